Source: an optimization exercise on an open RTL-to-GDS flow (aim: small area, a short achievable clock period and few clock cycles per item). Production flows keep margins and buffers that such runs may drop.
Where RTL was checked, it was by simulation tests only, not by an equivalence proof against the original.
Runs are listed by start time; runs that overlapped did not see each other's results, and the first one shown may already differ from the original design.
Some runs may be left out. An edit can pass the tests and still lose a function that they never use.
Function not checked in runs 4, 5, 7, 9 and 11 to 13: the RTL went through the layout flow alone.
Power figures rest on the tool's default switching activity, not on a simulated workload.

==> design.v <==
module muldiv_unit #(
    parameter int XLEN       = 32,
    parameter int MUL_STAGES = 2
) (
    input  logic            clk,
    input  logic            reset,
    input  logic            flush,
    input  logic            in_valid,
    output logic            in_ready,
    input  logic [2:0]      op,
    input  logic [XLEN-1:0] operand_1,
    input  logic [XLEN-1:0] operand_2,
    output logic            out_valid,
    input  logic            out_ready,
    output logic [XLEN-1:0] result,
    output logic            zero,
    output logic            busy
);
    localparam int CW = $clog2(XLEN + 1);
    localparam logic [CW-1:0]   MUL_LAST   = CW'(MUL_STAGES > 1 ? MUL_STAGES - 2 : 0);
    localparam logic [CW-1:0]   DIV_LAST   = CW'(XLEN);
    localparam logic [XLEN-1:0] SIGNED_MIN = {1'b1, {(XLEN-1){1'b0}}};
    typedef enum logic [1:0] {
        S_IDLE,
        S_MUL,
        S_DIV,
        S_DONE
    } state_t;
    state_t          r_state;
    state_t          w_next;
    logic [1:0]      r_op;         
    logic [XLEN-1:0] r_a;
    logic [XLEN-1:0] r_b;
    logic [XLEN-1:0] r_rem;        
    logic [XLEN-1:0] r_quo;        
    logic [XLEN-1:0] r_dvs;        
    logic            r_neg_q;
    logic            r_neg_r;
    logic [CW-1:0]   r_cnt;
    logic [XLEN-1:0] r_result;
    function automatic logic [XLEN-1:0] mul_calc(input logic [1:0] f,
                                                 input logic [XLEN-1:0] a,
                                                 input logic [XLEN-1:0] b);
        logic            sa;
        logic            sb;
        logic [2*XLEN-1:0] ea;
        logic [2*XLEN-1:0] eb;
        logic [2*XLEN-1:0] p;
        sa = (f == 2'b01) || (f == 2'b10);
        sb = (f == 2'b01);
        ea = {{XLEN{sa & a[XLEN-1]}}, a};
        eb = {{XLEN{sb & b[XLEN-1]}}, b};
        p  = ea * eb;
        mul_calc = (f == 2'b00) ? p[XLEN-1:0] : p[2*XLEN-1:XLEN];
    endfunction
    logic            w_accept;
    logic            w_is_div;
    logic            w_div_zero;
    logic            w_div_ovf;
    logic            w_special;
    logic [XLEN-1:0] w_special_res;
    logic            w_a_neg;
    logic            w_b_neg;
    logic [XLEN-1:0] w_a_mag;
    logic [XLEN-1:0] w_b_mag;
    assign w_accept   = in_valid && (r_state == S_IDLE) && !flush;
    assign w_is_div   = op[2];
    assign w_div_zero = (operand_2 == '0);
    assign w_div_ovf  = !op[0] && (operand_1 == SIGNED_MIN) && (operand_2 == '1);
    assign w_special  = w_div_zero || w_div_ovf;
    assign w_special_res = w_div_zero ? (op[1] ? operand_1 : '1)
                                      : (op[1] ? '0 : operand_1);
    assign w_a_neg = !op[0] && operand_1[XLEN-1];
    assign w_b_neg = !op[0] && operand_2[XLEN-1];
    assign w_a_mag = w_a_neg ? -operand_1 : operand_1;
    assign w_b_mag = w_b_neg ? -operand_2 : operand_2;
    logic [XLEN:0] w_shift;
    logic [XLEN:0] w_diff;
    logic          w_ge;
    assign w_shift = {r_rem, r_quo[XLEN-1]};
    assign w_diff  = w_shift - {1'b0, r_dvs};
    assign w_ge    = !w_diff[XLEN];
    always_ff @(posedge clk or posedge reset) begin
        if (reset) begin
            r_state <= S_IDLE;
        end else begin
            r_state <= w_next;
        end
    end
    always_comb begin
        w_next    = r_state;
        in_ready  = 1'b0;
        out_valid = 1'b0;
        busy      = 1'b1;
        case (r_state)
            S_IDLE: begin
                in_ready = 1'b1;
                busy     = 1'b0;
                if (w_accept) begin
                    if (w_is_div)
                        w_next = w_special ? S_DONE : S_DIV;
                    else
                        w_next = (MUL_STAGES == 1) ? S_DONE : S_MUL;
                end
            end
            S_MUL: if (r_cnt == MUL_LAST) w_next = S_DONE;
            S_DIV: if (r_cnt == DIV_LAST) w_next = S_DONE;
            S_DONE: begin
                out_valid = 1'b1;
                if (out_ready) w_next = S_IDLE;
            end
            default: w_next = S_IDLE;
        endcase
        if (flush) w_next = S_IDLE;
    end
    always_ff @(posedge clk or posedge reset) begin
        if (reset) begin
            r_op     <= '0;
            r_a      <= '0;
            r_b      <= '0;
            r_rem    <= '0;
            r_quo    <= '0;
            r_dvs    <= '0;
            r_neg_q  <= 1'b0;
            r_neg_r  <= 1'b0;
            r_cnt    <= '0;
            r_result <= '0;
        end else begin
            case (r_state)
                S_IDLE: begin
                    if (w_accept) begin
                        r_op    <= op[1:0];
                        r_a     <= operand_1;
                        r_b     <= operand_2;
                        r_rem   <= '0;
                        r_quo   <= w_a_mag;
                        r_dvs   <= w_b_mag;
                        r_neg_q <= w_a_neg ^ w_b_neg;
                        r_neg_r <= w_a_neg;
                        r_cnt   <= '0;
                        if (w_is_div && w_special)
                            r_result <= w_special_res;
                        else if (!w_is_div && MUL_STAGES == 1)
                            r_result <= mul_calc(op[1:0], operand_1, operand_2);
                    end
                end
                S_MUL: begin
                    r_cnt <= r_cnt + 1'b1;
                    if (w_next == S_DONE)
                        r_result <= mul_calc(r_op, r_a, r_b);
                end
                S_DIV: begin
                    if (r_cnt != DIV_LAST) begin
                        r_rem <= w_ge ? w_diff[XLEN-1:0] : w_shift[XLEN-1:0];
                        r_quo <= {r_quo[XLEN-2:0], w_ge};
                        r_cnt <= r_cnt + 1'b1;
                    end else if (!flush) begin
                        if (r_op[1])
                            r_result <= r_neg_r ? -r_rem : r_rem;
                        else
                            r_result <= r_neg_q ? -r_quo : r_quo;
                    end
                end
                default: ;
            endcase
        end
    end
    assign result = r_result;
    assign zero   = out_valid && (r_result == '0);
endmodule
==> run.sh <==
#!/bin/bash
# synth_recipe.tcl (not shown) runs the flow's synth.tcl, then flattens the netlist and writes it again
# the make line also repeats each setting of config.mk as NAME=value (left out here)
make -C /OpenROAD-flow-scripts/flow DESIGN_CONFIG=/design/flow/config.mk WORK_HOME=/design/flow/orfs CLKGATE_MAP_FILE= SYNTH_SCRIPT=/design/flow/synth_recipe.tcl finish
==> config.mk <==
export PLATFORM = sky130hd
export DESIGN_NAME = muldiv_unit
export DESIGN_NICKNAME = muldiv_unit
export VERILOG_FILES = /design/flow/design.v
export SDC_FILE = /design/flow/constraint.sdc
export NUM_CORES = 4
export LEC_CHECK = 0
export CAP_MARGIN = 20
export CORE_MARGIN = 2
export CORE_UTILIZATION = 40
export SLEW_MARGIN = 20
==> constraint.sdc <==
create_clock -name core_clock -period 11.0 [get_ports {clk}]
set_input_delay 2.2000 -clock core_clock [delete_from_list [all_inputs] [get_ports {clk}]]
set_output_delay 2.2000 -clock core_clock [all_outputs]
set_load 0.01 [all_outputs]
==> summary.md, run 1 <==
| Metric | Value |
|---|---|
| Nets@finish | `7484` |
| Insertion delay to the later sink of the worst-skew pair | `0.57 ns` |
| CTS tree | `done` |
| Xor and xnor area share after synthesis | `0.0339` |
| Routed WL per cell | `21.3 µm` |
| Core ar. | `0.131 mm²` |
| Chip width | `367 µm` |
| Global route overflow | `0` |
| GR peak layer | `met2` |
| All-Layer GR Usage | `0.250` |
| Placer Congestion | `0.949` |
| Reg clk slew, reported paths | `0.06 ns` |
| Final Hold Viols | `0` |
| Crit-path leading delay family | `adder cells` |
| Final Instance Area | `0.0564 mm²` |
| Post-synth top area share | `0.428` |
| Post-synthesis simple-gate area fraction | `0.165` |
| Setup TNS | `0 ns` |
| Post-synth EDFFs | `0` |
| H-tree depth | `1` |
| Hold_buf cts | `0` |
| PnR worst setup slack | `1.34 ns` |
| DP Worst Slack | `1.51 ns` |
| Synth cell types | `86` |
| Largest cells by area after synthesis | `fa_1 43%, dfrtp_1 9.6%, inv_1 9.1%` |
| Std cell rows | `133` |
| Final worst path period share | `0.878` |
| Area after DPL | `0.0554 mm²` |
| Synth Cell Area | `0.0527 mm²` |
| Crit path max-delay cell type | `fa_1` |
| Nature of the critical path startpoint | `flop` |
| Final setup viols | `0` |
| Post-route ant nets | `0` |
| Total CTS buffers | `27` |
| Status | `finished clean` |
| Syn_nets | `7599` |
| Top cells by count, synth | `1274 x inv_1, 1187 x nand2_1, 1126 x fa_1` |
| Met3 Use GR | `0.0268` |
| Global Route met1 Usage | `0.330` |
| Clock Sinks | `203` |
| Routed wire length | `166 mm` |
| Sequential fraction of the synthesis area | `0.0964` |
| Min cycle time layout | `9.66 ns` |
| CTS max path bufs | `3` |
| Number of global-route vias before repair | `44400` |
| HPWL Detailed | `133 mm` |
| DRC Markers | `0` |
| Layout area overhead | `7.05%` |
| Fmax | `104 MHz` |
| Vias/cell | `5.36` |
| Compound-gate portion of the synthesized area | `0.0877` |
| Setup Fix Bufs, Post-CTS | `0` |
| Average cell area after synthesis | `8.57 µm²` |
| Crit. End Element | `flop` |
| WP buf/inv | `9` |
| Worst-Margin Slew | `1.14 ns` |
| Initial antenna violation count | `5` |
| Largest family of logic cells by synthesized area | `adder cells` |
| Via count | `41800` |
| YS warnings | `1` |
| Worst hold margin | `0.478 ns` |
| First-pass GRT wire length | `262 mm` |
| Hold Crit Class | `flop to flop` |
| Die height | `367 µm` |
| Worst Path Max Fanout | `20` |
| Post-cts resize count | `0` |
| Synthesized-area fraction occupied by adder cells | `0.493` |
| Length of the first detailed-routing pass in iterations | `7` |
| Root buf cell | `clkbuf_16` |
| Starting Density | `0.402` |
| Primary FF master, synth | `dfrtp_1` |
| Die area | `0.135 mm²` |
| Delay of the slowest critical-path stage | `0.92 ns` |
| WS Path Type | `flop to flop` |
| Leading area contributor after synthesis | `fa_1` |
| RSZ-0062 raised after global routing | `no` |
| Largest net degree at the start of global routing | `99` |
| Share of layout cells above drive strength 1 | `0.0334` |
| Yosys reg bits | `203` |
| IO Pins | `108` |
| Clock skew | `0.0260 ns` |
| DRT iter0 DRCs | `3225` |
| Crit path arrival time | `10.11 ns` |
| PortBufs | `107` |
| Met2 Use GR | `0.425` |
| Mapped Cells | `6144` |
| Maxcap violations | `0` |
| Fin. max-slew vios | `0` |
| Worst path required time | `11.45 ns` |
| Most frequent cell after synthesis | `inv_1` |
| Slew HR | `0.237` |
| Post-synthesis mux area share | `0.00686` |
| Asr flop ratio synth | `1.00` |
final cells by class:
class                      count  area, µm²
antenna                        1       2.50
clock buffer                  33        718
clock inverter                13        224
fill                       13300      74700
inverter                    1275       4790
multi-input combinational   4306      41500
sequential                   203       5090
tap                         1755       2200
timing repair buffer         216       1900
kinds of logic (layout without fill, tap and decap cells):
logic type	after synthesis	after routing
mux	36	36
compound gates	736	736
other cells	0	1
xor+xnor	204	204
flops	203	203
fa+ha+maj	1406	1406
simple gates	1924	1924
buf+inv	1635	1537
final timing paths:
kind / from / end / slack, ns / cells past startpoint
setup / recovery: r_op[0] / r_result[25] / 1.34 / 29
hold / removal: r_a[10] / r_a[10] / 0.48 / 2
setup reg to reg: r_op[0] / r_result[25] / 1.34 / 29
hold reg to reg: r_a[10] / r_a[10] / 0.48 / 2
max in group asynchronous: reset / r_b[13] / 6.65 / 4
min in group asynchronous: reset / r_rem[22] / 2.13 / 2
worst register-to-register path: cells and delay by family (launching register included):
| family | cells | cell delay, ns |
|---|---|---|
| AOI/OAI and AO/OA | 7 | 1.50 |
| DFF | 1 | 0.36 |
| and+or+nand+nor | 3 | 1.21 |
| adders and majority gates | 10 | 4.99 |
| buffers and inverters | 9 | 1.47 |
state kept, by name, summed over array words and instances (netlist names):
name / count
r_a: 32
r_b: 31
r_cnt: 6
r_dvs: 32
r_neg_q: 1
r_neg_r: 1
r_op: 2
r_quo: 32
r_rem: 32
r_result: 32
r_state: 2
cell usage in the layout (no fill, tap or decap), drive strengths merged, types with 8 or more instances in the layout:
cell type	n
clkdlybuf4s50	107
a21o	41
o41ai	13
maj3	23
mux2i	35
nor2	162
dfrtp	203
xor2	84
o22ai	8
inv	1275
o21bai	19
ha	257
xnor2	120
o21a	9
o211ai	18
or2	14
o221ai	8
o21ai	259
or4	16
nor2b	16
a221oi	12
nor3	45
clkbuf	33
fa	1126
or3	30
buf	109
nand2b	24
nand3	44
a211oi	22
nand4	30
nand2	1188
a21oi	185
a2111oi	11
a31oi	17
nor4	20
and2	280
and3	31
o31ai	41
metrics by stage:
stage | instances | util
4_1_cts | 7801 | 0.430
5_1_grt | 7801 | 0.430
6_report | 7802 | 0.430
2_1_floorplan | 6144 | -
3_5_place_dp | 7755 | 0.423
3_3_place_gp | 7754 | 0.423
metal layers:
layer,share of wire,vias up
met4,0.046,0
met2,0.48,1509
met5,0,-
met3,0.062,338
met1,0.41,21600
li1,-,18400
Testbench counts, summed over its fixed seeds: cycles 91,162, ops 4,800.
Power of run 1 is left out: the tool's default activity adds up to more than one toggle a clock period on the data nets, which glitch-free logic cannot reach.
==> run 2, diff against run 1 <==
==> design.v (replaced) <==
module muldiv_unit #(
    parameter int XLEN       = 32,
    parameter int MUL_STAGES = 2
) (
    input  logic            clk,
    input  logic            reset,
    input  logic            flush,
    input  logic            in_valid,
    output logic            in_ready,
    input  logic [2:0]      op,
    input  logic [XLEN-1:0] operand_1,
    input  logic [XLEN-1:0] operand_2,
    output logic            out_valid,
    input  logic            out_ready,
    output logic [XLEN-1:0] result,
    output logic            zero,
    output logic            busy
);
    localparam int W = XLEN + 2;
    typedef enum logic [2:0] {
        P_PREP,     
        P_ALIGN,    
        P_ITER,     
        P_FIX,      
        P_HOLD      
    } phase_t;
    logic            r_idle;
    logic            r_busy;
    logic            r_valid;
    phase_t          r_ph;
    logic [2:0]      r_op;
    logic [W-1:0]    r_x;        
    logic [XLEN-1:0] r_y;        
    logic [XLEN:0]   r_z;        
    logic [4:0]      r_cnt;
    logic            r_prev;     
    logic            r_bneg;     
    logic            r_fix;      
    wire is_div  = r_op[2];
    wire is_rem  = r_op[1];
    wire sdiv    = r_op[2] & ~r_op[0];
    wire a_neg   = sdiv & r_y[XLEN-1];
    wire b_neg   = sdiv & r_z[XLEN-1];
    wire last    = (r_cnt == 5'd0);
    function automatic logic [5:0] nbits(input logic [XLEN-1:0] v);
        nbits = 6'd0;
        for (int i = 0; i < XLEN; i++)
            if (v[i]) nbits = 6'(i + 1);
    endfunction
    function automatic logic [5:0] mag_bits(input logic neg, input logic [XLEN-1:0] x);
        logic pow2;
        pow2 = neg & (&(~x[XLEN-2:0] | x[XLEN-1:1]));
        mag_bits = nbits(neg ? ~x : x) + {5'd0, pow2};
    endfunction
    wire [5:0] na = mag_bits(a_neg, r_y);
    wire [5:0] nb = mag_bits(b_neg, r_z[XLEN-1:0]);
    wire [6:0] jd = {1'b0, na} - {1'b0, nb};
    wire       b_zero = (nb == 6'd0);
    wire       j_neg  = jd[6];
    wire       short_cut = b_zero | j_neg;
    wire [2:0] bd   = {r_y[1:0], r_prev};
    wire bd_one  = bd[1] ^ bd[0];
    wire bd_two  = (bd == 3'b100) | (bd == 3'b011);
    wire bd_neg  = bd[2] & ~(bd[1] & bd[0]);
    logic [W-1:0] add_a;
    logic [W-1:0] add_b;
    logic         add_inv;
    logic [W-1:0] sum;
    wire  [W-1:0] z_ext = {r_z[XLEN], r_z};
    always_comb begin
        add_a   = r_x;
        add_b   = z_ext;
        add_inv = 1'b0;
        case (r_ph)
            P_PREP: begin
                add_a   = '0;
                add_b   = {2'b00, r_y};
                add_inv = a_neg;
            end
            P_ITER: begin
                if (is_div) begin
                    add_b   = z_ext;
                    add_inv = ~r_bneg;
                end else begin
                    add_b   = bd_two ? {z_ext[W-2:0], 1'b0} : (bd_one ? z_ext : '0);
                    add_inv = bd_neg;
                end
            end
            P_FIX: begin
                if (is_div) begin
                    add_a   = '0;
                    add_b   = r_x;
                    add_inv = 1'b1;
                end
            end
            default: ;
        endcase
        sum = add_a + (add_b ^ {W{add_inv}}) + {{(W-1){1'b0}}, add_inv};
    end
    wire q = ~sum[W-1];
    wire            fin_now;
    logic           fin;
    always_comb begin
        fin = 1'b0;
        case (r_ph)
            P_PREP: fin = short_cut;
            P_ITER: fin = last & ~r_fix;
            P_FIX:  fin = 1'b1;
            default: ;
        endcase
    end
    assign fin_now = fin;
    always_ff @(posedge clk or posedge reset) begin
        if (reset) begin
            r_idle  <= 1'b1;
            r_busy  <= 1'b0;
            r_valid <= 1'b0;
        end else if (flush) begin
            r_idle  <= 1'b1;
            r_busy  <= 1'b0;
            r_valid <= 1'b0;
        end else if (r_idle) begin
            if (in_valid) begin
                r_idle <= 1'b0;
                r_busy <= 1'b1;
            end
        end else if (r_valid) begin
            if (out_ready) begin
                r_idle  <= 1'b1;
                r_busy  <= 1'b0;
                r_valid <= 1'b0;
            end
        end else if (fin_now) begin
            r_valid <= 1'b1;
        end
    end
    always_ff @(posedge clk) begin
        if (r_idle) begin
            r_op   <= op;
            r_x    <= '0;
            r_y    <= operand_1;
            r_z    <= {((op == 3'b001) | (op[2] & ~op[0])) & operand_2[XLEN-1], operand_2};
            r_cnt  <= 5'd15;
            r_prev <= 1'b0;
            r_ph   <= op[2] ? P_PREP : P_ITER;
            r_fix  <= (op == 3'b011) & operand_1[XLEN-1];
        end else begin
            case (r_ph)
                P_PREP: begin
                    if (short_cut) begin
                        r_x  <= is_rem ? {2'b00, r_y} : {2'b00, {XLEN{b_zero}}};
                        r_ph <= P_HOLD;
                    end else begin
                        r_x  <= {2'b00, sum[XLEN-1:0]};
                        r_ph <= P_ALIGN;
                    end
                    r_y    <= '0;
                    r_cnt  <= jd[4:0];
                    r_bneg <= b_neg;
                    r_fix  <= is_rem ? a_neg : (a_neg ^ b_neg);
                end
                P_ALIGN: begin
                    r_z  <= r_z << r_cnt;
                    r_ph <= P_ITER;
                end
                P_ITER: begin
                    r_cnt <= r_cnt - 5'd1;
                    if (is_div) begin
                        r_y <= {r_y[XLEN-2:0], q};
                        r_z <= {r_z[XLEN], r_z[XLEN:1]};
                        if (!last)
                            r_x <= q ? sum : r_x;
                        else
                            r_x <= is_rem ? (q ? sum : r_x) : {2'b00, r_y[XLEN-2:0], q};
                    end else begin
                        r_y    <= {sum[1:0], r_y[XLEN-1:2]};
                        r_prev <= r_y[1];
                        if (last && r_op[1:0] == 2'b00)
                            r_x <= {2'b00, sum[1:0], r_y[XLEN-1:2]};
                        else
                            r_x <= {{2{sum[W-1]}}, sum[W-1:2]};
                    end
                    if (last)
                        r_ph <= r_fix ? P_FIX : P_HOLD;
                end
                P_FIX: begin
                    r_x  <= sum;
                    r_ph <= P_HOLD;
                end
                default: ;
            endcase
        end
    end
    assign in_ready  = r_idle;
    assign busy      = r_busy;
    assign out_valid = r_valid;
    assign result    = r_x[XLEN-1:0];
    assign zero      = r_valid & (r_x[XLEN-1:0] == '0);
endmodule
==> run 2 against run 1 <==
  * Register-to-register slack improved by 2.5 ns
  * Global-route usage up 6.5 points
  * Clock skew shrank 0.013 ns
  * Critical path type unchanged
  * Critical endpoint is now r_x[20]
  * Final area decreased by 70%
  * Count of clock-buffer cells in the layout decreased by 15
  * Non-clock buffer count down 70
  * Final cell count shrank 68%
  * Wire length fell by 63%
  * Via count fell by 61%
==> summary.md, run 2 <==
| Metric | Value |
|---|---|
| Die height | `199 µm (-46%)` |
| Sequential fraction of the synthesis area | `0.202 (+0.106)` |
| Std cell rows | `71 (-47%)` |
| Fin. max-slew vios | `0 (unchanged)` |
| Average cell area after synthesis | `7.40 µm² (-14%)` |
| Primary FF master, synth | `edfxtp_1` |
| CP startpoint | `r_op[2]` |
| Layout area overhead | `10.2%` |
| HPWL Detailed | `44.6 mm (-67%)` |
| H-tree depth | `4 (+3)` |
| Syn_nets | `2174 (-71%)` |
| Root buf cell | `clkbuf_16` |
| Fmax | `140 MHz (+36%)` |
| Setup TNS | `0 ns (unchanged)` |
| Slew HR | `0.210 (-0.0271)` |
| Worst-Margin Slew | `1.17 ns (+0.0242 ns)` |
| Final setup viols | `0 (unchanged)` |
| Number of global-route vias before repair | `15500 (-65%)` |
| Synth cell types | `96 (+12%)` |
| PortBufs | `107 (unchanged)` |
| Length of the first detailed-routing pass in iterations | `7 (unchanged)` |
| Starting Density | `0.404 (+0.00264)` |
| Clock Sinks | `116 (-43%)` |
| Largest net degree at the start of global routing | `79 (-20%)` |
| Post-synth top area share | `0.144 (-0.284)` |
| Reg clk slew, reported paths | `0.06 ns (about the same)` |
| Nature of the critical path startpoint | `flop` |
| Biggest regs | `r_x x34, r_z x33, r_y x32` |
| Share of layout cells above drive strength 1 | `0.0798 (+0.0464)` |
| Synth Cell Area | `0.0152 mm² (-71%)` |
| Commonest non-fill, non-tap cell in the layout | `nand2_1` |
| Max FFs per register | `34` |
| Hold Crit Class | `flop to flop` |
| RSZ-0062 raised after global routing | `no` |
| Hold_buf cts | `0 (unchanged)` |
| Via count | `16300 (-61%)` |
| Worst Path Max Fanout | `44 (+120%)` |
| R2R Setup Slk | `3.88 ns (+2.54 ns)` |
| Filler cells | `3861 (-71%)` |
| Worst hold path cell count | `2 (unchanged)` |
| Min cycle time layout | `7.12 ns (-2.54 ns)` |
| Global route overflow | `0 (unchanged)` |
| Worst R2R End | `r_x[20]` |
| IO Pins | `108 (unchanged)` |
| DRT iter0 DRCs | `1944 (-40%)` |
| Clock skew | `0.0126 ns (-0.0134 ns)` |
| Vias/cell | `6.47 (+21%)` |
| Mapped Cells | `2054 (-67%)` |
| Most frequent cell after synthesis | `nand2_1` |
| CTS tree | `done` |
| Commonest cells after routing, fill and taps aside | `254 x nand2_1, 184 x nor2_1, 160 x a21oi_1` |
| Worst path required time | `11.31 ns (-0.14 ns)` |
| Routed wire length | `62.1 mm (-63%)` |
| WS Path Type | `flop to flop` |
| R2r worst-path depth | `26 (-10%)` |
| Setup Fix Bufs, Post-CTS | `0 (unchanged)` |
| Insertion delay to the later sink of the worst-skew pair | `0.46 ns (-0.11 ns)` |
| Final Hold Viols | `0 (unchanged)` |
| Worst r2r src | `r_op[2]` |
| Yosys reg bits | `116 (-43%)` |
| Biggest register | `r_x` |
| Register area | `0.00308 mm² (-40%)` |
| Asr flop ratio synth | `0.0259 (-0.974)` |
| Crit path arrival time | `7.43 ns (-2.68 ns)` |
| All-Layer GR Usage | `0.315 (+0.0653)` |
| Hold_sp | `r_prev` |
| YS warnings | `1 (unchanged)` |
| Initial antenna violation count | `0 (-5)` |
| Die area | `0.0396 mm² (-71%)` |
| Post-cts resize count | `0 (unchanged)` |
| Post-route ant nets | `0 (unchanged)` |
| First-pass GRT wire length | `94.4 mm (-64%)` |
| Nets@finish | `2113 (-72%)` |
| Status | `finished clean` |
| Top cells by count, synth | `255 x nand2_1, 188 x nor2_1, 160 x a21oi_1` |
| DRC Markers | `0 (unchanged)` |
| Post-synth EDFFs | `73 (+73)` |
| Chip width | `199 µm (-46%)` |
| Largest cells by area after synthesis | `edfxtp_1 14%, nand2_1 6.3%, mux2i_1 5.7%` |
| Hold EP | `r_prev` |
| Maxcap violations | `0 (unchanged)` |
| CTS max path bufs | `2 (-1)` |
| Total CTS buffers | `17 (-37%)` |
| Multi-input logic area | `0.0109 mm² (-74%)` |
| Antenna diode count | `0 (-1)` |
| Placer Congestion | `1.00 (+5.7%)` |
| Crit. End Element | `flop` |
| Final worst path period share | `0.648 (-0.231)` |
| Leading area contributor after synthesis | `edfxtp_1` |
| Core ar. | `0.0376 mm² (-71%)` |
| Routed WL per cell | `24.7 µm (+16%)` |
[run 2: cell count changes in the layout (fill, tap and decap cells not counted), moves of 64 or more]
cell,before,now
edfxtp_1,0,73
xnor2_1,120,56
xor2_1,84,15
and2_1,279,18
nand2_1,1187,254
buf_4,108,39
inv_1,1273,71
ha_1,256,46
o21ai_0,254,145
fa_1,1126,2
dfrtp_1,198,2
[run 2: per-layer routing]
layer	vias up	wire length, µm	GRT usage
met2	865	27900	0.497
li1	7440	-	-
met3	202	5390	0.0566
met4	0	3380	0.171
met1	7770	25400	0.410
met5	-	0	0
[run 2: kinds of logic after synthesis]
logic type / Yosys count / synth area share
AO/OA/AOI/OAI: 694 / 0.312
AND/OR/NAND/NOR: 690 / 0.208
buffers and inverters: 299 / 0.0863
multiplexers: 136 / 0.110
flip-flops: 116 / 0.202
XOR/XNOR: 71 / 0.0409
adder cells (fa/ha/maj): 48 / 0.0405
[run 2: critical path, stage by stage, from the launching register on]
cell and delay, ns:
edfxtp_1 0.32, buf_4 0.43, nand3b_4 0.41, inv_1 0.51
nand2_1 0.11, o221ai_1 0.22, a22oi_1 0.13, o22ai_1 0.20
a21boi_0 0.12, o21ai_0 0.15, nand3_1 0.09, o221ai_1 0.11
a32oi_1 0.12, o32ai_1 0.30, o211ai_1 0.17, ha_1 0.27
ha_1 0.30, inv_1 0.07, fa_1 0.40, a21o_1 0.20
a21oi_1 0.22, o21bai_1 0.09, a21oi_1 0.58, or2_1 0.72
o21ai_1 0.14, a2111oi_0 0.44, a211oi_1 0.12
[run 2: area by class of cell]
type | instances | area share
well taps | 511 | 0.0382
clock buffers | 18 | 0.0256
clock inverters | 14 | 0.00635
repair buffers | 146 | 0.0815
inverters | 73 | 0.0164
multi-input cells | 1639 | 0.648
flip-flops and latches | 116 | 0.184
[run 2: stage by stage]
stage                     area [µm²]  hold slack [ns]   util  worst slack [ns]  std cells
final                          16700            0.505  0.446              3.88       2517
after global routing           16700            0.507  0.446              3.39       2517
after CTS                      16700            0.497  0.446              4.06       2517
after detailed placement       16200            0.491  0.431              4.10       2485
after global placement         16200            0.477  0.431              4.19       2485
after floorplan                15200            0.454      -              5.38       2054
[run 2: worst max path at each step]
| stage | slack (ns) | depth (start not counted) | endpoint |
|---|---|---|---|
| global placement | 4.19 | 26 | r_x[20] |
| finish | 3.88 | 26 | r_x[20] |
| floorplan | 5.38 | 27 | r_x[12] |
| global route | 3.39 | 26 | r_x[20] |
| detailed placement | 4.10 | 26 | r_x[27] |
| CTS | 4.06 | 26 | r_x[20] |
Testbench counts for the RTL of run 2, summed over its fixed seeds: cycles 64,143, ops 4,800.
Power of run 2 is not shown: the default activity estimate is doubtful for this run.
==> run 3, diff against run 2 <==
==> design.v (replaced) <==
module muldiv_unit #(
    parameter int XLEN       = 32,
    parameter int MUL_STAGES = 2
) (
    input  logic            clk,
    input  logic            reset,
    input  logic            flush,
    input  logic            in_valid,
    output logic            in_ready,
    input  logic [2:0]      op,
    input  logic [XLEN-1:0] operand_1,
    input  logic [XLEN-1:0] operand_2,
    output logic            out_valid,
    input  logic            out_ready,
    output logic [XLEN-1:0] result,
    output logic            zero,
    output logic            busy
);
    localparam int W = XLEN + 2;
    typedef enum logic [2:0] {
        P_PREP,     
        P_ALIGN,    
        P_ITER,     
        P_FIX,      
        P_ZCHK,     
        P_HOLD      
    } phase_t;
    logic            r_idle;
    logic            r_busy;
    logic            r_valid;
    logic            r_zero;
    phase_t          r_ph;
    logic            r_div;      
    logic            r_rem;      
    logic            r_mlo;      
    logic            r_aneg;     
    logic            r_bneg;     
    logic            r_fix;      
    logic [W-1:0]    r_x;        
    logic [XLEN-1:0] r_y;        
    logic [XLEN:0]   r_z;        
    logic [4:0]      r_cnt;
    logic            r_short;    
    logic            r_bzero;    
    logic            r_bone;     
    logic            r_btwo;     
    logic            r_bsub;     
    wire last = (r_cnt == 5'd0);
    function automatic logic [5:0] lzc32(input logic [31:0] v);
        logic [15:0] zf1; logic [15:0] c1;
        logic [7:0]  zf2; logic [15:0] c2;
        logic [3:0]  zf3; logic [11:0] c3;
        logic [1:0]  zf4; logic [7:0]  c4;
        logic        zf5; logic [4:0]  c5;
        for (int i = 0; i < 16; i++) begin
            zf1[i] = ~v[2*i+1] & ~v[2*i];
            c1[i]  = ~v[2*i+1];
        end
        for (int i = 0; i < 8; i++) begin
            zf2[i]     = zf1[2*i+1] & zf1[2*i];
            c2[2*i+:2] = zf1[2*i+1] ? {1'b1, c1[2*i]} : {1'b0, c1[2*i+1]};
        end
        for (int i = 0; i < 4; i++) begin
            zf3[i]     = zf2[2*i+1] & zf2[2*i];
            c3[3*i+:3] = zf2[2*i+1] ? {1'b1, c2[2*(2*i)+:2]} : {1'b0, c2[2*(2*i+1)+:2]};
        end
        for (int i = 0; i < 2; i++) begin
            zf4[i]     = zf3[2*i+1] & zf3[2*i];
            c4[4*i+:4] = zf3[2*i+1] ? {1'b1, c3[3*(2*i)+:3]} : {1'b0, c3[3*(2*i+1)+:3]};
        end
        zf5 = zf4[1] & zf4[0];
        c5  = zf4[1] ? {1'b1, c4[3:0]} : {1'b0, c4[7:4]};
        lzc32 = zf5 ? 6'd32 : {1'b0, c5};
    endfunction
    wire       pa = r_aneg & (&(~r_y[XLEN-2:0] | r_y[XLEN-1:1]));
    wire       pb = r_bneg & (&(~r_z[XLEN-2:0] | r_z[XLEN-1:1]));
    wire [5:0] la = lzc32(r_aneg ? ~r_y : r_y);
    wire [5:0] lb = lzc32(r_bneg ? ~r_z[XLEN-1:0] : r_z[XLEN-1:0]);
    wire [6:0] jd = {1'b0, lb} - {1'b0, la} + {6'd0, pa} - {6'd0, pb};
    wire       bz = (r_z[XLEN-1:0] == '0);
    logic [W-1:0] add_a;
    logic [W-1:0] add_b;
    logic         add_inv;
    logic [W-1:0] sum;
    wire  [W-1:0] z_ext = {r_z[XLEN], r_z};
    always_comb begin
        add_a   = r_x;
        add_b   = z_ext;
        add_inv = 1'b0;
        case (r_ph)
            P_PREP: begin
                add_a   = '0;
                add_b   = {2'b00, r_y};
                add_inv = r_aneg;
            end
            P_ITER: begin
                if (r_div) begin
                    add_b   = z_ext;
                    add_inv = ~r_bneg;
                end else begin
                    add_b   = r_btwo ? {z_ext[W-2:0], 1'b0} : (r_bone ? z_ext : '0);
                    add_inv = r_bsub;
                end
            end
            P_FIX: begin
                if (r_div) begin
                    add_a   = '0;
                    add_b   = r_x;
                    add_inv = 1'b1;
                end
            end
            default: ;
        endcase
        sum = add_a + (add_b ^ {W{add_inv}}) + {{(W-1){1'b0}}, add_inv};
    end
    wire q = ~sum[W-1];
    logic fin;
    logic zf;
    wire  x_zero = (r_x[XLEN-1:0] == '0);
    always_comb begin
        fin = 1'b0;
        zf  = 1'b0;
        case (r_ph)
            P_ALIGN: begin
                fin = r_short;
                zf  = r_rem ? (r_y == '0) : ~r_bzero;
            end
            P_ITER: begin
                if (last && !r_fix) begin
                    if (r_div) begin
                        fin = ~r_rem;
                        zf  = (r_y[XLEN-2:0] == '0) & ~q;
                    end else begin
                        fin = r_mlo;
                        zf  = (r_y[XLEN-1:2] == '0) & (sum[1:0] == 2'b00);
                    end
                end
            end
            P_FIX: begin
                fin = r_div;
                zf  = x_zero;
            end
            P_ZCHK: begin
                fin = 1'b1;
                zf  = x_zero;
            end
            default: ;
        endcase
    end
    always_ff @(posedge clk or posedge reset) begin
        if (reset) begin
            r_idle  <= 1'b1;
            r_busy  <= 1'b0;
            r_valid <= 1'b0;
            r_zero  <= 1'b0;
        end else if (flush) begin
            r_idle  <= 1'b1;
            r_busy  <= 1'b0;
            r_valid <= 1'b0;
            r_zero  <= 1'b0;
        end else if (r_idle) begin
            if (in_valid) begin
                r_idle <= 1'b0;
                r_busy <= 1'b1;
            end
        end else if (r_valid) begin
            if (out_ready) begin
                r_idle  <= 1'b1;
                r_busy  <= 1'b0;
                r_valid <= 1'b0;
                r_zero  <= 1'b0;
            end
        end else if (fin) begin
            r_valid <= 1'b1;
            r_zero  <= zf;
        end
    end
    always_ff @(posedge clk) begin
        if (r_idle) begin
            r_div  <= op[2];
            r_rem  <= op[2] & op[1];
            r_mlo  <= (op == 3'b000);
            r_aneg <= op[2] & ~op[0] & operand_1[XLEN-1];
            r_bneg <= op[2] & ~op[0] & operand_2[XLEN-1];
            r_fix  <= (op == 3'b011) & operand_1[XLEN-1];
            r_x    <= '0;
            r_y    <= operand_1;
            r_z    <= {((op == 3'b001) | (op[2] & ~op[0])) & operand_2[XLEN-1], operand_2};
            r_cnt  <= 5'd15;
            r_ph   <= op[2] ? P_PREP : P_ITER;
            r_bone <= operand_1[0];
            r_btwo <= operand_1[1] & ~operand_1[0];
            r_bsub <= operand_1[1];
        end else begin
            case (r_ph)
                P_PREP: begin
                    r_x     <= {2'b00, sum[XLEN-1:0]};
                    r_cnt   <= jd[4:0];
                    r_short <= jd[6] | bz;
                    r_bzero <= bz;
                    r_fix   <= r_rem ? r_aneg : (r_aneg ^ r_bneg);
                    r_ph    <= P_ALIGN;
                end
                P_ALIGN: begin
                    if (r_short) begin
                        r_x  <= r_rem ? {2'b00, r_y} : {2'b00, {XLEN{r_bzero}}};
                        r_ph <= P_HOLD;
                    end else begin
                        r_z  <= r_z << r_cnt;
                        r_ph <= P_ITER;
                    end
                    r_y <= '0;
                end
                P_ITER: begin
                    r_cnt <= r_cnt - 5'd1;
                    if (r_div) begin
                        r_y <= {r_y[XLEN-2:0], q};
                        r_z <= {r_z[XLEN], r_z[XLEN:1]};
                        if (!last)
                            r_x <= q ? sum : r_x;
                        else
                            r_x <= r_rem ? (q ? sum : r_x) : {2'b00, r_y[XLEN-2:0], q};
                    end else begin
                        r_y    <= {sum[1:0], r_y[XLEN-1:2]};
                        r_bone <= r_y[2] ^ r_y[1];
                        r_btwo <= (r_y[3:1] == 3'b100) | (r_y[3:1] == 3'b011);
                        r_bsub <= r_y[3] & ~(r_y[2] & r_y[1]);
                        if (last && r_mlo)
                            r_x <= {2'b00, sum[1:0], r_y[XLEN-1:2]};
                        else
                            r_x <= {{2{sum[W-1]}}, sum[W-1:2]};
                    end
                    if (last)
                        r_ph <= r_fix ? P_FIX : ((r_div ? r_rem : ~r_mlo) ? P_ZCHK : P_HOLD);
                end
                P_FIX: begin
                    r_x  <= sum;
                    r_ph <= r_div ? P_HOLD : P_ZCHK;
                end
                P_ZCHK: begin
                    r_ph <= P_HOLD;
                end
                default: ;
            endcase
        end
    end
    assign in_ready  = r_idle;
    assign busy      = r_busy;
    assign out_valid = r_valid;
    assign result    = r_x[XLEN-1:0];
    assign zero      = r_zero;
endmodule
==> run 3 against run 2 <==
  * Still clean on timing, DRC and antenna
  * Utilization is 0.68 points higher
  * Area after synthesis grew 0.86%
  * Non-clock buffer count increased by 13
  * Wire length grew 7.6%
  * First-iteration DRC count up 18%
  * Hold slack gained 0.045 ns
  * Setup slack improved by 0.42 ns
  * Highest routed layer is now met5
==> summary.md, run 3 <==
| Metric | Value |
|---|---|
| HPWL Detailed | `48.7 mm (+9.4%)` |
| Hold_buf cts | `0 (unchanged)` |
| Synth Cell Area | `0.0153 mm² (+0.86%)` |
| Final Hold Viols | `0 (unchanged)` |
| Yosys reg bits | `122 (+5.2%)` |
| Biggest register | `r_x` |
| Crit path arrival time | `7.05 ns (-0.38 ns)` |
| Leading area contributor after synthesis | `edfxtp_1` |
| Setup TNS | `0 ns (unchanged)` |
| Starting Density | `0.407 (+0.00250)` |
| PortBufs | `107 (unchanged)` |
| Die area | `0.0399 mm² (+0.84%)` |
| Power Density | `300 mW/mm²` |
| Average cell area after synthesis | `7.34 µm² (-0.83%)` |
| IO Pins | `108 (unchanged)` |
| Chip width | `200 µm (+0.42%)` |
| Asr flop ratio synth | `0.0328 (+0.00692)` |
| Design Power | `5.12 mW` |
| Post-synth EDFFs | `79 (+8.2%)` |
| Crit. End Element | `flop` |
| PnR worst setup slack | `4.30 ns (+0.421 ns)` |
| Placer Congestion | `0.997 (-0.61%)` |
| Largest cells by area after synthesis | `edfxtp_1 15%, nand2_1 6.4%, o21ai_0 6.2%` |
| Most frequent cell after synthesis | `nand2_1` |
| Fmax | `149 MHz (+6.3%)` |
| Maxcap violations | `0 (unchanged)` |
| Total CTS buffers | `17 (unchanged)` |
| Share of layout cells above drive strength 1 | `0.0771 (-0.00269)` |
| Number of global-route vias before repair | `16000 (+3.4%)` |
| Final worst path period share | `0.609 (-0.0383)` |
| Leakage | `6.54 nW` |
| Primary FF master, synth | `edfxtp_1` |
| Worst Path Max Fanout | `54 (+23%)` |
| Via count | `17100 (+5.4%)` |
| Synth cell types | `90 (-6.3%)` |
| Mapped Cells | `2089 (+1.7%)` |
| Worst-Margin Slew | `1.16 ns (-0.00789 ns)` |
| DP Worst Slack | `4.43 ns (+0.334 ns)` |
| Biggest regs | `r_x x34, r_z x33, r_y x32` |
| Final setup viols | `0 (unchanged)` |
| Post-cts resize count | `0 (unchanged)` |
| Std cell rows | `71 (unchanged)` |
| Top cells by count, synth | `260 x nand2_1, 199 x nor2_1, 191 x o21ai_0` |
| Worst path required time | `11.35 ns (+0.04 ns)` |
| Global route overflow | `0 (unchanged)` |
| Syn_nets | `2214 (+1.8%)` |
| Core ar. | `0.0377 mm² (+0.24%)` |
| Min cycle time layout | `6.70 ns (-0.421 ns)` |
| Setup Fix Bufs, Post-CTS | `0 (unchanged)` |
| Post-route ant nets | `0 (unchanged)` |
| Slew HR | `0.226 (+0.0162)` |
| CTS max path bufs | `2 (unchanged)` |
| Nets@finish | `2162 (+2.3%)` |
| All-Layer GR Usage | `0.335 (+0.0201)` |
| Die height | `200 µm (+0.42%)` |
| DRC Markers | `0 (unchanged)` |
| Nature of the critical path startpoint | `flop` |
| CTS tree | `done` |
| H-tree depth | `4 (unchanged)` |
| First-pass GRT wire length | `101 mm (+6.7%)` |
| Hold Crit Class | `flop to flop` |
| Clock skew | `0.0185 ns (+0.00590 ns)` |
| Antenna diode count | `0 (unchanged)` |
| Reg clk slew, reported paths | `0.07 ns (about the same)` |
| Layout area overhead | `11.2%` |
| Fin. max-slew vios | `0 (unchanged)` |
| Commonest non-fill, non-tap cell in the layout | `nand2_1` |
| Commonest cells after routing, fill and taps aside | `259 x nand2_1, 194 x nor2_1, 191 x o21ai_0` |
| Max FFs per register | `34 (unchanged)` |
| Insertion delay to the later sink of the worst-skew pair | `0.47 ns (about the same)` |
| RSZ-0062 raised after global routing | `no` |
| Clock Sinks | `122 (+5.2%)` |
| Post-synth top area share | `0.155 (+0.0105)` |
| Initial antenna violation count | `1 (+1)` |
| Sequential fraction of the synthesis area | `0.212 (+0.0104)` |
| Max VDD drop | `0.130 mV` |
| Root buf cell | `clkbuf_16` |
| DRT iter0 DRCs | `2290 (+18%)` |
| Routed WL per cell | `26.1 µm (+5.7%)` |
| Vias/cell | `6.70 (+3.5%)` |
| Length of the first detailed-routing pass in iterations | `8 (+1)` |
| WS Path Type | `flop to flop` |
| Largest net degree at the start of global routing | `76 (-3.8%)` |
| YS warnings | `1 (unchanged)` |
| Status | `finished clean` |
| Routed wire length | `66.8 mm (+7.6%)` |
## run 3: worst max-delay path, cell delays in order (launching register included)
cell and delay [ns]:
edfxtp_1 0.32, buf_4 0.26, buf_4 0.66, inv_2 0.39
nor2_2 0.68, buf_4 0.34, nand2_1 0.08, nand2_1 0.13
a21oi_1 0.08, o41ai_1 0.48, ha_1 0.38, a21oi_1 0.19
o21ai_0 0.09, a21o_1 0.22, a221oi_1 0.33, o211ai_1 0.15
o21ai_2 0.26, xnor2_4 0.14, buf_4 0.57, mux2_2 0.41
a221oi_1 0.25, a211oi_1 0.07
## run 3: area by class of cell
type                    instances  area [µm²]
fillers                      3883       20600
well taps                     511         639
multi-input cells            1664       10800
clock buffers                  24         526
flip-flops and latches        122        3260
inverters                      73         274
repair buffers                159        1460
clock inverters                 8        56.3
## run 3: worst paths after layout
kind	slack [ns]	to	start	cells past startpoint
worst max-delay path	4.30	r_x[15]	r_div	21
worst min-delay path	0.55	r_busy	r_busy	2
worst max register to register	4.30	r_x[15]	r_div	21
worst min register to register	0.55	r_busy	r_busy	2
max in group asynchronous	8.85	r_idle	reset	2
min in group asynchronous	1.92	r_busy	reset	2
## run 3: per-stage QoR
stage	hold WS, ns	util	area, µm²	std cells
floorplan	0.466	-	15300	2089
global placement	0.534	0.437	16500	2529
detailed placement	0.538	0.437	16500	2529
CTS	0.553	0.452	17000	2561
global route	0.598	0.452	17000	2561
finish	0.551	0.452	17000	2561
## run 3: logic make-up (layout without fill, tap and decap cells)
family | after synthesis | in the layout | synth area share
xor gates and xnor gates | 69 | 69 | 0.0399
buffers and inverters | 303 | 264 | 0.0844
AOI/OAI and AO/OA | 718 | 718 | 0.311
and+or+nand+nor | 705 | 705 | 0.208
muxes | 119 | 119 | 0.0996
DFF | 122 | 122 | 0.212
adders and majority gates | 53 | 53 | 0.0452
## run 3: where the power goes
part	switching [mW]	internal, mW
Combinational	2.26	1.29
Clock	0.244	0.334
Sequential	0.360	0.632
Total	2.86	2.25
## run 3: metal layers
layer,vias to the layer above,GRT usage,part of all wire
met5,-,0,0.00019
met4,2,0.147,0.049
met3,216,0.0949,0.12
met2,1137,0.511,0.43
met1,8159,0.442,0.40
li1,7635,-,-
Testbench counts for the RTL of run 3, summed over its fixed seeds: cycles 67,440, ops 4,800.
==> run 4, diff against run 3 <==
==> design.v (replaced) <==
module muldiv_unit #(
    parameter int XLEN       = 32,
    parameter int MUL_STAGES = 2
) (
    input  logic            clk,
    input  logic            reset,
    input  logic            flush,
    input  logic            in_valid,
    output logic            in_ready,
    input  logic [2:0]      op,
    input  logic [XLEN-1:0] operand_1,
    input  logic [XLEN-1:0] operand_2,
    output logic            out_valid,
    input  logic            out_ready,
    output logic [XLEN-1:0] result,
    output logic            zero,
    output logic            busy
);
    localparam int W = XLEN + 4;
    logic            r_idle;
    logic            r_busy;
    logic            r_valid;
    logic            r_zero;
    logic            p_prep;     
    logic            p_align;    
    logic            p_div;      
    logic            p_corr;     
    logic            p_neg;      
    logic            p_mul;      
    logic            p_mfix;     
    logic            p_zchk;     
    logic            r_rem;      
    logic            r_mlo;      
    logic            r_mhu;      
    logic            r_aneg;     
    logic            r_bneg;     
    logic            r_qneg;     
    logic            r_bzero;    
    logic            r_last;     
    logic [4:0]      r_cnt;      
    logic            r_bone;     
    logic            r_btwo;     
    logic            r_bsub;     
    logic            r_cone;     
    logic            r_ctwo;     
    logic            r_csub;     
    logic            r_ninv;     
    logic [W-1:0]    r_x;        
    logic [XLEN-1:0] r_y;        
    logic [XLEN:0]   r_z;        
    function automatic logic [5:0] lzc32(input logic [31:0] v);
        logic [15:0] zf1; logic [15:0] c1;
        logic [7:0]  zf2; logic [15:0] c2;
        logic [3:0]  zf3; logic [11:0] c3;
        logic [1:0]  zf4; logic [7:0]  c4;
        logic        zf5; logic [4:0]  c5;
        for (int i = 0; i < 16; i++) begin
            zf1[i] = ~v[2*i+1] & ~v[2*i];
            c1[i]  = ~v[2*i+1];
        end
        for (int i = 0; i < 8; i++) begin
            zf2[i]     = zf1[2*i+1] & zf1[2*i];
            c2[2*i+:2] = zf1[2*i+1] ? {1'b1, c1[2*i]} : {1'b0, c1[2*i+1]};
        end
        for (int i = 0; i < 4; i++) begin
            zf3[i]     = zf2[2*i+1] & zf2[2*i];
            c3[3*i+:3] = zf2[2*i+1] ? {1'b1, c2[2*(2*i)+:2]} : {1'b0, c2[2*(2*i+1)+:2]};
        end
        for (int i = 0; i < 2; i++) begin
            zf4[i]     = zf3[2*i+1] & zf3[2*i];
            c4[4*i+:4] = zf3[2*i+1] ? {1'b1, c3[3*(2*i)+:3]} : {1'b0, c3[3*(2*i+1)+:3]};
        end
        zf5 = zf4[1] & zf4[0];
        c5  = zf4[1] ? {1'b1, c4[3:0]} : {1'b0, c4[7:4]};
        lzc32 = zf5 ? 6'd32 : {1'b0, c5};
    endfunction
    wire       pa = r_aneg & (&(~r_y[XLEN-2:0] | r_y[XLEN-1:1]));
    wire       pb = r_bneg & (&(~r_z[XLEN-2:0] | r_z[XLEN-1:1]));
    wire [5:0] la = lzc32(r_aneg ? ~r_y : r_y);
    wire [5:0] lb = lzc32(r_bneg ? ~r_z[XLEN-1:0] : r_z[XLEN-1:0]);
    wire       bz = (r_z[XLEN-1:0] == '0);
    logic [5:0] r_la;
    logic [5:0] r_lb;
    logic       r_pa;
    logic       r_pb;
    wire [6:0] jd = {1'b0, r_lb} - {1'b0, r_la} + {6'd0, r_pa} - {6'd0, r_pb};
    wire       sc = jd[6] | r_bzero;
    wire [W-1:0] z_ext = {{(W-XLEN-1){r_z[XLEN]}}, r_z};
    wire         a_zero = p_prep | p_neg;
    wire         b_z    = p_div | p_corr | p_mfix | (p_mul & r_bone);
    wire         b_z2   = p_mul & r_btwo;
    wire         b_y    = p_prep;
    wire         b_x    = p_neg;
    wire         inv    = (p_prep & r_aneg) | (p_div & r_ninv) | (p_corr & r_bneg)
                        | p_neg | (p_mul & r_bsub);
    wire [W-1:0] add_a = a_zero ? '0 : r_x;
    wire [W-1:0] add_b = ({W{b_z}}  & z_ext)
                       | ({W{b_z2}} & {z_ext[W-2:0], 1'b0})
                       | ({W{b_y}}  & {{(W-XLEN){r_aneg}}, r_y})
                       | ({W{b_x}}  & r_x);
    wire         c_z    = p_mul & r_cone;
    wire         c_z2   = p_mul & r_ctwo;
    wire         inv2   = p_mul & r_csub;
    wire [W-1:0] add_c = ({W{c_z}}  & {z_ext[W-3:0], 2'b00})
                       | ({W{c_z2}} & {z_ext[W-4:0], 3'b000});
    wire [W-1:0] pp0   = add_b ^ {W{inv}};
    wire [W-1:0] pp1   = add_c ^ {W{inv2}};
    wire [W-1:0] cs_s  = add_a ^ pp0 ^ pp1;
    wire [W-1:0] cs_c  = {(add_a[W-2:0] & pp0[W-2:0]) | (add_a[W-2:0] & pp1[W-2:0])
                          | (pp0[W-2:0] & pp1[W-2:0]), inv};
    wire [W-1:0] sum   = cs_s + cs_c + {{(W-1){1'b0}}, inv2};
    wire q = ~sum[W-1];
    wire x_zero = (r_x[XLEN-1:0] == '0);
    logic fin;
    logic zf;
    always_comb begin
        fin = 1'b0;
        zf  = 1'b0;
        if (p_align & sc) begin
            fin = 1'b1;
            zf  = r_rem ? (r_y == '0) : ~r_bzero;
        end
        if (p_div & r_last & ~r_rem & ~r_qneg) begin
            fin = 1'b1;
            zf  = (r_y[XLEN-2:0] == '0) & ~q;
        end
        if (p_mul & r_last & r_mlo) begin
            fin = 1'b1;
            zf  = (r_y[XLEN-1:4] == '0) & (sum[3:0] == 4'b0000);
        end
        if (p_neg | p_zchk) begin
            fin = 1'b1;
            zf  = x_zero;
        end
    end
    always_ff @(posedge clk or posedge reset) begin
        if (reset) begin
            r_idle  <= 1'b1;
            r_busy  <= 1'b0;
            r_valid <= 1'b0;
            r_zero  <= 1'b0;
        end else if (flush) begin
            r_idle  <= 1'b1;
            r_busy  <= 1'b0;
            r_valid <= 1'b0;
            r_zero  <= 1'b0;
        end else if (r_idle) begin
            if (in_valid) begin
                r_idle <= 1'b0;
                r_busy <= 1'b1;
            end
        end else if (r_valid) begin
            if (out_ready) begin
                r_idle  <= 1'b1;
                r_busy  <= 1'b0;
                r_valid <= 1'b0;
                r_zero  <= 1'b0;
            end
        end else if (fin) begin
            r_valid <= 1'b1;
            r_zero  <= zf;
        end
    end
    always_ff @(posedge clk) begin
        if (r_idle) begin
            p_prep  <= op[2];
            p_align <= 1'b0;
            p_div   <= 1'b0;
            p_corr  <= 1'b0;
            p_neg   <= 1'b0;
            p_mul   <= ~op[2];
            p_mfix  <= 1'b0;
            p_zchk  <= 1'b0;
            r_rem   <= op[2] & op[1];
            r_mlo   <= (op == 3'b000);
            r_mhu   <= (op == 3'b011) & operand_1[XLEN-1];
            r_aneg  <= op[2] & ~op[0] & operand_1[XLEN-1];
            r_bneg  <= op[2] & ~op[0] & operand_2[XLEN-1];
            r_cnt   <= 5'd7;
            r_last  <= 1'b0;
            r_bone  <= operand_1[0];
            r_btwo  <= operand_1[1] & ~operand_1[0];
            r_bsub  <= operand_1[1];
            r_cone  <= operand_1[2] ^ operand_1[1];
            r_ctwo  <= (operand_1[3:1] == 3'b100) | (operand_1[3:1] == 3'b011);
            r_csub  <= operand_1[3] & ~(operand_1[2] & operand_1[1]);
        end else begin
            p_prep <= 1'b0;
            if (p_prep) begin
                p_align <= 1'b1;
                r_la    <= la;
                r_lb    <= lb;
                r_pa    <= pa;
                r_pb    <= pb;
                r_bzero <= bz;
                r_qneg  <= r_aneg ^ r_bneg;
                r_ninv  <= ~r_bneg;
            end
            if (p_align) begin
                p_align <= 1'b0;
                p_div   <= ~sc;
                r_cnt   <= jd[4:0];
                r_last  <= (jd[4:0] == 5'd0);
            end
            if (p_div) begin
                r_cnt  <= r_cnt - 5'd1;
                r_last <= (r_cnt == 5'd1);
                r_ninv <= q ^ r_bneg;
                if (r_last) begin
                    p_div <= 1'b0;
                    if (r_rem) begin
                        p_corr <= ~q;
                        p_neg  <= q & r_aneg;
                        p_zchk <= q & ~r_aneg;
                    end else begin
                        p_neg  <= r_qneg;
                    end
                end
            end
            if (p_corr) begin
                p_corr <= 1'b0;
                p_neg  <= r_aneg;
                p_zchk <= ~r_aneg;
            end
            if (p_mul) begin
                r_cnt  <= r_cnt - 5'd1;
                r_last <= (r_cnt == 5'd1);
                r_bone <= r_y[4] ^ r_y[3];
                r_btwo <= (r_y[5:3] == 3'b100) | (r_y[5:3] == 3'b011);
                r_bsub <= r_y[5] & ~(r_y[4] & r_y[3]);
                r_cone <= r_y[6] ^ r_y[5];
                r_ctwo <= (r_y[7:5] == 3'b100) | (r_y[7:5] == 3'b011);
                r_csub <= r_y[7] & ~(r_y[6] & r_y[5]);
                if (r_last) begin
                    p_mul  <= 1'b0;
                    p_mfix <= r_mhu;
                    p_zchk <= ~r_mhu & ~r_mlo;
                end
            end
            if (p_mfix) begin
                p_mfix <= 1'b0;
                p_zchk <= 1'b1;
            end
            if (p_neg)  p_neg  <= 1'b0;
            if (p_zchk) p_zchk <= 1'b0;
        end
    end
    wire x_sum = p_prep | (p_div & ~(r_last & ~r_rem)) | p_corr | p_neg | p_mfix;
    wire x_quo = p_div & r_last & ~r_rem;
    wire x_sh  = p_mul & ~(r_last & r_mlo);
    wire x_mlo = p_mul & r_last & r_mlo;
    wire x_sc  = p_align & sc;
    always_ff @(posedge clk) begin
        if (r_idle)
            r_x <= '0;
        else if (x_sum)
            r_x <= sum;
        else if (x_quo)
            r_x <= {{(W-XLEN){1'b0}}, r_y[XLEN-2:0], q};
        else if (x_sh)
            r_x <= {{4{sum[W-1]}}, sum[W-1:4]};
        else if (x_mlo)
            r_x <= {{(W-XLEN){1'b0}}, sum[3:0], r_y[XLEN-1:4]};
        else if (x_sc)
            r_x <= {{(W-XLEN){1'b0}}, r_rem ? r_y : {XLEN{r_bzero}}};
        if (r_idle)
            r_y <= operand_1;
        else if (p_align)
            r_y <= '0;
        else if (p_div)
            r_y <= {r_y[XLEN-2:0], q};
        else if (p_mul)
            r_y <= {sum[3:0], r_y[XLEN-1:4]};
        if (r_idle)
            r_z <= {((op == 3'b001) | (op[2] & ~op[0])) & operand_2[XLEN-1], operand_2};
        else if (p_align)
            r_z <= r_z << jd[4:0];
        else if (p_div & ~r_last)
            r_z <= {r_z[XLEN], r_z[XLEN:1]};
    end
    assign in_ready  = r_idle;
    assign busy      = r_busy;
    assign out_valid = r_valid;
    assign result    = r_x[XLEN-1:0];
    assign zero      = r_zero;
endmodule
==> flow/run.sh (new file) <==
#!/bin/bash
# Standard ORFS layout (standard.sh, unchanged synthesis), with
# port buffers of a real drive strength and timing repair aimed below the
# clock period so the achieved period shrinks. Constraints are the standard flow's.
set -euo pipefail
MARGIN=$(cat flow/margin.txt)
bash standard.sh \
  "SETUP_SLACK_MARGIN=${MARGIN}" \
  "BUFFER_PORTS_ARGS=-buffer_cell sky130_fd_sc_hd__buf_4" \
  finish > flow_make.log 2>&1
==> flow/margin.txt (new file) <==
7
==> standard.sh (new file) <==
#!/bin/bash
# synth_recipe.tcl (not shown) runs the flow's synth.tcl, then flattens the netlist and writes it again
# the make line also repeats each setting of config.mk as NAME=value (left out here)
make -C /OpenROAD-flow-scripts/flow DESIGN_CONFIG=/design/flow/config.mk WORK_HOME=/design/flow/orfs CLKGATE_MAP_FILE= SYNTH_SCRIPT=/design/flow/synth_recipe.tcl "${@:-finish}"
removed: run.sh
==> run 4 against run 3 <==
  * Still clean on timing, DRC and antenna
  * Count of clock-buffer cells in the layout is 1 lower
  * Power is 1.7% higher
  * Non-clock buffer count is 108 higher
  * Sequential power is 9.7% lower
  * Die area is 8.9% higher
  * Hold slack worse by 0.080 ns
  * Final cell count is 10% higher
  * Critical endpoint is now r_x[31]
==> summary.md, run 4 <==
| Metric | Value |
|---|---|
| Final Hold Viols | `0 (unchanged)` |
| Max VDD drop | `0.136 mV (+4.2%)` |
| Most frequent cell after synthesis | `nand2_1` |
| Crit path max-delay cell type | `fa_1` |
| Std cell rows | `74 (+4.2%)` |
| CTS max path bufs | `2 (unchanged)` |
| Worst hold margin | `0.471 ns (-0.0800 ns)` |
| DP Worst Slack | `5.70 ns (+1.27 ns)` |
| Max FFs per register | `36 (+5.9%)` |
| Top cells by count, synth | `300 x nand2_1, 193 x a21oi_1, 182 x clkbuf_1` |
| Leakage | `8.07 nW (+23%)` |
| Hold_buf cts | `0 (unchanged)` |
| Number of global-route vias before repair | `17900 (+12%)` |
| Routed wire length | `73.1 mm (+9.5%)` |
| Total CTS buffers | `17 (unchanged)` |
| WP buf/inv | `6 (+1)` |
| Die area | `0.0435 mm² (+8.9%)` |
| Setup TNS | `0 ns (unchanged)` |
| Yosys reg bits | `147 (+20%)` |
| Largest net degree at the start of global routing | `73 (-3.9%)` |
| Chip width | `208 µm (+4.4%)` |
| Global route overflow | `0 (unchanged)` |
| Share of layout cells above drive strength 1 | `0.237 (+0.160)` |
| Slew HR | `0.207 (-0.0199)` |
| PortBufs | `107 (unchanged)` |
| Root buf cell | `clkbuf_16` |
| Post-synth top area share | `0.167 (+0.0122)` |
| First-pass GRT wire length | `109 mm (+8.0%)` |
| Routed WL per cell | `25.9 µm (-0.79%)` |
| Biggest register | `r_x` |
| Final Instance Area | `0.0209 mm² (+23%)` |
| Synth Cell Area | `0.0167 mm² (+9.1%)` |
| Clock Sinks | `147 (+20%)` |
| DRC Markers | `0 (unchanged)` |
| Crit. End Element | `flop` |
| Nets@finish | `2447 (+13%)` |
| Die height | `208 µm (+4.4%)` |
| Vias/cell | `6.61 (-1.3%)` |
| Delay of the slowest critical-path stage | `0.51 ns (-0.17 ns)` |
| CP dominant cell by count | `buf_12` |
| Starting Density | `0.408 (+0.000898)` |
| Initial antenna violation count | `3 (+2)` |
| DRT iter0 DRCs | `2632 (+15%)` |
| Average cell area after synthesis | `7.48 µm² (+2.0%)` |
| Commonest cells after routing, fill and taps aside | `286 x nand2_1, 223 x buf_4, 163 x a21oi_1` |
| Post-route ant nets | `0 (unchanged)` |
| Fmax | `208 MHz (+40%)` |
| Area after DPL | `0.0177 mm² (+7.9%)` |
| Largest cells by area after synthesis | `edfxtp_1 17%, nand2_1 6.7%, dfxtp_1 6.0%` |
| Final worst path period share | `0.436 (-0.173)` |
| All-Layer GR Usage | `0.325 (-0.0108)` |
| Clock skew | `0.0217 ns (+0.00325 ns)` |
| Reg clk slew, reported paths | `0.07 ns (about the same)` |
| Power Density | `249 mW/mm² (-17%)` |
| Crit path arrival time | `5.16 ns (-1.89 ns)` |
| Placer Congestion | `1.01 (+1.5%)` |
| Post-synth EDFFs | `93 (+18%)` |
| Core ar. | `0.0410 mm² (+8.9%)` |
| WS Path Type | `flop to flop` |
| HPWL Detailed | `47.2 mm (-3.1%)` |
| RSZ-0062 raised after global routing | `yes` |
| Worst path cell trace | `buf_12 -> a222oi_1 -> nand2_2 -> buf_12 -> buf_12 -> buf_16 -> xnor2_4 -> fa_1 -> inv_2 -> ha_4 -> nand4_1 -> nor3_2 -> a22oi_2 -> a211oi_4 -> a22oi_2 -> o31ai_2 -> xnor2_1 -> buf_4 -> and3_1 -> o41a_1` |
| Leading area contributor after synthesis | `edfxtp_1` |
| Maxcap violations | `0 (unchanged)` |
| Sequential fraction of the synthesis area | `0.233 (+0.0205)` |
| YS warnings | `1 (unchanged)` |
| Via count | `18700 (+8.9%)` |
| Syn_nets | `2402 (+8.5%)` |
| IO Pins | `108 (unchanged)` |
| Worst Path Max Fanout | `5 (-91%)` |
| Insertion delay to the later sink of the worst-skew pair | `0.48 ns (about the same)` |
| Mapped Cells | `2235 (+7.0%)` |
| Asr flop ratio synth | `0.0272 (-0.00558)` |
| Min cycle time layout | `4.80 ns (-1.90 ns)` |
| Crit-path leading delay family | `compound AO/OA/AOI/OAI gates` |
| H-tree depth | `4 (unchanged)` |
| PnR worst setup slack | `6.20 ns (+1.90 ns)` |
| Worst path required time | `11.36 ns (about the same)` |
| Primary FF master, synth | `edfxtp_1` |
| Synth cell types | `90 (unchanged)` |
| Final setup viols | `0 (unchanged)` |
| Commonest non-fill, non-tap cell in the layout | `nand2_1` |
| Hold Crit Class | `flop to flop` |
| CTS tree | `done` |
| Status | `finished clean` |
| Layout area overhead | `25.1%` |
| Worst-Margin Slew | `1.18 ns (+0.0227 ns)` |
| Fin. max-slew vios | `0 (unchanged)` |
| Biggest regs | `r_x x36, r_z x33, r_y x32` |
| Nature of the critical path startpoint | `flop` |
| Length of the first detailed-routing pass in iterations | `10 (+2)` |
[run 4: changes by cell type after synthesis, sizes merged, moves of 18 or more]
cell and change:
xnor2 +64, a222oi +33, a21oi +49, a22o -18
nand2 +41, o31ai -31, xor2 -27, clkbuf +18
a221oi -36, a22oi +22, nor2 -55, and3 -21
fa +35, inv +58
[run 4: power by group]
part / switching (mW) / internal (mW) / leakage, nW
registers: 0.211 / 0.685 / 1.43
logic: 2.10 / 1.62 / 6.37
clock network: 0.271 / 0.323 / 0.279
total: 2.58 / 2.62 / 8.07
[run 4: kinds of logic after synthesis]
logic type               count (synthesis)  synth area share
AND/OR/NAND/NOR                        719             0.198
AO/OA/AOI/OAI                          706             0.273
buffers and inverters                  375            0.0926
flip-flops                             147             0.233
XOR/XNOR                               106            0.0560
adder cells (fa/ha/maj)                 95            0.0886
multiplexers                            87            0.0590
[run 4: final timing paths]
kind,from,end,slack (ns),depth (start not counted)
setup / recovery,r_aneg,r_x[31],6.20,20
hold / removal,p_zchk,p_zchk,0.47,1
setup reg to reg,r_aneg,r_x[31],6.20,20
hold reg to reg,p_zchk,p_zchk,0.47,1
max in group asynchronous,reset,r_idle,9.18,2
min in group asynchronous,reset,r_valid,1.60,2
[run 4: worst register-to-register path, delay by kind of cell (launching register included)]
family / cells / cell delay, ns
compound gates: 6 / 1.64
buf+inv: 6 / 0.85
fa+ha+maj: 2 / 0.82
simple gates: 4 / 0.70
flops: 1 / 0.44
xor+xnor: 2 / 0.26
[run 4: cell type report]
type                       count  area, µm²
antenna                        1       2.50
clock buffer                  23        500
clock inverter                 9       67.6
fill                        3846      20100
inverter                     130        498
multi-input combinational   1715      12800
sequential                   147       3910
tap                          532        666
timing repair buffer         267       2480
timing repair inverter         2       15.0
[run 4: stage by stage]
| stage | cells | power, mW | util |
|---|---|---|---|
| after global placement | 2682 | 3.40 | 0.433 |
| after global routing | 2825 | 5.43 | 0.510 |
| final | 2826 | 5.20 | 0.510 |
| after floorplan | 2235 | 2.72 | - |
| after detailed placement | 2682 | 3.42 | 0.433 |
| after CTS | 2793 | 4.76 | 0.494 |
[run 4: layer usage]
metal  GRT usage  routed length, µm  vias to the layer above
met1       0.409              27900                     8962
met4       0.194               4880                        0
met3      0.0708               7950                      314
met5           0                  0                        -
li1            -                  -                     8164
met2       0.510              32400                     1242
[run 4: timing repair]
item	4_1_cts	5_1_grt
cloned	14	1
endpoints found under the setup margin	70	55
gates resized for setup	218	87
setup buffers	65	31
pin swaps	102	49
==> run 5, diff against run 4 <==
==> design.v (replaced) <==
module muldiv_unit #(
    parameter int XLEN       = 32,
    parameter int MUL_STAGES = 2
) (
    input  logic            clk,
    input  logic            reset,
    input  logic            flush,
    input  logic            in_valid,
    output logic            in_ready,
    input  logic [2:0]      op,
    input  logic [XLEN-1:0] operand_1,
    input  logic [XLEN-1:0] operand_2,
    output logic            out_valid,
    input  logic            out_ready,
    output logic [XLEN-1:0] result,
    output logic            zero,
    output logic            busy
);
    localparam int W = XLEN + 2;
    logic            r_idle;
    logic            r_busy;
    logic            r_valid;
    logic            r_zero;
    logic            p_prep;     
    logic            p_align;    
    logic            p_div;      
    logic            p_corr;     
    logic            p_neg;      
    logic            p_mul;      
    logic            p_mfix;     
    logic            p_zchk;     
    logic            r_rem;      
    logic            r_mlo;      
    logic            r_mhu;      
    logic            r_aneg;     
    logic            r_bneg;     
    logic            r_qneg;     
    logic            r_bzero;    
    logic            r_last;     
    logic [4:0]      r_cnt;      
    logic            r_bone;     
    logic            r_btwo;     
    logic            r_bsub;     
    logic            r_ninv;     
    logic [W-1:0]    r_x;        
    logic [XLEN-1:0] r_y;        
    logic [XLEN:0]   r_z;        
    function automatic logic [5:0] lzc32(input logic [31:0] v);
        logic [15:0] zf1; logic [15:0] c1;
        logic [7:0]  zf2; logic [15:0] c2;
        logic [3:0]  zf3; logic [11:0] c3;
        logic [1:0]  zf4; logic [7:0]  c4;
        logic        zf5; logic [4:0]  c5;
        for (int i = 0; i < 16; i++) begin
            zf1[i] = ~v[2*i+1] & ~v[2*i];
            c1[i]  = ~v[2*i+1];
        end
        for (int i = 0; i < 8; i++) begin
            zf2[i]     = zf1[2*i+1] & zf1[2*i];
            c2[2*i+:2] = zf1[2*i+1] ? {1'b1, c1[2*i]} : {1'b0, c1[2*i+1]};
        end
        for (int i = 0; i < 4; i++) begin
            zf3[i]     = zf2[2*i+1] & zf2[2*i];
            c3[3*i+:3] = zf2[2*i+1] ? {1'b1, c2[2*(2*i)+:2]} : {1'b0, c2[2*(2*i+1)+:2]};
        end
        for (int i = 0; i < 2; i++) begin
            zf4[i]     = zf3[2*i+1] & zf3[2*i];
            c4[4*i+:4] = zf3[2*i+1] ? {1'b1, c3[3*(2*i)+:3]} : {1'b0, c3[3*(2*i+1)+:3]};
        end
        zf5 = zf4[1] & zf4[0];
        c5  = zf4[1] ? {1'b1, c4[3:0]} : {1'b0, c4[7:4]};
        lzc32 = zf5 ? 6'd32 : {1'b0, c5};
    endfunction
    wire       pa = r_aneg & (&(~r_y[XLEN-2:0] | r_y[XLEN-1:1]));
    wire       pb = r_bneg & (&(~r_z[XLEN-2:0] | r_z[XLEN-1:1]));
    wire [5:0] la = lzc32(r_aneg ? ~r_y : r_y);
    wire [5:0] lb = lzc32(r_bneg ? ~r_z[XLEN-1:0] : r_z[XLEN-1:0]);
    wire       bz = (r_z[XLEN-1:0] == '0);
    logic [5:0] r_la;
    logic [5:0] r_lb;
    logic       r_pa;
    logic       r_pb;
    wire [6:0] jd = {1'b0, r_lb} - {1'b0, r_la} + {6'd0, r_pa} - {6'd0, r_pb};
    wire       sc = jd[6] | r_bzero;
    logic        c_a0;       
    logic        c_bz;       
    logic        c_bz2;      
    logic        c_by;       
    logic        c_bx;       
    logic        c_inv;      
    logic        x_sum;      
    logic        x_quo;      
    logic        x_sh;       
    logic        x_mlo;      
    wire [W-1:0] z_ext = {{(W-XLEN-1){r_z[XLEN]}}, r_z};
    wire [W-1:0] add_a = c_a0 ? '0 : r_x;
    wire [W-1:0] add_b = ({W{c_bz}}  & z_ext)
                       | ({W{c_bz2}} & {z_ext[W-2:0], 1'b0})
                       | ({W{c_by}}  & {{(W-XLEN){r_aneg}}, r_y})
                       | ({W{c_bx}}  & r_x);
    wire [W-1:0] sum   = add_a + (add_b ^ {W{c_inv}}) + {{(W-1){1'b0}}, c_inv};
    wire q = ~sum[W-1];
    wire x_zero = (r_x[XLEN-1:0] == '0);
    logic fin;
    logic zf;
    always_comb begin
        fin = 1'b0;
        zf  = 1'b0;
        if (p_align & sc) begin
            fin = 1'b1;
            zf  = r_rem ? (r_y == '0) : ~r_bzero;
        end
        if (p_div & r_last & ~r_rem & ~r_qneg) begin
            fin = 1'b1;
            zf  = (r_y[XLEN-2:0] == '0) & ~q;
        end
        if (p_mul & r_last & r_mlo) begin
            fin = 1'b1;
            zf  = (r_y[XLEN-1:2] == '0) & (sum[1:0] == 2'b00);
        end
        if (p_neg | p_zchk) begin
            fin = 1'b1;
            zf  = x_zero;
        end
    end
    always_ff @(posedge clk or posedge reset) begin
        if (reset) begin
            r_idle  <= 1'b1;
            r_busy  <= 1'b0;
            r_valid <= 1'b0;
            r_zero  <= 1'b0;
        end else if (flush) begin
            r_idle  <= 1'b1;
            r_busy  <= 1'b0;
            r_valid <= 1'b0;
            r_zero  <= 1'b0;
        end else if (r_idle) begin
            if (in_valid) begin
                r_idle <= 1'b0;
                r_busy <= 1'b1;
            end
        end else if (r_valid) begin
            if (out_ready) begin
                r_idle  <= 1'b1;
                r_busy  <= 1'b0;
                r_valid <= 1'b0;
                r_zero  <= 1'b0;
            end
        end else if (fin) begin
            r_valid <= 1'b1;
            r_zero  <= zf;
        end
    end
    logic       n_prep, n_align, n_div, n_corr, n_neg, n_mul, n_mfix, n_zchk;
    logic       n_last, n_ninv;
    logic       n_bone, n_btwo, n_bsub;
    logic [4:0] n_cnt;
    always_comb begin
        n_prep  = 1'b0;
        n_align = 1'b0;
        n_div   = 1'b0;
        n_corr  = 1'b0;
        n_neg   = 1'b0;
        n_mul   = 1'b0;
        n_mfix  = 1'b0;
        n_zchk  = 1'b0;
        n_last  = r_last;
        n_ninv  = r_ninv;
        n_cnt   = r_cnt;
        n_bone  = r_bone;
        n_btwo  = r_btwo;
        n_bsub  = r_bsub;
        if (r_idle) begin
            n_prep = op[2];
            n_mul  = ~op[2];
            n_cnt  = 5'd15;
            n_last = 1'b0;
            n_bone = operand_1[0];
            n_btwo = operand_1[1] & ~operand_1[0];
            n_bsub = operand_1[1];
        end else begin
            if (p_prep) begin
                n_align = 1'b1;
                n_ninv  = ~r_bneg;
            end
            if (p_align) begin
                n_div  = ~sc;
                n_cnt  = jd[4:0];
                n_last = (jd[4:0] == 5'd0);
            end
            if (p_div) begin
                n_cnt  = r_cnt - 5'd1;
                n_last = (r_cnt == 5'd1);
                n_ninv = q ^ r_bneg;
                if (r_last) begin
                    if (r_rem) begin
                        n_corr = ~q;
                        n_neg  = q & r_aneg;
                        n_zchk = q & ~r_aneg;
                    end else begin
                        n_neg  = r_qneg;
                    end
                end else begin
                    n_div = 1'b1;
                end
            end
            if (p_corr) begin
                n_neg  = r_aneg;
                n_zchk = ~r_aneg;
            end
            if (p_mul) begin
                n_cnt  = r_cnt - 5'd1;
                n_last = (r_cnt == 5'd1);
                n_bone = r_y[2] ^ r_y[1];
                n_btwo = (r_y[3:1] == 3'b100) | (r_y[3:1] == 3'b011);
                n_bsub = r_y[3] & ~(r_y[2] & r_y[1]);
                if (r_last) begin
                    n_mfix = r_mhu;
                    n_zchk = ~r_mhu & ~r_mlo;
                end else begin
                    n_mul = 1'b1;
                end
            end
            if (p_mfix)
                n_zchk = 1'b1;
        end
    end
    wire n_rem  = r_idle ? (op[2] & op[1]) : r_rem;
    wire n_mlo  = r_idle ? (op == 3'b000) : r_mlo;
    wire n_aneg = r_idle ? (op[2] & ~op[0] & operand_1[XLEN-1]) : r_aneg;
    wire n_bneg = r_idle ? (op[2] & ~op[0] & operand_2[XLEN-1]) : r_bneg;
    always_ff @(posedge clk) begin
        p_prep  <= n_prep;
        p_align <= n_align;
        p_div   <= n_div;
        p_corr  <= n_corr;
        p_neg   <= n_neg;
        p_mul   <= n_mul;
        p_mfix  <= n_mfix;
        p_zchk  <= n_zchk;
        r_last  <= n_last;
        r_ninv  <= n_ninv;
        r_cnt   <= n_cnt;
        r_bone  <= n_bone;
        r_btwo  <= n_btwo;
        r_bsub  <= n_bsub;
        r_rem   <= n_rem;
        r_mlo   <= n_mlo;
        r_aneg  <= n_aneg;
        r_bneg  <= n_bneg;
        if (r_idle)
            r_mhu <= (op == 3'b011) & operand_1[XLEN-1];
        if (p_prep) begin
            r_la    <= la;
            r_lb    <= lb;
            r_pa    <= pa;
            r_pb    <= pb;
            r_bzero <= bz;
            r_qneg  <= r_aneg ^ r_bneg;
        end
        c_a0   <= n_prep | n_neg | r_idle;
        c_bz   <= n_div | n_corr | n_mfix | (n_mul & n_bone);
        c_bz2  <= n_mul & n_btwo;
        c_by   <= n_prep;
        c_bx   <= n_neg;
        c_inv  <= (n_prep & n_aneg) | (n_div & n_ninv) | (n_corr & n_bneg) | n_neg
                | (n_mul & n_bsub);
        x_sum  <= n_prep | (n_div & ~(n_last & ~n_rem)) | n_corr | n_neg | n_mfix;
        x_quo  <= n_div & n_last & ~n_rem;
        x_sh   <= n_mul & ~(n_last & n_mlo);
        x_mlo  <= n_mul & n_last & n_mlo;
    end
    wire x_sc = p_align & sc;
    always_ff @(posedge clk) begin
        if (x_sum)
            r_x <= sum;
        else if (x_quo)
            r_x <= {{(W-XLEN){1'b0}}, r_y[XLEN-2:0], q};
        else if (x_sh)
            r_x <= {{2{sum[W-1]}}, sum[W-1:2]};
        else if (x_mlo)
            r_x <= {{(W-XLEN){1'b0}}, sum[1:0], r_y[XLEN-1:2]};
        else if (x_sc)
            r_x <= {{(W-XLEN){1'b0}}, r_rem ? r_y : {XLEN{r_bzero}}};
        if (r_idle)
            r_y <= operand_1;
        else if (p_align)
            r_y <= '0;
        else if (p_div)
            r_y <= {r_y[XLEN-2:0], q};
        else if (p_mul)
            r_y <= {sum[1:0], r_y[XLEN-1:2]};
        if (r_idle)
            r_z <= {((op == 3'b001) | (op[2] & ~op[0])) & operand_2[XLEN-1], operand_2};
        else if (p_align)
            r_z <= r_z << jd[4:0];
        else if (p_div & ~r_last)
            r_z <= {r_z[XLEN], r_z[XLEN:1]};
    end
    assign in_ready  = r_idle;
    assign busy      = r_busy;
    assign out_valid = r_valid;
    assign result    = r_x[XLEN-1:0];
    assign zero      = r_zero;
endmodule
==> flow/margin.txt (replaced) <==
7.5
==> run 5 against run 4 <==
  * Die area fell by 9.6%
  * Flip-flop and latch count rose by 3
  * Via count fell by 12%
  * Register-to-register slack improved by 0.92 ns
  * Critical path depth fell by 5
  * Utilization fell by 0.89 points
  * Setup slack improved by 0.92 ns
  * Wire length fell by 12%
  * Critical endpoint is now r_x[31]
  * Largest power group unchanged
==> summary.md, run 5 <==
| Metric | Value |
|---|---|
| IO Pins | `108 (unchanged)` |
| Final Instance Area | `0.0187 mm² (-10%)` |
| Worst Path Max Fanout | `8 (+3)` |
| First-pass GRT wire length | `95.0 mm (-13%)` |
| All-Layer GR Usage | `0.320 (-0.00469)` |
| Chip width | `198 µm (-4.9%)` |
| Average cell area after synthesis | `7.64 µm² (+2.1%)` |
| CTS max path bufs | `2 (unchanged)` |
| Power Density | `206 mW/mm² (-17%)` |
| Root buf cell | `clkbuf_16` |
| DRT iter0 DRCs | `1968 (-25%)` |
| Post-synth top area share | `0.231 (+0.0638)` |
| Setup TNS | `0 ns (unchanged)` |
| RSZ-0062 raised after global routing | `yes` |
| Min cycle time layout | `3.88 ns (-0.919 ns)` |
| Sequential fraction of the synthesis area | `0.277 (+0.0444)` |
| Post-synth EDFFs | `116 (+25%)` |
| H-tree depth | `4 (unchanged)` |
| Starting Density | `0.404 (-0.00415)` |
| YS warnings | `1 (unchanged)` |
| Slew HR | `0.198 (-0.00866)` |
| Clock skew | `0.0157 ns (-0.00605 ns)` |
| Final Hold Viols | `0 (unchanged)` |
| Yosys reg bits | `150 (+2.0%)` |
| Crit path arrival time | `4.10 ns (-1.06 ns)` |
| Die height | `198 µm (-4.9%)` |
| Synth Cell Area | `0.0151 mm² (-9.7%)` |
| Filler cells | `3564 (-7.3%)` |
| Initial antenna violation count | `0 (-3)` |
| Clock Sinks | `150 (+2.0%)` |
| Largest cells by area after synthesis | `edfxtp_1 23%, a21oi_1 6.5%, mux2i_1 5.4%` |
| WS Path Type | `flop to flop` |
| Final setup viols | `0 (unchanged)` |
| Leakage | `7.45 nW (-7.7%)` |
| Reg clk slew, reported paths | `0.08 ns (about the same)` |
| Commonest non-fill, non-tap cell in the layout | `buf_4` |
| Share of layout cells above drive strength 1 | `0.243 (+0.00637)` |
| Asr flop ratio synth | `0.0267 (-0.000544)` |
| Final worst path period share | `0.353 (-0.0835)` |
| Nets@finish | `2164 (-12%)` |
| Global route overflow | `0 (unchanged)` |
| Via count | `16500 (-12%)` |
| Status | `finished clean` |
| Max VDD drop | `0.123 mV (-9.5%)` |
| Layout area overhead | `24.1%` |
| Top cells by count, synth | `218 x nand2_1, 196 x a21oi_1, 168 x clkbuf_1` |
| Area after DPL | `0.0160 mm² (-9.8%)` |
| DRC Markers | `0 (unchanged)` |
| Routed wire length | `64.6 mm (-12%)` |
| Length of the first detailed-routing pass in iterations | `6 (-4)` |
| Post-route ant nets | `0 (unchanged)` |
| Worst hold path cell count | `2 (+1)` |
| Worst R2R End | `r_x[31]` |
| Antenna diode count | `0 (-1)` |
| Worst path required time | `11.22 ns (-0.14 ns)` |
| Maxcap violations | `0 (unchanged)` |
| Design Power | `3.86 mW (-26%)` |
| Cell total after placement | `2412 (-10%)` |
| Fin. max-slew vios | `0 (unchanged)` |
| Std cell rows | `71 (-4.1%)` |
| HPWL Detailed | `41.1 mm (-13%)` |
| Placer Congestion | `0.949 (-6.2%)` |
| Routed WL per cell | `25.2 µm (-2.7%)` |
| Hold Crit Class | `flop to flop` |
| Hold_sp | `r_ninv` |
| Final core utilization | `0.501 (-0.00892)` |
| Hold EP | `r_ninv` |
| PortBufs | `107 (unchanged)` |
| Syn_nets | `2100 (-13%)` |
| Most frequent cell after synthesis | `nand2_1` |
| Synth cell types | `79 (-12%)` |
| Number of global-route vias before repair | `15500 (-13%)` |
| Insertion delay to the later sink of the worst-skew pair | `0.47 ns (about the same)` |
| Worst r2r src | `c_by` |
| Max FFs per register | `34 (-5.6%)` |
| Commonest cells after routing, fill and taps aside | `237 x buf_4, 210 x nand2_1, 178 x a21oi_1` |
| R2R Setup Slk | `7.12 ns (+0.92 ns)` |
| Fmax | `258 MHz (+24%)` |
| CTS tree | `done` |
| Leading area contributor after synthesis | `edfxtp_1` |
| R2r worst-path depth | `15 (-25%)` |
| Core ar. | `0.0374 mm² (-8.8%)` |
| Nature of the critical path startpoint | `flop` |
| Vias/cell | `6.44 (-2.5%)` |
| Largest net degree at the start of global routing | `66 (-9.6%)` |
| Biggest register | `r_x` |
| Primary FF master, synth | `edfxtp_1` |
| Biggest regs | `r_x x34, r_z x33, r_y x32` |
| Final Instance Count excl. Fillers | `2563 (-9.3%)` |
| Worst-Margin Slew | `1.20 ns (+0.0157 ns)` |
| Die area | `0.0393 mm² (-9.6%)` |
| Total CTS buffers | `17 (unchanged)` |
| Mapped Cells | `1975 (-12%)` |
| Crit. End Element | `flop` |
run 5: cell families after synthesis:
kind of cell | Yosys count | synth area share
AO/OA/AOI/OAI | 633 | 0.272
XOR/XNOR | 67 | 0.0389
adder cells (fa/ha/maj) | 53 | 0.0459
buffers and inverters | 304 | 0.0850
flip-flops | 150 | 0.277
multiplexers | 98 | 0.0708
AND/OR/NAND/NOR | 670 | 0.210
run 5: report_power, final:
group / leakage [nW] / total [mW] / internal, mW / switching [mW]
clock network: 0.310 / 0.654 / 0.352 / 0.301
logic: 5.64 / 2.29 / 0.970 / 1.32
registers: 1.51 / 0.920 / 0.751 / 0.169
total: 7.45 / 3.86 / 2.07 / 1.79
run 5: worst max path at each step:
stage | end | from | slack (ns) | depth (start not counted)
floorplan | r_x[31] | c_by | 7.26 | 16
global placement | x_sum | r_la[0] | 6.41 | 16
detailed placement | r_z[29] | r_lb[0] | 6.33 | 14
CTS | r_x[31] | c_by | 7.19 | 15
global route | r_x[31] | c_by | 7.08 | 15
finish | r_x[31] | c_by | 7.12 | 15
run 5: per-stage QoR:
stage	hold WS [ns]	setup slack (ns)
2_1_floorplan	0.477	7.26
3_3_place_gp	0.508	6.41
3_5_place_dp	0.505	6.33
4_1_cts	0.512	7.19
5_1_grt	0.535	7.08
6_report	0.523	7.12
run 5: layer usage:
metal	up-vias	routed length [µm]	global-route usage	part of all wire
met5	-	0	0	0
met4	0	3990	0.179	0.062
met3	225	5890	0.0419	0.091
met2	1039	29200	0.513	0.45
met1	7900	25500	0.416	0.39
li1	7353	-	-	-
run 5: final cells by class:
type	count	area (µm²)	area share
timing repair buffer	266	2280	0.122
inverter	79	317	0.0169
tap	511	639	0.0341
multi-input combinational	1523	10700	0.569
timing repair inverter	2	12.5	0.000668
clock inverter	14	180	0.00962
clock buffer	18	439	0.0234
sequential	150	4200	0.224
run 5: critical path, cell delays in order, from the launching register on:
cell and delay (ns):
dfxtp_4 0.39, clkbuf_16 0.18, a22o_1 0.21, a221oi_2 0.20, xnor2_1 0.11, ha_1 0.31, a211oi_2 0.21, o21bai_1 0.10
a221o_1 0.36, a221o_1 0.38, o211a_4 0.27, o31a_1 0.28, buf_6 0.14, nand3_4 0.07, o21ai_2 0.06, or3_1 0.34
run 5: repair_timing:
action,in CTS,in global routing
endpoints found under the setup margin,110,101
hold buffers,0,0
cloned,6,2
pin swaps,42,77
setup buffers,89,22
resized for setup,111,128
==> run 6, diff against run 5 <==
--- a/design.v
+++ b/design.v
@@ -18,3 +18,3 @@
 );
-    localparam int W = XLEN + 2;
+    localparam int W = XLEN + 4;
     logic            r_idle;
@@ -43,2 +43,5 @@
     logic            r_bsub;     
+    logic            r_cone;     
+    logic            r_ctwo;     
+    logic            r_csub;     
     logic            r_ninv;     
@@ -90,2 +93,5 @@
     logic        c_inv;      
+    logic        c_cz;       
+    logic        c_cz2;      
+    logic        c_cinv;     
     logic        x_sum;      
@@ -100,3 +106,10 @@
                        | ({W{c_bx}}  & r_x);
-    wire [W-1:0] sum   = add_a + (add_b ^ {W{c_inv}}) + {{(W-1){1'b0}}, c_inv};
+    wire [W-1:0] add_c = ({W{c_cz}}  & {z_ext[W-3:0], 2'b00})
+                       | ({W{c_cz2}} & {z_ext[W-4:0], 3'b000});
+    wire [W-1:0] pp0   = add_b ^ {W{c_inv}};
+    wire [W-1:0] pp1   = add_c ^ {W{c_cinv}};
+    wire [W-1:0] cs_s  = add_a ^ pp0 ^ pp1;
+    wire [W-1:0] cs_c  = {(add_a[W-2:0] & pp0[W-2:0]) | (add_a[W-2:0] & pp1[W-2:0])
+                          | (pp0[W-2:0] & pp1[W-2:0]), c_inv};
+    wire [W-1:0] sum   = cs_s + cs_c + {{(W-1){1'b0}}, c_cinv};
     wire q = ~sum[W-1];
@@ -118,3 +131,3 @@
             fin = 1'b1;
-            zf  = (r_y[XLEN-1:2] == '0) & (sum[1:0] == 2'b00);
+            zf  = (r_y[XLEN-1:4] == '0) & (sum[3:0] == 4'b0000);
         end
@@ -155,3 +168,3 @@
     logic       n_last, n_ninv;
-    logic       n_bone, n_btwo, n_bsub;
+    logic       n_bone, n_btwo, n_bsub, n_cone, n_ctwo, n_csub;
     logic [4:0] n_cnt;
@@ -172,2 +185,5 @@
         n_bsub  = r_bsub;
+        n_cone  = r_cone;
+        n_ctwo  = r_ctwo;
+        n_csub  = r_csub;
         if (r_idle) begin
@@ -175,3 +191,3 @@
             n_mul  = ~op[2];
-            n_cnt  = 5'd15;
+            n_cnt  = 5'd7;
             n_last = 1'b0;
@@ -180,2 +196,5 @@
             n_bsub = operand_1[1];
+            n_cone = operand_1[2] ^ operand_1[1];
+            n_ctwo = (operand_1[3:1] == 3'b100) | (operand_1[3:1] == 3'b011);
+            n_csub = operand_1[3] & ~(operand_1[2] & operand_1[1]);
         end else begin
@@ -213,5 +232,8 @@
                 n_last = (r_cnt == 5'd1);
-                n_bone = r_y[2] ^ r_y[1];
-                n_btwo = (r_y[3:1] == 3'b100) | (r_y[3:1] == 3'b011);
-                n_bsub = r_y[3] & ~(r_y[2] & r_y[1]);
+                n_bone = r_y[4] ^ r_y[3];
+                n_btwo = (r_y[5:3] == 3'b100) | (r_y[5:3] == 3'b011);
+                n_bsub = r_y[5] & ~(r_y[4] & r_y[3]);
+                n_cone = r_y[6] ^ r_y[5];
+                n_ctwo = (r_y[7:5] == 3'b100) | (r_y[7:5] == 3'b011);
+                n_csub = r_y[7] & ~(r_y[6] & r_y[5]);
                 if (r_last) begin
@@ -246,2 +268,5 @@
         r_bsub  <= n_bsub;
+        r_cone  <= n_cone;
+        r_ctwo  <= n_ctwo;
+        r_csub  <= n_csub;
         r_rem   <= n_rem;
@@ -267,2 +292,5 @@
                 | (n_mul & n_bsub);
+        c_cz   <= n_mul & n_cone;
+        c_cz2  <= n_mul & n_ctwo;
+        c_cinv <= n_mul & n_csub;
         x_sum  <= n_prep | (n_div & ~(n_last & ~n_rem)) | n_corr | n_neg | n_mfix;
@@ -279,5 +307,5 @@
         else if (x_sh)
-            r_x <= {{2{sum[W-1]}}, sum[W-1:2]};
+            r_x <= {{4{sum[W-1]}}, sum[W-1:4]};
         else if (x_mlo)
-            r_x <= {{(W-XLEN){1'b0}}, sum[1:0], r_y[XLEN-1:2]};
+            r_x <= {{(W-XLEN){1'b0}}, sum[3:0], r_y[XLEN-1:4]};
         else if (x_sc)
@@ -291,3 +319,3 @@
         else if (p_mul)
-            r_y <= {sum[1:0], r_y[XLEN-1:2]};
+            r_y <= {sum[3:0], r_y[XLEN-1:4]};
         if (r_idle)
==> run 6 against run 5 <==
  * Combinational power is 88% higher
  * Via count is 9.8% higher
  * Setup slack worse by 0.42 ns
  * Fmax is 9.7% lower
  * Global-route usage is 0.53 points higher
  * Final cell count is 11% higher
==> summary.md, run 6 <==
| Metric | Value |
|---|---|
| PortBufs | `107 (unchanged)` |
| All-Layer GR Usage | `0.325 (+0.00533)` |
| Max VDD drop | `0.135 mV (+10%)` |
| Hold Crit Class | `flop to flop` |
| Final Hold Viols | `0 (unchanged)` |
| Max FFs per register | `36 (+5.9%)` |
| Final worst path period share | `0.391 (+0.0378)` |
| Biggest register | `r_x` |
| Placer Congestion | `0.958 (+0.92%)` |
| Worst hold margin | `0.516 ns (-0.00678 ns)` |
| Layout area overhead | `30.7%` |
| Reg clk slew, reported paths | `0.08 ns (about the same)` |
| Crit path max-delay cell type | `fa_1` |
| Fin. max-slew vios | `0 (unchanged)` |
| Cell total after placement | `2610 (+8.2%)` |
| DRC Markers | `0 (unchanged)` |
| Chip width | `210 µm (+5.9%)` |
| Commonest non-fill, non-tap cell in the layout | `buf_4` |
| Nature of the critical path startpoint | `flop` |
| Final Instance Count excl. Fillers | `2847 (+11%)` |
| Worst path cell trace | `buf_12 -> a22o_1 -> a221oi_2 -> xor2_1 -> fa_1 -> inv_2 -> ha_4 -> and4_4 -> o2bb2ai_4 -> o41ai_4 -> buf_4 -> o21ai_4 -> a211oi_4 -> buf_6 -> o31ai_4 -> buf_6 -> xor2_4 -> buf_6 -> buf_6 -> a31oi_4 -> o2111ai_2` |
| Register area | `0.00439 mm² (+4.4%)` |
| Clock skew | `0.0159 ns (+0.000278 ns)` |
| Top cells by count, synth | `256 x nand2_1, 182 x a21oi_1, 170 x clkbuf_1` |
| WP buf/inv | `7 (+5)` |
| Worst-Margin Slew | `1.07 ns (-0.124 ns)` |
| DP Worst Slack | `5.82 ns (-0.510 ns)` |
| Total CTS buffers | `17 (unchanged)` |
| RSZ-0062 raised after global routing | `yes` |
| Via count | `18100 (+9.8%)` |
| Setup TNS | `0 ns (unchanged)` |
| Average cell area after synthesis | `7.91 µm² (+3.5%)` |
| Delay of the slowest critical-path stage | `0.46 ns (+0.07 ns)` |
| Worst path required time | `11.37 ns (+0.15 ns)` |
| First-pass GRT wire length | `107 mm (+13%)` |
| Vias/cell | `6.37 (-1.2%)` |
| Asr flop ratio synth | `0.0253 (-0.00135)` |
| Final setup viols | `0 (unchanged)` |
| Clock Sinks | `158 (+5.3%)` |
| Root buf cell | `clkbuf_16` |
| Leakage | `8.91 nW (+20%)` |
| Post-route ant nets | `0 (unchanged)` |
| Commonest cells after routing, fill and taps aside | `285 x buf_4, 240 x nand2_1, 156 x a21oi_1` |
| IO Pins | `108 (unchanged)` |
| Filler cells | `3864 (+8.4%)` |
| Design Power | `5.95 mW (+54%)` |
| Crit-path leading delay family | `compound AO/OA/AOI/OAI gates` |
| Synth Cell Area | `0.0170 mm² (+12%)` |
| Leading area contributor after synthesis | `edfxtp_1` |
| Insertion delay to the later sink of the worst-skew pair | `0.51 ns (+0.04 ns)` |
| Mapped Cells | `2145 (+8.6%)` |
| Min cycle time layout | `4.30 ns (+0.416 ns)` |
| HPWL Detailed | `47.2 mm (+15%)` |
| Most frequent cell after synthesis | `nand2_1` |
| Largest cells by area after synthesis | `edfxtp_1 21%, nand2_1 5.7%, a21oi_1 5.4%` |
| Crit path arrival time | `4.67 ns (+0.57 ns)` |
| Routed WL per cell | `25.9 µm (+3.0%)` |
| CP dominant cell by count | `buf_6` |
| Core ar. | `0.0419 mm² (+12%)` |
| WS Path Type | `flop to flop` |
| Std cell rows | `75 (+5.6%)` |
| Crit. End Element | `flop` |
| Fmax | `233 MHz (-9.7%)` |
| Nets@finish | `2460 (+14%)` |
| Worst Path Max Fanout | `5 (-3)` |
| Primary FF master, synth | `edfxtp_1` |
| Number of global-route vias before repair | `16800 (+8.5%)` |
| Sequential fraction of the synthesis area | `0.257 (-0.0200)` |
| Hold_buf cts | `0 (unchanged)` |
| Share of layout cells above drive strength 1 | `0.299 (+0.0560)` |
| Slew HR | `0.281 (+0.0828)` |
| Largest net degree at the start of global routing | `67 (+1.5%)` |
| Syn_nets | `2312 (+10%)` |
| Maxcap violations | `0 (unchanged)` |
| Biggest regs | `r_x x36, r_z x33, r_y x32` |
| Yosys reg bits | `158 (+5.3%)` |
| CTS max path bufs | `2 (unchanged)` |
| YS warnings | `1 (unchanged)` |
| Routed wire length | `73.8 mm (+14%)` |
| Synth cell types | `93 (+18%)` |
| Die height | `210 µm (+5.9%)` |
| Multi-input logic area | `0.0127 mm² (+19%)` |
| Length of the first detailed-routing pass in iterations | `6 (unchanged)` |
| DRT iter0 DRCs | `2117 (+7.6%)` |
| CTS tree | `done` |
| PnR worst setup slack | `6.70 ns (-0.416 ns)` |
| Initial antenna violation count | `1 (+1)` |
| H-tree depth | `4 (unchanged)` |
| Die area | `0.0441 mm² (+12%)` |
| Post-synth EDFFs | `118 (+1.7%)` |
| Final core utilization | `0.529 (+0.0276)` |
| Area after DPL | `0.0180 mm² (+13%)` |
| Status | `finished clean` |
| Power Density | `268 mW/mm² (+30%)` |
| Final Instance Area | `0.0222 mm² (+18%)` |
| Starting Density | `0.404 (+0.000845)` |
| Global route overflow | `0 (unchanged)` |
| Post-synth top area share | `0.209 (-0.0219)` |
run 6: timing repair:
action                                  4_1_cts  5_1_grt
cloned                                        7        5
setup buffers                               132       59
gates resized for setup                     209      166
pin swaps                                    73       69
endpoints found under the setup margin      120      124
run 6: path summary, 6_finish.rpt:
path / start / end / slack, ns / cells after the start
worst max-delay path: c_bx / c_inv / 6.70 / 21
worst min-delay path: p_mfix / p_zchk / 0.52 / 2
worst max register to register: c_bx / c_inv / 6.70 / 21
worst min register to register: p_mfix / p_zchk / 0.52 / 2
max in group asynchronous: reset / r_idle / 9.18 / 2
min in group asynchronous: reset / r_busy / 1.57 / 2
run 6: worst min-delay path, delay by kind of cell, from the launching register on:
kind	cells	cell delay [ns]
and+or+nand+nor	1	0.09
DFF	1	0.30
AOI/OAI and AO/OA	1	0.08
run 6: logic make-up after synthesis:
kind of cell / Yosys count / synth area share
flops: 158 / 0.257
simple gates: 632 / 0.167
compound gates: 679 / 0.267
mux: 110 / 0.0751
xor+xnor: 110 / 0.0577
buf+inv: 361 / 0.0881
fa+ha+maj: 95 / 0.0873
run 6: per-layer routing:
metal,track usage,up-vias,part of all wire
met5,0,-,0
met2,0.512,1038,0.45
met3,0.0559,231,0.090
met1,0.419,8773,0.39
met4,0.198,0,0.066
li1,-,8086,-
run 6: power by group:
group / internal (mW) / switching, mW
registers: 0.821 / 0.205
clock network: 0.315 / 0.315
logic: 1.94 / 2.36
run 6: area by class of cell:
type | instances | share of cell area
multi-input combinational | 1628 | 0.575
sequential | 158 | 0.198
timing repair buffer | 354 | 0.146
tap | 539 | 0.0304
inverter | 133 | 0.0236
clock buffer | 19 | 0.0205
clock inverter | 13 | 0.00592
timing repair inverter | 1 | 0.000339
antenna | 2 | 0.000226
Testbench counts for the RTL of run 6, summed over its fixed seeds: cycles 48,886, ops 4,800.
==> run 7, diff against run 6 <==
--- a/design.v
+++ b/design.v
@@ -88,9 +88,14 @@
     logic        c_a0;       
-    logic        c_bz;       
-    logic        c_bz2;      
-    logic        c_by;       
-    logic        c_bx;       
+    logic        c_bzp;      
+    logic        c_bzn;      
+    logic        c_bz2p;     
+    logic        c_bz2n;     
+    logic        c_byp;      
+    logic        c_byn;      
+    logic        c_bxn;      
     logic        c_inv;      
-    logic        c_cz;       
-    logic        c_cz2;      
+    logic        c_czp;      
+    logic        c_czn;      
+    logic        c_cz2p;     
+    logic        c_cz2n;     
     logic        c_cinv;     
@@ -102,10 +107,13 @@
     wire [W-1:0] add_a = c_a0 ? '0 : r_x;
-    wire [W-1:0] add_b = ({W{c_bz}}  & z_ext)
-                       | ({W{c_bz2}} & {z_ext[W-2:0], 1'b0})
-                       | ({W{c_by}}  & {{(W-XLEN){r_aneg}}, r_y})
-                       | ({W{c_bx}}  & r_x);
-    wire [W-1:0] add_c = ({W{c_cz}}  & {z_ext[W-3:0], 2'b00})
-                       | ({W{c_cz2}} & {z_ext[W-4:0], 3'b000});
-    wire [W-1:0] pp0   = add_b ^ {W{c_inv}};
-    wire [W-1:0] pp1   = add_c ^ {W{c_cinv}};
+    wire [W-1:0] src_z  = z_ext;
+    wire [W-1:0] src_z2 = {z_ext[W-2:0], 1'b0};
+    wire [W-1:0] src_y  = {{(W-XLEN){r_aneg}}, r_y};
+    wire [W-1:0] src_z4 = {z_ext[W-3:0], 2'b00};
+    wire [W-1:0] src_z8 = {z_ext[W-4:0], 3'b000};
+    wire [W-1:0] pp0   = ({W{c_bzp}}  & src_z)  | ({W{c_bzn}}  & ~src_z)
+                       | ({W{c_bz2p}} & src_z2) | ({W{c_bz2n}} & ~src_z2)
+                       | ({W{c_byp}}  & src_y)  | ({W{c_byn}}  & ~src_y)
+                       | ({W{c_bxn}}  & ~r_x);
+    wire [W-1:0] pp1   = ({W{c_czp}}  & src_z4) | ({W{c_czn}}  & ~src_z4)
+                       | ({W{c_cz2p}} & src_z8) | ({W{c_cz2n}} & ~src_z8);
     wire [W-1:0] cs_s  = add_a ^ pp0 ^ pp1;
@@ -286,10 +294,15 @@
         c_a0   <= n_prep | n_neg | r_idle;
-        c_bz   <= n_div | n_corr | n_mfix | (n_mul & n_bone);
-        c_bz2  <= n_mul & n_btwo;
-        c_by   <= n_prep;
-        c_bx   <= n_neg;
+        c_bzp  <= (n_div & ~n_ninv) | (n_corr & ~n_bneg) | n_mfix | (n_mul & n_bone & ~n_bsub);
+        c_bzn  <= (n_div & n_ninv) | (n_corr & n_bneg) | (n_mul & n_bone & n_bsub);
+        c_bz2p <= n_mul & n_btwo & ~n_bsub;
+        c_bz2n <= n_mul & n_btwo & n_bsub;
+        c_byp  <= n_prep & ~n_aneg;
+        c_byn  <= n_prep & n_aneg;
+        c_bxn  <= n_neg;
         c_inv  <= (n_prep & n_aneg) | (n_div & n_ninv) | (n_corr & n_bneg) | n_neg
                 | (n_mul & n_bsub);
-        c_cz   <= n_mul & n_cone;
-        c_cz2  <= n_mul & n_ctwo;
+        c_czp  <= n_mul & n_cone & ~n_csub;
+        c_czn  <= n_mul & n_cone & n_csub;
+        c_cz2p <= n_mul & n_ctwo & ~n_csub;
+        c_cz2n <= n_mul & n_ctwo & n_csub;
         c_cinv <= n_mul & n_csub;
--- a/flow/run.sh
+++ b/flow/run.sh
@@ -4,7 +4,8 @@
 # clock period so the achieved period shrinks. Constraints are the standard flow's.
+# flow/knobs.txt holds extra make variables, one per line.
 set -euo pipefail
-MARGIN=$(cat flow/margin.txt)
+mapfile -t KNOBS < <(grep -v '^#' flow/knobs.txt | grep -v '^$')
 bash standard.sh \
-  "SETUP_SLACK_MARGIN=${MARGIN}" \
   "BUFFER_PORTS_ARGS=-buffer_cell sky130_fd_sc_hd__buf_4" \
+  "${KNOBS[@]}" \
   finish > flow_make.log 2>&1
==> flow/knobs.txt (new file) <==
SETUP_SLACK_MARGIN=7.5
removed: flow/margin.txt
==> run 7 against run 6 <==
  * Still clean on timing, DRC and antenna
  * Sequential share of layout area increased by 0.98 points
  * Setup slack got worse by 0.17 ns
  * Flip-flop and latch count increased by 6
  * Sequential power about the same
  * Power decreased by 9.9%
  * Fmax decreased by 3.7%
  * Non-clock buffer count decreased by 53
  * Combinational power decreased by 15%
  * Synthesized cell count increased by 1.7%
  * Utilization decreased by 2.4 points
  * Hold slack got worse by 0.031 ns
  * First-iteration DRC count increased by 22%
  * Critical path type unchanged
  * Highest routed layer unchanged
==> summary.md, run 7 <==
| Metric | Value |
|---|---|
| Commonest non-fill, non-tap cell in the layout | `buf_4` |
| Status | `finished clean` |
| Hold_buf cts | `0 (unchanged)` |
| Share of layout cells above drive strength 1 | `0.244 (-0.0556)` |
| Commonest cells after routing, fill and taps aside | `247 x buf_4, 243 x nand2_1, 210 x mux2i_1` |
| DRC Markers | `0 (unchanged)` |
| Fmax | `224 MHz (-3.7%)` |
| Worst path required time | `11.31 ns (-0.06 ns)` |
| Via count | `18400 (+1.7%)` |
| Sw power | `2.61 mW (-9.1%)` |
| Core ar. | `0.0432 mm² (+2.9%)` |
| Post-route ant nets | `0 (unchanged)` |
| Crit path arrival time | `4.77 ns (+0.10 ns)` |
| Clock skew | `0.0126 ns (-0.00331 ns)` |
| Filler cells | `4004 (+3.6%)` |
| Chip width | `213 µm (+1.6%)` |
| Nets@finish | `2428 (-1.3%)` |
| First-pass GRT wire length | `106 mm (-1.5%)` |
| Leakage | `8.96 nW (+0.59%)` |
| Biggest regs | `r_x x36, r_z x33, r_y x32` |
| Total CTS buffers | `17 (unchanged)` |
| DRT iter0 DRCs | `2580 (+22%)` |
| Top cells by count, synth | `255 x nand2_1, 223 x mux2i_1, 180 x a21oi_1` |
| Yosys reg bits | `164 (+3.8%)` |
| Die height | `213 µm (+1.6%)` |
| Area after DPL | `0.0185 mm² (+2.9%)` |
| CTS tree | `done` |
| Final Hold Viols | `0 (unchanged)` |
| H-tree depth | `4 (unchanged)` |
| Antenna diode count | `0 (-2)` |
| Design Power | `5.36 mW (-9.9%)` |
| Max FFs per register | `36 (unchanged)` |
| Clock power frac | `0.120 (+0.014)` |
| Reg clk slew, reported paths | `0.08 ns (about the same)` |
| Mapped Cells | `2182 (+1.7%)` |
| Max VDD drop | `0.129 mV (-5.1%)` |
| Switching share of power | `0.487 (+0.00432)` |
| Biggest register | `r_x` |
| Starting Density | `0.406 (+0.00145)` |
| Post-synth top area share | `0.202 (-0.00665)` |
| Min cycle time layout | `4.46 ns (+0.165 ns)` |
| Std cell rows | `76 (+1.3%)` |
| Seq pwr share | `0.198 (+0.026)` |
| CTS max path bufs | `2 (unchanged)` |
| Final worst path period share | `0.406 (+0.0150)` |
| Register area | `0.00453 mm² (+3.2%)` |
| Final Instance Area | `0.0218 mm² (-1.7%)` |
| Routed WL per cell | `25.3 µm (-2.3%)` |
| Routed wire length | `72.5 mm (-1.9%)` |
| Power Density | `246 mW/mm² (-8.4%)` |
| Worst hold margin | `0.485 ns (-0.0311 ns)` |
| All-Layer GR Usage | `0.310 (-0.0149)` |
| Fin. max-slew vios | `0 (unchanged)` |
| Combinational share of power | `0.682 (-0.040)` |
| Most frequent cell after synthesis | `nand2_1` |
| Largest cells by area after synthesis | `edfxtp_1 20%, mux2i_1 13%, nand2_1 5.5%` |
| Root buf cell | `clkbuf_16` |
| Number of global-route vias before repair | `17100 (+1.4%)` |
| YS warnings | `1 (unchanged)` |
| Maxcap violations | `0 (unchanged)` |
| Syn_nets | `2349 (+1.6%)` |
| Cell internal pwr | `2.75 mW (-11%)` |
| Crit. End Element | `flop` |
| Multi-input logic area | `0.0129 mm² (+0.95%)` |
| Clock Sinks | `164 (+3.8%)` |
| PortBufs | `107 (unchanged)` |
| Synth cell types | `79 (-15%)` |
| Largest net degree at the start of global routing | `66 (-1.5%)` |
| Asr flop ratio synth | `0.0244 (-0.000926)` |
| Final setup viols | `0 (unchanged)` |
| IO Pins | `108 (unchanged)` |
| Leading area contributor after synthesis | `edfxtp_1` |
| RSZ-0062 raised after global routing | `yes` |
| Post-synth EDFFs | `118 (unchanged)` |
| Placer Congestion | `0.957 (about the same)` |
| Primary FF master, synth | `edfxtp_1` |
| Layout area overhead | `24.4%` |
| Worst Path Max Fanout | `4 (-1)` |
| Setup TNS | `0 ns (unchanged)` |
| Initial antenna violation count | `0 (-1)` |
| Average cell area after synthesis | `8.03 µm² (+1.5%)` |
| Worst-Margin Slew | `0.988 ns (-0.0872 ns)` |
| HPWL Detailed | `46.4 mm (-1.7%)` |
| Die area | `0.0455 mm² (+3.2%)` |
| Sequential fraction of the synthesis area | `0.256 (-0.00134)` |
| Length of the first detailed-routing pass in iterations | `6 (unchanged)` |
| Insertion delay to the later sink of the worst-skew pair | `0.47 ns (-0.04 ns)` |
| Hold Crit Class | `flop to flop` |
| Slew HR | `0.340 (+0.0592)` |
| WS Path Type | `flop to flop` |
| Global route overflow | `0 (unchanged)` |
| Nature of the critical path startpoint | `flop` |
| Vias/cell | `6.45 (+1.3%)` |
| Synth Cell Area | `0.0175 mm² (+3.3%)` |
| Final core utilization | `0.505 (-0.0236)` |
==> run 7: changes by cell type in the layout (fill, tap and decap cells not counted), sizes merged, moves of 31 or more <==
cell    delta
a22o      -31
nor2b     +36
buf       -50
inv       -51
a22oi     -39
a221oi    -32
mux2i    +140
xnor2     -38
==> run 7: power groups by stage <==
stage                     combinational [mW]  clock (mW)  sequential, mW
after floorplan                         1.96           0           0.926
after global placement                  2.47           0            1.15
after detailed placement                2.50           0            1.15
after CTS                               3.12       0.642            1.05
after global routing                    3.84       0.667            1.07
final                                   3.66       0.641            1.06
==> run 7: final cells by class <==
class                   count  area share
clock inverters            13     0.00637
well taps                 585      0.0336
flip-flops and latches    164       0.208
inverters                  84      0.0164
clock buffers              19      0.0213
multi-input cells        1690       0.590
repair buffers            301       0.123
repair inverters            3     0.00143
==> run 7: final timing paths <==
kind	slack (ns)	cells past startpoint	from	endpoint
setup / recovery	6.54	17	r_z[5]	r_x[31]
min in group asynchronous	1.62	2	reset	r_valid
setup reg to reg	6.54	17	r_z[5]	r_x[31]
hold reg to reg	0.48	1	p_mfix	p_zchk
max in group asynchronous	9.16	2	reset	r_idle
hold / removal	0.48	1	p_mfix	p_zchk
==> run 7: metrics by stage <==
stage          setup slack [ns]  std cells
2_1_floorplan              7.07       2182
3_3_place_gp               5.91       2678
3_5_place_dp               5.82       2678
4_1_cts                    6.69       2821
5_1_grt                    6.45       2859
6_report                   6.54       2859
==> run 7: cells by family (layout without fill, tap and decap cells) <==
kind of cell	after synthesis	in the layout	share of synthesized area
AO/OA/AOI/OAI	626	626	0.228
XOR/XNOR	44	44	0.0232
adder cells (fa/ha/maj)	95	95	0.0850
buffers and inverters	329	420	0.0774
flip-flops	164	164	0.256
multiplexers	248	248	0.151
AND/OR/NAND/NOR	676	677	0.179
==> run 7: layer usage <==
layer | GRT usage | share of wire | wire, µm | up-vias
met1 | 0.391 | 0.37 | 27000 | 8846
met2 | 0.488 | 0.45 | 32300 | 1161
met5 | 0 | 0 | 0 | -
met3 | 0.0616 | 0.10 | 7290 | 318
li1 | - | - | - | 8115
met4 | 0.197 | 0.080 | 5830 | 0
==> run 7: timing repair <==
item | 4_1_cts | 5_1_grt
cloned | 6 | 2
gates resized for setup | 153 | 139
pin swaps | 58 | 90
setup buffers | 105 | 35
endpoints found under the setup margin | 120 | 114
==> run 7: worst max-delay path, stage by stage, from the launching register on <==
cell	delay (ns)
edfxtp_1	0.62
mux2i_2	0.34
o2111ai_2	0.15
fa_1	0.50
ha_4	0.29
buf_4	0.13
and3_4	0.21
nand3_2	0.10
o21a_1	0.23
o21ai_2	0.21
a21oi_4	0.11
buf_4	0.15
buf_6	0.11
o21a_1	0.20
o31ai_4	0.37
xor2_2	0.33
nand2_1	0.12
o31ai_1	0.10
==> run 8, diff against run 7 <==
==> design.v: back to that of run 6 <==
==> flow/knobs.txt (replaced) <==
SETUP_SLACK_MARGIN=6.8
TNS_END_PERCENT=10
==> run 8 against run 7 <==
  * Still clean on timing, DRC and antenna
  * First-iteration DRC count fell by 27%
  * Setup slack better by 0.19 ns
  * Global-route usage rose by 0.26 points
  * Sequential share of layout area rose by 1.2 points
  * Critical path type unchanged
  * Largest cell class unchanged
  * Largest power group unchanged
==> summary.md, run 8 <==
| Metric | Value |
|---|---|
| Status | `finished clean` |
| Placer Congestion | `0.973 (+1.6%)` |
| Worst path cell trace | `buf_12 -> a22o_1 -> a221oi_2 -> xor2_1 -> fa_1 -> inv_2 -> ha_4 -> and3_4 -> and2_1 -> a221oi_4 -> o221ai_4 -> a31oi_4 -> o31ai_4 -> a31o_2 -> o311a_1 -> a211oi_2` |
| RSZ-0062 raised after global routing | `yes` |
| DRT iter0 DRCs | `1879 (-27%)` |
| CTS max path bufs | `2 (unchanged)` |
| Worst path required time | `11.36 ns (+0.05 ns)` |
| Setup TNS | `0 ns (unchanged)` |
| Clock skew | `0.0177 ns (+0.00503 ns)` |
| Clock Sinks | `158 (-3.7%)` |
| CTS tree | `done` |
| Layout area overhead | `17.9%` |
| Primary FF master, synth | `edfxtp_1` |
| Post-route ant nets | `0 (unchanged)` |
| PortBufs | `107 (unchanged)` |
| HPWL Detailed | `47.2 mm (+1.5%)` |
| Switching share of power | `0.504 (+0.0172)` |
| Leakage | `8.08 nW (-9.8%)` |
| WS Path Type | `flop to flop` |
| Commonest cells after routing, fill and taps aside | `253 x nand2_1, 234 x buf_4, 175 x a21oi_1` |
| Seq pwr share | `0.207 (+0.009)` |
| Synth Cell Area | `0.0170 mm² (-3.2%)` |
| Crit path max-delay cell type | `fa_1` |
| WP buf/inv | `2 (-1)` |
| Slew HR | `0.285 (-0.0549)` |
| Yosys reg bits | `158 (-3.7%)` |
| Leading area contributor after synthesis | `edfxtp_1` |
| Top cells by count, synth | `256 x nand2_1, 182 x a21oi_1, 170 x clkbuf_1` |
| Worst hold margin | `0.526 ns (+0.0416 ns)` |
| Global route overflow | `0 (unchanged)` |
| Vias/cell | `6.38 (-1.0%)` |
| DP Worst Slack | `5.81 ns (-0.00970 ns)` |
| Nets@finish | `2356 (-3.0%)` |
| First-pass GRT wire length | `103 mm (-2.3%)` |
| Largest cells by area after synthesis | `edfxtp_1 21%, nand2_1 5.7%, a21oi_1 5.4%` |
| Most frequent cell after synthesis | `nand2_1` |
| Initial antenna violation count | `0 (unchanged)` |
| Synth cell types | `93 (+18%)` |
| Filler cells | `4067 (+1.6%)` |
| Commonest non-fill, non-tap cell in the layout | `nand2_1` |
| Post-synth EDFFs | `118 (unchanged)` |
| H-tree depth | `4 (unchanged)` |
| Core ar. | `0.0419 mm² (-2.8%)` |
| Combinational share of power | `0.663 (-0.019)` |
| Hold Crit Class | `flop to flop` |
| Antenna diode count | `0 (unchanged)` |
| Max FFs per register | `36 (unchanged)` |
| Min cycle time layout | `4.27 ns (-0.192 ns)` |
| Starting Density | `0.404 (-0.00145)` |
| Maxcap violations | `0 (unchanged)` |
| Die height | `210 µm (-1.6%)` |
| Multi-input logic area | `0.0118 mm² (-8.6%)` |
| Crit path arrival time | `4.63 ns (-0.14 ns)` |
| Sw power | `2.53 mW (-3.0%)` |
| Asr flop ratio synth | `0.0253 (+0.000926)` |
| Average cell area after synthesis | `7.91 µm² (-1.5%)` |
| Post-synth top area share | `0.209 (+0.00665)` |
| Delay of the slowest critical-path stage | `0.46 ns (-0.16 ns)` |
| Total CTS buffers | `17 (unchanged)` |
| Power Density | `251 mW/mm² (+2.2%)` |
| Mapped Cells | `2145 (-1.7%)` |
| Share of layout cells above drive strength 1 | `0.201 (-0.0424)` |
| Routed WL per cell | `25.3 µm (about the same)` |
| Std cell rows | `75 (-1.3%)` |
| Cell internal pwr | `2.49 mW (-9.4%)` |
| Biggest regs | `r_x x36, r_z x33, r_y x32` |
| Reg clk slew, reported paths | `0.09 ns (about the same)` |
| Max VDD drop | `0.163 mV (+27%)` |
| Final setup viols | `0 (unchanged)` |
| Largest net degree at the start of global routing | `67 (+1.5%)` |
| Chip width | `210 µm (-1.6%)` |
| Register area | `0.00439 mm² (-3.1%)` |
| Number of global-route vias before repair | `16600 (-2.7%)` |
| Syn_nets | `2312 (-1.6%)` |
| Routed wire length | `69.4 mm (-4.2%)` |
| Worst-Margin Slew | `1.07 ns (+0.0808 ns)` |
| Fin. max-slew vios | `0 (unchanged)` |
| Crit. End Element | `flop` |
| Root buf cell | `clkbuf_16` |
| Clock power frac | `0.130 (+0.010)` |
| Crit-path leading delay family | `compound AO/OA/AOI/OAI gates` |
| Worst Path Max Fanout | `5 (+1)` |
| DRC Markers | `0 (unchanged)` |
| YS warnings | `1 (unchanged)` |
| Final worst path period share | `0.388 (-0.0175)` |
| Sequential fraction of the synthesis area | `0.257 (+0.00134)` |
| Biggest register | `r_x` |
| Final Hold Viols | `0 (unchanged)` |
| Length of the first detailed-routing pass in iterations | `5 (-1)` |
| IO Pins | `108 (unchanged)` |
| Die area | `0.0441 mm² (-3.1%)` |
| Insertion delay to the later sink of the worst-skew pair | `0.52 ns (+0.05 ns)` |
| Fmax | `234 MHz (+4.5%)` |
| PnR worst setup slack | `6.73 ns (+0.192 ns)` |
| Via count | `17500 (-5.1%)` |
| All-Layer GR Usage | `0.313 (+0.00258)` |
| Nature of the critical path startpoint | `flop` |
## run 8: cell count changes after synthesis, sizes merged, moves of 29 or more
cell / before / now
mux2i: 223 / 83
a22o: 3 / 34
a221oi: 12 / 44
xnor2: 25 / 63
nor2b: 61 / 25
a22oi: 21 / 60
inv: 82 / 130
o2111ai: 32 / 3
xor2: 18 / 47
## run 8: power groups by stage
stage | Clock (mW) | Combinational (mW) | Sequential (mW)
floorplan | 0 | 2.13 | 0.907
global placement | 0 | 2.73 | 1.11
detailed placement | 0 | 2.75 | 1.11
CTS | 0.662 | 3.09 | 1.03
global route | 0.680 | 3.58 | 1.04
finish | 0.654 | 3.33 | 1.04
## run 8: worst paths after layout
check | from | endpoint | slack [ns] | depth (start not counted)
min | p_mfix | p_zchk | 0.53 | 2
min in group asynchronous | reset | r_valid | 1.57 | 2
max in group asynchronous | reset | r_idle | 9.21 | 2
min reg2reg | p_mfix | p_zchk | 0.53 | 2
max reg2reg | c_bx | r_x[30] | 6.73 | 16
max | c_bx | r_x[30] | 6.73 | 16
## run 8: logic make-up after synthesis
group           after synthesis  synth area share
simple gates                632             0.167
mux                         110            0.0751
buf+inv                     361            0.0881
fa+ha+maj                    95            0.0873
flops                       158             0.257
xor+xnor                    110            0.0577
compound gates              679             0.267
## run 8: area by class of cell
| cell class | instances | area share |
|---|---|---|
| clock buffers | 17 | 0.0213 |
| clock inverters | 15 | 0.00995 |
| inverters | 133 | 0.0256 |
| multi-input cells | 1626 | 0.588 |
| flip-flops and latches | 158 | 0.219 |
| well taps | 539 | 0.0337 |
| repair buffers | 252 | 0.102 |
| repair inverters | 1 | 0.000250 |
## run 8: through the flow
| step | area [µm²] | total power, mW | std cells | util |
|---|---|---|---|---|
| finish | 20000 | 5.02 | 2741 | 0.477 |
| global route | 20000 | 5.31 | 2741 | 0.477 |
| CTS | 19500 | 4.78 | 2713 | 0.464 |
| detailed placement | 17900 | 3.86 | 2611 | 0.427 |
| global placement | 17900 | 3.84 | 2611 | 0.427 |
| floorplan | 17100 | 3.04 | 2145 | - |
## run 8: worst reg2reg max path, stage by stage, from the launching register on
cell,delay [ns]
dfxtp_4,0.42
buf_12,0.16
a22o_1,0.22
a221oi_2,0.20
xor2_1,0.23
fa_1,0.46
inv_2,0.08
ha_4,0.22
and3_4,0.18
and2_1,0.18
a221oi_4,0.35
o221ai_4,0.21
a31oi_4,0.26
o31ai_4,0.12
a31o_2,0.28
o311a_1,0.32
a211oi_2,0.22
## run 8: timing repair
item,CTS,global route
setup buffers,68,25
resized for setup,69,58
hold buffers,0,0
gates cloned,2,3
setup endpoints to repair,51,50
pin swaps,34,40
## run 8: layer usage
layer  global-route usage  part of all wire  vias to the layer above
met4                0.190             0.062                        0
met3               0.0493             0.084                      199
met2                0.491              0.45                      920
li1                     -                 -                     7863
met1                0.408              0.40                     8516
met5                    0                 0                        -
Testbench counts for the RTL of run 8, summed over its fixed seeds: cycles 48,886, ops 4,800.
==> run 9, diff against run 8 <==
--- a/design.v
+++ b/design.v
@@ -24,3 +24,2 @@
     logic            p_prep;     
-    logic            p_align;    
     logic            p_div;      
@@ -30,3 +29,2 @@
     logic            p_mfix;     
-    logic            p_zchk;     
     logic            r_rem;      
@@ -38,2 +36,3 @@
     logic            r_bzero;    
+    logic            r_first;    
     logic            r_last;     
@@ -76,7 +75,9 @@
     endfunction
-    wire       pa = r_aneg & (&(~r_y[XLEN-2:0] | r_y[XLEN-1:1]));
-    wire       pb = r_bneg & (&(~r_z[XLEN-2:0] | r_z[XLEN-1:1]));
-    wire [5:0] la = lzc32(r_aneg ? ~r_y : r_y);
-    wire [5:0] lb = lzc32(r_bneg ? ~r_z[XLEN-1:0] : r_z[XLEN-1:0]);
-    wire       bz = (r_z[XLEN-1:0] == '0);
+    wire       in_aneg = op[2] & ~op[0] & operand_1[XLEN-1];
+    wire       in_bneg = op[2] & ~op[0] & operand_2[XLEN-1];
+    wire       pa = in_aneg & (&(~operand_1[XLEN-2:0] | operand_1[XLEN-1:1]));
+    wire       pb = in_bneg & (&(~operand_2[XLEN-2:0] | operand_2[XLEN-1:1]));
+    wire [5:0] la = lzc32(in_aneg ? ~operand_1 : operand_1);
+    wire [5:0] lb = lzc32(in_bneg ? ~operand_2 : operand_2);
+    wire       bz = (operand_2 == '0);
     logic [5:0] r_la;
@@ -88,9 +89,14 @@
     logic        c_a0;       
-    logic        c_bz;       
-    logic        c_bz2;      
-    logic        c_by;       
-    logic        c_bx;       
+    logic        c_bzp;      
+    logic        c_bzn;      
+    logic        c_bz2p;     
+    logic        c_bz2n;     
+    logic        c_byp;      
+    logic        c_byn;      
+    logic        c_bxn;      
     logic        c_inv;      
-    logic        c_cz;       
-    logic        c_cz2;      
+    logic        c_czp;      
+    logic        c_czn;      
+    logic        c_cz2p;     
+    logic        c_cz2n;     
     logic        c_cinv;     
@@ -102,10 +108,13 @@
     wire [W-1:0] add_a = c_a0 ? '0 : r_x;
-    wire [W-1:0] add_b = ({W{c_bz}}  & z_ext)
-                       | ({W{c_bz2}} & {z_ext[W-2:0], 1'b0})
-                       | ({W{c_by}}  & {{(W-XLEN){r_aneg}}, r_y})
-                       | ({W{c_bx}}  & r_x);
-    wire [W-1:0] add_c = ({W{c_cz}}  & {z_ext[W-3:0], 2'b00})
-                       | ({W{c_cz2}} & {z_ext[W-4:0], 3'b000});
-    wire [W-1:0] pp0   = add_b ^ {W{c_inv}};
-    wire [W-1:0] pp1   = add_c ^ {W{c_cinv}};
+    wire [W-1:0] src_z  = z_ext;
+    wire [W-1:0] src_z2 = {z_ext[W-2:0], 1'b0};
+    wire [W-1:0] src_y  = {{(W-XLEN){r_aneg}}, r_y};
+    wire [W-1:0] src_z4 = {z_ext[W-3:0], 2'b00};
+    wire [W-1:0] src_z8 = {z_ext[W-4:0], 3'b000};
+    wire [W-1:0] pp0   = ({W{c_bzp}}  & src_z)  | ({W{c_bzn}}  & ~src_z)
+                       | ({W{c_bz2p}} & src_z2) | ({W{c_bz2n}} & ~src_z2)
+                       | ({W{c_byp}}  & src_y)  | ({W{c_byn}}  & ~src_y)
+                       | ({W{c_bxn}}  & ~r_x);
+    wire [W-1:0] pp1   = ({W{c_czp}}  & src_z4) | ({W{c_czn}}  & ~src_z4)
+                       | ({W{c_cz2p}} & src_z8) | ({W{c_cz2n}} & ~src_z8);
     wire [W-1:0] cs_s  = add_a ^ pp0 ^ pp1;
@@ -114,4 +123,11 @@
     wire [W-1:0] sum   = cs_s + cs_c + {{(W-1){1'b0}}, c_cinv};
+    wire [W-1:0] zt = cs_s ^ cs_c;
+    wire [W-1:0] zk = cs_s | cs_c;
+    wire [W-1:1] zok = ~(zt[W-1:1] ^ zk[W-2:0]);
+    wire [4:0]   zlow = {1'b0, cs_s[3:0]} + {1'b0, cs_c[3:0]} + {4'd0, c_cinv};
+    wire         sum_lo_zero = (zt[0] == c_cinv) & (&zok[XLEN-1:1]);
+    wire         sum_hi_zero = (zt[4] == zlow[4]) & (&zok[W-1:5]);
     wire q = ~sum[W-1];
     wire x_zero = (r_x[XLEN-1:0] == '0);
+    wire [XLEN-1:0] y_quo = {r_y[XLEN-2:0] & {(XLEN-1){~r_first}}, q};
     logic fin;
@@ -121,3 +137,3 @@
         zf  = 1'b0;
-        if (p_align & sc) begin
+        if (p_prep & sc) begin
             fin = 1'b1;
@@ -127,3 +143,3 @@
             fin = 1'b1;
-            zf  = (r_y[XLEN-2:0] == '0) & ~q;
+            zf  = (y_quo[XLEN-1:1] == '0) & ~q;
         end
@@ -133,3 +149,15 @@
         end
-        if (p_neg | p_zchk) begin
+        if (p_mul & r_last & ~r_mlo & ~r_mhu) begin
+            fin = 1'b1;
+            zf  = sum_hi_zero;
+        end
+        if (p_div & r_last & r_rem & q & ~r_aneg) begin
+            fin = 1'b1;
+            zf  = sum_lo_zero;
+        end
+        if ((p_corr & ~r_aneg) | p_mfix) begin
+            fin = 1'b1;
+            zf  = sum_lo_zero;
+        end
+        if (p_neg) begin
             fin = 1'b1;
@@ -166,3 +194,3 @@
     end
-    logic       n_prep, n_align, n_div, n_corr, n_neg, n_mul, n_mfix, n_zchk;
+    logic       n_prep, n_div, n_corr, n_neg, n_mul, n_mfix;
     logic       n_last, n_ninv;
@@ -172,3 +200,2 @@
         n_prep  = 1'b0;
-        n_align = 1'b0;
         n_div   = 1'b0;
@@ -178,3 +205,2 @@
         n_mfix  = 1'b0;
-        n_zchk  = 1'b0;
         n_last  = r_last;
@@ -201,6 +227,3 @@
             if (p_prep) begin
-                n_align = 1'b1;
-                n_ninv  = ~r_bneg;
-            end
-            if (p_align) begin
+                n_ninv = ~r_bneg;
                 n_div  = ~sc;
@@ -217,3 +240,2 @@
                         n_neg  = q & r_aneg;
-                        n_zchk = q & ~r_aneg;
                     end else begin
@@ -227,3 +249,2 @@
                 n_neg  = r_aneg;
-                n_zchk = ~r_aneg;
             end
@@ -240,3 +261,2 @@
                     n_mfix = r_mhu;
-                    n_zchk = ~r_mhu & ~r_mlo;
                 end else begin
@@ -245,4 +265,2 @@
             end
-            if (p_mfix)
-                n_zchk = 1'b1;
         end
@@ -255,3 +273,2 @@
         p_prep  <= n_prep;
-        p_align <= n_align;
         p_div   <= n_div;
@@ -261,3 +278,2 @@
         p_mfix  <= n_mfix;
-        p_zchk  <= n_zchk;
         r_last  <= n_last;
@@ -277,19 +293,24 @@
             r_mhu <= (op == 3'b011) & operand_1[XLEN-1];
-        if (p_prep) begin
-            r_la    <= la;
-            r_lb    <= lb;
-            r_pa    <= pa;
-            r_pb    <= pb;
-            r_bzero <= bz;
-            r_qneg  <= r_aneg ^ r_bneg;
-        end
+        r_la    <= la;
+        r_lb    <= lb;
+        r_pa    <= pa;
+        r_pb    <= pb;
+        r_bzero <= bz;
+        if (r_idle)
+            r_qneg <= in_aneg ^ in_bneg;
+        r_first <= p_prep;
         c_a0   <= n_prep | n_neg | r_idle;
-        c_bz   <= n_div | n_corr | n_mfix | (n_mul & n_bone);
-        c_bz2  <= n_mul & n_btwo;
-        c_by   <= n_prep;
-        c_bx   <= n_neg;
+        c_bzp  <= (n_div & ~n_ninv) | (n_corr & ~n_bneg) | n_mfix | (n_mul & n_bone & ~n_bsub);
+        c_bzn  <= (n_div & n_ninv) | (n_corr & n_bneg) | (n_mul & n_bone & n_bsub);
+        c_bz2p <= n_mul & n_btwo & ~n_bsub;
+        c_bz2n <= n_mul & n_btwo & n_bsub;
+        c_byp  <= n_prep & ~n_aneg;
+        c_byn  <= n_prep & n_aneg;
+        c_bxn  <= n_neg;
         c_inv  <= (n_prep & n_aneg) | (n_div & n_ninv) | (n_corr & n_bneg) | n_neg
                 | (n_mul & n_bsub);
-        c_cz   <= n_mul & n_cone;
-        c_cz2  <= n_mul & n_ctwo;
+        c_czp  <= n_mul & n_cone & ~n_csub;
+        c_czn  <= n_mul & n_cone & n_csub;
+        c_cz2p <= n_mul & n_ctwo & ~n_csub;
+        c_cz2n <= n_mul & n_ctwo & n_csub;
         c_cinv <= n_mul & n_csub;
@@ -300,8 +321,10 @@
     end
-    wire x_sc = p_align & sc;
+    wire x_sc = p_prep & sc;
     always_ff @(posedge clk) begin
-        if (x_sum)
+        if (x_sc)
+            r_x <= {{(W-XLEN){1'b0}}, r_rem ? r_y : {XLEN{r_bzero}}};
+        else if (x_sum)
             r_x <= sum;
         else if (x_quo)
-            r_x <= {{(W-XLEN){1'b0}}, r_y[XLEN-2:0], q};
+            r_x <= {{(W-XLEN){1'b0}}, y_quo};
         else if (x_sh)
@@ -310,10 +333,6 @@
             r_x <= {{(W-XLEN){1'b0}}, sum[3:0], r_y[XLEN-1:4]};
-        else if (x_sc)
-            r_x <= {{(W-XLEN){1'b0}}, r_rem ? r_y : {XLEN{r_bzero}}};
         if (r_idle)
             r_y <= operand_1;
-        else if (p_align)
-            r_y <= '0;
         else if (p_div)
-            r_y <= {r_y[XLEN-2:0], q};
+            r_y <= y_quo;
         else if (p_mul)
@@ -322,3 +341,3 @@
             r_z <= {((op == 3'b001) | (op[2] & ~op[0])) & operand_2[XLEN-1], operand_2};
-        else if (p_align)
+        else if (p_prep)
             r_z <= r_z << jd[4:0];
==> flow/knobs.txt (replaced) <==
SETUP_SLACK_MARGIN=7.5
==> run 9 against run 8 <==
  * Now fails the layout checks on max-capacitance violations, max-slew violations
  * Fmax is 5.9% lower
  * Power grew 11%
  * Flip-flop and latch count up 5
  * Setup slack got worse by 0.27 ns
  * Final area is 23% higher
  * Non-clock buffer count up 139
  * Critical path type unchanged
  * Critical endpoint is now r_x[26]
==> summary.md, run 9 <==
| Metric | Value |
|---|---|
| CTS tree | `done` |
| Slew HR | `-0.149 (-0.434)` |
| Leading area contributor after synthesis | `edfxtp_1` |
| Length of the first detailed-routing pass in iterations | `10 (+5)` |
| Number of global-route vias before repair | `18600 (+12%)` |
| Nature of the critical path startpoint | `flop` |
| Root buf cell | `clkbuf_16` |
| Final Instance Area | `0.0245 mm² (+23%)` |
| DRT iter0 DRCs | `2510 (+34%)` |
| Vias/cell | `6.41 (+0.34%)` |
| Chip width | `218 µm (+4.0%)` |
| Primary FF master, synth | `edfxtp_1` |
| Maxcap violations | `1 (+1)` |
| Routed wire length | `81.3 mm (+17%)` |
| Average cell area after synthesis | `7.88 µm² (-0.32%)` |
| Critical path endpoint | `r_x[26]` |
| All-Layer GR Usage | `0.327 (+0.0141)` |
| Std cell rows | `78 (+4.0%)` |
| Synth cell types | `91 (-2.2%)` |
| Syn_nets | `2532 (+9.5%)` |
| Crit path max-delay cell type | `fa_1` |
| Most frequent cell after synthesis | `nand2_1` |
| Final core utilization | `0.540 (+0.0632)` |
| IO Pins | `108 (unchanged)` |
| Final Hold Viols | `0 (unchanged)` |
| Final worst path period share | `0.413 (+0.0243)` |
| Commonest non-fill, non-tap cell in the layout | `buf_4` |
| Worst r2r src | `r_z[0]` |
| Worst R2R End | `r_x[26]` |
| Nets@finish | `2697 (+14%)` |
| Leakage | `10.1 nW (+25%)` |
| Asr flop ratio synth | `0.0245 (-0.000777)` |
| Worst-Margin Slew | `1.71 ns (+0.642 ns)` |
| Max VDD drop | `0.145 mV (-12%)` |
| Hold Crit Class | `flop to flop` |
| Min cycle time layout | `4.54 ns (+0.267 ns)` |
| Starting Density | `0.405 (about the same)` |
| Via count | `19900 (+14%)` |
| First-pass GRT wire length | `118 mm (+14%)` |
| CTS max path bufs | `2 (unchanged)` |
| Die height | `218 µm (+4.0%)` |
| Fail Reasons | `max-capacitance violations, max-slew violations` |
| Die area | `0.0477 mm² (+8.1%)` |
| Power Density | `228 mW/mm² (-9.2%)` |
| Commonest cells after routing, fill and taps aside | `302 x buf_4, 212 x nand2_1, 175 x mux2i_1` |
| Metal3 WL | `10.1 mm (+73%)` |
| Synth Cell Area | `0.0184 mm² (+8.3%)` |
| Post-synth EDFFs | `99 (-16%)` |
| PnR worst setup slack | `6.46 ns (-0.267 ns)` |
| Placer Congestion | `1.01 (+3.7%)` |
| DR top layer | `met4` |
| Largest net degree at the start of global routing | `95 (+42%)` |
| Final setup viols | `0 (unchanged)` |
| Status | `finished with violations` |
| Insertion delay to the later sink of the worst-skew pair | `0.47 ns (-0.05 ns)` |
| Routed WL per cell | `26.2 µm (+3.3%)` |
| R2R Setup Slk | `6.46 ns (-0.27 ns)` |
| Largest cells by area after synthesis | `edfxtp_1 16%, mux2i_1 11%, dfxtp_1 6.5%` |
| Post-route ant nets | `0 (unchanged)` |
| Mapped Cells | `2330 (+8.6%)` |
| Sequential fraction of the synthesis area | `0.233 (-0.0246)` |
| Biggest regs | `r_x x36, r_z x33, r_y x32` |
| Total CTS buffers | `17 (unchanged)` |
| Reg clk slew, reported paths | `0.07 ns (-0.02 ns)` |
| WS Path Type | `flop to flop` |
| PortBufs | `107 (unchanged)` |
| CP startpoint | `r_z[0]` |
| Top cells by count, synth | `236 x nand2_1, 206 x mux2i_1, 184 x a21oi_1` |
| Hold_buf cts | `0 (unchanged)` |
| Share of layout cells above drive strength 1 | `0.317 (+0.116)` |
| HPWL Detailed | `52.3 mm (+11%)` |
| Met1 WL | `32.3 mm (+15%)` |
| Filler cells | `4099 (+0.79%)` |
| Area after DPL | `0.0194 mm² (+8.1%)` |
| Clock Sinks | `163 (+3.2%)` |
| H-tree depth | `4 (unchanged)` |
| R2r worst-path depth | `18 (+2)` |
| Worst path cell trace | `mux2i_2 -> o2111ai_2 -> fa_1 -> fa_2 -> fa_2 -> a21oi_4 -> o22ai_4 -> o211ai_1 -> buf_4 -> buf_6 -> a2111oi_4 -> buf_4 -> o31ai_2 -> nand2b_1 -> a21oi_2 -> xor2_1 -> o211a_1 -> a221oi_2` |
| DP Worst Slack | `5.88 ns (+0.0722 ns)` |
| Crit path arrival time | `4.70 ns (+0.07 ns)` |
| Layout area overhead | `33.4%` |
| YS warnings | `1 (unchanged)` |
| Biggest register | `r_x` |
| Clock skew | `0.0168 ns (-0.000844 ns)` |
| Initial antenna violation count | `3 (+3)` |
| Max FFs per register | `36 (unchanged)` |
| Delay of the slowest critical-path stage | `0.49 ns (+0.03 ns)` |
| Met2 wire length | `34.4 mm (+10%)` |
| Fin. max-slew vios | `7 (+7)` |
| Global route overflow | `0 (unchanged)` |
| Worst Path Max Fanout | `3 (-2)` |
| DRC Markers | `0 (unchanged)` |
| Setup TNS | `0 ns (unchanged)` |
| RSZ-0062 raised after global routing | `yes` |
| Post-synth top area share | `0.162 (-0.0470)` |
| Core ar. | `0.0454 mm² (+8.2%)` |
| Crit. End Element | `flop` |
| Yosys reg bits | `163 (+3.2%)` |
| Fmax | `220 MHz (-5.9%)` |
| Worst path required time | `11.17 ns (-0.19 ns)` |
==> run 9: cell types whose count changed in the layout (fill, tap and decap cells not counted), moves of 28 or more <==
cell	delta
ha_1	+28
buf_6	+49
o21ai_1	+47
a22oi_1	-49
buf_4	+68
nand2_1	-41
a22o_1	-34
mux2i_1	+92
nor2b_1	+45
o21ai_0	-45
xnor2_1	-46
==> run 9: worst max-delay path: cells and delay by family (launching register included) <==
family,cells,cell delay (ns)
flops,1,0.47
mux,1,0.29
xor+xnor,1,0.21
simple gates,1,0.12
compound gates,9,1.40
fa+ha+maj,3,1.29
buf+inv,3,0.46
==> run 9: worst min path at each step <==
| stage | to | start | depth (start not counted) |
|---|---|---|---|
| after floorplan | r_first | p_prep | 0 |
| after global placement | r_ninv | r_ninv | 2 |
| after detailed placement | r_ninv | r_ninv | 2 |
| after CTS | r_ninv | r_ninv | 2 |
| after global routing | r_ninv | r_ninv | 2 |
| final | r_ninv | r_ninv | 2 |
==> run 9: kinds of logic after synthesis <==
kind of cell / share of synthesized area
AND/OR/NAND/NOR: 0.179
AO/OA/AOI/OAI: 0.220
buffers and inverters: 0.0918
multiplexers: 0.133
flip-flops: 0.233
adder cells (fa/ha/maj): 0.105
XOR/XNOR: 0.0388
==> run 9: what timing repair did <==
item                                    4_1_cts  5_1_grt
endpoints found under the setup margin      129      122
gates cloned                                  6        6
pin swaps                                   131      143
resized for setup                           283      245
setup buffers                               180       66
==> run 9: final cells by class <==
type                            instances  area, µm²  share of cell area
Multi-Input combinational cell       1761      14700               0.599
Sequential cell                       163       4290               0.175
Timing Repair Buffer                  391       3570               0.146
Tap cell                              600        751              0.0306
Inverter                              158        618              0.0252
Clock buffer                           20        447              0.0182
Clock inverter                         12        118             0.00480
Timing Repair inverter                  3       23.8            0.000970
Antenna cell                            2       5.00            0.000204
==> run 9: stage by stage <==
| step | cells | hold WS (ns) | power (mW) |
|---|---|---|---|
| finish | 3110 | 0.499 | 5.59 |
| global route | 3108 | 0.538 | 5.82 |
| CTS | 3035 | 0.497 | 4.95 |
| detailed placement | 2817 | 0.480 | 3.66 |
| global placement | 2817 | 0.471 | 3.66 |
| floorplan | 2330 | 0.329 | 2.87 |
==> run 9: per-layer routing <==
layer / vias up / track usage
li1: 8669 / -
met1: 9626 / 0.451
met2: 1360 / 0.484
met3: 267 / 0.0713
met4: 0 / 0.154
met5: - / 0
==> run 9: where the power goes <==
| part | internal (mW) | switching, mW | leakage [nW] |
|---|---|---|---|
| registers | 0.824 | 0.236 | 1.58 |
| clock network | 0.323 | 0.281 | 0.283 |
| logic | 1.75 | 2.18 | 8.20 |
| total | 2.90 | 2.69 | 10.1 |
==> run 10, diff against run 9 <==
==> design.v: back to that of run 6 <==
==> flow/knobs.txt (replaced) <==
SETUP_SLACK_MARGIN=6.6
TNS_END_PERCENT=5
==> run 10 against run 9 <==
  * The run now finishes clean
  * Sequential share of layout area up 4.7 points
  * Clock skew decreased by 0.0054 ns
  * Non-clock buffer count shrank 150
  * Final cell count is 12% lower
  * Power fell by 12%
  * Register-to-register slack better by 0.17 ns
  * Global-route usage is 2.4 points lower
  * Die area decreased by 7.5%
  * Critical path type unchanged
  * Critical endpoint is now r_x[25]
==> summary.md, run 10 <==
| Metric | Value |
|---|---|
| Asr flop ratio synth | `0.0253 (+0.000777)` |
| Area after DPL | `0.0179 mm² (-7.7%)` |
| R2R Setup Slk | `6.63 ns (+0.17 ns)` |
| Synth cell types | `93 (+2.2%)` |
| Worst r2r src | `c_by` |
| Crit. End Element | `flop` |
| Sw power | `2.46 mW (-8.8%)` |
| CP dominant cell by count | `a22o_1` |
| Switching share of power | `0.501 (+0.0196)` |
| DRT iter0 DRCs | `1873 (-25%)` |
| Commonest cells after routing, fill and taps aside | `256 x nand2_1, 226 x buf_4, 173 x a21oi_1` |
| Synth Cell Area | `0.0170 mm² (-7.6%)` |
| Biggest register | `r_x` |
| Hold EP | `p_zchk` |
| Routed wire length | `67.9 mm (-16%)` |
| Leakage | `8.01 nW (-20%)` |
| Cell internal pwr | `2.44 mW (-16%)` |
| All-Layer GR Usage | `0.303 (-0.0239)` |
| H-tree depth | `4 (unchanged)` |
| Worst R2R End | `r_x[25]` |
| Most frequent cell after synthesis | `nand2_1` |
| YS warnings | `1 (unchanged)` |
| R2r worst-path depth | `15 (-3)` |
| WP buf/inv | `1 (-2)` |
| RSZ-0062 raised after global routing | `yes` |
| Reg clk slew, reported paths | `0.07 ns (about the same)` |
| Register area | `0.00438 mm² (+2.1%)` |
| Starting Density | `0.404 (about the same)` |
| Design Power | `4.90 mW (-12%)` |
| First-pass GRT wire length | `101 mm (-14%)` |
| Worst path cell trace | `clkbuf_16 -> a22o_1 -> a221oi_2 -> xnor2_1 -> fa_1 -> ha_4 -> and4_1 -> o2bb2ai_2 -> o41ai_4 -> o21ai_4 -> a21o_1 -> a211oi_2 -> nor2_1 -> a221o_1 -> a22o_1` |
| Worst hold path cell count | `2 (unchanged)` |
| Clock skew | `0.0114 ns (-0.00537 ns)` |
| Yosys reg bits | `158 (-3.1%)` |
| Delay of the slowest critical-path stage | `0.48 ns (about the same)` |
| Filler cells | `4124 (+0.61%)` |
| DRC Markers | `0 (unchanged)` |
| Power Density | `248 mW/mm² (+8.7%)` |
| Fmax | `229 MHz (+3.9%)` |
| Crit path max-delay cell type | `fa_1` |
| Vias/cell | `6.35 (-0.90%)` |
| Critical Path Stages | `15 (-3)` |
| Global route overflow | `0 (unchanged)` |
| Worst path required time | `11.25 ns (+0.08 ns)` |
| Max FFs per register | `36 (unchanged)` |
| Layout area overhead | `16.4%` |
| Average cell area after synthesis | `7.91 µm² (+0.32%)` |
| Chip width | `210 µm (-3.8%)` |
| Seq pwr share | `0.212 (+0.022)` |
| CP startpoint | `c_by` |
| Sequential fraction of the synthesis area | `0.257 (+0.0246)` |
| CTS tree | `done` |
| Slew HR | `0.236 (+0.385)` |
| Total CTS buffers | `17 (unchanged)` |
| Multi-input logic area | `0.0116 mm² (-21%)` |
| CTS max path bufs | `2 (unchanged)` |
| Final setup viols | `0 (unchanged)` |
| Commonest non-fill, non-tap cell in the layout | `nand2_1` |
| Root buf cell | `clkbuf_16` |
| Routed WL per cell | `24.9 µm (-4.9%)` |
| Nature of the critical path startpoint | `flop` |
| Status | `finished clean` |
| Hold_sp | `p_mfix` |
| Worst Path Max Fanout | `13 (+10)` |
| Setup TNS | `0 ns (unchanged)` |
| Placer Congestion | `0.976 (-3.2%)` |
| Post-synth EDFFs | `118 (+19%)` |
| Hold Crit Class | `flop to flop` |
| Crit path arrival time | `4.62 ns (-0.08 ns)` |
| Combinational share of power | `0.661 (-0.041)` |
| Post-route ant nets | `0 (unchanged)` |
| Initial antenna violation count | `0 (-3)` |
| Final worst path period share | `0.397 (-0.0156)` |
| Largest net degree at the start of global routing | `67 (-29%)` |
| Crit-path leading delay family | `compound AO/OA/AOI/OAI gates` |
| Biggest regs | `r_x x36, r_z x33, r_y x32` |
| Syn_nets | `2312 (-8.7%)` |
| Clock power frac | `0.127 (+0.019)` |
| Worst-Margin Slew | `1.14 ns (-0.568 ns)` |
| Post-synth top area share | `0.209 (+0.0470)` |
| Largest cells by area after synthesis | `edfxtp_1 21%, nand2_1 5.7%, a21oi_1 5.4%` |
| Min cycle time layout | `4.37 ns (-0.171 ns)` |
| Core ar. | `0.0419 mm² (-7.6%)` |
| Insertion delay to the later sink of the worst-skew pair | `0.50 ns (+0.03 ns)` |
| Via count | `17300 (-13%)` |
| Max VDD drop | `0.135 mV (-6.6%)` |
| Final Hold Viols | `0 (unchanged)` |
| Die height | `210 µm (-3.8%)` |
| Std cell rows | `75 (-3.8%)` |
| Primary FF master, synth | `edfxtp_1` |
| WS Path Type | `flop to flop` |
| Share of layout cells above drive strength 1 | `0.188 (-0.128)` |
| Final Instance Area | `0.0198 mm² (-19%)` |
| Hold_buf cts | `0 (unchanged)` |
| Length of the first detailed-routing pass in iterations | `6 (-4)` |
| HPWL Detailed | `47.3 mm (-9.5%)` |
| PortBufs | `107 (unchanged)` |
| Clock Sinks | `158 (-3.1%)` |
| Fin. max-slew vios | `0 (-7)` |
| Maxcap violations | `0 (-1)` |
| Leading area contributor after synthesis | `edfxtp_1` |
| Number of global-route vias before repair | `16100 (-13%)` |
| IO Pins | `108 (unchanged)` |
| Die area | `0.0441 mm² (-7.5%)` |
| Mapped Cells | `2145 (-7.9%)` |
| Nets@finish | `2345 (-13%)` |
| Top cells by count, synth | `256 x nand2_1, 182 x a21oi_1, 170 x clkbuf_1` |
==> run 10: cell types whose count changed in the layout (fill, tap and decap cells not counted), moves of 45 or more <==
cell / before / now
mux2i_1: 175 / 83
buf_4: 302 / 226
buf_6: 57 / 6
xnor2_1: 15 / 60
a22oi_1: 11 / 59
nor2b_1: 69 / 24
o21ai_1: 53 / 5
o21ai_0: 87 / 133
==> run 10: per-layer routing <==
layer  up-vias  global-route usage  wire length (µm)
met1      8449               0.398             27700
met5         -                   0                 0
met4         0               0.174              4300
li1       7820                   -                 -
met3       175              0.0560              5660
met2       893               0.470             30300
==> run 10: cell families after synthesis <==
group | count (synthesis) | synth area share
compound gates | 679 | 0.267
xor+xnor | 110 | 0.0577
fa+ha+maj | 95 | 0.0873
buf+inv | 361 | 0.0881
flops | 158 | 0.257
mux | 110 | 0.0751
simple gates | 632 | 0.167
==> run 10: repair_timing <==
item | in CTS | in global routing
pin swaps | 17 | 25
cloned | 1 | 4
endpoints found under the setup margin | 40 | 42
resized for setup | 41 | 68
setup buffers | 44 | 35
==> run 10: cell type report <==
cell class                      count  share of cell area
Antenna cell                        1            0.000127
Timing Repair Buffer              241              0.0994
Sequential cell                   158               0.222
Timing Repair inverter              1            0.000253
Clock buffer                       17              0.0215
Multi-Input combinational cell   1626               0.589
Inverter                          133              0.0258
Tap cell                          539              0.0341
Clock inverter                     15             0.00779
==> run 10: worst max path at each step <==
stage	slack [ns]	endpoint
6_report	6.63	r_x[25]
4_1_cts	6.58	r_x[30]
3_3_place_gp	6.11	r_x[34]
2_1_floorplan	6.59	r_x[34]
5_1_grt	6.50	c_inv
3_5_place_dp	5.97	r_x[32]
==> run 10: power by group through the flow <==
stage / logic [mW] / clock network [mW] / registers (mW)
finish: 3.24 / 0.622 / 1.04
global route: 3.49 / 0.649 / 1.05
CTS: 2.97 / 0.631 / 1.05
detailed placement: 2.75 / 0 / 1.09
global placement: 2.74 / 0 / 1.09
floorplan: 2.10 / 0 / 0.907
==> run 10: stage by stage <==
step / hold slack, ns / utilization / setup WS [ns] / instances
6_report: 0.524 / 0.471 / 6.63 / 2731
2_1_floorplan: 0.482 / - / 6.59 / 2145
3_3_place_gp: 0.452 / 0.426 / 6.11 / 2614
4_1_cts: 0.512 / 0.453 / 6.58 / 2691
3_5_place_dp: 0.461 / 0.426 / 5.97 / 2614
5_1_grt: 0.540 / 0.471 / 6.50 / 2730
==> run 10: worst min-delay path, stage by stage, from the launching register on <==
cell and delay, ns:
dfxtp_1 0.31, nor2_1 0.04, o22ai_1 0.13
Testbench counts for the RTL of run 10, summed over its fixed seeds: cycles 48,886, ops 4,800.
==> run 11, diff against run 10 <==
==> design.v: back to that of run 9 <==
==> flow/knobs.txt (replaced) <==
SETUP_SLACK_MARGIN=6.8
TNS_END_PERCENT=10
==> run 11 against run 10 <==
  * Still clean on timing, DRC and antenna
  * Area after synthesis grew 8.3%
  * Synthesized cell count grew 8.6%
  * Fmax shrank 3.1%
==> summary.md, run 11 <==
| Metric | Value |
|---|---|
| Worst r2r src | `r_z[0]` |
| Biggest regs | `r_x x36, r_z x33, r_y x32` |
| Total CTS buffers | `17 (unchanged)` |
| Fmax | `222 MHz (-3.1%)` |
| Starting Density | `0.405 (about the same)` |
| Max FFs per register | `36 (unchanged)` |
| Multi-input logic area | `0.0130 mm² (+12%)` |
| Clock Sinks | `163 (+3.2%)` |
| Register area | `0.00431 mm² (-1.8%)` |
| Worst Path Max Fanout | `3 (-10)` |
| YS warnings | `1 (unchanged)` |
| Antenna diode count | `0 (-1)` |
| Crit. End Element | `flop` |
| Yosys reg bits | `163 (+3.2%)` |
| R2R Setup Slk | `6.49 ns (-0.14 ns)` |
| Syn_nets | `2532 (+9.5%)` |
| WS Path Type | `flop to flop` |
| DRT iter0 DRCs | `2430 (+30%)` |
| Leading area contributor after synthesis | `edfxtp_1` |
| Delay of the slowest critical-path stage | `0.55 ns (+0.07 ns)` |
| Final Hold Viols | `0 (unchanged)` |
| Synth Cell Area | `0.0184 mm² (+8.3%)` |
| Crit path max-delay cell type | `xor2_1` |
| Clock power frac | `0.127 (about the same)` |
| Hold Crit Class | `flop to flop` |
| Leakage | `8.89 nW (+11%)` |
| Std cell rows | `78 (+4.0%)` |
| Asr flop ratio synth | `0.0245 (-0.000777)` |
| Placer Congestion | `0.951 (-2.6%)` |
| Worst hold margin | `0.519 ns (-0.00571 ns)` |
| Routed WL per cell | `25.3 µm (+1.9%)` |
| Hold_sp | `r_ninv` |
| Worst-Margin Slew | `1.28 ns (+0.139 ns)` |
| Number of global-route vias before repair | `17600 (+8.9%)` |
| Synth cell types | `91 (-2.2%)` |
| Core ar. | `0.0454 mm² (+8.2%)` |
| Die height | `218 µm (+4.0%)` |
| Global route overflow | `0 (unchanged)` |
| Largest net degree at the start of global routing | `105 (+57%)` |
| H-tree depth | `4 (unchanged)` |
| Final setup viols | `0 (unchanged)` |
| Fin. max-slew vios | `0 (unchanged)` |
| Worst hold path cell count | `2 (unchanged)` |
| Worst path required time | `11.31 ns (+0.06 ns)` |
| Switching share of power | `0.500 (-0.00165)` |
| Chip width | `218 µm (+4.0%)` |
| Worst R2R End | `r_x[5]` |
| Length of the first detailed-routing pass in iterations | `10 (+4)` |
| Seq pwr share | `0.232 (+0.020)` |
| CTS max path bufs | `2 (unchanged)` |
| Nets@finish | `2553 (+8.9%)` |
| Commonest cells after routing, fill and taps aside | `235 x nand2_1, 235 x buf_4, 200 x mux2i_1` |
| Biggest register | `r_x` |
| Hold EP | `r_ninv` |
| Combinational share of power | `0.641 (-0.020)` |
| Vias/cell | `6.32 (-0.45%)` |
| Sequential fraction of the synthesis area | `0.233 (-0.0246)` |
| PortBufs | `107 (unchanged)` |
| Post-route ant nets | `0 (unchanged)` |
| Worst path cell trace | `buf_6 -> mux2i_2 -> o2111ai_2 -> fa_1 -> fa_2 -> buf_4 -> a211oi_2 -> o21ai_1 -> a31oi_1 -> o21ai_0 -> xor2_1 -> nand2_1 -> a221oi_1 -> a211oi_1 -> a21oi_1` |
| Final worst path period share | `0.410 (+0.0126)` |
| CTS tree | `done` |
| IO Pins | `108 (unchanged)` |
| First-pass GRT wire length | `112 mm (+11%)` |
| Reg clk slew, reported paths | `0.07 ns (about the same)` |
| Maxcap violations | `0 (unchanged)` |
| Initial antenna violation count | `0 (unchanged)` |
| All-Layer GR Usage | `0.311 (+0.00755)` |
| Crit path arrival time | `4.82 ns (+0.20 ns)` |
| Layout area overhead | `16.0%` |
| Setup TNS | `0 ns (unchanged)` |
| R2r worst-path depth | `15 (unchanged)` |
| Post-synth top area share | `0.162 (-0.0470)` |
| Routed wire length | `75.1 mm (+11%)` |
| Root buf cell | `clkbuf_16` |
| Average cell area after synthesis | `7.88 µm² (-0.32%)` |
| Cell internal pwr | `2.38 mW (-2.4%)` |
| Sw power | `2.38 mW (-3.1%)` |
| Power Density | `224 mW/mm² (-9.8%)` |
| Die area | `0.0477 mm² (+8.1%)` |
| DRC Markers | `0 (unchanged)` |
| Min cycle time layout | `4.51 ns (+0.139 ns)` |
| Post-synth EDFFs | `99 (-16%)` |
| Slew HR | `0.143 (-0.0927)` |
| Insertion delay to the later sink of the worst-skew pair | `0.46 ns (-0.04 ns)` |
| RSZ-0062 raised after global routing | `yes` |
| HPWL Detailed | `53.7 mm (+13%)` |
| Filler cells | `4454 (+8.0%)` |
| WP buf/inv | `2 (+1)` |
| Max VDD drop | `0.0919 mV (-32%)` |
| Status | `finished clean` |
| Clock skew | `0.0135 ns (+0.00202 ns)` |
| Nature of the critical path startpoint | `flop` |
| Largest cells by area after synthesis | `edfxtp_1 16%, mux2i_1 11%, dfxtp_1 6.5%` |
| Mapped Cells | `2330 (+8.6%)` |
| Share of layout cells above drive strength 1 | `0.184 (-0.00407)` |
| Most frequent cell after synthesis | `nand2_1` |
| Primary FF master, synth | `edfxtp_1` |
| Top cells by count, synth | `236 x nand2_1, 206 x mux2i_1, 184 x a21oi_1` |
| Via count | `18700 (+8.0%)` |
| Crit-path leading delay family | `compound AO/OA/AOI/OAI gates` |
[run 11: cell types whose count changed in the layout (fill, tap and decap cells not counted), sizes merged, moves of 24 or more]
cell	previous run	this run
a22o	34	0
a22oi	60	16
dfxtp	36	60
ha	56	90
inv	136	161
mux2i	83	206
nor2b	25	70
o2111ai	3	33
o21ai	142	167
xnor2	63	35
[run 11: cell families after synthesis]
logic type / after synthesis / share of synthesized area
simple gates: 689 / 0.179
buf+inv: 409 / 0.0918
compound gates: 629 / 0.220
fa+ha+maj: 130 / 0.105
flops: 163 / 0.233
mux: 232 / 0.133
xor+xnor: 78 / 0.0388
[run 11: routing by layer]
metal | share of wire | up-vias | GRT usage
li1 | - | 8372 | -
met1 | 0.41 | 8944 | 0.422
met4 | 0.043 | 2 | 0.112
met2 | 0.43 | 1192 | 0.467
met3 | 0.12 | 221 | 0.0882
met5 | 0.0014 | - | 0.0156
[run 11: what timing repair did]
| action | 4_1_cts | 5_1_grt |
|---|---|---|
| gates cloned | 0 | 2 |
| pin swaps | 38 | 22 |
| resized for setup | 97 | 44 |
| hold buffers | 0 | 0 |
| setup buffers | 86 | 29 |
| setup endpoints to repair | 66 | 70 |
[run 11: how the worst max path moves through the flow]
stage                        from       to  depth (start not counted)
after floorplan             c_byp  r_x[20]                         17
final                      r_z[0]   r_x[5]                         15
after CTS                 r_z[15]   r_zero                         14
after detailed placement   c_bz2p   r_zero                         15
after global placement      c_byp  r_x[26]                         15
after global routing      r_la[0]    x_sum                         15
[run 11: worst reg2reg max path, stage by stage, from the launching register on]
cell	delay (ns)
edfxtp_1	0.51
buf_6	0.18
mux2i_2	0.18
o2111ai_2	0.16
fa_1	0.51
fa_2	0.40
buf_4	0.16
a211oi_2	0.29
o21ai_1	0.16
a31oi_1	0.35
o21ai_0	0.15
xor2_1	0.55
nand2_1	0.11
a221oi_1	0.43
a211oi_1	0.10
a21oi_1	0.13
[run 11: stage by stage]
step / total power [mW] / utilization / instances / area (µm²) / worst slack [ns]
3_5_place_dp: 3.64 / 0.421 / 2815 / 19100 / 5.51
4_1_cts: 4.52 / 0.460 / 2933 / 20900 / 6.54
6_report: 4.77 / 0.469 / 2964 / 21300 / 6.49
5_1_grt: 4.99 / 0.469 / 2964 / 21300 / 6.34
3_3_place_gp: 3.64 / 0.421 / 2815 / 19100 / 5.67
2_1_floorplan: 2.79 / - / 2330 / 18400 / 6.77
[run 11: power groups by stage]
stage	Clock, mW	Sequential [mW]	Combinational (mW)
floorplan	0	0.906	1.88
global placement	0	1.16	2.48
detailed placement	0	1.15	2.49
CTS	0.611	1.08	2.83
global route	0.632	1.10	3.25
finish	0.607	1.10	3.05
[run 11: layout make-up]
| class | instances | share of cell area |
|---|---|---|
| timing repair inverter | 2 | 0.000470 |
| tap | 600 | 0.0352 |
| clock buffer | 21 | 0.0221 |
| clock inverter | 11 | 0.00511 |
| multi-input combinational | 1758 | 0.612 |
| inverter | 158 | 0.0288 |
| sequential | 163 | 0.202 |
| timing repair buffer | 251 | 0.0942 |
==> run 12, diff against run 11 <==
--- a/design.v
+++ b/design.v
@@ -88,2 +88,24 @@
     wire       sc = jd[6] | r_bzero;
+    function automatic logic [W-1:0] ks_add(input logic [W-1:0] x,
+                                            input logic [W-1:0] y,
+                                            input logic         ci);
+        logic [W:0] g;
+        logic [W:0] p;
+        logic [W:0] g2;
+        logic [W:0] p2;
+        g = {x & y, ci};
+        p = {x ^ y, 1'b0};
+        for (int d = 1; d <= W; d = d * 2) begin
+            g2 = g;
+            p2 = p;
+            for (int i = 0; i <= W; i++)
+                if (i >= d) begin
+                    g2[i] = g[i] | (p[i] & g[i-d]);
+                    p2[i] = p[i] & p[i-d];
+                end
+            g = g2;
+            p = p2;
+        end
+        ks_add = x ^ y ^ g[W-1:0];
+    endfunction
     logic        c_a0;       
@@ -122,3 +144,3 @@
                           | (pp0[W-2:0] & pp1[W-2:0]), c_inv};
-    wire [W-1:0] sum   = cs_s + cs_c + {{(W-1){1'b0}}, c_cinv};
+    wire [W-1:0] sum   = ks_add(cs_s, cs_c, c_cinv);
     wire [W-1:0] zt = cs_s ^ cs_c;
==> run 12 against run 11 <==
  * Via count increased by 1.6%
  * Hold slack barely moved
  * Largest power group unchanged
  * Synthesized cell count grew 1.4%
  * Critical path depth rose by 2
  * Clock skew down 0.0024 ns
  * Utilization up 0.70 points
  * Still clean
==> summary.md, run 12 <==
| Metric | Value |
|---|---|
| Biggest regs | `r_x x36, r_z x33, r_y x32` |
| Number of global-route vias before repair | `17700 (+0.71%)` |
| Core ar. | `0.0465 mm² (+2.4%)` |
| Nature of the critical path startpoint | `flop` |
| Compound-gate portion of the synthesized area | `0.212 (-0.00866)` |
| Biggest register | `r_x` |
| Clock skew | `0.0111 ns (-0.00240 ns)` |
| Post-synth top area share | `0.159 (-0.00333)` |
| Insertion delay to the later sink of the worst-skew pair | `0.47 ns (about the same)` |
| Chip width | `221 µm (+1.0%)` |
| R2R Setup Slk | `6.56 ns (+0.06 ns)` |
| Post-synthesis mux area share | `0.147 (+0.0140)` |
| Max VDD drop | `0.122 mV (+33%)` |
| Final worst path period share | `0.404 (-0.00584)` |
| Maxcap violations | `0 (unchanged)` |
| Sequential fraction of the synthesis area | `0.228 (-0.00478)` |
| Slew HR | `0.255 (+0.112)` |
| Clock Sinks | `163 (unchanged)` |
| Synth cell types | `95 (+4.4%)` |
| H-tree depth | `4 (unchanged)` |
| Fin. max-slew vios | `0 (unchanged)` |
| Root buf cell | `clkbuf_16` |
| Critical path endpoint | `r_x[31]` |
| Min cycle time layout | `4.44 ns (-0.0642 ns)` |
| Power Density | `219 mW/mm² (-2.1%)` |
| Post-synth EDFFs | `99 (unchanged)` |
| Crit path max-delay cell type | `fa_2` |
| Worst hold margin | `0.518 ns (-0.000466 ns)` |
| Antenna diode count | `0 (unchanged)` |
| Final setup viols | `0 (unchanged)` |
| Delay of the slowest critical-path stage | `0.60 ns (+0.05 ns)` |
| Global route overflow | `0 (unchanged)` |
| Commonest cells after routing, fill and taps aside | `218 x buf_4, 217 x nand2_1, 217 x mux2i_1` |
| Max FFs per register | `36 (unchanged)` |
| Average cell area after synthesis | `7.94 µm² (+0.67%)` |
| Initial antenna violation count | `2 (+2)` |
| Placer Congestion | `0.997 (+4.8%)` |
| Std cell rows | `79 (+1.3%)` |
| Total CTS buffers | `17 (unchanged)` |
| Synth Cell Area | `0.0188 mm² (+2.1%)` |
| Mapped Cells | `2363 (+1.4%)` |
| Asr flop ratio synth | `0.0245 (unchanged)` |
| Worst Path Max Fanout | `9 (+6)` |
| Hold Crit Class | `flop to flop` |
| Xor and xnor area share after synthesis | `0.0389 (+0.0000695)` |
| Final core utilization | `0.476 (+0.00704)` |
| Cell total after placement | `2877 (+2.2%)` |
| Syn_nets | `2566 (+1.3%)` |
| CTS tree | `done` |
| Yosys reg bits | `163 (unchanged)` |
| Worst R2R End | `r_x[31]` |
| Commonest non-fill, non-tap cell in the layout | `buf_4` |
| Routed wire length | `78.7 mm (+4.7%)` |
| Worst hold path cell count | `2 (unchanged)` |
| Worst r2r src | `c_bxn` |
| Worst path required time | `11.22 ns (-0.09 ns)` |
| IO Pins | `108 (unchanged)` |
| Die area | `0.0486 mm² (+2.1%)` |
| Starting Density | `0.404 (-0.00108)` |
| RSZ-0062 raised after global routing | `yes` |
| Worst-Margin Slew | `1.11 ns (-0.167 ns)` |
| Most frequent cell after synthesis | `mux2i_1` |
| Top cells by count, synth | `232 x mux2i_1, 221 x nand2_1, 195 x a21oi_1` |
| DRC Markers | `0 (unchanged)` |
| HPWL Detailed | `55.5 mm (+3.3%)` |
| Final Instance Count excl. Fillers | `3004 (+1.3%)` |
| Largest net degree at the start of global routing | `74 (-30%)` |
| Setup TNS | `0 ns (unchanged)` |
| Leading area contributor after synthesis | `edfxtp_1` |
| Status | `finished clean` |
| All-Layer GR Usage | `0.319 (+0.00859)` |
| Worst path cell trace | `clkinv_4 -> buf_12 -> o22ai_1 -> a211o_1 -> fa_2 -> ha_4 -> a211oi_4 -> o31ai_4 -> o21ai_4 -> a2111oi_4 -> or3b_4 -> a31oi_4 -> buf_4 -> xnor2_2 -> a21oi_2 -> nor3_1 -> a311o_1` |
| Reg clk slew, reported paths | `0.07 ns (about the same)` |
| R2r worst-path depth | `17 (+2)` |
| PnR worst setup slack | `6.56 ns (+0.0642 ns)` |
| Synthesized-area fraction occupied by adder cells | `0.103 (-0.00149)` |
| Post-route ant nets | `0 (unchanged)` |
| Primary FF master, synth | `edfxtp_1` |
| Crit path arrival time | `4.66 ns (-0.16 ns)` |
| Routed WL per cell | `26.2 µm (+3.4%)` |
| Vias/cell | `6.33 (+0.22%)` |
| Nets@finish | `2587 (+1.3%)` |
| Die height | `221 µm (+1.0%)` |
| Fmax | `225 MHz (+1.4%)` |
| Largest cells by area after synthesis | `edfxtp_1 16%, mux2i_1 12%, dfxtp_1 6.4%` |
| Via count | `19000 (+1.6%)` |
| CP startpoint | `c_bxn` |
| PortBufs | `107 (unchanged)` |
| Largest family of logic cells by synthesized area | `compound AO/OA/AOI/OAI gates` |
| Final Instance Area | `0.0221 mm² (+3.9%)` |
| First-pass GRT wire length | `115 mm (+2.5%)` |
| Crit. End Element | `flop` |
| DP Worst Slack | `5.92 ns (+0.409 ns)` |
| Final Hold Viols | `0 (unchanged)` |
| DRT iter0 DRCs | `2492 (+2.6%)` |
| Share of layout cells above drive strength 1 | `0.184 (about the same)` |
| Post-synthesis simple-gate area fraction | `0.185 (+0.00647)` |
| Area after DPL | `0.0196 mm² (+2.8%)` |
| Layout area overhead | `18.0%` |
| Design Power | `4.85 mW (+1.8%)` |
| Leakage | `9.21 nW (+3.6%)` |
| CTS max path bufs | `2 (unchanged)` |
| WS Path Type | `flop to flop` |
| Length of the first detailed-routing pass in iterations | `8 (-2)` |
| YS warnings | `1 (unchanged)` |
==> run 12: changes by cell type in the layout (fill, tap and decap cells not counted), moves of 16 or more <==
cell	change
a222oi_1	-17
nand2_1	-18
buf_4	-17
mux2i_1	+17
nor2b_1	+16
o21ai_0	-20
==> run 12: area by class of cell <==
cell class / count / area [µm²]
timing repair buffer: 248 / 2230
inverter: 146 / 553
clock inverter: 12 / 116
fill: 4568 / 24300
sequential: 163 / 4290
tap: 607 / 759
clock buffer: 20 / 468
multi-input combinational: 1808 / 13700
==> run 12: logic make-up (layout without fill, tap and decap cells) <==
| logic type | count (synthesis) | count (layout) |
|---|---|---|
| xor gates and xnor gates | 80 | 80 |
| buffers and inverters | 392 | 426 |
| AOI/OAI and AO/OA | 621 | 621 |
| muxes | 258 | 258 |
| adders and majority gates | 131 | 131 |
| DFF | 163 | 163 |
| and+or+nand+nor | 718 | 718 |
==> run 12: worst min-delay path by stage <==
stage,slack [ns],end,startpoint
2_1_floorplan,0.33,r_first,p_prep
3_3_place_gp,0.48,r_cnt[4],r_cnt[4]
3_5_place_dp,0.51,r_cnt[4],r_cnt[4]
4_1_cts,0.52,r_cnt[4],r_cnt[4]
5_1_grt,0.55,r_cnt[4],r_cnt[4]
6_report,0.52,r_cnt[4],r_cnt[4]
==> run 12: per-layer routing <==
layer	part of all wire	track usage
met5	0	0
met4	0.043	0.135
met3	0.098	0.0437
met2	0.43	0.475
met1	0.43	0.462
==> run 12: what timing repair did <==
| item | in CTS | in global routing |
|---|---|---|
| hold buffers | 0 | 0 |
| gates cloned | 3 | 0 |
| gates resized for setup | 104 | 93 |
| setup buffers | 66 | 26 |
| pin swaps | 34 | 42 |
| endpoints found under the hold margin | 0 | 0 |
| setup endpoints to repair | 48 | 61 |
==> run 12: power by group <==
group | switching (mW) | internal [mW] | total [mW]
Sequential | 0.225 | 0.822 | 1.05
Clock | 0.301 | 0.318 | 0.619
Combinational | 1.88 | 1.31 | 3.18
Total | 2.40 | 2.45 | 4.85
==> run 12: worst max-delay path: cells and delay by family (launching register included) <==
family          cells  cell delay (ns)
compound gates      9             1.93
fa+ha+maj           2             0.83
simple gates        2             0.50
buf+inv             3             0.45
flops               1             0.38
xor+xnor            1             0.08
==> run 13, diff against run 12 <==
--- a/design.v
+++ b/design.v
@@ -20,2 +20,3 @@
     logic            r_idle;
+    logic            r_ld;       
     logic            r_busy;
@@ -189,2 +190,8 @@
     always_ff @(posedge clk or posedge reset) begin
+        if (reset)
+            r_ld <= 1'b1;
+        else
+            r_ld <= ~(~flush & ((r_ld & in_valid) | (~r_ld & ~(r_valid & out_ready))));
+    end
+    always_ff @(posedge clk or posedge reset) begin
         if (reset) begin
@@ -236,3 +243,3 @@
         n_csub  = r_csub;
-        if (r_idle) begin
+        if (r_ld) begin
             n_prep = op[2];
@@ -289,6 +296,6 @@
     end
-    wire n_rem  = r_idle ? (op[2] & op[1]) : r_rem;
-    wire n_mlo  = r_idle ? (op == 3'b000) : r_mlo;
-    wire n_aneg = r_idle ? (op[2] & ~op[0] & operand_1[XLEN-1]) : r_aneg;
-    wire n_bneg = r_idle ? (op[2] & ~op[0] & operand_2[XLEN-1]) : r_bneg;
+    wire n_rem  = r_ld ? (op[2] & op[1]) : r_rem;
+    wire n_mlo  = r_ld ? (op == 3'b000) : r_mlo;
+    wire n_aneg = r_ld ? (op[2] & ~op[0] & operand_1[XLEN-1]) : r_aneg;
+    wire n_bneg = r_ld ? (op[2] & ~op[0] & operand_2[XLEN-1]) : r_bneg;
     always_ff @(posedge clk) begin
@@ -313,3 +320,3 @@
         r_bneg  <= n_bneg;
-        if (r_idle)
+        if (r_ld)
             r_mhu <= (op == 3'b011) & operand_1[XLEN-1];
@@ -320,6 +327,6 @@
         r_bzero <= bz;
-        if (r_idle)
+        if (r_ld)
             r_qneg <= in_aneg ^ in_bneg;
         r_first <= p_prep;
-        c_a0   <= n_prep | n_neg | r_idle;
+        c_a0   <= n_prep | n_neg | r_ld;
         c_bzp  <= (n_div & ~n_ninv) | (n_corr & ~n_bneg) | n_mfix | (n_mul & n_bone & ~n_bsub);
@@ -355,3 +362,3 @@
             r_x <= {{(W-XLEN){1'b0}}, sum[3:0], r_y[XLEN-1:4]};
-        if (r_idle)
+        if (r_ld)
             r_y <= operand_1;
@@ -361,3 +368,3 @@
             r_y <= {sum[3:0], r_y[XLEN-1:4]};
-        if (r_idle)
+        if (r_ld)
             r_z <= {((op == 3'b001) | (op[2] & ~op[0])) & operand_2[XLEN-1], operand_2};
==> run 13 against run 12 <==
  * Still clean on timing, DRC and antenna
  * Critical path depth decreased by 3
  * Flip-flop and latch count is 1 higher
  * Utilization up 0.73 points
  * Sequential power is essentially flat
  * Wire length fell by 1.7%
  * Setup slack worse by 0.0036 ns
  * Area after synthesis shrank 0.56%
  * Die area shrank 0.55%
  * Critical path type unchanged
  * Critical endpoint is now r_zero
  * Largest cell class unchanged
  * Highest routed layer is now met5
==> summary.md, run 13 <==
| Metric | Value |
|---|---|
| Status | `finished clean` |
| PnR worst setup slack | `6.56 ns (-0.00365 ns)` |
| Largest cells by area after synthesis | `edfxtp_1 16%, mux2i_1 13%, dfxtp_1 6.4%` |
| Max FFs per register | `36 (unchanged)` |
| Worst Path Max Fanout | `5 (-4)` |
| Worst-Margin Slew | `1.25 ns (+0.134 ns)` |
| Met2 wire length | `32.6 mm (-3.4%)` |
| Routed WL per cell | `25.7 µm (-1.8%)` |
| Fmax | `225 MHz (about the same)` |
| Length of the first detailed-routing pass in iterations | `6 (-2)` |
| Die area | `0.0484 mm² (-0.55%)` |
| Largest net degree at the start of global routing | `72 (-2.7%)` |
| Chip width | `220 µm (-0.28%)` |
| Final worst path period share | `0.404 (about the same)` |
| Syn_nets | `2538 (-1.1%)` |
| Starting Density | `0.403 (-0.000547)` |
| Root buf cell | `clkbuf_16` |
| Sequential fraction of the synthesis area | `0.231 (+0.00269)` |
| DR top layer | `met5` |
| Commonest cells after routing, fill and taps aside | `246 x nand2_1, 241 x buf_4, 224 x mux2i_1` |
| Final setup viols | `0 (unchanged)` |
| Placer Congestion | `0.991 (-0.55%)` |
| DRC Markers | `0 (unchanged)` |
| HPWL Detailed | `54.1 mm (-2.5%)` |
| Std cell rows | `79 (unchanged)` |
| CTS max path bufs | `2 (unchanged)` |
| Met1 WL | `32.1 mm (-4.9%)` |
| Total CTS buffers | `17 (unchanged)` |
| WS Path Type | `flop to flop` |
| Min cycle time layout | `4.44 ns (+0.00365 ns)` |
| Leading area contributor after synthesis | `edfxtp_1` |
| Worst path required time | `11.37 ns (+0.15 ns)` |
| Clock Sinks | `164 (+0.61%)` |
| Crit path arrival time | `4.81 ns (+0.15 ns)` |
| DRT iter0 DRCs | `2284 (-8.3%)` |
| Clock skew | `0.0147 ns (+0.00362 ns)` |
| RSZ-0062 raised after global routing | `yes` |
| Reg clk slew, reported paths | `0.08 ns (about the same)` |
| Global route overflow | `0 (unchanged)` |
| Antenna diode count | `0 (unchanged)` |
| Max VDD drop | `0.133 mV (+9.4%)` |
| Asr flop ratio synth | `0.0305 (+0.00595)` |
| Top cells by count, synth | `249 x mux2i_1, 249 x nand2_1, 171 x clkbuf_1` |
| Primary FF master, synth | `edfxtp_1` |
| Final Hold Viols | `0 (unchanged)` |
| Yosys reg bits | `164 (+0.61%)` |
| DP Worst Slack | `5.73 ns (-0.197 ns)` |
| Nature of the critical path startpoint | `flop` |
| PortBufs | `107 (unchanged)` |
| Post-synth EDFFs | `99 (unchanged)` |
| Synth cell types | `78 (-18%)` |
| Core ar. | `0.0463 mm² (-0.43%)` |
| Initial antenna violation count | `5 (+3)` |
| H-tree depth | `4 (unchanged)` |
| Crit. End Element | `flop` |
| Post-route ant nets | `0 (unchanged)` |
| All-Layer GR Usage | `0.314 (-0.00560)` |
| Filler cells | `4455 (-2.5%)` |
| First-pass GRT wire length | `114 mm (-0.79%)` |
| Metal3 WL | `9.01 mm (+17%)` |
| Nets@finish | `2590 (+0.12%)` |
| Power Density | `221 mW/mm² (+0.97%)` |
| Hold_buf cts | `0 (unchanged)` |
| YS warnings | `1 (unchanged)` |
| Layout area overhead | `20.0%` |
| Post-synth top area share | `0.159 (+0.000893)` |
| Leakage | `9.37 nW (+1.7%)` |
| IO Pins | `108 (unchanged)` |
| Vias/cell | `6.31 (-0.36%)` |
| Fin. max-slew vios | `0 (unchanged)` |
| Biggest regs | `r_x x36, r_z x33, r_y x32` |
| CTS tree | `done` |
| Routed wire length | `77.3 mm (-1.7%)` |
| Slew HR | `0.162 (-0.0929)` |
| Average cell area after synthesis | `7.99 µm² (+0.63%)` |
| Maxcap violations | `0 (unchanged)` |
| Hold Crit Class | `flop to flop` |
| Mapped Cells | `2335 (-1.2%)` |
| Via count | `19000 (-0.26%)` |
| Final core utilization | `0.484 (+0.00731)` |
| Synth Cell Area | `0.0187 mm² (-0.56%)` |
| Share of layout cells above drive strength 1 | `0.207 (+0.0227)` |
| Die height | `220 µm (-0.28%)` |
| Biggest register | `r_x` |
| Commonest non-fill, non-tap cell in the layout | `nand2_1` |
| Insertion delay to the later sink of the worst-skew pair | `0.47 ns (about the same)` |
| Number of global-route vias before repair | `18000 (+1.6%)` |
| Setup TNS | `0 ns (unchanged)` |
-- run 13: cell count changes after synthesis, sizes merged, moves of 10 or more --
cell	change
nor2	-45
a21oi	-41
nand2	+28
mux2i	+17
o21ai	+13
nor3	-12
o21a	-10
-- run 13: final timing paths --
path,to,slack (ns),depth (start not counted),start
max,r_zero,6.56,14,r_y[1]
min,r_ninv,0.47,1,r_ninv
max reg2reg,r_zero,6.56,14,r_y[1]
min reg2reg,r_ninv,0.47,1,r_ninv
max in group asynchronous,r_idle,9.11,2,reset
min in group asynchronous,r_zero,1.64,2,reset
-- run 13: repair_timing --
item,in CTS,in global routing
cloned,1,3
pin swaps,30,43
setup buffers,107,27
endpoints found under the setup margin,85,87
resized for setup,148,74
-- run 13: critical path: stages, from the launching register on --
cell	delay, ns
edfxtp_1	0.51
mux2i_1	0.29
o2111ai_2	0.18
fa_1	0.61
ha_4	0.25
a211oi_2	0.30
o211ai_1	0.21
nand4_1	0.16
nand3_2	0.13
a41oi_4	0.43
a41oi_4	0.20
a211oi_4	0.37
o31ai_4	0.12
or4b_4	0.50
o32ai_2	0.10
-- run 13: metrics by stage --
step / total power [mW] / std cells / hold WS [ns] / instance area (µm²)
2_1_floorplan: 2.84 / 2335 / 0.409 / 18700
6_report: 4.95 / 3007 / 0.471 / 22400
5_1_grt: 5.19 / 3007 / 0.500 / 22400
4_1_cts: 4.68 / 2977 / 0.468 / 21700
3_5_place_dp: 3.66 / 2837 / 0.450 / 19400
3_3_place_gp: 3.65 / 2837 / 0.442 / 19400
-- run 13: power breakdown --
group / total [mW] / internal (mW) / leakage [nW] / switching, mW
logic: 3.29 / 1.37 / 7.48 / 1.91
clock network: 0.627 / 0.309 / 0.293 / 0.319
registers: 1.04 / 0.825 / 1.59 / 0.213
total: 4.95 / 2.51 / 9.37 / 2.44
-- run 13: area by class of cell --
type                    instances  area [µm²]  share of cell area
clock buffers                  17         425              0.0190
repair buffers                273        2350               0.105
flip-flops and latches        164        4320               0.193
multi-input cells            1776       13700               0.614
repair inverters                1        5.00            0.000224
inverters                     154         586              0.0262
clock inverters                15         179             0.00800
well taps                     607         759              0.0339
-- run 13: cells by family (layout without fill, tap and decap cells) --
| group | count (synthesis) | after routing | share of synthesized area |
|---|---|---|---|
| AO/OA/AOI/OAI | 592 | 592 | 0.203 |
| flip-flops | 164 | 164 | 0.231 |
| buffers and inverters | 395 | 460 | 0.0861 |
| XOR/XNOR | 74 | 74 | 0.0348 |
| AND/OR/NAND/NOR | 703 | 703 | 0.184 |
| multiplexers | 276 | 276 | 0.158 |
| adder cells (fa/ha/maj) | 131 | 131 | 0.104 |
-- run 13: routing by layer --
metal  vias to the layer above  global-route usage
met4                         8               0.115
met3                       200              0.0617
met1                      9074               0.447
met2                      1217               0.467
met5                         -                   0
li1                       8478                   -
==> run 14, diff against run 13 <==
--- a/design.v
+++ b/design.v
@@ -20,3 +20,2 @@
     logic            r_idle;
-    logic            r_ld;       
     logic            r_busy;
@@ -89,24 +88,2 @@
     wire       sc = jd[6] | r_bzero;
-    function automatic logic [W-1:0] ks_add(input logic [W-1:0] x,
-                                            input logic [W-1:0] y,
-                                            input logic         ci);
-        logic [W:0] g;
-        logic [W:0] p;
-        logic [W:0] g2;
-        logic [W:0] p2;
-        g = {x & y, ci};
-        p = {x ^ y, 1'b0};
-        for (int d = 1; d <= W; d = d * 2) begin
-            g2 = g;
-            p2 = p;
-            for (int i = 0; i <= W; i++)
-                if (i >= d) begin
-                    g2[i] = g[i] | (p[i] & g[i-d]);
-                    p2[i] = p[i] & p[i-d];
-                end
-            g = g2;
-            p = p2;
-        end
-        ks_add = x ^ y ^ g[W-1:0];
-    endfunction
     logic        c_a0;       
@@ -125,8 +102,7 @@
     logic        c_cinv;     
-    logic        x_sum;      
-    logic        x_quo;      
-    logic        x_sh;       
-    logic        x_mlo;      
+    logic        c_ash;      
+    logic        r_rsy;      
+    logic        r_rshi;     
     wire [W-1:0] z_ext = {{(W-XLEN-1){r_z[XLEN]}}, r_z};
-    wire [W-1:0] add_a = c_a0 ? '0 : r_x;
+    wire [W-1:0] add_a = c_a0 ? '0 : (c_ash ? {{4{r_x[W-1]}}, r_x[W-1:4]} : r_x);
     wire [W-1:0] src_z  = z_ext;
@@ -145,3 +121,3 @@
                           | (pp0[W-2:0] & pp1[W-2:0]), c_inv};
-    wire [W-1:0] sum   = ks_add(cs_s, cs_c, c_cinv);
+    wire [W-1:0] sum   = cs_s + cs_c + {{(W-1){1'b0}}, c_cinv};
     wire [W-1:0] zt = cs_s ^ cs_c;
@@ -154,2 +130,3 @@
     wire x_zero = (r_x[XLEN-1:0] == '0);
+    wire y_zero = (r_y == '0);
     wire [XLEN-1:0] y_quo = {r_y[XLEN-2:0] & {(XLEN-1){~r_first}}, q};
@@ -157,8 +134,13 @@
     logic zf;
+    logic fsy;
+    logic fshi;
     always_comb begin
-        fin = 1'b0;
-        zf  = 1'b0;
+        fin  = 1'b0;
+        zf   = 1'b0;
+        fsy  = 1'b0;
+        fshi = 1'b0;
         if (p_prep & sc) begin
             fin = 1'b1;
-            zf  = r_rem ? (r_y == '0) : ~r_bzero;
+            fsy = 1'b1;
+            zf  = r_rem ? y_zero : ~r_bzero;
         end
@@ -166,2 +148,3 @@
             fin = 1'b1;
+            fsy = 1'b1;
             zf  = (y_quo[XLEN-1:1] == '0) & ~q;
@@ -170,2 +153,3 @@
             fin = 1'b1;
+            fsy = 1'b1;
             zf  = (r_y[XLEN-1:4] == '0) & (sum[3:0] == 4'b0000);
@@ -173,4 +157,5 @@
         if (p_mul & r_last & ~r_mlo & ~r_mhu) begin
-            fin = 1'b1;
-            zf  = sum_hi_zero;
+            fin  = 1'b1;
+            fshi = 1'b1;
+            zf   = sum_hi_zero;
         end
@@ -186,10 +171,10 @@
             fin = 1'b1;
-            zf  = x_zero;
+            zf  = r_rem ? x_zero : y_zero;
         end
     end
-    always_ff @(posedge clk or posedge reset) begin
-        if (reset)
-            r_ld <= 1'b1;
-        else
-            r_ld <= ~(~flush & ((r_ld & in_valid) | (~r_ld & ~(r_valid & out_ready))));
+    always_ff @(posedge clk) begin
+        if (fin) begin
+            r_rsy  <= fsy;
+            r_rshi <= fshi;
+        end
     end
@@ -243,3 +228,3 @@
         n_csub  = r_csub;
-        if (r_ld) begin
+        if (r_idle) begin
             n_prep = op[2];
@@ -296,6 +281,6 @@
     end
-    wire n_rem  = r_ld ? (op[2] & op[1]) : r_rem;
-    wire n_mlo  = r_ld ? (op == 3'b000) : r_mlo;
-    wire n_aneg = r_ld ? (op[2] & ~op[0] & operand_1[XLEN-1]) : r_aneg;
-    wire n_bneg = r_ld ? (op[2] & ~op[0] & operand_2[XLEN-1]) : r_bneg;
+    wire n_rem  = r_idle ? (op[2] & op[1]) : r_rem;
+    wire n_mlo  = r_idle ? (op == 3'b000) : r_mlo;
+    wire n_aneg = r_idle ? (op[2] & ~op[0] & operand_1[XLEN-1]) : r_aneg;
+    wire n_bneg = r_idle ? (op[2] & ~op[0] & operand_2[XLEN-1]) : r_bneg;
     always_ff @(posedge clk) begin
@@ -320,3 +305,3 @@
         r_bneg  <= n_bneg;
-        if (r_ld)
+        if (r_idle)
             r_mhu <= (op == 3'b011) & operand_1[XLEN-1];
@@ -327,6 +312,6 @@
         r_bzero <= bz;
-        if (r_ld)
+        if (r_idle)
             r_qneg <= in_aneg ^ in_bneg;
         r_first <= p_prep;
-        c_a0   <= n_prep | n_neg | r_ld;
+        c_a0   <= n_prep | n_neg | r_idle;
         c_bzp  <= (n_div & ~n_ninv) | (n_corr & ~n_bneg) | n_mfix | (n_mul & n_bone & ~n_bsub);
@@ -336,4 +321,4 @@
         c_byp  <= n_prep & ~n_aneg;
-        c_byn  <= n_prep & n_aneg;
-        c_bxn  <= n_neg;
+        c_byn  <= (n_prep & n_aneg) | (n_neg & ~n_rem);
+        c_bxn  <= n_neg & n_rem;
         c_inv  <= (n_prep & n_aneg) | (n_div & n_ninv) | (n_corr & n_bneg) | n_neg
@@ -345,21 +330,10 @@
         c_cinv <= n_mul & n_csub;
-        x_sum  <= n_prep | (n_div & ~(n_last & ~n_rem)) | n_corr | n_neg | n_mfix;
-        x_quo  <= n_div & n_last & ~n_rem;
-        x_sh   <= n_mul & ~(n_last & n_mlo);
-        x_mlo  <= n_mul & n_last & n_mlo;
+        c_ash  <= n_mul | n_mfix;
     end
-    wire x_sc = p_prep & sc;
     always_ff @(posedge clk) begin
-        if (x_sc)
-            r_x <= {{(W-XLEN){1'b0}}, r_rem ? r_y : {XLEN{r_bzero}}};
-        else if (x_sum)
-            r_x <= sum;
-        else if (x_quo)
-            r_x <= {{(W-XLEN){1'b0}}, y_quo};
-        else if (x_sh)
-            r_x <= {{4{sum[W-1]}}, sum[W-1:4]};
-        else if (x_mlo)
-            r_x <= {{(W-XLEN){1'b0}}, sum[3:0], r_y[XLEN-1:4]};
-        if (r_ld)
+        r_x <= sum;
+        if (r_idle)
             r_y <= operand_1;
+        else if (p_prep & sc & ~r_rem)
+            r_y <= {XLEN{r_bzero}};
         else if (p_div)
@@ -368,3 +342,3 @@
             r_y <= {sum[3:0], r_y[XLEN-1:4]};
-        if (r_ld)
+        if (r_idle)
             r_z <= {((op == 3'b001) | (op[2] & ~op[0])) & operand_2[XLEN-1], operand_2};
@@ -378,3 +352,3 @@
     assign out_valid = r_valid;
-    assign result    = r_x[XLEN-1:0];
+    assign result    = r_rsy ? r_y : (r_rshi ? r_x[W-1:4] : r_x[XLEN-1:0]);
     assign zero      = r_zero;
==> flow/knobs.txt (replaced) <==
SETUP_SLACK_MARGIN=6.8
TNS_END_PERCENT=10
CORE_UTILIZATION=55
==> run 14 against run 13 <==
  * Critical path depth is 10 lower
  * Highest routed layer is now met4
  * Critical endpoint is now result[24]
  * Non-clock buffer count is 61 lower
  * Die area is 32% lower
  * Combinational power is 22% lower
  * Clock power is 5.1% lower
  * Setup slack better by 0.087 ns
  * Via count is 7.7% lower
==> summary.md, run 14 <==
| Metric | Value |
|---|---|
| Hold_buf cts | `0 (unchanged)` |
| RSZ-0062 raised after global routing | `yes` |
| Worst Path Max Fanout | `32 (+27)` |
| Chip width | `182 µm (-17%)` |
| PortBufs | `107 (unchanged)` |
| CTS tree | `done` |
| Largest family of logic cells by synthesized area | `compound AO/OA/AOI/OAI gates` |
| Largest cells by area after synthesis | `mux2i_1 15%, edfxtp_1 12%, dfxtp_1 10%` |
| Crit. End Element | `primary output` |
| Max VDD drop | `0.161 mV (+20%)` |
| Reg clk slew, reported paths | `0.08 ns (about the same)` |
| Yosys reg bits | `163 (-0.61%)` |
| Filler cells | `2779 (-38%)` |
| Insertion delay to the later sink of the worst-skew pair | `0.47 ns (about the same)` |
| Power Density | `214 mW/mm² (-3.2%)` |
| Post-synth top area share | `0.153 (-0.00652)` |
| Status | `finished clean` |
| Average cell area after synthesis | `7.94 µm² (-0.54%)` |
| Via count | `17500 (-7.7%)` |
| Share of layout cells above drive strength 1 | `0.146 (-0.0608)` |
| PnR worst setup slack | `6.64 ns (+0.0868 ns)` |
| Std cell rows | `65 (-18%)` |
| Top cells by count, synth | `265 x mux2i_1, 200 x nand2_1, 175 x a21oi_1` |
| Combinational share of power | `0.603 (-0.061)` |
| All-Layer GR Usage | `0.385 (+0.0710)` |
| Number of global-route vias before repair | `16300 (-9.1%)` |
| Most frequent cell after synthesis | `mux2i_1` |
| Layout area overhead | `14.6%` |
| HPWL Detailed | `46.0 mm (-15%)` |
| Slew HR | `0.289 (+0.127)` |
| YS warnings | `1 (unchanged)` |
| Maxcap violations | `0 (unchanged)` |
| DRT iter0 DRCs | `2302 (+0.79%)` |
| Fmax | `229 MHz (+2.0%)` |
| Die height | `182 µm (-17%)` |
| Sequential fraction of the synthesis area | `0.230 (-0.000963)` |
| Primary FF master, synth | `dfxtp_1` |
| Global route overflow | `0 (unchanged)` |
| Syn_nets | `2386 (-6.0%)` |
| Nets@finish | `2424 (-6.4%)` |
| DRC Markers | `0 (unchanged)` |
| Core ar. | `0.0313 mm² (-32%)` |
| Switching share of power | `0.490 (-0.00363)` |
| Final setup viols | `0 (unchanged)` |
| IO Pins | `108 (unchanged)` |
| Crit path arrival time | `2.16 ns (-2.65 ns)` |
| Length of the first detailed-routing pass in iterations | `8 (+2)` |
| Asr flop ratio synth | `0.0245 (-0.00595)` |
| Commonest cells after routing, fill and taps aside | `262 x mux2i_1, 199 x nand2_1, 183 x buf_4` |
| Biggest register | `r_x` |
| Leakage | `8.73 nW (-6.8%)` |
| Sw power | `2.09 mW (-15%)` |
| Synthesized-area fraction occupied by adder cells | `0.111 (+0.00707)` |
| Clock skew | `0.0203 ns (+0.00567 ns)` |
| Commonest non-fill, non-tap cell in the layout | `mux2i_1` |
| Seq pwr share | `0.257 (+0.047)` |
| Antenna diode count | `0 (unchanged)` |
| Root buf cell | `clkbuf_16` |
| DP Worst Slack | `5.73 ns (+0.00426 ns)` |
| Total CTS buffers | `17 (unchanged)` |
| Routed WL per cell | `24.9 µm (-3.3%)` |
| Clock power frac | `0.140 (+0.013)` |
| Fin. max-slew vios | `0 (unchanged)` |
| Leading area contributor after synthesis | `mux2i_1` |
| Design Power | `4.26 mW (-14%)` |
| WS Path Type | `flop to primary output` |
| Synth Cell Area | `0.0174 mm² (-7.0%)` |
| Worst-Margin Slew | `1.07 ns (-0.182 ns)` |
| H-tree depth | `4 (unchanged)` |
| First-pass GRT wire length | `97.0 mm (-15%)` |
| Die area | `0.0330 mm² (-32%)` |
| Xor and xnor area share after synthesis | `0.0356 (+0.000873)` |
| Final worst path period share | `0.396 (-0.00789)` |
| Synth cell types | `85 (+9.0%)` |
| Biggest regs | `r_x x36, r_z x33, r_y x32` |
| Compound-gate portion of the synthesized area | `0.222 (+0.0192)` |
| Placer Congestion | `0.956 (-3.6%)` |
| Routed wire length | `65.6 mm (-15%)` |
| Vias/cell | `6.65 (+5.3%)` |
| Mapped Cells | `2184 (-6.5%)` |
| CTS max path bufs | `2 (unchanged)` |
| Largest net degree at the start of global routing | `65 (-9.7%)` |
| Min cycle time layout | `4.36 ns (-0.0868 ns)` |
| Starting Density | `0.554 (+0.151)` |
| Post-synthesis simple-gate area fraction | `0.156 (-0.0276)` |
| Post-synth EDFFs | `70 (-29%)` |
| Nature of the critical path startpoint | `flop` |
| Max FFs per register | `36 (unchanged)` |
| Worst path required time | `8.80 ns (-2.57 ns)` |
| Cell internal pwr | `2.17 mW (-13%)` |
| Setup TNS | `0 ns (unchanged)` |
| Clock Sinks | `163 (-0.61%)` |
| Post-route ant nets | `0 (unchanged)` |
| Final Hold Viols | `0 (unchanged)` |
| Hold Crit Class | `flop to flop` |
| Post-synthesis mux area share | `0.165 (+0.00617)` |
| Initial antenna violation count | `0 (-5)` |
==> run 14: cell types whose count changed in the layout (fill, tap and decap cells not counted), sizes merged, moves of 14 or more <==
cell    before  now
inv        160  183
nor2       115  150
buf        270  208
nor2b       83   18
nand2      249  200
dfxtp       60   89
edfxtp      99   70
a21oi      155  175
o21ai      167  146
and3        34    7
mux2i      249  265
o221ai      18    2
a22o         1   25
or3         22    8
==> run 14: final timing paths <==
check,startpoint,endpoint,slack [ns],cells after the start
max,r_rshi,result[24],6.64,4
min,r_ninv,r_ninv,0.50,2
max reg2reg,r_z[0],r_x[34],6.73,15
min reg2reg,r_ninv,r_ninv,0.50,2
max in group asynchronous,reset,r_idle,9.14,2
min in group asynchronous,reset,r_busy,1.63,2
==> run 14: layout make-up <==
type                       instances  area (µm²)  share of cell area
multi-input combinational       1652       12200               0.614
sequential                       163        4020               0.202
timing repair buffer             212        1920              0.0968
inverter                         175         663              0.0334
tap                              402         503              0.0253
clock buffer                      19         433              0.0218
clock inverter                    13         115             0.00579
timing repair inverter             1        5.00            0.000252
==> run 14: what timing repair did <==
action,in CTS,in global routing
resized for setup,38,55
endpoints found under the setup margin,77,79
cloned,1,4
setup buffers,28,52
pin swaps,6,21
==> run 14: per-stage QoR <==
stage                     area (µm²)   util  cells  hold slack, ns
after detailed placement       18100  0.578   2520           0.483
final                          19900  0.635   2637           0.501
after floorplan                17400      -   2184           0.375
after global routing           19900  0.635   2637           0.528
after global placement         18100  0.578   2520           0.464
after CTS                      19100  0.610   2581           0.494
==> run 14: cells by family after synthesis <==
kind of cell	after synthesis
muxes	279
and+or+nand+nor	581
DFF	163
buffers and inverters	369
AOI/OAI and AO/OA	593
xor gates and xnor gates	69
adders and majority gates	130
==> run 14: per-layer routing <==
layer  track usage  vias to the layer above  wire, µm
met3        0.0776                      265      6520
met2         0.620                     1044     29500
li1              -                     7938         -
met4         0.194                        0      3920
met1         0.492                     8278     25600
met5             0                        -         0
==> run 14: critical path, cell delays in order, from the launching register on <==
cell	delay, ns
edfxtp_1	0.33
buf_4	0.52
mux2i_1	0.18
o21ai_0	0.43
buf_4	0.21
==> run 14: power by group through the flow <==
stage / Combinational, mW / Clock [mW] / Sequential (mW)
final: 2.57 / 0.595 / 1.09
after global placement: 2.21 / 0 / 1.14
after floorplan: 1.74 / 0 / 0.903
after global routing: 2.77 / 0.617 / 1.09
after CTS: 2.36 / 0.593 / 1.10
after detailed placement: 2.23 / 0 / 1.14
Testbench counts for the RTL of run 14, summed over its fixed seeds: cycles 44,162, ops 4,800.
==> run 15, diff against run 14 <==
==> flow/knobs.txt (replaced) <==
SETUP_SLACK_MARGIN=6.8
TNS_END_PERCENT=10
==> run 15 against run 14 <==
  * Count of clock-buffer cells in the layout stayed put
  * Clock power down 2%
  * Critical path depth increased by 6
  * Area after synthesis is the same
  * Sequential power about the same
  * Utilization is 17 points lower
  * Die area is 37% higher
  * Final area down 0.50%
  * Global-route usage shrank 9.3 points
  * Hold slack worse by 0.0041 ns
  * Register-to-register slack worse by 0.02 ns
  * Flip-flop and latch count stayed put
==> summary.md, run 15 <==
| Metric | Value |
|---|---|
| Largest net degree at the start of global routing | `80 (+23%)` |
| Final worst path period share | `0.391 (-0.00529)` |
| Clock Sinks | `163 (unchanged)` |
| Global route overflow | `0 (unchanged)` |
| Clock skew | `0.0115 ns (-0.00884 ns)` |
| Top cells by count, synth | `265 x mux2i_1, 200 x nand2_1, 175 x a21oi_1` |
| Post-synth EDFFs | `70 (unchanged)` |
| Synth Cell Area | `0.0174 mm² (unchanged)` |
| First-pass GRT wire length | `99.2 mm (+2.3%)` |
| Std cell rows | `76 (+17%)` |
| Synth cell types | `85 (unchanged)` |
| Filler cells | `4380 (+58%)` |
| HPWL Detailed | `47.4 mm (+3.2%)` |
| Post-synth top area share | `0.153 (unchanged)` |
| Cell total after placement | `2703 (+7.3%)` |
| Synthesized-area fraction occupied by adder cells | `0.111 (unchanged)` |
| Chip width | `212 µm (+17%)` |
| Met3 Use GR | `0.0601 (-0.0175)` |
| CTS tree | `done` |
| Fmax | `233 MHz (+1.4%)` |
| Routed WL per cell | `23.7 µm (-4.5%)` |
| Status | `finished clean` |
| Nets@finish | `2421 (-0.12%)` |
| Post-synthesis mux area share | `0.165 (unchanged)` |
| Largest cells by area after synthesis | `mux2i_1 15%, edfxtp_1 12%, dfxtp_1 10%` |
| Min cycle time layout | `4.30 ns (-0.0582 ns)` |
| Leading area contributor after synthesis | `mux2i_1` |
| Syn_nets | `2386 (unchanged)` |
| Via count | `17400 (-0.56%)` |
| DRC Markers | `0 (unchanged)` |
| Register area | `0.00401 mm² (-0.31%)` |
| WS Path Type | `primary input to flop` |
| Worst Path Max Fanout | `19 (-41%)` |
| Total CTS buffers | `17 (unchanged)` |
| Most frequent cell after synthesis | `mux2i_1` |
| CTS max path bufs | `2 (unchanged)` |
| Power Density | `212 mW/mm² (-0.78%)` |
| Slew HR | `0.366 (+0.0773)` |
| Leakage | `8.64 nW (-0.98%)` |
| IO Pins | `108 (unchanged)` |
| DRT iter0 DRCs | `2470 (+7.3%)` |
| Met2 Use GR | `0.453 (-0.167)` |
| Asr flop ratio synth | `0.0245 (unchanged)` |
| RSZ-0062 raised after global routing | `yes` |
| Post-route ant nets | `0 (unchanged)` |
| Routed wire length | `66.9 mm (+2.0%)` |
| Crit path arrival time | `4.70 ns (+2.54 ns)` |
| Final Hold Viols | `0 (unchanged)` |
| Design Power | `4.20 mW (-1.3%)` |
| Max VDD drop | `0.118 mV (-27%)` |
| Die height | `212 µm (+17%)` |
| Root buf cell | `clkbuf_16` |
| PortBufs | `107 (unchanged)` |
| Yosys reg bits | `163 (unchanged)` |
| Commonest cells after routing, fill and taps aside | `264 x mux2i_1, 199 x nand2_1, 191 x buf_4` |
| Initial antenna violation count | `3 (+3)` |
| Number of global-route vias before repair | `16300 (-0.037%)` |
| Hold_buf cts | `0 (unchanged)` |
| Final setup viols | `0 (unchanged)` |
| Largest family of logic cells by synthesized area | `compound AO/OA/AOI/OAI gates` |
| Maxcap violations | `0 (unchanged)` |
| Hold Crit Class | `flop to flop` |
| Xor and xnor area share after synthesis | `0.0356 (unchanged)` |
| Nature of the critical path startpoint | `primary input` |
| Starting Density | `0.404 (-0.150)` |
| Biggest register | `r_x` |
| Layout area overhead | `14.0%` |
| Sequential fraction of the synthesis area | `0.230 (unchanged)` |
| Die area | `0.0451 mm² (+37%)` |
| Final Instance Count excl. Fillers | `2818 (+6.9%)` |
| All-Layer GR Usage | `0.292 (-0.0929)` |
| YS warnings | `1 (unchanged)` |
| Reg clk slew, reported paths | `0.07 ns (about the same)` |
| Insertion delay to the later sink of the worst-skew pair | `0.47 ns (about the same)` |
| Primary FF master, synth | `dfxtp_1` |
| Placer Congestion | `0.930 (-2.7%)` |
| Global Route met1 Usage | `0.397 (-0.0945)` |
| Multi-input logic area | `0.0121 mm² (-0.87%)` |
| Worst path required time | `11.40 ns (+2.60 ns)` |
| Mapped Cells | `2184 (unchanged)` |
| Commonest non-fill, non-tap cell in the layout | `mux2i_1` |
| Worst-Margin Slew | `0.947 ns (-0.119 ns)` |
| Core ar. | `0.0430 mm² (+37%)` |
| Fin. max-slew vios | `0 (unchanged)` |
| Vias/cell | `6.18 (-7.0%)` |
| Biggest regs | `r_x x36, r_z x33, r_y x32` |
| Max FFs per register | `36 (unchanged)` |
| Share of layout cells above drive strength 1 | `0.137 (-0.00966)` |
| Length of the first detailed-routing pass in iterations | `9 (+1)` |
| Compound-gate portion of the synthesized area | `0.222 (unchanged)` |
| Crit. End Element | `flop` |
| Average cell area after synthesis | `7.94 µm² (unchanged)` |
| GR peak layer | `met2` |
| Setup TNS | `0 ns (unchanged)` |
| H-tree depth | `4 (unchanged)` |
| Post-synthesis simple-gate area fraction | `0.156 (unchanged)` |
[run 15: final cells by class]
class,instances,share of cell area
tap,585,0.0370
inverter,175,0.0338
antenna,1,0.000126
multi-input combinational,1653,0.612
timing repair inverter,3,0.000885
sequential,163,0.203
clock buffer,19,0.0224
timing repair buffer,206,0.0861
clock inverter,13,0.00487
[run 15: logic make-up (layout without fill, tap and decap cells)]
| group | Yosys count | count (layout) |
|---|---|---|
| compound gates | 593 | 593 |
| simple gates | 581 | 582 |
| buf+inv | 369 | 416 |
| mux | 279 | 279 |
| flops | 163 | 163 |
| fa+ha+maj | 130 | 130 |
| xor+xnor | 69 | 69 |
| other cells | 0 | 1 |
[run 15: worst paths after layout]
path,slack (ns),depth (start not counted),endpoint,from
setup / recovery,6.70,10,r_la[0],op[0]
hold / removal,0.50,2,r_ninv,r_ninv
setup reg to reg,6.71,14,c_bzp,r_z[0]
hold reg to reg,0.50,2,r_ninv,r_ninv
max in group asynchronous,9.06,2,r_idle,reset
min in group asynchronous,1.66,2,r_valid,reset
[run 15: worst max-delay path, stage by stage]
cell,delay (ns)
buf_4,0.15
and3b_1,0.80
o211ai_1,0.25
a31oi_1,0.24
o21ai_0,0.09
o21ai_0,0.25
a21oi_1,0.11
o31ai_1,0.36
a21oi_1,0.12
nor3_1,0.13
[run 15: per-stage QoR]
stage               cell area, µm²   util  hold WS (ns)  setup slack (ns)
global route                 19800  0.460         0.532              6.49
floorplan                    17400      -         0.375              6.84
global placement             18300  0.426         0.470              5.54
finish                       19800  0.460         0.497              6.70
CTS                          19500  0.453         0.495              6.65
detailed placement           18300  0.426         0.480              5.35
[run 15: timing repair]
item / 4_1_cts / 5_1_grt
pin swaps: 6 / 3
cloned: 2 / 3
setup buffers: 54 / 23
hold endpoints to repair: 0 / 0
gates resized for setup: 37 / 13
endpoints found under the setup margin: 96 / 92
[run 15: per-layer routing]
| layer | share of wire | wire length (µm) |
|---|---|---|
| met1 | 0.43 | 28600 |
| met2 | 0.43 | 29100 |
| met5 | 0 | 0 |
| met3 | 0.095 | 6330 |
| met4 | 0.043 | 2880 |
[run 15: power breakdown]
| part | switching [mW] | leakage, nW | internal [mW] |
|---|---|---|---|
| combinational | 1.50 | 6.85 | 1.03 |
| clock | 0.286 | 0.275 | 0.298 |
| sequential | 0.298 | 1.52 | 0.788 |
| total | 2.08 | 8.64 | 2.12 |
==> run 16, diff against run 15 <==
--- a/flow/run.sh
+++ b/flow/run.sh
@@ -8,3 +8,3 @@
 bash standard.sh \
-  "BUFFER_PORTS_ARGS=-buffer_cell sky130_fd_sc_hd__buf_4" \
+  "BUFFER_PORTS_ARGS=-buffer_cell sky130_fd_sc_hd__buf_2" \
   "${KNOBS[@]}" \
==> flow/knobs.txt (replaced) <==
SETUP_SLACK_MARGIN=6.8
TNS_END_PERCENT=10
CTS_BUF_LIST=sky130_fd_sc_hd__clkbuf_8
==> run 16 against run 15 <==
  * Still clean
  * Global-route usage decreased by 0.32 points
  * Final cell count increased by 0.11%
  * Fmax decreased by 0.97%
  * Clock power decreased by 21%
  * Power decreased by 1.2%
  * Sequential share of layout area increased by 0.098 points
  * Final area decreased by 0.54%
  * Wire length decreased by 1.4%
  * Combinational power increased by 3%
  * Flip-flop and latch count unchanged
  * Synthesized cell count unchanged
  * Critical path depth decreased by 6
  * Critical path type is now flop to primary output
  * Largest cell class unchanged
==> summary.md, run 16 <==
| Metric | Value |
|---|---|
| Status | `finished clean` |
| DRT iter0 DRCs | `2091 (-15%)` |
| Leakage | `8.54 nW (-1.3%)` |
| Setup TNS | `0 ns (unchanged)` |
| H-tree depth | `4 (unchanged)` |
| Std cell rows | `76 (unchanged)` |
| Total CTS buffers | `17 (unchanged)` |
| R2R Setup Slk | `6.71 ns (about the same)` |
| Seq pwr share | `0.260 (+0.002)` |
| Worst Path Max Fanout | `32 (+13)` |
| Min cycle time layout | `4.34 ns (+0.0420 ns)` |
| Switching share of power | `0.506 (+0.0106)` |
| Via count | `17400 (-0.32%)` |
| HPWL Detailed | `47.1 mm (-0.64%)` |
| Area after DPL | `0.0181 mm² (-1.5%)` |
| Die area | `0.0451 mm² (unchanged)` |
| Die height | `212 µm (unchanged)` |
| Vias/cell | `6.16 (-0.42%)` |
| Clock skew | `0.0211 ns (+0.00956 ns)` |
| Slew HR | `0.280 (-0.0868)` |
| Worst path cell trace | `clkbuf_8 -> mux2i_1 -> o21ai_0 -> buf_2` |
| Worst-Margin Slew | `1.08 ns (+0.130 ns)` |
| PnR worst setup slack | `6.66 ns (-0.0420 ns)` |
| Cell internal pwr | `2.05 mW (-3.3%)` |
| Sequential fraction of the synthesis area | `0.230 (unchanged)` |
| Worst r2r src | `r_z[0]` |
| Fmax | `230 MHz (-0.97%)` |
| Max VDD drop | `0.125 mV (+5.8%)` |
| Maxcap violations | `0 (unchanged)` |
| Length of the first detailed-routing pass in iterations | `9 (unchanged)` |
| CTS tree | `done` |
| Chip width | `212 µm (unchanged)` |
| DP Worst Slack | `5.59 ns (+0.241 ns)` |
| Final Instance Area | `0.0197 mm² (-0.54%)` |
| Average cell area after synthesis | `7.94 µm² (unchanged)` |
| Biggest register | `r_x` |
| All-Layer GR Usage | `0.289 (-0.00316)` |
| Antenna diode count | `0 (-1)` |
| Routed wire length | `66.0 mm (-1.4%)` |
| Initial antenna violation count | `2 (-1)` |
| Hold_sp | `r_ninv` |
| Mapped Cells | `2184 (unchanged)` |
| DRC Markers | `0 (unchanged)` |
| Post-synth top area share | `0.153 (unchanged)` |
| Post-route ant nets | `0 (unchanged)` |
| Global route overflow | `0 (unchanged)` |
| Synth Cell Area | `0.0174 mm² (unchanged)` |
| Placer Congestion | `0.957 (+2.9%)` |
| Crit. End Element | `primary output` |
| Most frequent cell after synthesis | `mux2i_1` |
| Biggest regs | `r_x x36, r_z x33, r_y x32` |
| Primary FF master, synth | `dfxtp_1` |
| Synth cell types | `85 (unchanged)` |
| YS warnings | `1 (unchanged)` |
| Filler cells | `4301 (-1.8%)` |
| Syn_nets | `2386 (unchanged)` |
| Multi-input logic area | `0.0123 mm² (+2.0%)` |
| Clock Sinks | `163 (unchanged)` |
| Starting Density | `0.404 (unchanged)` |
| First-pass GRT wire length | `98.4 mm (-0.82%)` |
| Number of global-route vias before repair | `16100 (-1.6%)` |
| Routed WL per cell | `23.4 µm (-1.5%)` |
| Insertion delay to the later sink of the worst-skew pair | `0.54 ns (+0.07 ns)` |
| Max FFs per register | `36 (unchanged)` |
| Fin. max-slew vios | `0 (unchanged)` |
| Hold Crit Class | `flop to flop` |
| Leading area contributor after synthesis | `mux2i_1` |
| PortBufs | `107 (unchanged)` |
| CTS max path bufs | `2 (unchanged)` |
| Power Density | `211 mW/mm² (-0.65%)` |
| Sw power | `2.10 mW (+0.92%)` |
| Clock power frac | `0.111 (-0.028)` |
| Delay of the slowest critical-path stage | `0.47 ns (-0.33 ns)` |
| Reg clk slew, reported paths | `0.11 ns (+0.04 ns)` |
| Register area | `0.00401 mm² (about the same)` |
| Final Hold Viols | `0 (unchanged)` |
| Combinational share of power | `0.629 (+0.026)` |
| Post-synth EDFFs | `70 (unchanged)` |
| Yosys reg bits | `163 (unchanged)` |
| Asr flop ratio synth | `0.0245 (unchanged)` |
| Top cells by count, synth | `265 x mux2i_1, 200 x nand2_1, 175 x a21oi_1` |
| Crit path arrival time | `2.14 ns (-2.56 ns)` |
| Nature of the critical path startpoint | `flop` |
| Layout area overhead | `13.4%` |
| RSZ-0062 raised after global routing | `yes` |
| Nets@finish | `2425 (+0.17%)` |
| Share of layout cells above drive strength 1 | `0.151 (+0.0145)` |
| IO Pins | `108 (unchanged)` |
| WS Path Type | `flop to primary output` |
| Core ar. | `0.0430 mm² (unchanged)` |
| Crit path max-delay cell type | `o21ai_0` |
| Final worst path period share | `0.395 (+0.00382)` |
| Root buf cell | `clkbuf_8` |
| CP startpoint | `r_rshi` |
| Commonest cells after routing, fill and taps aside | `260 x mux2i_1, 199 x nand2_1, 175 x a21oi_1` |
| Largest net degree at the start of global routing | `85 (+6.3%)` |
| Commonest non-fill, non-tap cell in the layout | `mux2i_1` |
| Design Power | `4.15 mW (-1.2%)` |
| Largest cells by area after synthesis | `mux2i_1 15%, edfxtp_1 12%, dfxtp_1 10%` |
| Worst path required time | `8.80 ns (-2.60 ns)` |
| Final setup viols | `0 (unchanged)` |
==> run 16: cell counts after synthesis <==
No cell type changed its count.
==> run 16: path summary, 6_finish.rpt <==
kind,end,cells past startpoint
setup / recovery,result[24],4
hold / removal,r_ninv,2
setup reg to reg,r_x[34],16
hold reg to reg,r_ninv,2
max in group asynchronous,r_idle,2
min in group asynchronous,r_zero,2
==> run 16: metrics by stage <==
stage,util,hold WS [ns],instances
after floorplan,-,0.375,2184
after global placement,0.420,0.466,2703
after detailed placement,0.420,0.487,2703
after CTS,0.442,0.502,2773
after global routing,0.458,0.544,2821
final,0.458,0.501,2821
==> run 16: routing by layer <==
layer  global-route usage  up-vias  routed length [µm]
met5                    0        -                   0
met4                0.122        0                2800
met3               0.0645      168                6470
met2                0.445      922               29000
met1                0.388     8330               27700
li1                     -     7951                   -
==> run 16: critical path: cells and delay by family, from the launching register on <==
kind,cells,cell delay (ns)
AO/OA/AOI/OAI,1,0.47
buffers and inverters,2,0.51
flip-flops,1,0.40
multiplexers,1,0.18
==> run 16: power groups by stage <==
stage	logic (mW)	clock network (mW)	registers [mW]
after CTS	2.40	0.472	1.09
after global placement	2.22	0	1.13
final	2.61	0.462	1.08
after floorplan	1.74	0	0.903
after global routing	2.83	0.495	1.08
after detailed placement	2.24	0	1.14
==> run 16: logic make-up (layout without fill, tap and decap cells) <==
| family | count (synthesis) | count (layout) | share of synthesized area |
|---|---|---|---|
| AO/OA/AOI/OAI | 593 | 593 | 0.222 |
| XOR/XNOR | 69 | 69 | 0.0356 |
| adder cells (fa/ha/maj) | 130 | 130 | 0.111 |
| buffers and inverters | 369 | 421 | 0.0813 |
| flip-flops | 163 | 163 | 0.230 |
| multiplexers | 279 | 279 | 0.165 |
| AND/OR/NAND/NOR | 581 | 581 | 0.156 |
==> run 16: layout make-up <==
class | count | area share
Inverter | 175 | 0.0339
Clock buffer | 17 | 0.0119
Timing Repair Buffer | 212 | 0.0776
Tap cell | 585 | 0.0372
Sequential cell | 163 | 0.204
Timing Repair inverter | 2 | 0.000636
Clock inverter | 15 | 0.00757
Multi-Input combinational cell | 1652 | 0.628
==> run 16: repair_timing <==
action / CTS / global route
gates cloned: 1 / 2
gates resized for setup: 56 / 51
endpoints found under the setup margin: 91 / 92
hold buffers: 0 / 0
setup buffers: 37 / 46
pin swaps: 11 / 14
==> run 17, diff against run 16 <==
--- a/flow/run.sh
+++ b/flow/run.sh
@@ -8,3 +8,3 @@
 bash standard.sh \
-  "BUFFER_PORTS_ARGS=-buffer_cell sky130_fd_sc_hd__buf_2" \
+  "BUFFER_PORTS_ARGS=-buffer_cell sky130_fd_sc_hd__buf_4" \
   "${KNOBS[@]}" \
==> flow/knobs.txt (replaced) <==
SETUP_SLACK_MARGIN=7.0
TNS_END_PERCENT=10
==> run 17 against run 16 <==
  * Final area grew 3.6%
  * Fmax is 2.4% higher
  * Clock skew decreased by 0.0022 ns
  * Critical path type is now flop to flop
  * Largest cell class unchanged
  * Highest routed layer unchanged
==> summary.md, run 17 <==
| Metric | Value |
|---|---|
| Met3 Use GR | `0.0617 (-0.00281)` |
| Routed wire length | `69.8 mm (+5.7%)` |
| Asr flop ratio synth | `0.0245 (unchanged)` |
| Maxcap violations | `0 (unchanged)` |
| Via count | `17600 (+1.4%)` |
| Final setup viols | `0 (unchanged)` |
| Final core utilization | `0.474 (+0.0166)` |
| Cell internal pwr | `2.29 mW (+12%)` |
| Primary FF master, synth | `dfxtp_1` |
| Placer Congestion | `0.980 (+2.4%)` |
| Met2 Use GR | `0.479 (+0.0338)` |
| PortBufs | `107 (unchanged)` |
| Std cell rows | `76 (unchanged)` |
| Layout area overhead | `17.5%` |
| Global route overflow | `0 (unchanged)` |
| Insertion delay to the later sink of the worst-skew pair | `0.48 ns (-0.06 ns)` |
| R2R Setup Slk | `6.76 ns (+0.05 ns)` |
| Crit path arrival time | `4.62 ns (+2.48 ns)` |
| Final worst path period share | `0.385 (-0.00939)` |
| YS warnings | `1 (unchanged)` |
| Synth Cell Area | `0.0174 mm² (unchanged)` |
| Post-synth EDFFs | `70 (unchanged)` |
| HPWL Detailed | `48.9 mm (+3.9%)` |
| Synth cell types | `85 (unchanged)` |
| Leading area contributor after synthesis | `mux2i_1` |
| Syn_nets | `2386 (unchanged)` |
| Global Route met1 Usage | `0.411 (+0.0231)` |
| Sequential fraction of the synthesis area | `0.230 (unchanged)` |
| Chip width | `212 µm (unchanged)` |
| Clock skew | `0.0189 ns (-0.00221 ns)` |
| Filler cells | `4208 (-2.2%)` |
| Share of layout cells above drive strength 1 | `0.158 (+0.00661)` |
| Slew HR | `0.351 (+0.0712)` |
| Mapped Cells | `2184 (unchanged)` |
| Power Density | `219 mW/mm² (+3.8%)` |
| Fmax | `236 MHz (+2.4%)` |
| Post-synth top area share | `0.153 (unchanged)` |
| Clock power frac | `0.148 (+0.037)` |
| GR peak layer | `met2` |
| IO Pins | `108 (unchanged)` |
| Setup TNS | `0 ns (unchanged)` |
| Switching share of power | `0.487 (-0.0191)` |
| Starting Density | `0.404 (unchanged)` |
| Combinational share of power | `0.609 (-0.020)` |
| Commonest cells after routing, fill and taps aside | `263 x mux2i_1, 198 x nand2_1, 198 x buf_4` |
| Status | `finished clean` |
| Length of the first detailed-routing pass in iterations | `9 (unchanged)` |
| Largest cells by area after synthesis | `mux2i_1 15%, edfxtp_1 12%, dfxtp_1 10%` |
| Seq pwr share | `0.243 (-0.017)` |
| All-Layer GR Usage | `0.307 (+0.0181)` |
| DRT iter0 DRCs | `1944 (-7.0%)` |
| Most frequent cell after synthesis | `mux2i_1` |
| Crit. End Element | `flop` |
| Worst Path Max Fanout | `4 (-88%)` |
| Largest net degree at the start of global routing | `65 (-24%)` |
| Hold_buf cts | `0 (unchanged)` |
| Final Hold Viols | `0 (unchanged)` |
| Yosys reg bits | `163 (unchanged)` |
| Commonest non-fill, non-tap cell in the layout | `mux2i_1` |
| Post-route ant nets | `0 (unchanged)` |
| Hold Crit Class | `flop to flop` |
| Routed WL per cell | `24.6 µm (+5.2%)` |
| Root buf cell | `clkbuf_16` |
| Clock Sinks | `163 (unchanged)` |
| First-pass GRT wire length | `104 mm (+6.0%)` |
| Max VDD drop | `0.129 mV (+3.3%)` |
| WS Path Type | `flop to flop` |
| Nets@finish | `2439 (+0.58%)` |
| Die area | `0.0451 mm² (unchanged)` |
| Core ar. | `0.0430 mm² (unchanged)` |
| Average cell area after synthesis | `7.94 µm² (unchanged)` |
| CTS tree | `done` |
| H-tree depth | `4 (unchanged)` |
| Top cells by count, synth | `265 x mux2i_1, 200 x nand2_1, 175 x a21oi_1` |
| Vias/cell | `6.21 (+0.89%)` |
| RSZ-0062 raised after global routing | `yes` |
| Total CTS buffers | `17 (unchanged)` |
| Nature of the critical path startpoint | `flop` |
| Min cycle time layout | `4.24 ns (-0.103 ns)` |
| Max FFs per register | `36 (unchanged)` |
| Number of global-route vias before repair | `16700 (+3.7%)` |
| Worst-Margin Slew | `0.970 ns (-0.106 ns)` |
| Sw power | `2.18 mW (+3.5%)` |
| Worst path required time | `11.38 ns (+2.58 ns)` |
| Antenna diode count | `0 (unchanged)` |
| Reg clk slew, reported paths | `0.08 ns (-0.03 ns)` |
| Biggest register | `r_x` |
| CTS max path bufs | `2 (unchanged)` |
| Biggest regs | `r_x x36, r_z x33, r_y x32` |
| Fin. max-slew vios | `0 (unchanged)` |
| Initial antenna violation count | `1 (-1)` |
| Leakage | `8.81 nW (+3.2%)` |
| Die height | `212 µm (unchanged)` |
| DRC Markers | `0 (unchanged)` |
[run 17: power by group through the flow]
stage | clock (mW) | combinational, mW | sequential (mW)
4_1_cts | 0.667 | 2.63 | 1.07
3_3_place_gp | 0 | 2.30 | 1.13
6_report | 0.662 | 2.72 | 1.08
2_1_floorplan | 0 | 1.74 | 0.903
5_1_grt | 0.692 | 2.93 | 1.09
3_5_place_dp | 0 | 2.32 | 1.13
[run 17: metrics by stage]
step | cell area, µm² | worst slack [ns] | power, mW | hold WS (ns) | cells
finish | 20400 | 6.76 | 4.47 | 0.502 | 2835
global route | 20400 | 6.63 | 4.71 | 0.554 | 2835
CTS | 20100 | 6.78 | 4.36 | 0.502 | 2817
detailed placement | 18400 | 6.16 | 3.45 | 0.490 | 2707
global placement | 18400 | 6.22 | 3.43 | 0.463 | 2707
floorplan | 17400 | 6.95 | 2.64 | 0.375 | 2184
[run 17: final timing paths]
path | end | startpoint | cells after the start
min in group asynchronous | r_valid | reset | 2
worst max-delay path | r_x[25] | r_z[1] | 14
worst min register to register | r_cnt[3] | r_cnt[3] | 2
worst min-delay path | r_cnt[3] | r_cnt[3] | 2
worst max register to register | r_x[25] | r_z[1] | 14
max in group asynchronous | r_idle | reset | 2
[run 17: what timing repair did]
item,4_1_cts,5_1_grt
setup buffers,76,15
pin swaps,31,8
endpoints found under the setup margin,115,121
gates cloned,2,3
hold endpoints to repair,0,0
resized for setup,87,32
[run 17: cells by family (layout without fill, tap and decap cells)]
kind of cell,count (synthesis),count (layout),share of synthesized area
compound gates,593,593,0.222
xor+xnor,69,69,0.0356
fa+ha+maj,130,130,0.111
buf+inv,369,434,0.0813
flops,163,163,0.230
mux,279,279,0.165
simple gates,581,582,0.156
[run 17: metal layers]
metal,wire [µm],vias up
met2,30700,946
li1,-,7981
met1,29300,8519
met5,0,-
met3,6410,167
met4,3310,0
[run 17: cell type report]
class	instances	area, µm²	share of cell area
clock buffers	21	514	0.0252
well taps	585	732	0.0359
repair inverters	2	12.5	0.000614
inverters	175	664	0.0326
flip-flops and latches	163	4000	0.196
repair buffers	225	1950	0.0956
multi-input cells	1653	12400	0.608
clock inverters	11	125	0.00614
[run 17: worst max-delay path, stage by stage, from the launching register on]
cell	delay, ns
edfxtp_1	0.57
buf_6	0.16
mux2i_1	0.19
o2111ai_1	0.17
fa_2	0.51
ha_4	0.30
o21ai_0	0.12
o21ai_1	0.27
a31oi_2	0.17
o311a_4	0.43
o21ai_4	0.27
a31o_2	0.24
a211oi_1	0.10
or4b_1	0.52
o2111ai_1	0.11
==> run 18, diff against run 17 <==
--- a/flow/run.sh
+++ b/flow/run.sh
@@ -8,3 +8,3 @@
 bash standard.sh \
-  "BUFFER_PORTS_ARGS=-buffer_cell sky130_fd_sc_hd__buf_4" \
+  "BUFFER_PORTS_ARGS=-buffer_cell sky130_fd_sc_hd__buf_2" \
   "${KNOBS[@]}" \
==> flow/knobs.txt (replaced) <==
SETUP_SLACK_MARGIN=7.0
TNS_END_PERCENT=10
CTS_BUF_LIST=sky130_fd_sc_hd__clkbuf_8
==> run 18 against run 17 <==
  * Critical endpoint is now r_x[22]
  * Largest cell class unchanged
  * Critical path depth up 2
  * Hold slack worse by 0.0082 ns
  * Area after synthesis unchanged
  * Setup slack worse by 0.032 ns
  * Global-route usage down 0.84 points
  * Fmax down 0.75%
==> summary.md, run 18 <==
| Metric | Value |
|---|---|
| IO Pins | `108 (unchanged)` |
| Via count | `17800 (+0.79%)` |
| Share of layout cells above drive strength 1 | `0.171 (+0.0130)` |
| Yosys reg bits | `163 (unchanged)` |
| Top cells by count, synth | `265 x mux2i_1, 200 x nand2_1, 175 x a21oi_1` |
| Total CTS buffers | `17 (unchanged)` |
| Hold_buf cts | `0 (unchanged)` |
| CTS max path bufs | `2 (unchanged)` |
| Layout area overhead | `15.9%` |
| Design Power | `4.31 mW (-3.6%)` |
| Die area | `0.0451 mm² (unchanged)` |
| Post-synth top area share | `0.153 (unchanged)` |
| Number of global-route vias before repair | `16600 (-0.50%)` |
| Nature of the critical path startpoint | `flop` |
| CP dominant cell by count | `fa_2` |
| Nets@finish | `2455 (+0.66%)` |
| Asr flop ratio synth | `0.0245 (unchanged)` |
| YS warnings | `1 (unchanged)` |
| Worst Path Max Fanout | `3 (-1)` |
| Vias/cell | `6.23 (+0.22%)` |
| Setup TNS | `0 ns (unchanged)` |
| Global route overflow | `0 (unchanged)` |
| Slew HR | `0.250 (-0.101)` |
| Final Hold Viols | `0 (unchanged)` |
| Worst path cell trace | `mux2i_2 -> o2111ai_2 -> fa_1 -> fa_2 -> fa_2 -> a211oi_2 -> o21bai_2 -> a221oi_2 -> or3b_4 -> buf_4 -> buf_6 -> a311oi_4 -> o21ai_2 -> a21boi_2 -> or4_1 -> nand3_1` |
| Sequential fraction of the synthesis area | `0.230 (unchanged)` |
| Starting Density | `0.404 (unchanged)` |
| Final setup viols | `0 (unchanged)` |
| Crit path arrival time | `4.72 ns (+0.10 ns)` |
| WS Path Type | `flop to flop` |
| Std cell rows | `76 (unchanged)` |
| Synth cell types | `85 (unchanged)` |
| Crit. End Element | `flop` |
| Post-synth EDFFs | `70 (unchanged)` |
| Antenna diode count | `0 (unchanged)` |
| First-pass GRT wire length | `102 mm (-2.4%)` |
| Fin. max-slew vios | `0 (unchanged)` |
| DP Worst Slack | `6.17 ns (+0.0124 ns)` |
| CTS tree | `done` |
| Synth Cell Area | `0.0174 mm² (unchanged)` |
| Min cycle time layout | `4.27 ns (+0.0320 ns)` |
| PnR worst setup slack | `6.73 ns (-0.0320 ns)` |
| Commonest cells after routing, fill and taps aside | `255 x mux2i_1, 197 x nand2_1, 175 x a21oi_1` |
| Maxcap violations | `0 (unchanged)` |
| Biggest regs | `r_x x36, r_z x33, r_y x32` |
| Die height | `212 µm (unchanged)` |
| Primary FF master, synth | `dfxtp_1` |
| Worst-Margin Slew | `1.12 ns (+0.150 ns)` |
| Leading area contributor after synthesis | `mux2i_1` |
| Average cell area after synthesis | `7.94 µm² (unchanged)` |
| Most frequent cell after synthesis | `mux2i_1` |
| Root buf cell | `clkbuf_8` |
| Chip width | `212 µm (unchanged)` |
| Max VDD drop | `0.140 mV (+8.7%)` |
| Mapped Cells | `2184 (unchanged)` |
| Leakage | `8.74 nW (-0.78%)` |
| Crit path max-delay cell type | `fa_1` |
| Post-route ant nets | `0 (unchanged)` |
| Initial antenna violation count | `0 (-1)` |
| Clock Sinks | `163 (unchanged)` |
| Filler cells | `4285 (+1.8%)` |
| Clock skew | `0.0219 ns (+0.00306 ns)` |
| Final worst path period share | `0.388 (+0.00291)` |
| Syn_nets | `2386 (unchanged)` |
| Insertion delay to the later sink of the worst-skew pair | `0.51 ns (+0.03 ns)` |
| Routed wire length | `67.8 mm (-2.8%)` |
| Fmax | `234 MHz (-0.75%)` |
| Area after DPL | `0.0181 mm² (-1.4%)` |
| Length of the first detailed-routing pass in iterations | `10 (+1)` |
| Hold Crit Class | `flop to flop` |
| Reg clk slew, reported paths | `0.11 ns (+0.03 ns)` |
| RSZ-0062 raised after global routing | `yes` |
| Delay of the slowest critical-path stage | `0.54 ns (-0.03 ns)` |
| H-tree depth | `4 (unchanged)` |
| HPWL Detailed | `47.1 mm (-3.8%)` |
| Routed WL per cell | `23.8 µm (-3.3%)` |
| PortBufs | `107 (unchanged)` |
| Commonest non-fill, non-tap cell in the layout | `mux2i_1` |
| Biggest register | `r_x` |
| Max FFs per register | `36 (unchanged)` |
| Power Density | `214 mW/mm² (-2.3%)` |
| Largest net degree at the start of global routing | `109 (+68%)` |
| Worst path required time | `11.45 ns (+0.07 ns)` |
| Status | `finished clean` |
| Placer Congestion | `0.987 (+0.66%)` |
| DRC Markers | `0 (unchanged)` |
| Final Instance Area | `0.0201 mm² (-1.4%)` |
| Core ar. | `0.0430 mm² (unchanged)` |
| Largest cells by area after synthesis | `mux2i_1 15%, edfxtp_1 12%, dfxtp_1 10%` |
| DRT iter0 DRCs | `2217 (+14%)` |
| All-Layer GR Usage | `0.298 (-0.00844)` |
-- run 18: cell counts after synthesis --
No cell type changed its count.
-- run 18: final cells by class --
cell class	instances	area, µm²	share of cell area
clock buffers	17	234	0.0116
clock inverters	15	194	0.00964
inverters	175	664	0.0330
multi-input cells	1652	12500	0.620
flip-flops and latches	163	3990	0.199
well taps	585	732	0.0364
repair buffers	242	1820	0.0905
repair inverters	2	12.5	0.000622
-- run 18: cells by family (layout without fill, tap and decap cells) --
kind of cell,Yosys count,after routing,synth area share
AO/OA/AOI/OAI,593,593,0.222
XOR/XNOR,69,69,0.0356
adder cells (fa/ha/maj),130,130,0.111
buffers and inverters,369,451,0.0813
flip-flops,163,163,0.230
multiplexers,279,279,0.165
AND/OR/NAND/NOR,581,581,0.156
-- run 18: worst max-delay path: cells and delay by family, from the launching register on --
family          cells  cell delay (ns)
buf+inv             2             0.20
fa+ha+maj           3             1.31
mux                 1             0.26
flops               1             0.49
simple gates        3             0.73
compound gates      7             1.21
-- run 18: final timing paths --
| kind | depth (start not counted) | to | startpoint | slack [ns] |
|---|---|---|---|---|
| worst min register to register | 2 | r_ninv | r_ninv | 0.49 |
| worst min-delay path | 2 | r_ninv | r_ninv | 0.49 |
| worst max register to register | 16 | r_x[22] | r_y[0] | 6.73 |
| min in group asynchronous | 2 | r_zero | reset | 1.59 |
| max in group asynchronous | 2 | r_idle | reset | 9.14 |
| worst max-delay path | 16 | r_x[22] | r_y[0] | 6.73 |
-- run 18: per-layer routing --
| metal | share of wire | GRT usage |
|---|---|---|
| met2 | 0.44 | 0.462 |
| met1 | 0.41 | 0.401 |
| met5 | 0 | 0 |
| met3 | 0.10 | 0.0697 |
| met4 | 0.049 | 0.119 |
-- run 18: power breakdown --
group          leakage [nW]  internal [mW]  total, mW  switching [mW]
logic                  7.00           1.13       2.73            1.60
registers              1.52          0.787       1.07           0.281
clock network         0.224          0.232      0.514           0.281
total                  8.74           2.15       4.31            2.16
-- run 18: what timing repair did --
action,4_1_cts,5_1_grt
cloned,2,2
setup buffers,82,25
endpoints found under the setup margin,135,119
gates resized for setup,83,60
pin swaps,26,24
-- run 18: through the flow --
stage,std cells,util,hold WS [ns]
final,2851,0.468,0.494
after global routing,2851,0.468,0.549
after floorplan,2184,-,0.375
after detailed placement,2708,0.421,0.481
after global placement,2708,0.421,0.465
after CTS,2824,0.457,0.497
==> run 19, diff against run 18 <==
==> flow/knobs.txt (replaced) <==
SETUP_SLACK_MARGIN=7.2
TNS_END_PERCENT=10
CTS_BUF_LIST=sky130_fd_sc_hd__clkbuf_8
--- a/config.mk
+++ b/config.mk
@@ -7,2 +7,3 @@
 export LEC_CHECK = 0
+export ABC_AREA = 1
 export CAP_MARGIN = 20
==> run 19 against run 18 <==
  * Synthesized cell count is 18% higher
  * Sequential share of layout area rose by 0.097 points
  * Fmax shrank 0.28%
  * Count of clock-buffer cells in the layout stayed put
  * Clock power decreased by 11%
  * Global-route usage grew 3.6 points
  * First-iteration DRC count grew 18%
  * Wire length is 14% higher
  * Register-to-register slack improved by 0.28 ns
  * Flip-flop and latch count unchanged
  * Via count rose by 11%
  * Highest routed layer unchanged
==> summary.md, run 19 <==
| Metric | Value |
|---|---|
| Routed wire length | `77.2 mm (+14%)` |
| Combinational share of power | `0.702 (+0.069)` |
| Maxcap violations | `0 (unchanged)` |
| Layout area overhead | `15.8% (about the same)` |
| HPWL Detailed | `56.7 mm (+20%)` |
| Initial antenna violation count | `1 (+1)` |
| Routed WL per cell | `23.6 µm (-0.77%)` |
| Sw power | `2.90 mW (+35%)` |
| Biggest regs | `r_x x36, r_z x33, r_y x32` |
| Global route overflow | `0 (unchanged)` |
| Average cell area after synthesis | `6.73 µm² (-15%)` |
| All-Layer GR Usage | `0.335 (+0.0364)` |
| Nets@finish | `2871 (+17%)` |
| Reg clk slew, reported paths | `0.10 ns (about the same)` |
| PortBufs | `107 (unchanged)` |
| DRT iter0 DRCs | `2606 (+18%)` |
| Setup TNS | `0 ns (unchanged)` |
| WP buf/inv | `2 (unchanged)` |
| Length of the first detailed-routing pass in iterations | `6 (-4)` |
| Std cell rows | `76 (unchanged)` |
| Synth Cell Area | `0.0173 mm² (-0.33%)` |
| Share of layout cells above drive strength 1 | `0.160 (-0.0108)` |
| First-pass GRT wire length | `112 mm (+10%)` |
| Number of global-route vias before repair | `18200 (+9.6%)` |
| Final worst path period share | `0.389 (+0.00109)` |
| Max VDD drop | `0.109 mV (-22%)` |
| Xor and xnor area share after synthesis | `0.0344 (-0.00126)` |
| Asr flop ratio synth | `0.0245 (unchanged)` |
| Core ar. | `0.0429 mm² (-0.22%)` |
| Yosys reg bits | `163 (unchanged)` |
| Crit. End Element | `primary output` |
| Insertion delay to the later sink of the worst-skew pair | `0.55 ns (+0.04 ns)` |
| Crit-path leading delay family | `compound AO/OA/AOI/OAI gates` |
| Chip width | `212 µm (-0.16%)` |
| Total CTS buffers | `17 (unchanged)` |
| Area after DPL | `0.0181 mm² (+0.12%)` |
| Primary FF master, synth | `dfxtp_1` |
| Synthesized-area fraction occupied by adder cells | `0.111 (+0.000370)` |
| Crit path max-delay cell type | `edfxtp_1` |
| Die area | `0.0449 mm² (-0.32%)` |
| Hold Crit Class | `flop to flop` |
| Biggest register | `r_x` |
| Switching share of power | `0.550 (+0.0491)` |
| Top cells by count, synth | `582 x nand2_1, 343 x inv_1, 238 x o21ai_0` |
| Placer Congestion | `1.00 (+1.8%)` |
| Filler cells | `4396 (+2.6%)` |
| Fin. max-slew vios | `0 (unchanged)` |
| Worst-Margin Slew | `0.921 ns (-0.199 ns)` |
| Crit path arrival time | `2.08 ns (-2.64 ns)` |
| Hold_buf cts | `0 (unchanged)` |
| Post-synthesis simple-gate area fraction | `0.231 (+0.0748)` |
| DRC Markers | `0 (unchanged)` |
| Most frequent cell after synthesis | `nand2_1` |
| Largest cells by area after synthesis | `nand2_1 13%, edfxtp_1 12%, dfxtp_1 10%` |
| Nature of the critical path startpoint | `flop` |
| Worst Path Max Fanout | `32 (+29)` |
| Die height | `212 µm (-0.16%)` |
| Status | `finished clean` |
| Via count | `19800 (+11%)` |
| Post-synth top area share | `0.126 (-0.0266)` |
| Max FFs per register | `36 (unchanged)` |
| CTS tree | `done` |
| Leakage | `8.69 nW (-0.51%)` |
| Delay of the slowest critical-path stage | `0.46 ns (-0.08 ns)` |
| Clock skew | `0.0217 ns (-0.000217 ns)` |
| Starting Density | `0.403 (-0.000447)` |
| Post-synthesis mux area share | `0.00297 (-0.162)` |
| RSZ-0062 raised after global routing | `yes` |
| H-tree depth | `4 (unchanged)` |
| Fmax | `234 MHz (-0.28%)` |
| Cell internal pwr | `2.38 mW (+10%)` |
| Final Instance Area | `0.0200 mm² (-0.42%)` |
| Compound-gate portion of the synthesized area | `0.274 (+0.0526)` |
| Commonest cells after routing, fill and taps aside | `575 x nand2_1, 327 x inv_1, 217 x o21ai_0` |
| Worst path cell trace | `buf_12 -> o211ai_1 -> o21ai_1 -> buf_2` |
| Power Density | `264 mW/mm² (+23%)` |
| Largest net degree at the start of global routing | `75 (-31%)` |
| Slew HR | `0.385 (+0.135)` |
| Seq pwr share | `0.211 (-0.037)` |
| Root buf cell | `clkbuf_8` |
| Sequential fraction of the synthesis area | `0.230 (+0.000764)` |
| Mapped Cells | `2569 (+18%)` |
| IO Pins | `108 (unchanged)` |
| Vias/cell | `6.05 (-2.9%)` |
| Synth cell types | `66 (-22%)` |
| Post-synth EDFFs | `70 (unchanged)` |
| Worst path required time | `8.80 ns (-2.65 ns)` |
| CTS max path bufs | `2 (unchanged)` |
| Clock power frac | `0.086 (-0.033)` |
| Min cycle time layout | `4.28 ns (+0.0120 ns)` |
| Final Hold Viols | `0 (unchanged)` |
| YS warnings | `1 (unchanged)` |
| Final setup viols | `0 (unchanged)` |
| Largest family of logic cells by synthesized area | `compound AO/OA/AOI/OAI gates` |
| Leading area contributor after synthesis | `nand2_1` |
| Syn_nets | `2771 (+16%)` |
| Clock Sinks | `163 (unchanged)` |
| Commonest non-fill, non-tap cell in the layout | `nand2_1` |
| Post-route ant nets | `0 (unchanged)` |
| WS Path Type | `flop to primary output` |
[run 19: cell types whose count changed in the layout (fill, tap and decap cells not counted), moves of 28 or more]
cell      change
a22oi_1      +28
inv_1       +155
o21ai_1      +28
nand3_1      +30
mux2i_1     -251
o211ai_1     +45
o21ai_0      +95
o22ai_1      +40
o221ai_1     +46
nand2_1     +378
a21oi_1      -30
[run 19: worst reg2reg max path: stages, from the launching register on]
cell and delay, ns:
edfxtp_1 0.47, inv_1 0.21, o221ai_1 0.14, a221oi_1 0.27
o221ai_1 0.27, fa_1 0.45, ha_1 0.42, xor2_1 0.22
nand3_1 0.10, nor4_1 0.54, nand2_1 0.10, nor2_1 0.37
a21oi_1 0.12, nand2_1 0.14, nand2_1 0.07, nand2_1 0.05
[run 19: final timing paths]
| kind | from | to | slack [ns] | depth (start not counted) |
|---|---|---|---|---|
| min in group asynchronous | reset | r_busy | 1.52 | 2 |
| max | r_rshi | result[12] | 6.72 | 4 |
| max reg2reg | r_z[25] | r_zero | 7.01 | 15 |
| min | r_ninv | r_ninv | 0.46 | 2 |
| max in group asynchronous | reset | r_idle | 9.24 | 2 |
| min reg2reg | r_ninv | r_ninv | 0.46 | 2 |
[run 19: cell type report]
| type | count | area [µm²] | area share |
|---|---|---|---|
| Antenna cell | 2 | 5.00 | 0.000250 |
| Clock buffer | 17 | 234 | 0.0117 |
| Clock inverter | 15 | 143 | 0.00712 |
| Inverter | 365 | 1410 | 0.0705 |
| Multi-Input combinational cell | 1895 | 11800 | 0.591 |
| Sequential cell | 163 | 4000 | 0.200 |
| Tap cell | 585 | 732 | 0.0365 |
| Timing Repair Buffer | 222 | 1640 | 0.0818 |
| Timing Repair inverter | 5 | 37.5 | 0.00187 |
[run 19: power by group through the flow]
stage          Combinational [mW]  Clock, mW  Sequential, mW
4_1_cts                      3.54      0.458            1.09
2_1_floorplan                2.31          0           0.956
3_3_place_gp                 3.11          0            1.13
3_5_place_dp                 3.13          0            1.13
6_report                     3.71      0.457            1.12
5_1_grt                      4.00      0.481            1.12
[run 19: logic make-up after synthesis]
group                      count (synthesis)
xor gates and xnor gates                  67
DFF                                      163
buffers and inverters                    513
adders and majority gates                130
and+or+nand+nor                          935
AOI/OAI and AO/OA                        756
muxes                                      5
[run 19: what timing repair did]
action                                 CTS  global route
pin swaps                               28             9
gates cloned                             7             6
endpoints found under the hold margin    0             0
resized for setup                      128            40
setup buffers                           70            15
setup endpoints to repair              121           104
[run 19: stage by stage]
step | total power [mW] | utilization | setup slack, ns | instances | hold WS, ns
2_1_floorplan | 3.27 | - | 7.21 | 2569 | 0.329
3_3_place_gp | 4.25 | 0.422 | 6.17 | 3137 | 0.441
3_5_place_dp | 4.26 | 0.422 | 6.21 | 3137 | 0.445
4_1_cts | 5.09 | 0.459 | 6.83 | 3246 | 0.460
5_1_grt | 5.61 | 0.467 | 6.77 | 3267 | 0.494
6_report | 5.28 | 0.467 | 6.72 | 3269 | 0.460
[run 19: routing by layer]
metal | wire (µm) | global-route usage | vias to the layer above
met5 | 0 | 0 | -
met4 | 4280 | 0.171 | 0
met3 | 7890 | 0.0556 | 207
met2 | 32900 | 0.505 | 1220
met1 | 32100 | 0.459 | 9312
li1 | - | - | 9035
==> run 20, diff against run 19 <==
==> flow/knobs.txt (replaced) <==
SETUP_SLACK_MARGIN=6.8
TNS_END_PERCENT=10
CTS_BUF_LIST=sky130_fd_sc_hd__clkbuf_8
CAP_MARGIN=10
SLEW_MARGIN=10
==> run 20 against run 19 <==
  * Clock skew shrank 0.0028 ns
  * Largest power group unchanged
  * Final cell count is 1.1% lower
  * Clock power down 0.9%
  * Still clean
  * Power fell by 4.6%
  * Area after synthesis unchanged
  * Non-clock buffer count down 33
  * Die area unchanged
  * Critical path type unchanged
  * Combinational power down 6.7%
==> summary.md, run 20 <==
| Metric | Value |
|---|---|
| Status | `finished clean` |
| Primary FF master, synth | `dfxtp_1` |
| R2R Setup Slk | `6.87 ns (-0.14 ns)` |
| IO Pins | `108 (unchanged)` |
| Setup TNS | `0 ns (unchanged)` |
| Final Instance Count excl. Fillers | `3232 (-1.1%)` |
| Combinational share of power | `0.687 (-0.015)` |
| Mapped Cells | `2569 (unchanged)` |
| Synth Cell Area | `0.0173 mm² (unchanged)` |
| Max VDD drop | `0.0904 mV (-17%)` |
| Die area | `0.0449 mm² (unchanged)` |
| Compound-gate portion of the synthesized area | `0.274 (unchanged)` |
| R2r worst-path depth | `16 (+1)` |
| Reg clk slew, reported paths | `0.11 ns (about the same)` |
| Worst path cell trace | `buf_12 -> o211ai_1 -> o21ai_1 -> buf_2` |
| Post-route ant nets | `0 (unchanged)` |
| DRT iter0 DRCs | `2396 (-8.1%)` |
| Clock Sinks | `163 (unchanged)` |
| Most frequent cell after synthesis | `nand2_1` |
| Root buf cell | `clkbuf_8` |
| Worst hold margin | `0.457 ns (-0.00337 ns)` |
| Worst R2R End | `r_x[33]` |
| Core ar. | `0.0429 mm² (unchanged)` |
| Cell total after placement | `3137 (unchanged)` |
| Worst r2r src | `c_bz2p` |
| CTS max path bufs | `2 (unchanged)` |
| Crit path arrival time | `2.13 ns (+0.05 ns)` |
| DP Worst Slack | `6.21 ns (unchanged)` |
| Via count | `19300 (-2.4%)` |
| Length of the first detailed-routing pass in iterations | `9 (+3)` |
| Share of layout cells above drive strength 1 | `0.143 (-0.0172)` |
| Slew HR | `0.262 (-0.123)` |
| First-pass GRT wire length | `108 mm (-3.2%)` |
| Largest family of logic cells by synthesized area | `compound AO/OA/AOI/OAI gates` |
| RSZ-0062 raised after global routing | `yes` |
| Leading area contributor after synthesis | `nand2_1` |
| Largest cells by area after synthesis | `nand2_1 13%, edfxtp_1 12%, dfxtp_1 10%` |
| Clock power frac | `0.090 (+0.004)` |
| Xor and xnor area share after synthesis | `0.0344 (unchanged)` |
| Starting Density | `0.403 (unchanged)` |
| Min cycle time layout | `4.33 ns (+0.0489 ns)` |
| Worst hold path cell count | `2 (unchanged)` |
| Placer Congestion | `1.00 (unchanged)` |
| Biggest regs | `r_x x36, r_z x33, r_y x32` |
| Worst Path Max Fanout | `64 (+100%)` |
| Sw power | `2.80 mW (-3.5%)` |
| Commonest non-fill, non-tap cell in the layout | `nand2_1` |
| WS Path Type | `flop to primary output` |
| Routed wire length | `73.7 mm (-4.5%)` |
| Post-synth EDFFs | `70 (unchanged)` |
| Vias/cell | `5.97 (-1.3%)` |
| Initial antenna violation count | `0 (-1)` |
| Power Density | `260 mW/mm² (-1.3%)` |
| Max FFs per register | `36 (unchanged)` |
| Total CTS buffers | `17 (unchanged)` |
| Fmax | `231 MHz (-1.1%)` |
| PnR worst setup slack | `6.67 ns (-0.0489 ns)` |
| Syn_nets | `2771 (unchanged)` |
| Crit. End Element | `primary output` |
| Die height | `212 µm (unchanged)` |
| Hold Crit Class | `flop to flop` |
| Number of global-route vias before repair | `17600 (-3.4%)` |
| Hold EP | `r_ninv` |
| Delay of the slowest critical-path stage | `0.55 ns (+0.09 ns)` |
| DRC Markers | `0 (unchanged)` |
| YS warnings | `1 (unchanged)` |
| Synth cell types | `66 (unchanged)` |
| Post-synthesis mux area share | `0.00297 (unchanged)` |
| Seq pwr share | `0.223 (+0.012)` |
| All-Layer GR Usage | `0.323 (-0.0119)` |
| Sequential fraction of the synthesis area | `0.230 (unchanged)` |
| Hold_buf cts | `0 (unchanged)` |
| Routed WL per cell | `22.8 µm (-3.4%)` |
| Nature of the critical path startpoint | `flop` |
| Leakage | `8.44 nW (-2.9%)` |
| Top cells by count, synth | `582 x nand2_1, 343 x inv_1, 238 x o21ai_0` |
| Layout area overhead | `12.0%` |
| Post-synthesis simple-gate area fraction | `0.231 (unchanged)` |
| Nets@finish | `2836 (-1.2%)` |
| Average cell area after synthesis | `6.73 µm² (unchanged)` |
| Commonest cells after routing, fill and taps aside | `579 x nand2_1, 328 x inv_1, 234 x o21ai_0` |
| Std cell rows | `76 (unchanged)` |
| PortBufs | `107 (unchanged)` |
| Hold_sp | `r_ninv` |
| Insertion delay to the later sink of the worst-skew pair | `0.54 ns (about the same)` |
| Clock skew | `0.0189 ns (-0.00279 ns)` |
| Final Hold Viols | `0 (unchanged)` |
| Worst path required time | `8.80 ns (about the same)` |
| Crit path max-delay cell type | `o211ai_1` |
| Post-synth top area share | `0.126 (unchanged)` |
| Biggest register | `r_x` |
| Final worst path period share | `0.394 (+0.00445)` |
| Fin. max-slew vios | `0 (unchanged)` |
| HPWL Detailed | `56.7 mm (unchanged)` |
| Synthesized-area fraction occupied by adder cells | `0.111 (unchanged)` |
| Global route overflow | `0 (unchanged)` |
| Maxcap violations | `0 (unchanged)` |
| Switching share of power | `0.556 (+0.00638)` |
| Chip width | `212 µm (unchanged)` |
| Largest net degree at the start of global routing | `75 (unchanged)` |
| Cell internal pwr | `2.24 mW (-5.9%)` |
| H-tree depth | `4 (unchanged)` |
| Yosys reg bits | `163 (unchanged)` |
| Final setup viols | `0 (unchanged)` |
| CTS tree | `done` |
| Asr flop ratio synth | `0.0245 (unchanged)` |
| Antenna diode count | `0 (-2)` |
| Worst-Margin Slew | `1.10 ns (+0.182 ns)` |
[run 20: timing repair]
item,in CTS,in global routing
pin swaps,2,6
setup buffers,9,49
gates resized for setup,24,85
endpoints found under the setup margin,74,47
gates cloned,3,2
hold endpoints to repair,0,0
[run 20: worst max path at each step]
stage / from / slack [ns] / endpoint
after floorplan: c_bzn / 7.21 / r_x[25]
after global placement: op[2] / 6.17 / r_la[2]
after detailed placement: op[2] / 6.21 / r_la[2]
after CTS: r_rshi / 6.74 / result[12]
after global routing: r_rshi / 6.59 / result[4]
final: r_rshi / 6.67 / result[4]
[run 20: power groups by stage]
stage,Combinational (mW),Clock [mW],Sequential (mW)
floorplan,2.31,0,0.956
global placement,3.11,0,1.13
detailed placement,3.13,0,1.13
CTS,3.17,0.458,1.12
global route,3.76,0.481,1.13
finish,3.46,0.453,1.12
[run 20: cell type report]
| type | count | area (µm²) |
|---|---|---|
| flip-flops and latches | 163 | 4000 |
| fillers | 4479 | 23500 |
| inverters | 365 | 1410 |
| well taps | 585 | 732 |
| clock inverters | 15 | 143 |
| repair buffers | 189 | 1230 |
| multi-input cells | 1893 | 11600 |
| repair inverters | 5 | 37.5 |
| clock buffers | 17 | 234 |
[run 20: critical path, delay by kind of cell (launching register included)]
family,cells,cell delay (ns)
compound gates,2,0.72
flops,1,0.43
buf+inv,2,0.41
[run 20: metrics by stage]
step           utilization  area (µm²)  power [mW]
6_report             0.452       19400        5.04
5_1_grt              0.452       19400        5.37
4_1_cts              0.436       18700        4.75
3_5_place_dp         0.422       18100        4.26
3_3_place_gp         0.422       18100        4.25
2_1_floorplan            -       17300        3.27
[run 20: cell families after synthesis]
family                   after synthesis
adder cells (fa/ha/maj)              130
buffers and inverters                513
multiplexers                           5
flip-flops                           163
XOR/XNOR                              67
AND/OR/NAND/NOR                      935
AO/OA/AOI/OAI                        756
[run 20: metal layers]
layer,track usage,wire length [µm],part of all wire,up-vias
met4,0.136,3320,0.045,0
met3,0.0561,7210,0.098,160
li1,-,-,-,8970
met2,0.502,32200,0.44,1094
met1,0.440,31000,0.42,9073
met5,0,0,0,-
==> run 21, diff against run 20 <==
==> flow/knobs.txt (replaced) <==
SETUP_SLACK_MARGIN=6.8
TNS_END_PERCENT=10
CTS_BUF_LIST=sky130_fd_sc_hd__clkbuf_8
==> run 21 against run 20 <==
  * Flip-flop and latch count did not move
  * Largest cell class unchanged
  * Final cell count is the same
  * Area after synthesis is the same
  * Die area stayed put
  * Final area about the same
  * Still clean
  * Register-to-register slack got worse by 0.02 ns
  * Critical endpoint unchanged
  * Critical path type unchanged
==> summary.md, run 21 <==
| Metric | Value |
|---|---|
| Reg clk slew, reported paths | `0.10 ns (about the same)` |
| Final Instance Count excl. Fillers | `3232 (unchanged)` |
| DRC Markers | `0 (unchanged)` |
| Sequential fraction of the synthesis area | `0.230 (unchanged)` |
| Max FFs per register | `36 (unchanged)` |
| Min cycle time layout | `4.34 ns (+0.00421 ns)` |
| Post-synth EDFFs | `70 (unchanged)` |
| Met1 WL | `30.9 mm (-0.27%)` |
| Biggest register | `r_x` |
| Std cell rows | `76 (unchanged)` |
| Cell internal pwr | `2.24 mW (about the same)` |
| Multi-input logic area | `0.0116 mm² (about the same)` |
| All-Layer GR Usage | `0.323 (unchanged)` |
| Vias/cell | `5.97 (about the same)` |
| R2r worst-path depth | `16 (unchanged)` |
| DRT iter0 DRCs | `2294 (-4.3%)` |
| Routed wire length | `73.7 mm (about the same)` |
| Yosys reg bits | `163 (unchanged)` |
| Total CTS buffers | `17 (unchanged)` |
| Starting Density | `0.403 (unchanged)` |
| Fmax | `231 MHz (about the same)` |
| Filler cells | `4482 (+0.067%)` |
| Status | `finished clean` |
| YS warnings | `1 (unchanged)` |
| Most frequent cell after synthesis | `nand2_1` |
| Fin. max-slew vios | `0 (unchanged)` |
| Nets@finish | `2836 (unchanged)` |
| HPWL Detailed | `56.7 mm (unchanged)` |
| Switching share of power | `0.556 (about the same)` |
| Largest cells by area after synthesis | `nand2_1 13%, edfxtp_1 12%, dfxtp_1 10%` |
| Crit path arrival time | `2.14 ns (about the same)` |
| Number of global-route vias before repair | `17600 (unchanged)` |
| Slew HR | `0.386 (+0.124)` |
| Insertion delay to the later sink of the worst-skew pair | `0.54 ns (about the same)` |
| Layout area overhead | `12.0% (about the same)` |
| Final setup viols | `0 (unchanged)` |
| CTS max path bufs | `2 (unchanged)` |
| Setup TNS | `0 ns (unchanged)` |
| Leakage | `8.44 nW (about the same)` |
| Post-route ant nets | `0 (unchanged)` |
| Seq pwr share | `0.223 (about the same)` |
| First-pass GRT wire length | `108 mm (unchanged)` |
| Maxcap violations | `0 (unchanged)` |
| Length of the first detailed-routing pass in iterations | `8 (-1)` |
| DR top layer | `met4` |
| Hold_buf cts | `0 (unchanged)` |
| Biggest regs | `r_x x36, r_z x33, r_y x32` |
| Nature of the critical path startpoint | `flop` |
| Power Density | `260 mW/mm² (about the same)` |
| Clock power frac | `0.090 (about the same)` |
| Share of layout cells above drive strength 1 | `0.143 (+0.000378)` |
| Syn_nets | `2771 (unchanged)` |
| CTS tree | `done` |
| Largest net degree at the start of global routing | `75 (unchanged)` |
| Synth Cell Area | `0.0173 mm² (unchanged)` |
| Worst hold path cell count | `2 (unchanged)` |
| Via count | `19300 (+0.052%)` |
| IO Pins | `108 (unchanged)` |
| Top cells by count, synth | `582 x nand2_1, 343 x inv_1, 238 x o21ai_0` |
| Final worst path period share | `0.394 (about the same)` |
| Core ar. | `0.0429 mm² (unchanged)` |
| Clock skew | `0.0187 ns (-0.000248 ns)` |
| Final Hold Viols | `0 (unchanged)` |
| Combinational share of power | `0.687 (about the same)` |
| Clock Sinks | `163 (unchanged)` |
| Register area | `0.00400 mm² (unchanged)` |
| Asr flop ratio synth | `0.0245 (unchanged)` |
| Crit. End Element | `primary output` |
| H-tree depth | `4 (unchanged)` |
| Commonest non-fill, non-tap cell in the layout | `nand2_1` |
| PortBufs | `107 (unchanged)` |
| Metal3 WL | `7.16 mm (-0.76%)` |
| Root buf cell | `clkbuf_8` |
| Commonest cells after routing, fill and taps aside | `579 x nand2_1, 328 x inv_1, 234 x o21ai_0` |
| Chip width | `212 µm (unchanged)` |
| Average cell area after synthesis | `6.73 µm² (unchanged)` |
| Leading area contributor after synthesis | `nand2_1` |
| Synth cell types | `66 (unchanged)` |
| RSZ-0062 raised after global routing | `yes` |
| Global route overflow | `0 (unchanged)` |
| WS Path Type | `flop to primary output` |
| Worst Path Max Fanout | `64 (unchanged)` |
| Worst path required time | `8.80 ns (about the same)` |
| Initial antenna violation count | `0 (unchanged)` |
| Mapped Cells | `2569 (unchanged)` |
| Worst-Margin Slew | `0.920 ns (-0.183 ns)` |
| Routed WL per cell | `22.8 µm (about the same)` |
| Post-synth top area share | `0.126 (unchanged)` |
| Met2 wire length | `32.2 mm (about the same)` |
| Primary FF master, synth | `dfxtp_1` |
| Cell total after placement | `3137 (unchanged)` |
| Hold Crit Class | `flop to flop` |
| Die area | `0.0449 mm² (unchanged)` |
| Placer Congestion | `1.00 (unchanged)` |
| Sw power | `2.80 mW (about the same)` |
| Antenna diode count | `0 (unchanged)` |
| Max VDD drop | `0.0901 mV (-0.43%)` |
| Die height | `212 µm (unchanged)` |
==> run 21: cell counts after synthesis <==
Identical to the previous run, type by type.
==> run 21: final cells by class <==
type / instances / share of cell area
Clock buffer: 17 / 0.0121
Timing Repair Buffer: 189 / 0.0636
Inverter: 365 / 0.0727
Sequential cell: 163 / 0.206
Timing Repair inverter: 5 / 0.00194
Clock inverter: 15 / 0.00736
Multi-Input combinational cell: 1893 / 0.598
Tap cell: 585 / 0.0378
==> run 21: repair_timing <==
| action | in CTS | in global routing |
|---|---|---|
| setup buffers | 9 | 49 |
| gates resized for setup | 24 | 85 |
| cloned | 3 | 2 |
| setup endpoints to repair | 74 | 47 |
| pin swaps | 2 | 6 |
==> run 21: path summary, 6_finish.rpt <==
| kind | start | end | slack (ns) |
|---|---|---|---|
| max | r_rshi | result[4] | 6.66 |
| min | r_ninv | r_ninv | 0.46 |
| max in group asynchronous | reset | r_idle | 9.24 |
| min reg2reg | r_ninv | r_ninv | 0.46 |
| max reg2reg | c_bz2p | r_x[33] | 6.85 |
| min in group asynchronous | reset | r_busy | 1.53 |
==> run 21: cells by family after synthesis <==
logic type / count (synthesis) / synth area share
AND/OR/NAND/NOR: 935 / 0.231
AO/OA/AOI/OAI: 756 / 0.274
buffers and inverters: 513 / 0.116
flip-flops: 163 / 0.230
adder cells (fa/ha/maj): 130 / 0.111
XOR/XNOR: 67 / 0.0344
multiplexers: 5 / 0.00297
==> run 21: stage by stage <==
step / setup slack [ns] / utilization / hold slack, ns / power (mW) / cell area [µm²]
after floorplan: 7.21 / - / 0.329 / 3.27 / 17300
after global placement: 6.17 / 0.422 / 0.441 / 4.25 / 18100
after detailed placement: 6.21 / 0.422 / 0.445 / 4.26 / 18100
after CTS: 6.74 / 0.436 / 0.460 / 4.75 / 18700
after global routing: 6.59 / 0.452 / 0.494 / 5.37 / 19400
final: 6.66 / 0.452 / 0.458 / 5.04 / 19400
==> run 21: power by group through the flow <==
| stage | sequential (mW) | combinational, mW | clock, mW |
|---|---|---|---|
| final | 1.12 | 3.46 | 0.455 |
| after global routing | 1.13 | 3.76 | 0.481 |
| after CTS | 1.12 | 3.17 | 0.458 |
| after detailed placement | 1.13 | 3.13 | 0 |
| after global placement | 1.13 | 3.11 | 0 |
| after floorplan | 0.956 | 2.31 | 0 |
==> run 21: worst max-delay path, stage by stage (launching register included) <==
cell      delay (ns)
edfxtp_1        0.43
buf_12          0.22
o211ai_1        0.55
o21ai_1         0.18
buf_2           0.19
==> run 21: routing by layer <==
metal	up-vias	GRT usage
met1	9073	0.440
met5	-	0
met3	161	0.0561
met4	0	0.136
met2	1102	0.502
li1	8971	-
==> run 22, diff against run 21 <==
--- a/design.v
+++ b/design.v
@@ -105,2 +105,3 @@
     logic        r_rshi;     
+    logic        r_rslo;     
     wire [W-1:0] z_ext = {{(W-XLEN-1){r_z[XLEN]}}, r_z};
@@ -178,2 +179,3 @@
             r_rshi <= fshi;
+            r_rslo <= ~fsy & ~fshi;
         end
@@ -352,3 +354,5 @@
     assign out_valid = r_valid;
-    assign result    = r_rsy ? r_y : (r_rshi ? r_x[W-1:4] : r_x[XLEN-1:0]);
+    assign result    = ({XLEN{r_rsy}}  & r_y)
+                     | ({XLEN{r_rshi}} & r_x[W-1:4])
+                     | ({XLEN{r_rslo}} & r_x[XLEN-1:0]);
     assign zero      = r_zero;
==> run 22 against run 21 <==
  * Still clean
  * Flip-flop and latch count increased by 1
  * Clock power increased by 4%
  * Clock skew grew 0.0067 ns
  * Wire length decreased by 2.2%
  * Fmax up 3.3%
  * Critical path depth grew 11
  * Final cell count is 0.59% lower
  * Final area shrank 0.70%
  * Hold slack improved by 0.0070 ns
  * Sequential power increased by 6%
  * Highest routed layer unchanged
==> summary.md, run 22 <==
| Metric | Value |
|---|---|
| Via count | `19200 (-0.31%)` |
| Clock power frac | `0.092 (+0.002)` |
| RSZ-0062 raised after global routing | `yes` |
| Initial antenna violation count | `0 (unchanged)` |
| Final core utilization | `0.456 (+0.00384)` |
| R2r worst-path depth | `15 (-1)` |
| Commonest non-fill, non-tap cell in the layout | `nand2_1` |
| Asr flop ratio synth | `0.0244 (-0.000150)` |
| Delay of the slowest critical-path stage | `0.52 ns (-0.03 ns)` |
| Mapped Cells | `2604 (+1.4%)` |
| Total CTS buffers | `17 (unchanged)` |
| Leading area contributor after synthesis | `nand2_1` |
| Worst hold path cell count | `2 (unchanged)` |
| Placer Congestion | `0.988 (-1.6%)` |
| H-tree depth | `4 (unchanged)` |
| Share of layout cells above drive strength 1 | `0.129 (-0.0145)` |
| HPWL Detailed | `55.5 mm (-2.1%)` |
| Antenna diode count | `0 (unchanged)` |
| DRT iter0 DRCs | `2484 (+8.3%)` |
| Sequential fraction of the synthesis area | `0.233 (+0.00283)` |
| Root buf cell | `clkbuf_8` |
| Seq pwr share | `0.231 (+0.008)` |
| Post-synth top area share | `0.140 (+0.0135)` |
| Biggest register | `r_x` |
| Crit path arrival time | `4.67 ns (+2.53 ns)` |
| Nets@finish | `2863 (+0.95%)` |
| CTS tree | `done` |
| Final Hold Viols | `0 (unchanged)` |
| Number of global-route vias before repair | `17400 (-0.79%)` |
| Crit. End Element | `flop` |
| Maxcap violations | `0 (unchanged)` |
| Max FFs per register | `36 (unchanged)` |
| Leakage | `8.61 nW (+2.1%)` |
| Worst hold margin | `0.465 ns (+0.00696 ns)` |
| Yosys reg bits | `164 (+0.61%)` |
| Layout area overhead | `11.8%` |
| Die height | `211 µm (-0.23%)` |
| Vias/cell | `5.99 (+0.28%)` |
| Hold Crit Class | `flop to flop` |
| Reg clk slew, reported paths | `0.10 ns (about the same)` |
| Synth Cell Area | `0.0172 mm² (-0.47%)` |
| Clock skew | `0.0253 ns (+0.00666 ns)` |
| Die area | `0.0447 mm² (-0.46%)` |
| Routed WL per cell | `22.4 µm (-1.7%)` |
| Global route overflow | `0 (unchanged)` |
| Post-synth EDFFs | `71 (+1.4%)` |
| Commonest cells after routing, fill and taps aside | `639 x nand2_1, 336 x inv_1, 212 x o21ai_0` |
| Setup TNS | `0 ns (unchanged)` |
| Design Power | `5.15 mW (+2.2%)` |
| Status | `finished clean` |
| Biggest regs | `r_x x36, r_z x33, r_y x32` |
| Most frequent cell after synthesis | `nand2_1` |
| Switching share of power | `0.552 (-0.00387)` |
| YS warnings | `1 (unchanged)` |
| Worst path required time | `11.47 ns (+2.67 ns)` |
| IO Pins | `108 (unchanged)` |
| Worst Path Max Fanout | `8 (-88%)` |
| Final setup viols | `0 (unchanged)` |
| Slew HR | `0.368 (-0.0177)` |
| Top cells by count, synth | `641 x nand2_1, 352 x inv_1, 214 x o21ai_0` |
| WS Path Type | `flop to flop` |
| Synth cell types | `64 (-3.0%)` |
| Combinational share of power | `0.677 (-0.010)` |
| Sw power | `2.84 mW (+1.5%)` |
| Syn_nets | `2806 (+1.3%)` |
| Primary FF master, synth | `dfxtp_1` |
| Std cell rows | `75 (-1.3%)` |
| Chip width | `211 µm (-0.23%)` |
| Worst-Margin Slew | `0.947 ns (+0.0268 ns)` |
| Min cycle time layout | `4.20 ns (-0.138 ns)` |
| Core ar. | `0.0422 mm² (-1.5%)` |
| Power Density | `268 mW/mm² (+2.9%)` |
| Starting Density | `0.408 (+0.00436)` |
| Final worst path period share | `0.382 (-0.0125)` |
| DRC Markers | `0 (unchanged)` |
| Routed wire length | `72.0 mm (-2.2%)` |
| Length of the first detailed-routing pass in iterations | `6 (-2)` |
| Max VDD drop | `0.106 mV (+17%)` |
| Fin. max-slew vios | `0 (unchanged)` |
| PortBufs | `107 (unchanged)` |
| Crit path max-delay cell type | `edfxtp_1` |
| Post-route ant nets | `0 (unchanged)` |
| Worst path cell trace | `inv_1 -> o22ai_1 -> a21oi_1 -> o21ai_0 -> a21oi_1 -> o221ai_1 -> fa_1 -> ha_1 -> xor2_1 -> or3b_2 -> nor4_2 -> a21oi_1 -> nand2_1 -> nand2_1 -> nand2_1` |
| Insertion delay to the later sink of the worst-skew pair | `0.54 ns (about the same)` |
| Largest net degree at the start of global routing | `72 (-4.0%)` |
| Cell total after placement | `3127 (-0.32%)` |
| Clock Sinks | `164 (+0.61%)` |
| Fmax | `238 MHz (+3.3%)` |
| Largest cells by area after synthesis | `nand2_1 14%, edfxtp_1 12%, dfxtp_1 10%` |
| First-pass GRT wire length | `106 mm (-2.0%)` |
| Nature of the critical path startpoint | `flop` |
| Cell internal pwr | `2.31 mW (+3.1%)` |
| All-Layer GR Usage | `0.315 (-0.00762)` |
| CTS max path bufs | `2 (unchanged)` |
| Final Instance Count excl. Fillers | `3213 (-0.59%)` |
| Average cell area after synthesis | `6.61 µm² (-1.8%)` |
run 22: changes by cell type after synthesis, sizes merged, moves of 4 or more:
cell    before  now
o221ai      52   48
o21ai      278  245
a21oi      152  159
xnor2       23   32
nand2      593  647
nor3        21   26
xor2        44   36
o211ai      56   27
nand3       76  105
o22ai       57   65
or2         10    5
clkbuf     109  118
buf         39   31
run 22: final timing paths:
| check | to | from | slack (ns) |
|---|---|---|---|
| setup / recovery | r_zero | r_z[30] | 6.80 |
| hold / removal | r_ninv | r_ninv | 0.47 |
| setup reg to reg | r_zero | r_z[30] | 6.80 |
| hold reg to reg | r_ninv | r_ninv | 0.47 |
| max in group asynchronous | r_idle | reset | 9.18 |
| min in group asynchronous | r_zero | reset | 1.56 |
run 22: per-stage QoR:
stage          setup slack [ns]  instance area, µm²
4_1_cts                    6.71               18600
2_1_floorplan              7.18               17200
6_report                   6.80               19200
5_1_grt                    6.65               19200
3_3_place_gp               6.17               18000
3_5_place_dp               6.20               18000
run 22: critical path: cells and delay by family, from the launching register on:
family / cells / cell delay (ns)
AOI/OAI and AO/OA: 6 / 0.77
xor gates and xnor gates: 1 / 0.45
adders and majority gates: 2 / 0.96
buffers and inverters: 1 / 0.22
DFF: 1 / 0.52
and+or+nand+nor: 5 / 1.24
run 22: area by class of cell:
cell class / instances / area (µm²)
fillers: 4515 / 23000
multi-input cells: 1925 / 11500
flip-flops and latches: 164 / 4020
inverters: 366 / 1400
repair buffers: 184 / 1220
well taps: 539 / 674
clock buffers: 18 / 248
clock inverters: 14 / 139
repair inverters: 3 / 22.5
run 22: logic make-up (layout without fill, tap and decap cells):
family	after synthesis	in the layout	synth area share
AOI/OAI and AO/OA	700	700	0.251
xor gates and xnor gates	68	68	0.0350
adders and majority gates	130	130	0.112
buffers and inverters	515	585	0.116
DFF	164	164	0.233
muxes	5	5	0.00298
and+or+nand+nor	1022	1022	0.250
run 22: power groups by stage:
stage / sequential (mW) / combinational [mW] / clock (mW)
final: 1.19 / 3.49 / 0.471
after global routing: 1.19 / 3.83 / 0.499
after detailed placement: 1.19 / 3.19 / 0
after CTS: 1.18 / 3.24 / 0.476
after floorplan: 0.977 / 2.38 / 0
after global placement: 1.19 / 3.15 / 0
run 22: layer usage:
metal | track usage | routed length (µm) | part of all wire
met1 | 0.454 | 31000 | 0.43
met2 | 0.456 | 30000 | 0.42
met3 | 0.0534 | 7390 | 0.10
met4 | 0.148 | 3660 | 0.051
met5 | 0 | 0 | 0
run 22: repair_timing:
item | CTS | global route
resized for setup | 33 | 79
pin swaps | 0 | 10
setup endpoints to repair | 41 | 35
hold buffers | 0 | 0
cloned | 2 | 3
setup buffers | 13 | 36
Testbench counts for the RTL of run 22, summed over its fixed seeds: cycles 44,162, ops 4,800.

-- port drivers added, routing unchanged --
In the flow no input, the clock included, has a driving cell. The finished layouts below were timed again as built, in two steps. Step 1 sets driving cells, clkbuf_16 on the clock port and buf_2 on the other inputs (assumed; they add their load-dependent delay and slew). Step 2, shift: input delay + t, output delay - t, t = (earliest + latest rising clock arrival at the registers) / 2. This alone moves slack from input paths to output paths. Three values: ideal, step 1, step 2; two values: the first two.
run	shift t [ns]	setup slack, ns	worst hold slack (ns)	worst setup path at the end	latest minus earliest clock arrival (ns)
run 1	0.594	1.340 / 1.340 / 1.340	0.478 / 0.478 / 0.478	register to register	0.032 / 0.032
run 2	0.503	3.877 / 3.877 / 3.877	0.505 / 0.505 / 0.505	register to register	0.013 / 0.012
run 3	0.512	4.298 / 4.298 / 4.298	0.551 / 0.551 / 0.551	register to register	0.018 / 0.019
run 4	0.522	6.199 / 6.199 / 6.199	0.471 / 0.471 / 0.471	register to register	0.021 / 0.022
run 5	0.514	7.118 / 7.118 / 7.118	0.523 / 0.523 / 0.523	register to register	0.016 / 0.015
run 6	0.550	6.702 / 6.702 / 6.702	0.516 / 0.516 / 0.516	register to register	0.016 / 0.016
run 7	0.520	6.537 / 6.537 / 6.537	0.485 / 0.485 / 0.485	register to register	0.012 / 0.013
run 8	0.565	6.729 / 6.729 / 6.729	0.526 / 0.526 / 0.526	register to register	0.019 / 0.018
run 9	0.508	6.462 / 6.462 / 6.462	0.499 / 0.499 / 0.499	register to register	0.021 / 0.021
run 10	0.548	6.633 / 6.633 / 6.633	0.524 / 0.524 / 0.524	register to register	0.012 / 0.012
run 11	0.516	6.495 / 6.495 / 6.133	0.519 / 0.519 / 0.519	input to register	0.014 / 0.014
run 12	0.518	6.559 / 6.559 / 6.193	0.518 / 0.518 / 0.518	input to register	0.013 / 0.013
run 13	0.510	6.555 / 6.555 / 6.299	0.471 / 0.471 / 0.471	input to register	0.015 / 0.015
run 14	0.521	6.642 / 6.585 / 6.265	0.501 / 0.501 / 0.501	input to register	0.020 / 0.020
run 15	0.522	6.700 / 6.692 / 6.206	0.497 / 0.497 / 0.497	input to register	0.011 / 0.011
run 16	0.579	6.658 / 6.603 / 6.147	0.501 / 0.501 / 0.501	input to register	0.021 / 0.021
run 17	0.526	6.762 / 6.729 / 6.555	0.502 / 0.502 / 0.502	input to register	0.019 / 0.019
run 18	0.550	6.730 / 6.730 / 6.400	0.494 / 0.494 / 0.494	input to register	0.023 / 0.023
run 19	0.599	6.718 / 6.662 / 6.498	0.460 / 0.460 / 0.460	input to register	0.022 / 0.022
run 20	0.587	6.669 / 6.613 / 6.246	0.457 / 0.457 / 0.457	input to register	0.019 / 0.019
run 21	0.586	6.664 / 6.610 / 6.238	0.458 / 0.458 / 0.458	input to register	0.019 / 0.018
run 22	0.585	6.802 / 6.802 / 6.577	0.465 / 0.465 / 0.465	input to register	0.026 / 0.025
For run 16, which loses most, drivers alone change the setup slack by -0.055 ns; drivers and shift together by -0.511 ns.
